What follows belongs to an exercise in optimizing a design on an open flow for small area and a short achievable clock period; a production flow would make more cautious choices. Only simulation tests tie the RTL to the original design; equivalence was not proved. The runs stand in the order in which they began. Some may have run side by side, so a run need not build on the results above it, and the first need not be the original design. Not every run is shown, and edits may drop behaviour that the tests do not exercise. The clock port is modelled as an ideal driver; clocking choices that lean on that would not hold on a real chip. Power figures rest on the tool's default switching activity, not on a simulated workload.

==> design/flow/design.v <==
module mem_slave #(
  parameter int unsigned WIDTH       = 16,
  parameter int unsigned DEPTH       = 64,
  parameter int unsigned ADDR_WIDTH  = $clog2(DEPTH),
  parameter int unsigned WAIT_CYCLES = 2
) (
  input  logic                  clk,
  input  logic                  res,
  input  logic                  bus_wr_rd,
  input  logic [ADDR_WIDTH-1:0] bus_addr,
  input  logic [WIDTH-1:0]      bus_wdata,
  input  logic                  bus_valid,
  output logic                  bus_ready,
  output logic [WIDTH-1:0]      bus_rdata,
  output logic                  bus_rdata_vld
);
  localparam logic ST_IDLE = 1'b0;
  localparam logic ST_WAIT = 1'b1;
  localparam logic [3:0] CNT_INIT = (WAIT_CYCLES > 0) ? 4'(WAIT_CYCLES - 1) : 4'd0;
  logic                  state_q, state_d;
  logic [3:0]            cnt_q, cnt_d;
  logic                  ready_q, ready_d;
  logic [WIDTH-1:0]      rdata_q, rdata_d;
  logic                  rdata_vld_q, rdata_vld_d;
  logic                  req_we_q, req_we_d;
  logic [ADDR_WIDTH-1:0] req_addr_q, req_addr_d;
  logic [WIDTH-1:0]      req_wdata_q, req_wdata_d;
  logic [WIDTH-1:0]      mem_q [DEPTH];
  logic [WIDTH-1:0]      mem_d [DEPTH];
  logic                  accept;
  logic                  exec;
  logic                  ex_we;
  logic [ADDR_WIDTH-1:0] ex_addr;
  logic [WIDTH-1:0]      ex_wdata;
  logic                  ex_in_range;
  logic [WIDTH-1:0]      rd_word;
  assign accept = (state_q == ST_IDLE) && ready_q && bus_valid;
  assign ex_we    = (WAIT_CYCLES == 0) ? bus_wr_rd : req_we_q;
  assign ex_addr  = (WAIT_CYCLES == 0) ? bus_addr  : req_addr_q;
  assign ex_wdata = (WAIT_CYCLES == 0) ? bus_wdata : req_wdata_q;
  assign ex_in_range = {1'b0, ex_addr} < (ADDR_WIDTH + 1)'(DEPTH);
  assign rd_word     = ex_in_range ? mem_q[ex_addr] : '0;
  always_comb begin
    state_d     = state_q;
    cnt_d       = cnt_q;
    req_we_d    = req_we_q;
    req_addr_d  = req_addr_q;
    req_wdata_d = req_wdata_q;
    exec        = 1'b0;
    unique case (state_q)
      ST_IDLE: begin
        if (accept) begin
          req_we_d    = bus_wr_rd;
          req_addr_d  = bus_addr;
          req_wdata_d = bus_wdata;
          if (WAIT_CYCLES == 0) begin
            exec = 1'b1;
          end else begin
            state_d = ST_WAIT;
            cnt_d   = CNT_INIT;
          end
        end
      end
      ST_WAIT: begin
        if (cnt_q == 4'd0) begin
          exec    = 1'b1;
          state_d = ST_IDLE;
        end else begin
          cnt_d = cnt_q - 4'd1;
        end
      end
      default: state_d = ST_IDLE;
    endcase
  end
  always_comb begin
    for (int i = 0; i < int'(DEPTH); i++) begin
      mem_d[i] = mem_q[i];
      if (exec && ex_we && ex_in_range && (ex_addr == ADDR_WIDTH'(i))) begin
        mem_d[i] = ex_wdata;
      end
    end
  end
  always_comb begin
    ready_d     = (state_d == ST_IDLE);
    rdata_vld_d = exec && !ex_we;
    rdata_d     = (exec && !ex_we) ? rd_word : rdata_q;
  end
  always_ff @(posedge clk) begin
    if (res) begin
      state_q     <= ST_IDLE;
      cnt_q       <= 4'd0;
      ready_q     <= 1'b0;
      rdata_q     <= '0;
      rdata_vld_q <= 1'b0;
      req_we_q    <= 1'b0;
      req_addr_q  <= '0;
      req_wdata_q <= '0;
      for (int i = 0; i < int'(DEPTH); i++) begin
        mem_q[i] <= '0;
      end
    end else begin
      state_q     <= state_d;
      cnt_q       <= cnt_d;
      ready_q     <= ready_d;
      rdata_q     <= rdata_d;
      rdata_vld_q <= rdata_vld_d;
      req_we_q    <= req_we_d;
      req_addr_q  <= req_addr_d;
      req_wdata_q <= req_wdata_d;
      for (int i = 0; i < int'(DEPTH); i++) begin
        mem_q[i] <= mem_d[i];
      end
    end
  end
  assign bus_ready     = ready_q;
  assign bus_rdata     = rdata_q;
  assign bus_rdata_vld = rdata_vld_q;
endmodule
==> design/flow/run.sh <==
#!/bin/bash
# synth_recipe.tcl (not shown) runs the flow's synth.tcl, then flattens the netlist and writes it again
# the make line also repeats each setting of config.mk as NAME=value (left out here)
make -C /OpenROAD-flow-scripts/flow DESIGN_CONFIG=/design/flow/config.mk WORK_HOME=/design/flow/orfs CLKGATE_MAP_FILE= SYNTH_SCRIPT=/design/flow/synth_recipe.tcl finish
==> design/flow/config.mk <==
export PLATFORM = sky130hd
export DESIGN_NAME = mem_slave
export DESIGN_NICKNAME = mem_slave
export VERILOG_FILES = /design/flow/design.v
export SDC_FILE = /design/flow/constraint.sdc
export NUM_CORES = 4
export LEC_CHECK = 0
export CAP_MARGIN = 20
export CORE_MARGIN = 2
export CORE_UTILIZATION = 40
export SLEW_MARGIN = 20
==> design/flow/constraint.sdc <==
create_clock -name core_clock -period 5.0 [get_ports {clk}]
set_input_delay 1.0000 -clock core_clock [delete_from_list [all_inputs] [get_ports {clk}]]
set_output_delay 1.0000 -clock core_clock [all_outputs]
set_load 0.01 [all_outputs]
==> results by group, run 1 <==
Yosys
  – Synth Area per Inst: 7.60 µm²
  – XOR/XNOR share of the synthesized area: 0.0397%
  – Top post-synthesis cells by area: dfxtp_1 49%, nand2_1 18%, a21oi_1 12%, a22oi_1 6.1%, clkbuf_1 3.9%
  – Adder-Cell Fraction of Synth Area: 0.0567%
  – Post-synthesis mux area share: 2.04%
  – Sequential share of the synthesized area: 48.5%
  – Synth top area share: 48.5%
  – EDFF count, synth: 0
  – Syn Inst Count: 5806
  – Largest family of logic cells by synthesized area: simple AND/OR/NAND/NOR gates
  – Simple-Gate Fraction of Synth Area: 23.8%
  – Synth async-reset ratio: 0%
  – Mapped cell area: 0.0441 mm²
  – Synthesis-stage register bit count: 1070
  – Leading area contributor after synthesis: dfxtp_1
  – Complex-gate fraction of the synthesized area: 20.8%
  – Syn. warnings: 3
  – Netlist cell types: 61
  – Main synth FF type: dfxtp_1

Finish
  – Layout cell share with drive strength beyond 1: 9.89%
  – Most frequent cells in the layout: 2136 x nand2_1, 1052 x dfxtp_1, 1026 x a21oi_1, 361 x a22oi_1, 248 x buf_4
  – Non-Filler Instances: 7284
  – Area grow syn2layout: 15.3%
  – Final design instance area without fill: 0.0509 mm²
  – Nets: 5717
  – Final Util: 46.6%
  – Commonest non-fill, non-tap cell in the layout: nand2_1

Drt
  – First-pass detailed-route iteration total: 6
  – Starting DRT DRC Count: 8152
  – ANT nets after route: 0
  – Uppermost layer routed: met5
  – WL met1: 98.7 mm
  – Wire length per cell: 35.2 µm
  – Routed wire length: 257 mm
  – Drt drc: 0
  – Met2 wire len: 102 mm
  – Met3 wire length: 36.0 mm
  – DR vias: 45900
  – Via/cell ratio: 6.31

Clock tree
  – # Post-CTS Setup Buffers: 0
  – Num CTS Buffers: 116
  – CTS tree: done
  – Post-CTS resize count: 0
  – Clock H-tree levels: 3
  – Clock Pin Slew Worst Setup and Hold Paths: 0.06 ns
  – Hold-fix buffers at CTS: 0
  – Sink Count: 1070
  – Clk Latency, worst-skew pair: 0.75 ns
  – Max Root-Sink Buffers: 3
  – Root buffer cell: clkbuf_16

Placement
  – IO Port Bufs: 43
  – Post-Place Cells: 7047
  – Final RePlAce weighted congestion: 1.10
  – Post-DP HPWL: 178 mm
  – Area after DPL: 0.0467 mm²

Worst setup path
  – Reg2reg start: req_addr_q[3]
  – Slowest-stage cell, CP: or4_1
  – Critical path launch point type: register
  – WS Path Type: register to register
  – Slowest stage delay, CP: 0.71 ns
  – Crit path cell chain: buf_4, or2_1, nor3_2, buf_4, a2111oi_2, o2111ai_1, or4_1, o41a_1
  – R2r setup slk: 0.78 ns
  – Setup crit end kind: register
  – Worst r2r path cells: 8
  – Critical R2R Capture: rdata_q[9]
  – Critical Path RT: 5.62 ns
  – Crit-path most repeated cell: buf_4
  – Data arrival time of the critical path: 4.84 ns
  – CP max FO: 14

Die
  – Core Area: 0.109 mm²
  – # rows: 121
  – Die height: 336 µm
  – Die area: 0.113 mm²
  – Initial core utilization: 40.4%
  – Ports: 44
  – DIE WIDTH: 336 µm

Global route
  – Number of global-route vias before repair: 39900
  – Pin count of the biggest net entering global routing: 205
  – Overflow after GRT: 0
  – First-pass GRT wire length: 344 mm
  – Gr usage total: 44.3%
  – Initial antenna violation count: 33

Pwr
  – Leak: 16.6 nW
  – Cell Pwr Density: 369 mW/mm²
  – VDD IR max: 275 µV

Hold path
  – Hold Startpoint: mem_q[24][10]
  – HP Class: register to register
  – Worst Hold End: mem_q[24][10]
  – Hold depth: 2

Timing
  – Max Clk Rate: 0.237 GHz
  – Setup violators final: 0
  – Relative slew margins: 10.3%
  – Fin. max-slew vios: 0
  – Clock Skew: 0.0283 ns
  – RSZ-0062 raised after global routing: false
  – Minimum clock period: 4.22 ns
  – Slew @ Worst Pin: 1.35 ns
  – TNS Setup: 0 ns
  – Period Utilization, post-route: 84.4%
  – Final hold vios: 0

Job
  – MaxCap Viol Count: 0

Status
  – Status: finished clean
registers in the layout, summed over array words and instances, names as in the netlist, 4 cells and up:
signal / cells
rdata_q: 16
req_addr_q: 6
cnt_q: 4
mem_q: 1024
req_wdata_q: 16
cells by family after synthesis:
group	count (synthesis)
mux	89
xor+xnor	2
fa+ha+maj	2
buf+inv	539
flops	1070
simple gates	2557
compound gates	1547
cell type report:
| class | instances | area [µm²] |
|---|---|---|
| fill | 10900 | 58300 |
| sequential | 1070 | 21500 |
| multi-input combinational | 4197 | 20900 |
| clock buffer | 173 | 3560 |
| timing repair buffer | 300 | 2480 |
| tap | 1476 | 1850 |
| clock inverter | 42 | 533 |
| antenna | 22 | 55.1 |
| inverter | 4 | 15.0 |
metrics by stage:
step / setup slack [ns] / hold slack, ns / total power [mW]
after global routing: 0.873 / 0.466 / 19.1
final: 0.778 / 0.453 / 18.8
after CTS: 0.982 / 0.451 / 18.7
after floorplan: 2.57 / 0.432 / 9.20
after global placement: 1.08 / 0.437 / 9.69
after detailed placement: 0.981 / 0.443 / 9.68
cell usage after synthesis, types with 6 or more instances:
master     number
buf_4           6
a32oi_1        14
a221oi_1        6
and3_1         45
a21oi_1      1027
a22oi_1       361
nor2b_1        47
a22o_1         25
nand2_1      2141
o22ai_1        16
a2111oi_0      12
nor3_2         20
dfxtp_1      1070
a221o_1         7
nand3_1        36
and2_1         10
mux2i_1        80
clkbuf_1      463
nor2_1         88
buf_1          10
buf_2          56
nor3_1         46
a2bb2oi_1      24
a222oi_1        7
nor4_1         24
o21ai_0        18
or4_1          10
nand4_1        55
mux2_2          9
worst max-delay path by stage:
stage                        startpoint            to  slack (ns)  cells past startpoint
final                     req_addr_q[3]    rdata_q[9]        0.78                      8
after global routing      req_addr_q[3]    rdata_q[9]        0.87                      8
after CTS                 req_addr_q[3]    rdata_q[9]        0.98                      8
after detailed placement  req_addr_q[3]    rdata_q[9]        0.98                      8
after global placement    req_addr_q[3]    rdata_q[9]        1.08                      8
after floorplan                cnt_q[0]  mem_q[3][10]        2.57                     11
critical path: cells and delay by family (launching register included):
family | cells | cell delay, ns
buffers and inverters | 2 | 0.59
AOI/OAI and AO/OA | 3 | 1.17
DFF | 1 | 0.60
and+or+nand+nor | 3 | 1.74
where the power goes:
group          internal, mW  switching, mW  total, mW
clock network          5.38           3.85       9.23
registers              8.54          0.168       8.71
logic                 0.171          0.669      0.840
per-layer routing:
layer  GRT usage [%]  vias up
li1                -    19500
met1            58.6    22200
met2            61.0     3527
met3            14.9      759
met4            28.7       26
met5           0.468        -
==> inputs of run 2 (changes only) <==
==> design/flow/design.v (replaced) <==
module mem_slave #(
  parameter int unsigned WIDTH       = 16,
  parameter int unsigned DEPTH       = 64,
  parameter int unsigned ADDR_WIDTH  = $clog2(DEPTH),
  parameter int unsigned WAIT_CYCLES = 2
) (
  input  logic                  clk,
  input  logic                  res,
  input  logic                  bus_wr_rd,
  input  logic [ADDR_WIDTH-1:0] bus_addr,
  input  logic [WIDTH-1:0]      bus_wdata,
  input  logic                  bus_valid,
  output logic                  bus_ready,
  output logic [WIDTH-1:0]      bus_rdata,
  output logic                  bus_rdata_vld
);
  localparam int NR = 8;   
  localparam int RL = 8;   
  logic             ready_q, w1_q, w2_q, w3_q, rq1_q, rq2_q;
  logic [2:0]       ph_q;
  logic             we_q;
  logic [2:0]       ring_q, ofs_q;
  logic [WIDTH-1:0] wdata_q;
  logic [WIDTH-1:0] rdbuf_q;
  logic [WIDTH-1:0] rdata_q;
  logic             rdata_vld_q;
  logic [WIDTH-1:0] mem_q [NR][RL];
  logic             accept;
  logic             exec;
  logic             clr;
  logic             pend;
  logic [2:0]       pos;
  logic [1:0]       tap;
  logic [WIDTH-1:0] wsrc;
  logic [WIDTH-1:0] tap_word;
  logic [WIDTH-1:0] rd_word;
  assign accept = ready_q && bus_valid;
  assign exec   = w2_q;
  assign clr    = res || rq1_q || rq2_q;
  assign pend   = we_q && (w1_q || w2_q || w3_q);
  assign pos    = ofs_q + ph_q;           
  assign tap    = 2'((pos + 3'd1) >> 1);  
  assign wsrc   = clr ? '0 : wdata_q;
  assign tap_word = mem_q[ring_q][{tap, 1'b0}];
  assign rd_word  = pos[0] ? rdbuf_q : tap_word;
  always_ff @(posedge clk) begin
    if (res) begin
      ready_q     <= 1'b0;
      w1_q        <= 1'b0;
      w2_q        <= 1'b0;
      w3_q        <= 1'b0;
      ph_q        <= '0;
      rdata_q     <= '0;
      rdata_vld_q <= 1'b0;
    end else begin
      ready_q     <= !accept && !w1_q;
      w1_q        <= accept;
      w2_q        <= w1_q;
      w3_q        <= w2_q;
      ph_q        <= ph_q + 3'd1;
      rdata_vld_q <= exec && !we_q;
      if (exec && !we_q) rdata_q <= rd_word;
    end
    rq1_q <= res;
    rq2_q <= rq1_q;
  end
  always_ff @(posedge clk) begin
    if (ready_q) begin
      we_q    <= bus_wr_rd;
      ring_q  <= bus_addr[5:3];
      ofs_q   <= bus_addr[2:0];
      wdata_q <= bus_wdata;
    end
    rdbuf_q <= tap_word;
  end
  always_ff @(posedge clk) begin
    for (int r = 0; r < NR; r++) begin
      for (int k = 0; k < RL; k++) begin
        if ((k % 3) == 0 && (clr || (pend && ring_q == 3'(r) && pos == 3'((k + RL - 1) % RL))))
          mem_q[r][k] <= wsrc;
        else
          mem_q[r][k] <= mem_q[r][(k + RL - 1) % RL];
      end
    end
  end
  assign bus_ready     = ready_q;
  assign bus_rdata     = rdata_q;
  assign bus_rdata_vld = rdata_vld_q;
endmodule
==> run 2 against run 1 <==
Against the previous run: still clean on timing, DRC and antenna; clock skew down 0.00082 ns; worst hold slack lost 0.15 ns; synthesized cell count down 46%; clock power is 16% lower; global-route usage down 15 points; sequential power up 2%; area after synthesis shrank 26%; via count decreased by 47%; first-iteration DRC count down 66%; total power decreased by 4.3%; largest power group is now registers; highest routed layer unchanged.
==> results by group, run 2 <==
Timing
  – RSZ-0062 raised after global routing: false
  – Max Clk Rate: 0.225 GHz
  – Clock Skew: 0.0275 ns
  – Hold slack: 0.306 ns
  – Fin. max-slew vios: 0
  – Relative slew margins: 20.2%
  – Final hold vios: 0
  – Slew @ Worst Pin: 1.19 ns
  – Period Utilization, post-route: 89.0%
  – TNS Setup: 0 ns
  – Setup violators final: 0
  – Minimum clock period: 4.45 ns

Die
  – Die height: 291 µm
  – # rows: 105
  – Ports: 44
  – Die area: 0.0845 mm²
  – Core Area: 0.0817 mm²
  – Initial core utilization: 40.2%
  – DIE WIDTH: 291 µm

Global route
  – Number of global-route vias before repair: 23300
  – First-pass GRT wire length: 177 mm
  – Pin count of the biggest net entering global routing: 83
  – Overflow after GRT: 0
  – Initial antenna violation count: 2
  – Gr usage total: 29.6%

Pwr
  – Clock power frac: 43.4%
  – Power Internal: 13.6 mW
  – Sw Ratio: 24.4%
  – P_sw: 4.38 mW
  – Cell Pwr Density: 470 mW/mm²
  – Gate power share: 7.3%
  – Leak: 13.3 nW
  – Reg power frac: 49.3%
  – VDD IR max: 367 µV
  – Total power draw: 18.0 mW

Finish
  – Nets: 3245
  – Multi-input gate area: 0.0100 mm²
  – Area grow syn2layout: 16.4%
  – Commonest non-fill, non-tap cell in the layout: dfxtp_1
  – Biggest register: mem_q
  – Most frequent cells in the layout: 1065 x dfxtp_1, 839 x nand2_1, 415 x a21oi_1, 106 x buf_4, 105 x clkbuf_16
  – Layout cell share with drive strength beyond 1: 11.0%
  – Register area: 0.0220 mm²
  – Max FFs per register: 1024
  – Non-Filler Instances: 4363
  – Fillers: 7610
  – # diodes: 0
  – Final Util: 46.8%

Worst setup path
  – Critical path launch point type: register
  – WS Path Type: register to register
  – Reg2reg start: ofs_q[0]
  – CP max FO: 12
  – R2r setup slk: 0.55 ns
  – Setup crit end kind: register
  – Critical R2R Capture: rdata_q[14]
  – Critical Path RT: 5.58 ns
  – Worst r2r path cells: 13
  – Data arrival time of the critical path: 5.03 ns

Yosys
  – EDFF count, synth: 23
  – Syn Inst Count: 3156
  – Netlist cell types: 76
  – Syn. warnings: 2
  – Leading area contributor after synthesis: dfxtp_1
  – Top post-synthesis cells by area: dfxtp_1 65%, nand2_1 9.6%, a21oi_1 6.3%, mux2i_1 2.4%, edfxtp_1 2.1%
  – Synth async-reset ratio: 0%
  – Synth Area per Inst: 10.4 µm²
  – Mapped cell area: 0.0329 mm²
  – Synth top area share: 64.9%
  – Main synth FF type: dfxtp_1
  – Synthesis-stage register bit count: 1089
  – Sequential share of the synthesized area: 67.0%
  – Most frequent cell after synthesis: dfxtp_1
  – Commonest cells post-synth: 1066 x dfxtp_1, 839 x nand2_1, 415 x a21oi_1

Job
  – MaxCap Viol Count: 0

Placement
  – IO Port Bufs: 43
  – Final RePlAce weighted congestion: 0.994
  – Post-DP HPWL: 87.1 mm
  – Post-Place Cells: 4178

Drt
  – Routed wire length: 128 mm
  – First-pass detailed-route iteration total: 6
  – Wire length per cell: 29.3 µm
  – DR vias: 24500
  – Starting DRT DRC Count: 2797
  – Drt drc: 0
  – Via/cell ratio: 5.61
  – ANT nets after route: 0

Hold path
  – HP Class: register to register
  – Worst Hold End: mem_q[10][13]
  – Hold depth: 0
  – Hold Startpoint: mem_q[9][13]

Status
  – Status: finished clean

Clock tree
  – Sink Count: 1089
  – Max Root-Sink Buffers: 3
  – Root buffer cell: clkbuf_16
  – Hold-fix buffers at CTS: 0
  – Clk Latency, worst-skew pair: 0.69 ns
  – Post-CTS resize count: 0
  – Clock H-tree levels: 3
  – Clock Pin Slew Worst Setup and Hold Paths: 0.07 ns
  – Num CTS Buffers: 101
  – CTS tree: done
  – # Post-CTS Setup Buffers: 0
## run 2: changes by cell type in the layout (fill, tap and decap cells not counted), moves of 30 or more
cell     delta
nor2b_1    -30
nor3_2     -40
a22oi_1   -327
nand2_1  -1297
nand4_1    -46
buf_4     -142
and3_1     -32
a21oi_1   -611
## run 2: cell type report
| type | instances | share of cell area [%] |
|---|---|---|
| clock buffers | 145 | 7.81 |
| multi-input cells | 1849 | 26.2 |
| inverters | 12 | 0.118 |
| flip-flops and latches | 1089 | 57.6 |
| repair buffers | 159 | 3.75 |
| clock inverters | 39 | 1.07 |
| well taps | 1070 | 3.50 |
## run 2: critical path: stages, from the launching register on
cell and delay, ns:
edfxtp_1 0.36, ha_1 0.20, fa_1 0.36, xnor3_2 0.51
inv_1 0.11, ha_1 0.49, buf_4 0.28, nand4b_1 0.26
o22ai_1 0.14, a2111oi_0 0.54, o311ai_0 0.27, nor4b_1 0.56
o31a_1 0.21, nor2_1 0.05
## run 2: stage by stage
step	setup WS, ns	instance area [µm²]
2_1_floorplan	1.47	32900
3_3_place_gp	0.569	34900
3_5_place_dp	0.647	34900
4_1_cts	0.646	38300
5_1_grt	0.455	38300
6_report	0.551	38300
## run 2: power groups by stage
stage	clock (mW)	sequential [mW]	combinational, mW
floorplan	0	9.01	0.703
global placement	0	9.06	1.24
detailed placement	0	9.06	1.25
CTS	7.87	8.87	1.25
global route	8.23	8.87	1.32
finish	7.79	8.87	1.32
## run 2: layer usage
metal	track usage, %	wire (µm)
met1	39.7	52900
met2	44.6	55500
met3	4.86	10200
met4	18.8	9150
met5	0	13
## run 2: how the worst max path moves through the flow
| stage | from | end | slack (ns) | cells past startpoint |
|---|---|---|---|---|
| after global routing | ofs_q[0] | rdata_q[14] | 0.45 | 13 |
| after global placement | ofs_q[0] | rdata_q[14] | 0.57 | 13 |
| after floorplan | ofs_q[0] | rdata_q[5] | 1.47 | 14 |
| after detailed placement | ofs_q[0] | rdata_q[14] | 0.65 | 13 |
| final | ofs_q[0] | rdata_q[14] | 0.55 | 13 |
| after CTS | ofs_q[0] | rdata_q[14] | 0.65 | 12 |
## run 2: logic make-up (layout without fill, tap and decap cells)
kind of cell | Yosys count | after routing | synth area share [%]
flip-flops | 1089 | 1089 | 67.0
AND/OR/NAND/NOR | 1072 | 1072 | 13.3
AO/OA/AOI/OAI | 639 | 639 | 11.7
buffers and inverters | 218 | 355 | 2.81
multiplexers | 127 | 127 | 4.67
adder cells (fa/ha/maj) | 7 | 7 | 0.289
XOR/XNOR | 4 | 4 | 0.232
==> inputs of run 3 (changes only) <==
==> design/flow/design.v (replaced) <==
module mem_slave #(
  parameter int unsigned WIDTH       = 16,
  parameter int unsigned DEPTH       = 64,
  parameter int unsigned ADDR_WIDTH  = $clog2(DEPTH),
  parameter int unsigned WAIT_CYCLES = 2
) (
  input  logic                  clk,
  input  logic                  res,
  input  logic                  bus_wr_rd,
  input  logic [ADDR_WIDTH-1:0] bus_addr,
  input  logic [WIDTH-1:0]      bus_wdata,
  input  logic                  bus_valid,
  output logic                  bus_ready,
  output logic [WIDTH-1:0]      bus_rdata,
  output logic                  bus_rdata_vld
);
  localparam int NR = 8;   
  localparam int RL = 8;   
  localparam int NT = 4;   
  localparam int NS = 3;   
  logic             ready_q, w1_q, w2_q, rq1_q, rq2_q, pend_q;
  logic             rdt_q, rdb_q;
  logic [2:0]       ph_q;
  logic             we_q;
  logic [NR-1:0]    rsel_q;      
  logic [2:0]       pos_q;       
  logic [NT-1:0]    tsel_q;      
  logic [NS-1:0]    smatch_q;    
  logic [WIDTH-1:0] wdata_q;
  logic [WIDTH-1:0] rdbuf_q;
  logic [WIDTH-1:0] rdata_q;
  logic             rdata_vld_q;
  logic [WIDTH-1:0] mem_q [NR][RL];
  logic             accept;
  logic             clr;
  logic [2:0]       pos_d;
  logic [1:0]       tap_d;
  logic [WIDTH-1:0] wsrc;
  logic [WIDTH-1:0] tap_word [NT];
  logic [WIDTH-1:0] rd_word;
  logic [NR-1:0]    rdec;
  assign accept = ready_q && bus_valid;
  assign clr    = res || rq1_q || rq2_q;
  assign wsrc   = clr ? '0 : wdata_q;
  always_comb begin
    for (int r = 0; r < NR; r++) rdec[r] = (bus_addr[5:3] == 3'(r));
  end
  assign pos_d = ready_q ? (bus_addr[2:0] + ph_q + 3'd1) : (pos_q + 3'd1);
  assign tap_d = 2'((pos_d + 3'd1) >> 1);   
  always_comb begin
    for (int t = 0; t < NT; t++) begin
      tap_word[t] = '0;
      for (int r = 0; r < NR; r++)
        tap_word[t] = tap_word[t] | (mem_q[r][2*t] & {WIDTH{rsel_q[r]}});
    end
    rd_word = '0;
    for (int t = 0; t < NT; t++)
      rd_word = rd_word | (tap_word[t] & {WIDTH{tsel_q[t]}});
  end
  always_ff @(posedge clk) begin
    if (res) begin
      ready_q     <= 1'b0;
      w1_q        <= 1'b0;
      w2_q        <= 1'b0;
      pend_q      <= 1'b0;
      rdt_q       <= 1'b0;
      rdb_q       <= 1'b0;
      ph_q        <= '0;
      rdata_q     <= '0;
      rdata_vld_q <= 1'b0;
    end else begin
      ready_q     <= !accept && !w1_q;
      w1_q        <= accept;
      w2_q        <= w1_q;
      pend_q      <= (accept && bus_wr_rd) || (we_q && (w1_q || w2_q));
      rdt_q       <= w1_q && !we_q && !pos_d[0];
      rdb_q       <= w1_q && !we_q && pos_d[0];
      ph_q        <= ph_q + 3'd1;
      rdata_vld_q <= w2_q && !we_q;
      if (rdt_q) rdata_q <= rd_word;
      else if (rdb_q) rdata_q <= rdbuf_q;
    end
    rq1_q <= res;
    rq2_q <= rq1_q;
  end
  always_ff @(posedge clk) begin
    if (ready_q) begin
      we_q    <= bus_wr_rd;
      rsel_q  <= rdec;
      wdata_q <= bus_wdata;
    end
    pos_q       <= pos_d;
    tsel_q      <= NT'(1) << tap_d;
    smatch_q[0] <= (pos_d == 3'd7);
    smatch_q[1] <= (pos_d == 3'd2);
    smatch_q[2] <= (pos_d == 3'd5);
    rdbuf_q     <= rd_word;
  end
  always_ff @(posedge clk) begin
    for (int r = 0; r < NR; r++) begin
      for (int k = 0; k < RL; k++) begin
        if ((k % 3) == 0 && (clr || (pend_q && rsel_q[r] && smatch_q[k / 3])))
          mem_q[r][k] <= wsrc;
        else
          mem_q[r][k] <= mem_q[r][(k + RL - 1) % RL];
      end
    end
  end
  assign bus_ready     = ready_q;
  assign bus_rdata     = rdata_q;
  assign bus_rdata_vld = rdata_vld_q;
endmodule
==> run 3 against run 2 <==
Against the previous run: critical path type is now input pin to register; global-route usage shrank 6.2 points; largest cell class unchanged; clock power shrank 1%; via count shrank 11%; still clean on timing, DRC and antenna.
==> results by group, run 3 <==
Status
  – Status: finished clean

Yosys
  – Leading area contributor after synthesis: dfxtp_1
  – Sequential share of the synthesized area: 70.4%
  – Top post-synthesis cells by area: dfxtp_1 68%, nand2_1 7.9%, a22oi_1 6.8%, a21oi_1 3.6%, edfxtp_1 2.4%
  – Syn Inst Count: 2881
  – Syn. warnings: 3
  – Mapped cell area: 0.0317 mm²
  – Synth top area share: 68.0%
  – Netlist cell types: 32
  – Synth Area per Inst: 11.0 µm²
  – Main synth FF type: dfxtp_1
  – Synthesis-stage register bit count: 1103
  – EDFF count, synth: 25
  – Commonest cells post-synth: 1078 x dfxtp_1, 666 x nand2_1, 288 x a22oi_1
  – Synth async-reset ratio: 0%
  – Most frequent cell after synthesis: dfxtp_1

Finish
  – Non-Filler Instances: 3989
  – Nets: 2895
  – Most frequent cells in the layout: 1073 x dfxtp_1, 666 x nand2_1, 288 x a22oi_1, 231 x a21oi_1, 121 x o21ai_0
  – Area grow syn2layout: 13.9%
  – Register area: 0.0223 mm²
  – Commonest non-fill, non-tap cell in the layout: dfxtp_1
  – Biggest register: mem_q
  – Max FFs per register: 1024
  – Multi-input gate area: 0.00821 mm²
  – Layout cell share with drive strength beyond 1: 9.12%
  – Final design instance area without fill: 0.0361 mm²
  – Fillers: 7117

Die
  – # rows: 103
  – Initial core utilization: 40.3%
  – DIE WIDTH: 286 µm
  – Ports: 44
  – Die area: 0.0816 mm²
  – Die height: 286 µm
  – Core Area: 0.0787 mm²

Worst setup path
  – Critical Path RT: 5.52 ns
  – Worst setup path startpoint: res
  – Reg2reg start: rsel_q[2]
  – Data arrival time of the critical path: 3.44 ns
  – Worst r2r path cells: 5
  – CP max FO: 96
  – Setup crit end kind: register
  – Critical path launch point type: input pin
  – Critical R2R Capture: mem_q[22][2]
  – R2r setup slk: 2.09 ns
  – WS Path Type: input pin to register

Timing
  – Fin. max-slew vios: 0
  – TNS Setup: 0 ns
  – Minimum clock period: 2.92 ns
  – Clock Skew: 0.0235 ns
  – Final hold vios: 0
  – Max Clk Rate: 0.343 GHz
  – Slew @ Worst Pin: 1.03 ns
  – Period Utilization, post-route: 58.4%
  – Setup violators final: 0
  – RSZ-0062 raised after global routing: false
  – Relative slew margins: 31.3%

Placement
  – Post-Place Cells: 3811
  – IO Port Bufs: 43
  – Final RePlAce weighted congestion: 0.851
  – Post-DP HPWL: 57.0 mm
  – Area after DPL: 0.0328 mm²

Pwr
  – Cell Pwr Density: 486 mW/mm²
  – Leak: 12.8 nW
  – Total power draw: 17.6 mW
  – VDD IR max: 275 µV

Drt
  – Starting DRT DRC Count: 2451
  – Routed wire length: 97.7 mm
  – Drt drc: 0
  – Via/cell ratio: 5.48
  – ANT nets after route: 0
  – DR vias: 21900
  – Wire length per cell: 24.5 µm
  – First-pass detailed-route iteration total: 7

Hold path
  – HP Class: register to register
  – Hold Startpoint: mem_q[25][4]
  – Worst Hold End: mem_q[26][4]
  – Hold depth: 0

Clock tree
  – Root buffer cell: clkbuf_16
  – Hold-fix buffers at CTS: 0
  – Post-CTS resize count: 0
  – Clk Latency, worst-skew pair: 0.68 ns
  – Num CTS Buffers: 98
  – Clock Pin Slew Worst Setup and Hold Paths: 0.07 ns
  – Clock H-tree levels: 3
  – Max Root-Sink Buffers: 3
  – Sink Count: 1103
  – # Post-CTS Setup Buffers: 0
  – CTS tree: done

Global route
  – Pin count of the biggest net entering global routing: 97
  – Initial antenna violation count: 2
  – Overflow after GRT: 0
  – Gr usage total: 23.5%
  – Number of global-route vias before repair: 21300
  – First-pass GRT wire length: 141 mm

Job
  – MaxCap Viol Count: 0
[run 3: changes by cell type after synthesis, moves of 66 or more]
cell	previous run	this run
a22oi_1	34	288
o21ai_0	31	121
a21oi_1	415	231
nand2_1	839	666
mux2i_1	78	10
nor2_1	83	17
clkbuf_1	157	67
[run 3: cells by family (layout without fill, tap and decap cells)]
| family | after synthesis | after routing | synth area share [%] |
|---|---|---|---|
| other cells | 0 | 1 | 0 |
| mux | 10 | 10 | 0.315 |
| flops | 1103 | 1103 | 70.4 |
| buf+inv | 227 | 284 | 4.01 |
| xor+xnor | 4 | 4 | 0.110 |
| fa+ha+maj | 8 | 8 | 0.339 |
| simple gates | 829 | 829 | 10.9 |
| compound gates | 700 | 700 | 14.0 |
[run 3: power breakdown]
| part | switching [mW] | internal, mW |
|---|---|---|
| Sequential | 0.347 | 8.99 |
| Clock | 3.29 | 4.42 |
| Combinational | 0.385 | 0.148 |
[run 3: worst max-delay path by stage]
stage | depth (start not counted) | endpoint | slack (ns)
after global routing | 5 | mem_q[30][10] | 2.08
after floorplan | 9 | tsel_q[2] | 2.31
after detailed placement | 5 | mem_q[24][1] | 1.51
final | 5 | mem_q[19][3] | 2.08
after global placement | 5 | mem_q[14][10] | 1.51
after CTS | 5 | mem_q[19][3] | 2.19
[run 3: worst max-delay path, cell delays in order]
cell             delay, ns
clkdlybuf4s50_1       0.55
buf_4                 0.47
or3_4                 0.71
buf_12                0.47
a21oi_1               0.11
[run 3: final cells by class]
cell class | count | area share, %
antenna | 1 | 0.00692
clock buffer | 143 | 8.04
clock inverter | 34 | 1.20
inverter | 6 | 0.0623
multi-input combinational | 1551 | 22.7
sequential | 1103 | 61.8
tap | 1050 | 3.64
timing repair buffer | 101 | 2.53
[run 3: routing by layer]
layer / vias up / global-route usage (%) / routed length, µm
li1: 9785 / - / -
met1: 10800 / 32.0 / 41500
met2: 1102 / 36.0 / 42900
met3: 237 / 5.32 / 9190
met4: 2 / 9.70 / 4000
met5: - / 0 / 12
[run 3: stage by stage]
stage               setup slack [ns]  utilization (%)  hold slack (ns)
global placement                1.51             41.6            0.310
floorplan                       2.31                -            0.310
CTS                             2.19             45.9            0.317
detailed placement              1.51             41.6            0.312
finish                          2.08             45.9            0.317
global route                    2.08             45.9            0.320
==> inputs of run 4 (changes only) <==
--- a/design/flow/config.mk
+++ b/design/flow/config.mk
@@ -5,7 +5,9 @@
 export SDC_FILE = /design/flow/constraint.sdc
 export NUM_CORES = 4
 export LEC_CHECK = 0
+export ABC_CLOCK_PERIOD_IN_PS = 2000
 export CAP_MARGIN = 20
 export CORE_MARGIN = 2
 export CORE_UTILIZATION = 40
+export SETUP_SLACK_MARGIN = 2.8
 export SLEW_MARGIN = 20
==> run 4 against run 3 <==
Against the previous run: worst hold slack worse by 0.00053 ns; fmax up 34%; area after synthesis unchanged; sequential share of layout area down 0.69 points; die area unchanged; design area up 1.3%; clock-buffer cell count up 13; critical path type is now register to output pin; largest cell class unchanged.
==> results by group, run 4 <==
Global route
  – Gr usage total: 24.3%
  – Overflow after GRT: 0
  – Initial antenna violation count: 2
  – First-pass GRT wire length: 146 mm
  – Number of global-route vias before repair: 21500
  – Pin count of the biggest net entering global routing: 71

Finish
  – Non-Filler Instances: 4007
  – Area grow syn2layout: 15.3%
  – Biggest register: mem_q
  – Layout cell share with drive strength beyond 1: 11.7%
  – Final design instance area without fill: 0.0366 mm²
  – Nets: 2906
  – Commonest non-fill, non-tap cell in the layout: dfxtp_1
  – Most frequent cells in the layout: 1058 x dfxtp_1, 666 x nand2_1, 282 x a22oi_1, 230 x a21oi_1, 120 x o21ai_0
  – Max FFs per register: 1024
  – Fillers: 7038
  – # diodes: 0

Drt
  – First-pass detailed-route iteration total: 5
  – Drt drc: 0
  – ANT nets after route: 0
  – Routed wire length: 100 mm
  – Via/cell ratio: 5.50
  – Wire length per cell: 25.1 µm
  – Starting DRT DRC Count: 2473
  – DR vias: 22100

Pwr
  – Sw Ratio: 23.1%
  – Clock power frac: 43.7%
  – Reg power frac: 52.7%
  – Total power draw: 17.8 mW
  – Cell Pwr Density: 485 mW/mm²
  – Leak: 12.9 nW
  – VDD IR max: 288 µV
  – Gate power share: 3.6%
  – Power Internal: 13.6 mW
  – P_sw: 4.11 mW

Clock tree
  – Clock H-tree levels: 3
  – Num CTS Buffers: 100
  – Root buffer cell: clkbuf_16
  – Sink Count: 1103
  – Max Root-Sink Buffers: 3
  – Hold-fix buffers at CTS: 0
  – Clock Pin Slew Worst Setup and Hold Paths: 0.07 ns
  – Clk Latency, worst-skew pair: 0.66 ns
  – CTS tree: done

Timing
  – RSZ-0062 raised after global routing: true
  – Clock Skew: 0.0316 ns
  – Max Clk Rate: 0.460 GHz
  – Relative slew margins: 30.4%
  – Period Utilization, post-route: 43.5%
  – Fin. max-slew vios: 0
  – Setup violators final: 0
  – Slew @ Worst Pin: 1.04 ns
  – Final hold vios: 0
  – Minimum clock period: 2.17 ns
  – TNS Setup: 0 ns
  – Worst Slack Setup Final: 2.83 ns

Yosys
  – Mapped cell area: 0.0317 mm²
  – EDFF count, synth: 25
  – Top post-synthesis cells by area: dfxtp_1 68%, nand2_1 7.9%, a22oi_1 6.8%, a21oi_1 3.6%, edfxtp_1 2.4%
  – Commonest cells post-synth: 1078 x dfxtp_1, 666 x nand2_1, 288 x a22oi_1
  – Main synth FF type: dfxtp_1
  – Leading area contributor after synthesis: dfxtp_1
  – Most frequent cell after synthesis: dfxtp_1
  – Syn Inst Count: 2881
  – Netlist cell types: 32
  – Synthesis-stage register bit count: 1103
  – Sequential share of the synthesized area: 70.4%
  – Synth Area per Inst: 11.0 µm²
  – Synth async-reset ratio: 0%
  – Synth top area share: 68.0%
  – Syn. warnings: 3

Worst setup path
  – WS Path Type: register to output pin
  – CP bufs+invs: 1
  – Slowest stage delay, CP: 0.39 ns
  – Crit path cell chain: buf_6
  – Data arrival time of the critical path: 1.17 ns
  – Worst setup path startpoint: rdata_q[5]
  – Reg2reg start: rsel_q[5]
  – Slowest-stage cell, CP: dfxtp_4
  – CP max FO: 2
  – Setup crit end kind: output pin
  – CP delay by family, top: flip-flops
  – Critical path launch point type: register
  – Critical Path RT: 4.00 ns

Die
  – Core Area: 0.0787 mm²
  – # rows: 103
  – Die height: 286 µm
  – Initial core utilization: 40.3%
  – Die area: 0.0816 mm²
  – DIE WIDTH: 286 µm
  – Ports: 44

Placement
  – IO Port Bufs: 43
  – Area after DPL: 0.0328 mm²
  – Place WS: 1.47 ns
  – Final RePlAce weighted congestion: 0.840
  – Post-Place Cells: 3799
  – Post-DP HPWL: 56.6 mm

Job
  – MaxCap Viol Count: 0

Status
  – Status: finished clean

Hold path
  – HP Class: register to register
  – Hold Startpoint: mem_q[1][4]
run 4: cell types whose count changed in the layout (fill, tap and decap cells not counted), sizes merged, moves of 3 or more:
cell / delta
buf: +25
bufinv: -3
clkbuf: +14
clkdlybuf4s50: -21
clkinv: -5
clkinvlp: +4
run 4: worst paths after layout:
| path | end | slack (ns) | cells past startpoint |
|---|---|---|---|
| setup / recovery | bus_rdata[5] | 2.83 | 1 |
| hold / removal | mem_q[2][4] | 0.32 | 0 |
| setup reg to reg | mem_q[40][0] | 2.87 | 6 |
| hold reg to reg | mem_q[2][4] | 0.32 | 0 |
run 4: per-layer routing:
layer | part of all wire, % | GRT usage, % | vias up | routed length [µm]
li1 | - | - | 9830 | -
met1 | 43 | 33.8 | 10900 | 43100
met2 | 44 | 37.4 | 1118 | 44200
met3 | 9.3 | 4.97 | 249 | 9310
met4 | 3.9 | 9.20 | 2 | 3870
met5 | 0.034 | 0 | - | 34
run 4: cell families (layout without fill, tap and decap cells):
family	after synthesis	in the layout	share of synthesized area (%)
AOI/OAI and AO/OA	700	700	14.0
DFF	1103	1103	70.4
adders and majority gates	8	8	0.339
muxes	10	10	0.315
buffers and inverters	227	301	4.01
xor gates and xnor gates	4	4	0.110
and+or+nand+nor	829	831	10.9
run 4: area by class of cell:
type,instances,area [µm²],area share [%]
Sequential cell,1103,22400,61.1
Clock buffer,156,3070,8.38
Tap cell,1050,1310,3.59
Multi-Input combinational cell,1553,8450,23.1
Clock inverter,31,314,0.858
Timing Repair Buffer,108,1050,2.88
Inverter,6,30.0,0.0820
run 4: repair_timing:
item	4_1_cts	5_1_grt
pin swaps	6	3
setup buffers	15	4
gates cloned	2	0
setup endpoints to repair	428	203
resized for setup	136	39
run 4: power by group through the flow:
stage          clock [mW]  sequential [mW]  combinational [mW]
6_report             7.75             9.35               0.645
5_1_grt              8.19             9.34               0.691
4_1_cts              7.81             9.32               0.594
3_5_place_dp            0             9.50               0.540
3_3_place_gp            0             9.50               0.532
2_1_floorplan           0             9.23               0.440
run 4: stage by stage:
step                      hold slack [ns]  utilization, %
after global routing                0.325            46.5
after global placement              0.310            41.6
final                               0.316            46.5
after CTS                           0.320            46.3
after detailed placement            0.312            41.6
after floorplan                     0.310               -
==> inputs of run 5 (changes only) <==
--- a/design/flow/config.mk
+++ b/design/flow/config.mk
@@ -8,6 +8,8 @@
 export ABC_CLOCK_PERIOD_IN_PS = 2000
 export CAP_MARGIN = 20
 export CORE_MARGIN = 2
-export CORE_UTILIZATION = 40
-export SETUP_SLACK_MARGIN = 2.8
+export CORE_UTILIZATION = 60
+export CTS_CLUSTER_DIAMETER = 80
+export CTS_CLUSTER_SIZE = 25
+export SETUP_SLACK_MARGIN = 3.2
 export SLEW_MARGIN = 20
==> run 5 against run 4 <==
Against the previous run: still clean; core utilization grew 25 points; synthesized cell count unchanged; first-iteration DRC count is 12% higher; clock power fell by about 40%; clock skew grew 0.0062 ns; combinational power grew 35%; design area is 2.1% higher; die area is 33% lower; total power is 16% lower; routed wire length rose by 11%; global-route usage rose by 15 points; sequential power grew 0.5%; critical endpoint is now bus_ready; largest cell class unchanged; largest power group unchanged.
==> results by group, run 5 <==
Global route
  – Number of global-route vias before repair: 21800
  – Routing usage on met2: 61.2%
  – First-pass GRT wire length: 153 mm
  – Overflow after GRT: 0
  – Initial antenna violation count: 1
  – Met3 usage: 7.86%
  – GR peak layer: met2
  – Pin count of the biggest net entering global routing: 60
  – Met1 Use GR: 53.4%
  – Gr usage total: 39.5%

Die
  – # rows: 84
  – Core Area: 0.0524 mm²
  – Initial core utilization: 60.5%
  – DIE WIDTH: 234 µm
  – Die area: 0.0547 mm²
  – Die height: 234 µm
  – Ports: 44

Timing
  – Max Clk Rate: 0.454 GHz
  – RSZ-0062 raised after global routing: true
  – Period Utilization, post-route: 44.1%
  – Minimum clock period: 2.20 ns
  – TNS Setup: 0 ns
  – Fin. max-slew vios: 0
  – Final hold vios: 0
  – Setup violators final: 0
  – Clock Skew: 0.0378 ns
  – Relative slew margins: 25.7%
  – Slew @ Worst Pin: 1.12 ns
  – Hold slack: 0.321 ns
  – Worst Slack Setup Final: 2.80 ns

Worst setup path
  – Critical Path RT: 4.00 ns
  – R2r setup slk: 2.84 ns
  – CP delay by family, top: flip-flops
  – Critical path depth: 1
  – Slowest stage delay, CP: 0.42 ns
  – Crit path cell chain: buf_6
  – WS Path Type: register to output pin
  – Worst r2r path cells: 7
  – Data arrival time of the critical path: 1.20 ns
  – CP bufs+invs: 1
  – Slowest-stage cell, CP: dfxtp_4
  – CP max FO: 2
  – Critical path launch point type: register
  – Setup crit end kind: output pin

Yosys
  – Most frequent cell after synthesis: dfxtp_1
  – Syn. warnings: 3
  – Main synth FF type: dfxtp_1
  – EDFF count, synth: 25
  – Commonest cells post-synth: 1078 x dfxtp_1, 666 x nand2_1, 288 x a22oi_1
  – Synth Area per Inst: 11.0 µm²
  – Synth async-reset ratio: 0%
  – Synth top area share: 68.0%
  – Syn Inst Count: 2881
  – Top post-synthesis cells by area: dfxtp_1 68%, nand2_1 7.9%, a22oi_1 6.8%, a21oi_1 3.6%, edfxtp_1 2.4%
  – Netlist cell types: 32
  – Mapped cell area: 0.0317 mm²
  – Synthesis-stage register bit count: 1103
  – Leading area contributor after synthesis: dfxtp_1
  – Sequential share of the synthesized area: 70.4%

Drt
  – DR vias: 23300
  – First-pass detailed-route iteration total: 5
  – Via/cell ratio: 6.43
  – Routed wire length: 112 mm
  – Drt drc: 0
  – ANT nets after route: 0
  – Starting DRT DRC Count: 2773
  – Wire length per cell: 30.9 µm

Finish
  – Commonest non-fill, non-tap cell in the layout: dfxtp_1
  – Max FFs per register: 1024
  – Layout cell share with drive strength beyond 1: 23.1%
  – Biggest register: mem_q
  – Final design instance area without fill: 0.0374 mm²
  – Most frequent cells in the layout: 1052 x dfxtp_1, 651 x nand2_1, 257 x a21oi_2, 198 x a22oi_1, 105 x o21ai_1
  – Area grow syn2layout: 17.7%
  – Nets: 2945
  – # diodes: 0

Job
  – MaxCap Viol Count: 0

Clock tree
  – Clock Pin Slew Worst Setup and Hold Paths: 0.10 ns
  – Clk Latency, worst-skew pair: 0.66 ns
  – Root buffer cell: clkbuf_16
  – Max Root-Sink Buffers: 3
  – Sink Count: 1103
  – Hold-fix buffers at CTS: 0
  – Num CTS Buffers: 50
  – CTS tree: done
  – Clock H-tree levels: 2

Pwr
  – Cell Pwr Density: 400 mW/mm²
  – Leak: 12.7 nW
  – VDD IR max: 354 µV

Status
  – Status: finished clean

Placement
  – Final RePlAce weighted congestion: 0.852
  – Post-DP HPWL: 55.8 mm
  – Place WS: 1.47 ns
  – Area after DPL: 0.0333 mm²
  – IO Port Bufs: 43

Hold path
  – Hold depth: 0
  – HP Class: register to register
==> run 5: cell counts after synthesis <==
No cell type changed its count.
==> run 5: path summary, 6_finish.rpt <==
kind | startpoint | endpoint
worst min-delay path | mem_q[25][14] | mem_q[26][14]
worst min register to register | mem_q[25][14] | mem_q[26][14]
worst max register to register | ready_q | tsel_q[2]
worst max-delay path | ready_q | bus_ready
==> run 5: metrics by stage <==
step                      instances  utilization [%]  total power, mW
after CTS                      3589             69.4             14.7
after global placement         3431             63.5             10.1
final                          3618             71.2             14.9
after floorplan                2881                -             9.73
after detailed placement       3431             63.5             10.1
after global routing           3618             71.2             15.3
==> run 5: routing by layer <==
metal | part of all wire [%] | vias to the layer above | wire (µm)
met2 | 44 | 1433 | 49400
met1 | 40 | 11600 | 44200
li1 | - | 9880 | -
met3 | 10 | 378 | 11600
met4 | 5.8 | 2 | 6500
met5 | 0.012 | - | 13
==> run 5: repair_timing <==
item | 4_1_cts | 5_1_grt
resized for setup | 248 | 105
pin swaps | 21 | 36
hold endpoints to repair | 0 | 0
cloned | 16 | 8
setup buffers | 71 | 21
endpoints found under the setup margin | 446 | 191
==> run 5: area by class of cell <==
cell class | instances | area [µm²]
Sequential cell | 1103 | 22400
Timing Repair Buffer | 185 | 2510
Fill cell | 3716 | 15100
Clock buffer | 70 | 1390
Inverter | 6 | 30.0
Multi-Input combinational cell | 1565 | 10100
Tap cell | 688 | 861
Clock inverter | 1 | 30.0
==> run 5: logic make-up (layout without fill, tap and decap cells) <==
logic type | after synthesis | count (layout) | synth area share, %
DFF | 1103 | 1103 | 70.4
and+or+nand+nor | 829 | 843 | 10.9
AOI/OAI and AO/OA | 700 | 700 | 14.0
buffers and inverters | 227 | 262 | 4.01
muxes | 10 | 10 | 0.315
adders and majority gates | 8 | 8 | 0.339
xor gates and xnor gates | 4 | 4 | 0.110
==> run 5: where the power goes <==
part,switching [mW],internal [mW]
Sequential,0.415,8.98
Combinational,0.559,0.309
Clock,2.71,1.95
==> inputs of run 6 (changes only) <==
==> design/flow/design.v (replaced) <==
module ms_oai22 #(parameter int W = 1) (
  input  logic [W-1:0] a1, a2, b1, b2,
  output logic [W-1:0] y
);
  assign y = ~((a1 | a2) & (b1 | b2));
endmodule
module ms_aoi22 #(parameter int W = 1) (
  input  logic [W-1:0] a1, a2, b1, b2,
  output logic [W-1:0] y
);
  assign y = ~((a1 & a2) | (b1 & b2));
endmodule
module ms_rd_join (
  input  logic [10:0] p,
  input  logic [5:0]  n,
  output logic        y
);
  assign y = (|p) | ~(&n);
endmodule
module mem_slave #(
  parameter int unsigned WIDTH       = 16,
  parameter int unsigned DEPTH       = 64,
  parameter int unsigned ADDR_WIDTH  = $clog2(DEPTH),
  parameter int unsigned WAIT_CYCLES = 2
) (
  input  logic                  clk,
  input  logic                  res,
  input  logic                  bus_wr_rd,
  input  logic [ADDR_WIDTH-1:0] bus_addr,
  input  logic [WIDTH-1:0]      bus_wdata,
  input  logic                  bus_valid,
  output logic                  bus_ready,
  output logic [WIDTH-1:0]      bus_rdata,
  output logic                  bus_rdata_vld
);
  localparam int N6 = 10;   
  logic             ready_q, w1_q, w2_q, rq1_q, rq2_q, pend_q;
  logic             rdt_q, rdb_q;
  logic [2:0]       ph6_q;       
  logic [1:0]       ph4_q;
  logic             we_q;
  logic [N6:0]      rsel_q;      
  logic             is4_q;
  logic [2:0]       pos_q;       
  logic [3:0]       tsel_q;      
  logic [1:0]       smatch_q;    
  logic [WIDTH-1:0] wdata_q;
  logic [WIDTH-1:0] rdbuf_q;
  logic [WIDTH-1:0] rdata_q;
  logic             rdata_vld_q;
  logic [WIDTH-1:0] m6_q [N6][6];
  logic [WIDTH-1:0] m4_q [4];
  logic             accept;
  logic             clr;
  logic [2:0]       h, l;
  logic             is4_d;
  logic [N6:0]      rdec;
  logic [2:0]       ofs;
  logic [2:0]       pos_d;
  logic [2:0]       p6, p6n;
  logic [1:0]       p4;
  logic [WIDTH-1:0] wsrc, wsrc_n;
  logic [WIDTH-1:0] rd_word;
  assign accept = ready_q && bus_valid;
  assign clr    = res || rq1_q || rq2_q;
  assign wsrc   = clr ? '0 : wdata_q;
  assign wsrc_n = ~wsrc;
  assign h     = bus_addr[5:3];
  assign l     = bus_addr[2:0];
  assign is4_d = l[2] && l[1] && h[2] && h[1];
  always_comb begin
    for (int r = 0; r < 8; r++) rdec[r] = (h == 3'(r)) && !(l[2] && l[1]);
    rdec[8]  = l[2] && l[1] && !l[0] && !(h[2] && h[1]);
    rdec[9]  = l[2] && l[1] &&  l[0] && !(h[2] && h[1]);
    rdec[10] = is4_d;
  end
  assign ofs = !(l[2] && l[1]) ? l : !(h[2] && h[1]) ? h : {1'b0, l[0], h[0]};
  always_comb begin
    p6  = ready_q ? ofs : pos_q;
    p6n = 3'(({1'b0, p6} + (ready_q ? {1'b0, ph6_q} : 4'd0) + 4'd1) % 4'd6);
    p4  = 2'(p6[1:0] + (ready_q ? ph4_q : 2'd0) + 2'd1);
  end
  assign pos_d = (ready_q ? is4_d : is4_q) ? {1'b0, p4} : p6n;
  logic [N6:0]      s0, ns0;
  logic [N6-1:0]    s1, ns1, s2;
  logic             s3;
  always_comb begin
    for (int r = 0; r <= N6; r++) s0[r] = rsel_q[r] && tsel_q[0];
    for (int r = 0; r < N6; r++) begin
      s1[r] = rsel_q[r] && tsel_q[1];
      s2[r] = rsel_q[r] && tsel_q[2];
    end
    s3  = tsel_q[3];
    ns0 = ~s0;
    ns1 = ~s1;
  end
  logic [WIDTH-1:0] pp [11];
  logic [WIDTH-1:0] nn [6];
  for (genvar i = 0; i < 5; i++) begin : g_rd
    ms_oai22 #(.W(WIDTH)) u_g0 (
      .a1(m6_q[2*i][0]), .a2({WIDTH{ns0[2*i]}}),
      .b1(m6_q[2*i+1][0]), .b2({WIDTH{ns0[2*i+1]}}), .y(pp[i]));
    ms_oai22 #(.W(WIDTH)) u_g1 (
      .a1(m6_q[2*i][2]), .a2({WIDTH{ns1[2*i]}}),
      .b1(m6_q[2*i+1][2]), .b2({WIDTH{ns1[2*i+1]}}), .y(pp[5+i]));
    ms_aoi22 #(.W(WIDTH)) u_g2 (
      .a1(m6_q[2*i][4]), .a2({WIDTH{s2[2*i]}}),
      .b1(m6_q[2*i+1][4]), .b2({WIDTH{s2[2*i+1]}}), .y(nn[i]));
  end
  assign pp[10] = ~(m4_q[0] | {WIDTH{ns0[N6]}});
  assign nn[5]  = ~(m4_q[2] & {WIDTH{s3}});
  for (genvar b = 0; b < WIDTH; b++) begin : g_join
    logic [10:0] pb;
    logic [5:0]  nb;
    for (genvar i = 0; i < 11; i++) begin : g_p
      assign pb[i] = pp[i][b];
    end
    for (genvar i = 0; i < 6; i++) begin : g_n
      assign nb[i] = nn[i][b];
    end
    ms_rd_join u_join (.p(pb), .n(nb), .y(rd_word[b]));
  end
  always_ff @(posedge clk) begin
    if (res) begin
      ready_q     <= 1'b0;
      w1_q        <= 1'b0;
      w2_q        <= 1'b0;
      pend_q      <= 1'b0;
      rdt_q       <= 1'b0;
      rdb_q       <= 1'b0;
      ph6_q       <= '0;
      ph4_q       <= '0;
      rdata_q     <= '0;
      rdata_vld_q <= 1'b0;
    end else begin
      ready_q     <= !accept && !w1_q;
      w1_q        <= accept;
      w2_q        <= w1_q;
      pend_q      <= (accept && bus_wr_rd) || (we_q && (w1_q || w2_q));
      rdt_q       <= w1_q && !we_q && !pos_d[0];
      rdb_q       <= w1_q && !we_q && pos_d[0];
      ph6_q       <= (ph6_q == 3'd5) ? 3'd0 : ph6_q + 3'd1;
      ph4_q       <= ph4_q + 2'd1;
      rdata_vld_q <= w2_q && !we_q;
      if (rdt_q) rdata_q <= rd_word;
      else if (rdb_q) rdata_q <= rdbuf_q;
    end
    rq1_q <= res;
    rq2_q <= rq1_q;
  end
  always_ff @(posedge clk) begin
    if (ready_q) begin
      we_q    <= bus_wr_rd;
      rsel_q  <= rdec;
      is4_q   <= is4_d;
      wdata_q <= bus_wdata;
    end
    pos_q       <= pos_d;
    if (ready_q ? is4_d : is4_q) begin
      tsel_q      <= {pos_d[1:0] == 2'd1 || pos_d[1:0] == 2'd2, 2'b00,
                      pos_d[1:0] == 2'd0 || pos_d[1:0] == 2'd3};
      smatch_q[0] <= (pos_d[1:0] == 2'd3);
      smatch_q[1] <= (pos_d[1:0] == 2'd1);
    end else begin
      tsel_q      <= {1'b0, pos_d == 3'd3 || pos_d == 3'd4, pos_d == 3'd1 || pos_d == 3'd2,
                      pos_d == 3'd5 || pos_d == 3'd0};
      smatch_q[0] <= (pos_d == 3'd5);
      smatch_q[1] <= (pos_d == 3'd2);
    end
    rdbuf_q <= rd_word;
  end
  logic [N6:0] ws0, ws1, wk0, wk1;
  always_comb begin
    for (int r = 0; r <= N6; r++) begin
      ws0[r] = clr || (pend_q && rsel_q[r] && smatch_q[0]);
      ws1[r] = clr || (pend_q && rsel_q[r] && smatch_q[1]);
    end
    wk0 = ~ws0;
    wk1 = ~ws1;
  end
  logic [WIDTH-1:0] d6s0 [N6];
  logic [WIDTH-1:0] d6s1 [N6];
  logic [WIDTH-1:0] d4s0, d4s1;
  for (genvar r = 0; r < N6; r++) begin : g_slot
    ms_oai22 #(.W(WIDTH)) u_s0 (
      .a1(m6_q[r][5]), .a2({WIDTH{ws0[r]}}), .b1(wsrc), .b2({WIDTH{wk0[r]}}), .y(d6s0[r]));
    ms_oai22 #(.W(WIDTH)) u_s1 (
      .a1(m6_q[r][2]), .a2({WIDTH{ws1[r]}}), .b1(wsrc_n), .b2({WIDTH{wk1[r]}}), .y(d6s1[r]));
  end
  ms_oai22 #(.W(WIDTH)) u_s40 (
    .a1(m4_q[3]), .a2({WIDTH{ws0[N6]}}), .b1(wsrc), .b2({WIDTH{wk0[N6]}}), .y(d4s0));
  ms_oai22 #(.W(WIDTH)) u_s41 (
    .a1(m4_q[1]), .a2({WIDTH{ws1[N6]}}), .b1(wsrc_n), .b2({WIDTH{wk1[N6]}}), .y(d4s1));
  always_ff @(posedge clk) begin
    for (int r = 0; r < N6; r++) begin
      m6_q[r][0] <= d6s0[r];
      m6_q[r][1] <= m6_q[r][0];
      m6_q[r][2] <= m6_q[r][1];
      m6_q[r][3] <= d6s1[r];
      m6_q[r][4] <= m6_q[r][3];
      m6_q[r][5] <= m6_q[r][4];
    end
    m4_q[0] <= d4s0;
    m4_q[1] <= m4_q[0];
    m4_q[2] <= d4s1;
    m4_q[3] <= m4_q[2];
  end
  assign bus_ready     = ready_q;
  assign bus_rdata     = rdata_q;
  assign bus_rdata_vld = rdata_vld_q;
endmodule
--- a/design/flow/config.mk
+++ b/design/flow/config.mk
@@ -8,8 +8,7 @@
 export ABC_CLOCK_PERIOD_IN_PS = 2000
 export CAP_MARGIN = 20
 export CORE_MARGIN = 2
-export CORE_UTILIZATION = 60
-export CTS_CLUSTER_DIAMETER = 80
-export CTS_CLUSTER_SIZE = 25
-export SETUP_SLACK_MARGIN = 3.2
+export CORE_UTILIZATION = 40
+export SETUP_SLACK_MARGIN = 2.8
 export SLEW_MARGIN = 20
+export SYNTH_HIERARCHICAL = 1
==> run 6 against run 5 <==
Against the previous run: synthesized cell count decreased by 24%; sequential power rose by 3.4%; clock-buffer cell count rose by 81; critical path type is now input pin to register; clock power is 78% higher; core utilization is 21 points lower; combinational power rose by 120%; non-clock buffer count down 67.
==> results by group, run 6 <==
Worst setup path
  – CP max FO: 6
  – Critical path launch point type: input pin
  – Slowest stage delay, CP: 0.49 ns
  – Setup crit end kind: register
  – Slowest-stage cell, CP: fa_2
  – Data arrival time of the critical path: 3.21 ns
  – Crit path cell chain: buf_4, and2b_2, o21ai_2, nand3_1, nand2_2, fa_2, nor3_2, a21oi_2, mux2_4, ha_2, nor3_1, a311oi_1
  – Critical Path RT: 5.52 ns
  – WS Path Type: input pin to register

Pwr
  – Cell Pwr Density: 552 mW/mm²
  – VDD IR max: 269 µV
  – Leak: 13.8 nW
  – Total power draw: 19.9 mW

Drt
  – First-pass detailed-route iteration total: 6
  – WL met1: 40.8 mm
  – Starting DRT DRC Count: 2262
  – Uppermost layer routed: met5
  – Met2 wire len: 42.7 mm
  – Met3 wire length: 11.8 mm
  – Wire length per cell: 28.9 µm
  – DR vias: 20000
  – Routed wire length: 99.3 mm
  – Via/cell ratio: 5.82
  – Drt drc: 0
  – ANT nets after route: 0

Clock tree
  – Root buffer cell: clkbuf_16
  – Hold-fix buffers at CTS: 0
  – Max Root-Sink Buffers: 3
  – CTS tree: done
  – Sink Count: 1108
  – Clock Pin Slew Worst Setup and Hold Paths: 0.07 ns
  – Num CTS Buffers: 103
  – Clock H-tree levels: 3
  – Clk Latency, worst-skew pair: 0.68 ns

Yosys
  – Synth top area share: 74.1%
  – Syn. warnings: 17
  – Synth Area per Inst: 13.4 µm²
  – Most frequent cell after synthesis: dfxtp_1
  – Synthesis-stage register bit count: 1108
  – Syn Inst Count: 2184
  – Commonest cells post-synth: 1080 x dfxtp_1, 512 x o22ai_1, 125 x nand2_1
  – Sequential share of the synthesized area: 77.0%
  – Top post-synthesis cells by area: dfxtp_1 74%, o22ai_1 11%, a22oi_2 3.4%, edfxtp_1 2.9%, nand2_1 1.6%
  – Synth async-reset ratio: 0%
  – Main synth FF type: dfxtp_1
  – Netlist cell types: 46
  – Mapped cell area: 0.0292 mm²
  – Leading area contributor after synthesis: dfxtp_1
  – EDFF count, synth: 28

Job
  – MaxCap Viol Count: 0

Finish
  – Most frequent cells in the layout: 1072 x dfxtp_1, 512 x o22ai_1, 113 x nor2_1, 103 x clkbuf_16, 80 x a22oi_2
  – Fillers: 6228
  – Biggest register: m6_q
  – Nets: 2423
  – Layout cell share with drive strength beyond 1: 20.6%
  – Biggest regs: m6_q x960, m4_q x64
  – Commonest non-fill, non-tap cell in the layout: dfxtp_1
  – Area grow syn2layout: 23.9%
  – Max FFs per register: 960
  – Final Util: 49.8%

Timing
  – RSZ-0062 raised after global routing: true
  – Minimum clock period: 2.69 ns
  – Clock Skew: 0.0227 ns
  – Slew @ Worst Pin: 1.09 ns
  – Period Utilization, post-route: 53.8%
  – Relative slew margins: 27.5%
  – Fin. max-slew vios: 0
  – Setup violators final: 0
  – TNS Setup: 0 ns
  – Final hold vios: 0
  – Max Clk Rate: 0.372 GHz

Global route
  – Number of global-route vias before repair: 20200
  – Gr usage total: 26.3%
  – Pin count of the biggest net entering global routing: 27
  – First-pass GRT wire length: 140 mm
  – Initial antenna violation count: 5
  – Overflow after GRT: 0

Die
  – # rows: 99
  – Initial core utilization: 40.2%
  – Die area: 0.0751 mm²
  – Die height: 274 µm
  – DIE WIDTH: 274 µm
  – Core Area: 0.0726 mm²
  – Ports: 44

Status
  – Status: finished clean

Hold path
  – HP Class: register to register

Placement
  – Final RePlAce weighted congestion: 0.847
  – IO Port Bufs: 43
  – Post-DP HPWL: 57.1 mm
run 6: metrics by stage:
step                instances  setup slack [ns]  hold slack (ns)  cell area, µm²
floorplan                2184              1.94            0.310           29500
global placement         3195             0.994            0.310           31300
detailed placement       3195             0.807            0.312           31300
CTS                      3432              2.35            0.315           36000
global route             3436              2.24            0.322           36100
finish                   3439              2.31            0.314           36100
run 6: where the power goes:
part | total [mW] | switching [mW] | internal [mW]
sequential | 9.72 | 0.298 | 9.42
combinational | 1.90 | 1.32 | 0.584
clock | 8.33 | 3.40 | 4.93
run 6: cell type report:
| class | count | area (µm²) | share of cell area (%) |
|---|---|---|---|
| sequential | 1108 | 22500 | 62.2 |
| multi-input combinational | 1010 | 7190 | 19.9 |
| clock buffer | 151 | 3040 | 8.40 |
| tap | 959 | 1200 | 3.32 |
| timing repair buffer | 118 | 1100 | 3.04 |
| clock inverter | 45 | 681 | 1.88 |
| inverter | 45 | 453 | 1.25 |
| antenna | 3 | 7.51 | 0.0208 |
run 6: worst paths after layout:
| kind | startpoint | slack, ns | end | cells past startpoint |
|---|---|---|---|---|
| setup / recovery | bus_addr[5] | 2.31 | tsel_q[0] | 12 |
| hold / removal | m6_q[49][0] | 0.31 | m6_q[50][0] | 0 |
| setup reg to reg | tsel_q[0] | 2.34 | rdata_q[11] | 8 |
| hold reg to reg | m6_q[49][0] | 0.31 | m6_q[50][0] | 0 |
run 6: cell families after synthesis:
logic type      count (synthesis)  share of synthesized area, %
compound gates                623                          15.0
xor+xnor                        4                         0.120
fa+ha+maj                      11                         0.498
buf+inv                        66                         0.892
flops                        1108                          77.0
mux                            23                         0.884
simple gates                  349                          5.56
run 6: repair_timing:
action                                  in CTS  in global routing
setup buffers                               40                  4
endpoints found under the hold margin        0                  0
gates resized for setup                    284                 26
pin swaps                                   31                  9
endpoints found under the setup margin     412                 63
gates cloned                                 1                  0
run 6: critical path, delay by kind of cell:
| kind | cells | cell delay (ns) |
|---|---|---|
| and+or+nand+nor | 5 | 0.82 |
| AOI/OAI and AO/OA | 3 | 0.28 |
| adders and majority gates | 2 | 0.67 |
| buffers and inverters | 1 | 0.14 |
| muxes | 1 | 0.29 |
run 6: metal layers:
| metal | up-vias | global-route usage (%) |
|---|---|---|
| li1 | 8561 | - |
| met1 | 9965 | 35.6 |
| met2 | 1230 | 38.9 |
| met3 | 260 | 8.31 |
| met4 | 4 | 10.4 |
| met5 | - | 0.449 |
run 6: Yosys stat by module (local to each module, per instance), a selection:
module / cells / flops+latches / copies in the design / area [µm²]
ms_rd_join: 8 / 0 / 16 / 41.3
mem_slave: 1464 / 1108 / 1 / 24300
==> inputs of run 7 (changes only) <==
==> design/flow/flow/run.sh (new file) <==
#!/bin/bash
set -euo pipefail
R=orfs/results/${FLOW_PLATFORM}/mem_slave/base
bash standard.sh cts > std_cts.log 2>&1
cp $R/4_cts.odb $R/4_cts_orig.odb
openroad -no_init -exit flow/clkroot.tcl > clkroot.log 2>&1
bash standard.sh finish > std_finish.log 2>&1
==> design/flow/flow/clkroot.tcl (new file) <==
set R orfs/results/$::env(FLOW_PLATFORM)/mem_slave/base
read_db $R/4_cts_orig.odb
set block [ord::get_db_block]
set clknet [[$block findBTerm clk] getNet]
set its [$clknet getITerms]
if {[llength $its] != 1} { error "clock port drives [llength $its] pins" }
set root [[lindex $its 0] getInst]
set rootnet [[$root findITerm X] getNet]
set mids {}
foreach it [$rootnet getITerms] { if {[$it getInst] != $root} { lappend mids $it } }
puts "root [$root getName] ([[$root getMaster] getName]) drives [llength $mids] pins"
proc cx {it} { set b [[$it getInst] getBBox]; return [expr {([$b xMin]+[$b xMax])/2}] }
proc cy {it} { set b [[$it getInst] getBBox]; return [expr {([$b yMin]+[$b yMax])/2}] }
if {[llength $mids] <= 4} {
  foreach it [$rootnet getITerms] { $it disconnect }
  [$root findITerm A] disconnect
  odb::dbInst_destroy $root
  odb::dbNet_destroy $rootnet
  foreach it $mids { $it connect $clknet; puts "clk -> [[$it getInst] getName]" }
} else {
  # regroup the buffers under the mids into 4 groups by position, one new buffer each
  set master [[$root getMaster] getName]
  set leaves {}
  set midinsts {}
  foreach it $mids {
    set m [$it getInst]
    lappend midinsts $m
    foreach l [[[$m findITerm X] getNet] getITerms] { if {[$l getInst] != $m} { lappend leaves $l } }
  }
  set sx [lsort -command {apply {{a b} {expr {[cx $a]-[cx $b]}}}} $leaves]
  set h [expr {[llength $sx]/2}]
  set groups {}
  foreach half [list [lrange $sx 0 [expr {$h-1}]] [lrange $sx $h end]] {
    set sy [lsort -command {apply {{a b} {expr {[cy $a]-[cy $b]}}}} $half]
    set q [expr {[llength $sy]/2}]
    lappend groups [lrange $sy 0 [expr {$q-1}]] [lrange $sy $q end]
  }
  foreach m $midinsts {
    set onet [[$m findITerm X] getNet]
    foreach it [$onet getITerms] { $it disconnect }
    odb::dbInst_destroy $m
    odb::dbNet_destroy $onet
  }
  foreach it [$rootnet getITerms] { $it disconnect }
  odb::dbInst_destroy $root
  odb::dbNet_destroy $rootnet
  set mm [[ord::get_db] findMaster $master]
  set k 0
  foreach g $groups {
    set sx 0; set sy 0
    foreach it $g { set sx [expr {$sx+[cx $it]}]; set sy [expr {$sy+[cy $it]}] }
    set n [llength $g]
    set inst [odb::dbInst_create $block $mm clkroot_$k]
    $inst setLocation [expr {$sx/$n}] [expr {$sy/$n}]
    $inst setPlacementStatus PLACED
    set net [odb::dbNet_create $block clknet_root_$k]
    $net setSigType CLOCK
    [$inst findITerm A] connect $clknet
    [$inst findITerm X] connect $net
    foreach it $g { $it connect $net }
    puts "clkroot_$k drives $n buffers"
    incr k
  }
  detailed_placement
}
write_db $R/4_cts.odb
==> design/flow/standard.sh (new file) <==
#!/bin/bash
# synth_recipe.tcl (not shown) runs the flow's synth.tcl, then flattens the netlist and writes it again
# the make line also repeats each setting of config.mk as NAME=value (left out here)
make -C /OpenROAD-flow-scripts/flow DESIGN_CONFIG=/design/flow/config.mk WORK_HOME=/design/flow/orfs CLKGATE_MAP_FILE= SYNTH_SCRIPT=/design/flow/synth_recipe.tcl "${@:-finish}"
--- a/design/flow/config.mk
+++ b/design/flow/config.mk
@@ -9,6 +9,8 @@
 export CAP_MARGIN = 20
 export CORE_MARGIN = 2
 export CORE_UTILIZATION = 40
+export CTS_CLUSTER_DIAMETER = 80
+export CTS_CLUSTER_SIZE = 25
 export SETUP_SLACK_MARGIN = 2.8
 export SLEW_MARGIN = 20
 export SYNTH_HIERARCHICAL = 1
removed: design/flow/run.sh
==> run 7 against run 6 <==
Against the previous run: still clean; core utilization decreased by 2.7 points; global-route usage decreased by 0.50 points; flip-flop and latch count unchanged.
==> results by group, run 7 <==
Worst setup path
  – Data arrival time of the critical path: 3.25 ns
  – Critical path launch point type: input pin
  – WS Path Type: input pin to register
  – Crit path cell chain: buf_6, and2b_2, o21ai_2, nand3_1, nand2_2, fa_2, xor2_4, xor2_2, a21oi_2, mux2i_2, buf_4, ha_4, mux2i_1, nor2_1
  – CP delay by family, top: adder cells
  – Setup crit end kind: register
  – Critical Path RT: 5.33 ns
  – CP max FO: 4
  – Slowest stage delay, CP: 0.41 ns
  – CP bufs+invs: 2
  – Slowest-stage cell, CP: fa_2

Global route
  – Initial antenna violation count: 2
  – Overflow after GRT: 0
  – Gr usage total: 25.8%
  – Number of global-route vias before repair: 19400
  – First-pass GRT wire length: 138 mm
  – Pin count of the biggest net entering global routing: 27

Drt
  – Drt drc: 0
  – Wire length per cell: 29.9 µm
  – Routed wire length: 99.4 mm
  – First-pass detailed-route iteration total: 5
  – Met3 wire length: 11.2 mm
  – Via/cell ratio: 5.92
  – WL met1: 41.6 mm
  – DR vias: 19700
  – Starting DRT DRC Count: 2387
  – Uppermost layer routed: met4
  – ANT nets after route: 0
  – Met2 wire len: 42.5 mm

Timing
  – Relative slew margins: 29.0%
  – Setup violators final: 0
  – Final hold vios: 0
  – Period Utilization, post-route: 58.3%
  – Fin. max-slew vios: 0
  – TNS Setup: 0 ns
  – Slew @ Worst Pin: 1.06 ns
  – Minimum clock period: 2.91 ns
  – Worst Slack Setup Final: 2.09 ns
  – RSZ-0062 raised after global routing: true
  – Hold slack: 0.322 ns
  – Clock Skew: 0.0170 ns
  – Max Clk Rate: 0.343 GHz

Clock tree
  – Clk Latency, worst-skew pair: 0.44 ns
  – Hold-fix buffers at CTS: 0
  – Clock H-tree levels: 2
  – Num CTS Buffers: 50
  – Max Root-Sink Buffers: 3
  – CTS tree: done
  – Root buffer cell: clkbuf_16
  – Sink Count: 1108
  – Clock Pin Slew Worst Setup and Hold Paths: 0.10 ns

Yosys
  – EDFF count, synth: 28
  – Synthesis-stage register bit count: 1108
  – Synth top area share: 74.1%
  – Sequential share of the synthesized area: 77.0%
  – Synth Area per Inst: 13.4 µm²
  – Mapped cell area: 0.0292 mm²
  – Leading area contributor after synthesis: dfxtp_1
  – Most frequent cell after synthesis: dfxtp_1
  – Synth async-reset ratio: 0%
  – Commonest cells post-synth: 1080 x dfxtp_1, 512 x o22ai_1, 125 x nand2_1
  – Syn Inst Count: 2184
  – Main synth FF type: dfxtp_1
  – Syn. warnings: 17
  – Top post-synthesis cells by area: dfxtp_1 74%, o22ai_1 11%, a22oi_2 3.4%, edfxtp_1 2.9%, nand2_1 1.6%
  – Netlist cell types: 46

Finish
  – Nets: 2387
  – Biggest register: m6_q
  – Biggest regs: m6_q x960, m4_q x64
  – Final design instance area without fill: 0.0342 mm²
  – Max FFs per register: 960
  – # diodes: 0
  – Area grow syn2layout: 17.2%
  – Non-Filler Instances: 3324
  – Layout cell share with drive strength beyond 1: 17.4%
  – Final Util: 47.1%
  – Most frequent cells in the layout: 1068 x dfxtp_1, 512 x o22ai_1, 113 x nor2_1, 80 x a22oi_2, 65 x buf_4
  – Commonest non-fill, non-tap cell in the layout: dfxtp_1

Die
  – DIE WIDTH: 274 µm
  – Core Area: 0.0726 mm²
  – Initial core utilization: 40.2%
  – Die area: 0.0751 mm²
  – Die height: 274 µm
  – Ports: 44
  – # rows: 99

Pwr
  – Sw Ratio: 26.3%
  – Power Internal: 11.9 mW
  – VDD IR max: 228 µV
  – Leak: 12.9 nW
  – Clock power frac: 28.1%
  – Cell Pwr Density: 474 mW/mm²
  – Total power draw: 16.2 mW
  – Reg power frac: 59.9%
  – P_sw: 4.26 mW
  – Gate power share: 12.0%

Hold path
  – HP Class: register to register

Placement
  – Area after DPL: 0.0313 mm²
  – Final RePlAce weighted congestion: 0.847
  – IO Port Bufs: 43
  – Place WS: 0.807 ns
  – Post-Place Cells: 3195
  – Post-DP HPWL: 57.1 mm

Job
  – MaxCap Viol Count: 0

Status
  – Status: finished clean
[run 7: cell counts after synthesis]
No cell type changed its count.
[run 7: repair_timing]
action,4_1_cts,5_1_grt
gates cloned,1,3
setup buffers,41,18
hold endpoints to repair,0,0
endpoints found under the setup margin,412,392
pin swaps,29,15
gates resized for setup,286,41
[run 7: power by group through the flow]
stage / logic (mW) / registers, mW / clock network (mW)
after CTS: 1.77 / 9.70 / 4.68
after global routing: 1.97 / 9.76 / 4.90
after floorplan: 0.807 / 9.76 / 0
after detailed placement: 1.58 / 9.88 / 0
after global placement: 1.56 / 9.86 / 0
final: 1.94 / 9.71 / 4.56
[run 7: logic make-up after synthesis]
kind of cell,Yosys count,share of synthesized area (%)
muxes,23,0.884
DFF,1108,77.0
AOI/OAI and AO/OA,623,15.0
xor gates and xnor gates,4,0.120
adders and majority gates,11,0.498
and+or+nand+nor,349,5.56
buffers and inverters,66,0.892
[run 7: modules after synthesis (local to each module, per instance), a selection]
module,flops+latches,copies in the design
mem_slave,1108,1
ms_rd_join,0,16
[run 7: layout make-up]
cell class	count	area [µm²]
Timing Repair Buffer	133	1350
Multi-Input combinational cell	1012	7200
Tap cell	959	1200
Timing Repair inverter	1	16.3
Inverter	45	547
Fill cell	6406	38400
Clock inverter	2	16.3
Sequential cell	1108	22500
Clock buffer	64	1380
[run 7: worst reg2reg max path, cell delays in order (launching register included)]
cell and delay, ns:
dfxtp_1 0.92, nand2_2 0.61, buf_4 0.37, o22ai_1 0.14
nor2_1 0.09, nand4_1 0.29, a21oi_1 0.13, nor2_1 0.11
[run 7: worst paths after layout]
path,start,cells past startpoint,endpoint,slack [ns]
max,bus_addr[0],14,tsel_q[2],2.09
max reg2reg,tsel_q[0],7,rdata_q[2],2.29
min,m6_q[9][0],0,m6_q[10][0],0.32
min reg2reg,m6_q[9][0],0,m6_q[10][0],0.32
[run 7: metal layers]
| metal | track usage (%) | up-vias |
|---|---|---|
| li1 | - | 8398 |
| met1 | 35.8 | 9844 |
| met2 | 38.4 | 1183 |
| met3 | 6.67 | 254 |
| met4 | 9.85 | 0 |
| met5 | 0 | - |
==> inputs of run 8 (changes only) <==
--- a/design/flow/design.v
+++ b/design/flow/design.v
@@ -36,12 +36,12 @@
   localparam int N6 = 10;   
   logic             ready_q, w1_q, w2_q, rq1_q, rq2_q, pend_q;
   logic             rdt_q, rdb_q;
-  logic [2:0]       ph6_q;       
-  logic [1:0]       ph4_q;
+  logic [5:0]       ph6_q;       
+  logic [3:0]       ph4_q;
   logic             we_q;
   logic [N6:0]      rsel_q;      
-  logic             is4_q;
-  logic [2:0]       pos_q;       
+  logic [5:0]       p6_q;        
+  logic [3:0]       p4_q;        
   logic [3:0]       tsel_q;      
   logic [1:0]       smatch_q;    
   logic [WIDTH-1:0] wdata_q;
@@ -55,12 +55,13 @@
   logic [2:0]       h, l;
   logic             is4_d;
   logic [N6:0]      rdec;
-  logic [2:0]       ofs;
-  logic [2:0]       pos_d;
-  logic [2:0]       p6, p6n;
-  logic [1:0]       p4;
+  logic [5:0]       oh6;
+  logic [3:0]       oh4;
+  logic [5:0]       p6_d;
+  logic [3:0]       p4_d;
   logic [WIDTH-1:0] wsrc, wsrc_n;
   logic [WIDTH-1:0] rd_word;
+  logic             pos_odd;
   assign accept = ready_q && bus_valid;
   assign clr    = res || rq1_q || rq2_q;
   assign wsrc   = clr ? '0 : wdata_q;
@@ -74,13 +75,23 @@
     rdec[9]  = l[2] && l[1] &&  l[0] && !(h[2] && h[1]);
     rdec[10] = is4_d;
   end
-  assign ofs = !(l[2] && l[1]) ? l : !(h[2] && h[1]) ? h : {1'b0, l[0], h[0]};
-  always_comb begin
-    p6  = ready_q ? ofs : pos_q;
-    p6n = 3'(({1'b0, p6} + (ready_q ? {1'b0, ph6_q} : 4'd0) + 4'd1) % 4'd6);
-    p4  = 2'(p6[1:0] + (ready_q ? ph4_q : 2'd0) + 2'd1);
-  end
-  assign pos_d = (ready_q ? is4_d : is4_q) ? {1'b0, p4} : p6n;
+  always_comb begin
+    for (int o = 0; o < 6; o++) oh6[o] = (l == 3'(o)) || (l[2] && l[1] && h == 3'(o));
+    for (int o = 0; o < 4; o++) oh4[o] = is4_d && l[0] == o[1] && h[0] == o[0];
+  end
+  always_comb begin
+    for (int k = 0; k < 6; k++) begin
+      p6_d[k] = 1'b0;
+      for (int o = 0; o < 6; o++) p6_d[k] = p6_d[k] | (oh6[o] && ph6_q[(k - o + 11) % 6]);
+      if (!ready_q) p6_d[k] = p6_q[(k + 5) % 6];
+    end
+    for (int k = 0; k < 4; k++) begin
+      p4_d[k] = 1'b0;
+      for (int o = 0; o < 4; o++) p4_d[k] = p4_d[k] | (oh4[o] && ph4_q[(k - o + 7) % 4]);
+      if (!ready_q) p4_d[k] = p4_q[(k + 3) % 4];
+    end
+  end
+  assign pos_odd = p6_d[1] || p6_d[3] || p6_d[5] || p4_d[1] || p4_d[3];
   logic [N6:0]      s0, ns0;
   logic [N6-1:0]    s1, ns1, s2;
   logic             s3;
@@ -128,8 +139,8 @@
       pend_q      <= 1'b0;
       rdt_q       <= 1'b0;
       rdb_q       <= 1'b0;
-      ph6_q       <= '0;
-      ph4_q       <= '0;
+      ph6_q       <= 6'd1;
+      ph4_q       <= 4'd1;
       rdata_q     <= '0;
       rdata_vld_q <= 1'b0;
     end else begin
@@ -137,10 +148,10 @@
       w1_q        <= accept;
       w2_q        <= w1_q;
       pend_q      <= (accept && bus_wr_rd) || (we_q && (w1_q || w2_q));
-      rdt_q       <= w1_q && !we_q && !pos_d[0];
-      rdb_q       <= w1_q && !we_q && pos_d[0];
-      ph6_q       <= (ph6_q == 3'd5) ? 3'd0 : ph6_q + 3'd1;
-      ph4_q       <= ph4_q + 2'd1;
+      rdt_q       <= w1_q && !we_q && !pos_odd;
+      rdb_q       <= w1_q && !we_q && pos_odd;
+      ph6_q       <= {ph6_q[4:0], ph6_q[5]};
+      ph4_q       <= {ph4_q[2:0], ph4_q[3]};
       rdata_vld_q <= w2_q && !we_q;
       if (rdt_q) rdata_q <= rd_word;
       else if (rdb_q) rdata_q <= rdbuf_q;
@@ -152,21 +163,14 @@
     if (ready_q) begin
       we_q    <= bus_wr_rd;
       rsel_q  <= rdec;
-      is4_q   <= is4_d;
-      wdata_q <= bus_wdata;
-    end
-    pos_q       <= pos_d;
-    if (ready_q ? is4_d : is4_q) begin
-      tsel_q      <= {pos_d[1:0] == 2'd1 || pos_d[1:0] == 2'd2, 2'b00,
-                      pos_d[1:0] == 2'd0 || pos_d[1:0] == 2'd3};
-      smatch_q[0] <= (pos_d[1:0] == 2'd3);
-      smatch_q[1] <= (pos_d[1:0] == 2'd1);
-    end else begin
-      tsel_q      <= {1'b0, pos_d == 3'd3 || pos_d == 3'd4, pos_d == 3'd1 || pos_d == 3'd2,
-                      pos_d == 3'd5 || pos_d == 3'd0};
-      smatch_q[0] <= (pos_d == 3'd5);
-      smatch_q[1] <= (pos_d == 3'd2);
-    end
+        wdata_q <= bus_wdata;
+    end
+    p6_q        <= p6_d;
+    p4_q        <= p4_d;
+    tsel_q      <= {p4_d[1] || p4_d[2], p6_d[3] || p6_d[4], p6_d[1] || p6_d[2],
+                    p6_d[5] || p6_d[0] || p4_d[0] || p4_d[3]};
+    smatch_q[0] <= p6_d[5] || p4_d[3];
+    smatch_q[1] <= p6_d[2] || p4_d[1];
     rdbuf_q <= rd_word;
   end
   logic [N6:0] ws0, ws1, wk0, wk1;
==> run 8 against run 7 <==
Against the previous run: still clean; clock-buffer cell count fell by 2; fmax rose by 25%; worst setup slack improved by 0.58 ns; critical path type unchanged; largest cell class unchanged.
==> results by group, run 8 <==
Status
  – Status: finished clean

Worst setup path
  – Slowest-stage cell, CP: a222oi_1
  – Critical path launch point type: input pin
  – CP max FO: 5
  – Slowest stage delay, CP: 0.39 ns
  – Crit path cell chain: buf_12, nor4bb_4, o21a_2, a222oi_1, a31oi_2, or2_1, or3_1
  – Critical Path RT: 5.32 ns
  – Setup crit end kind: register
  – Data arrival time of the critical path: 2.65 ns
  – WS Path Type: input pin to register

Drt
  – Routed wire length: 101 mm
  – Via/cell ratio: 5.93
  – First-pass detailed-route iteration total: 6
  – Wire length per cell: 30.3 µm
  – Drt drc: 0
  – ANT nets after route: 0
  – Starting DRT DRC Count: 2445
  – DR vias: 19800

Timing
  – Period Utilization, post-route: 46.6%
  – Clock Skew: 0.0181 ns
  – Relative slew margins: 48.8%
  – RSZ-0062 raised after global routing: true
  – Minimum clock period: 2.33 ns
  – Max Clk Rate: 0.429 GHz
  – Setup violators final: 0
  – Fin. max-slew vios: 0
  – TNS Setup: 0 ns
  – Hold slack: 0.321 ns
  – Slew @ Worst Pin: 0.768 ns
  – Final hold vios: 0

Pwr
  – Sw Ratio: 24.4%
  – Leak: 12.5 nW
  – Reg power frac: 62.7%
  – VDD IR max: 263 µV
  – Cell Pwr Density: 461 mW/mm²
  – P_sw: 3.79 mW
  – Total power draw: 15.5 mW
  – Power Internal: 11.7 mW
  – Clock power frac: 29.2%
  – Gate power share: 8.1%

Yosys
  – Main synth FF type: dfxtp_1
  – Syn. warnings: 17
  – Largest family of logic cells by synthesized area: compound AO/OA/AOI/OAI gates
  – Synth Area per Inst: 13.3 µm²
  – Mapped cell area: 0.0294 mm²
  – EDFF count, synth: 28
  – Simple-Gate Fraction of Synth Area: 5.58%
  – Top post-synthesis cells by area: dfxtp_1 74%, o22ai_1 11%, a22oi_2 3.4%, edfxtp_1 2.9%, nand2_1 1.6%
  – Commonest cells post-synth: 1091 x dfxtp_1, 515 x o22ai_1, 122 x nand2_1
  – Leading area contributor after synthesis: dfxtp_1
  – Synth top area share: 74.2%
  – Adder-Cell Fraction of Synth Area: 0%
  – Sequential share of the synthesized area: 77.1%
  – Post-synthesis mux area share: 0.863%
  – Synthesis-stage register bit count: 1119
  – Most frequent cell after synthesis: dfxtp_1
  – Netlist cell types: 43
  – XOR/XNOR share of the synthesized area: 0%
  – Complex-gate fraction of the synthesized area: 15.5%
  – Syn Inst Count: 2214
  – Synth async-reset ratio: 0%

Clock tree
  – Sink Count: 1119
  – Clock H-tree levels: 2
  – Root buffer cell: clkbuf_16
  – Clock Pin Slew Worst Setup and Hold Paths: 0.10 ns
  – Hold-fix buffers at CTS: 0
  – CTS tree: done
  – Clk Latency, worst-skew pair: 0.44 ns
  – Max Root-Sink Buffers: 3
  – Num CTS Buffers: 51

Placement
  – IO Port Bufs: 43
  – Post-DP HPWL: 56.4 mm
  – Post-Place Cells: 3235
  – Area after DPL: 0.0315 mm²
  – Final RePlAce weighted congestion: 0.874

Die
  – # rows: 99
  – DIE WIDTH: 275 µm
  – Die area: 0.0757 mm²
  – Core Area: 0.0728 mm²
  – Die height: 275 µm
  – Ports: 44
  – Initial core utilization: 40.4%

Finish
  – Area grow syn2layout: 14.4%
  – Fillers: 6508
  – Most frequent cells in the layout: 1074 x dfxtp_1, 511 x o22ai_1, 109 x nor2_1, 80 x a22oi_2, 72 x nand2_1
  – Commonest non-fill, non-tap cell in the layout: dfxtp_1
  – Non-Filler Instances: 3336
  – Final design instance area without fill: 0.0337 mm²
  – Max FFs per register: 960
  – Layout cell share with drive strength beyond 1: 16.5%
  – # diodes: 0
  – Biggest register: m6_q
  – Nets: 2389
  – Biggest regs: m6_q x960, m4_q x64

Global route
  – Pin count of the biggest net entering global routing: 39
  – Number of global-route vias before repair: 19400
  – Overflow after GRT: 0
  – Gr usage total: 25.7%
  – First-pass GRT wire length: 137 mm
  – Initial antenna violation count: 1

Hold path
  – HP Class: register to register

Job
  – MaxCap Viol Count: 0
[run 8: cell types whose count changed after synthesis, moves of 4 or more]
cell and delta:
a222oi_1 +7, dfxtp_1 +11, clkbuf_1 +6, a221oi_1 +5
or2_2 +5, nand3_1 -4, a31oi_1 +4, nor2b_1 +8
nor3_1 -4, ha_1 -10
[run 8: per-stage QoR]
stage               util [%]  setup WS (ns)
CTS                     45.4           2.70
global placement        43.2           1.62
finish                  46.2           2.67
detailed placement      43.2           1.56
floorplan                  -           2.48
global route            46.2           2.63
[run 8: metal layers]
metal / global-route usage [%] / up-vias / share of wire [%] / wire, µm
li1: - / 8485 / - / -
met1: 34.9 / 9841 / 41 / 41500
met2: 38.0 / 1188 / 43 / 43000
met3: 8.30 / 271 / 12 / 12000
met4: 9.90 / 2 / 4.4 / 4410
met5: 0 / - / 0.013 / 13
[run 8: path summary, 6_finish.rpt]
check / startpoint / slack [ns] / cells past startpoint / end
worst min-delay path: m6_q[3][10] / 0.32 / 0 / m6_q[4][10]
worst max-delay path: bus_addr[5] / 2.67 / 7 / tsel_q[0]
worst min register to register: m6_q[3][10] / 0.32 / 0 / m6_q[4][10]
worst max register to register: rsel_q[5] / 2.79 / 8 / rdata_q[5]
[run 8: logic make-up (layout without fill, tap and decap cells)]
kind of cell,count (synthesis),count (layout)
flip-flops,1119,1119
multiplexers,25,25
buffers and inverters,71,234
AND/OR/NAND/NOR,352,352
AO/OA/AOI/OAI,647,647
[run 8: per-module statistics from Yosys, one instance, submodules excluded, excerpt]
module,flops+latches,cell area (µm²)
mem_slave,1119,24600
ms_rd_join,0,41.3
[run 8: timing repair]
item                       4_1_cts  5_1_grt
resized for setup              166      124
setup endpoints to repair      330      357
cloned                           0        8
pin swaps                        8       34
setup buffers                    6       21
[run 8: power groups by stage]
stage	registers, mW	clock network [mW]	logic (mW)
floorplan	9.80	0	0.530
global placement	9.88	0	1.06
detailed placement	9.90	0	1.07
CTS	9.71	4.66	1.10
global route	9.77	4.90	1.27
finish	9.72	4.54	1.26
[run 8: final cells by class]
cell class	count	area, µm²	area share [%]
Clock buffer	62	1330	3.94
Sequential cell	1119	22700	67.5
Timing Repair inverter	4	22.5	0.0669
Clock inverter	4	41.3	0.123
Tap cell	959	1200	3.57
Inverter	44	317	0.941
Timing Repair Buffer	120	1140	3.38
Multi-Input combinational cell	1024	6900	20.5
[run 8: worst max-delay path: cells and delay by family]
kind / cells / cell delay (ns)
compound gates: 3 / 0.81
simple gates: 3 / 0.73
buf+inv: 1 / 0.10
==> inputs of run 9 (changes only) <==
==> design/flow/run.sh (new file) <==
#!/bin/bash
# synth_recipe.tcl (not shown) runs the flow's synth.tcl, then flattens the netlist and writes it again
# the make line also repeats each setting of config.mk as NAME=value (left out here)
make -C /OpenROAD-flow-scripts/flow DESIGN_CONFIG=/design/flow/config.mk WORK_HOME=/design/flow/orfs CLKGATE_MAP_FILE= SYNTH_SCRIPT=/design/flow/synth_recipe.tcl finish
removed: design/flow/flow/run.sh
removed: design/flow/flow/clkroot.tcl
removed: design/flow/standard.sh
==> run 9 against run 8 <==
Against the previous run: final cell count fell by 0.39%; clock-buffer cell count rose by 1; area after synthesis did not move; total power rose by 0.36%; register-to-register slack barely moved; core utilization fell by 0.40 points; global-route usage rose by 0.068 points; combinational power fell by 4%; die area did not move; worst setup slack improved by 0.083 ns; largest power group unchanged.
==> results by group, run 9 <==
Finish
  – Area grow syn2layout: 13.4%
  – Biggest regs: m6_q x960, m4_q x64
  – # diodes: 0
  – Max FFs per register: 960
  – Commonest non-fill, non-tap cell in the layout: dfxtp_1
  – Fillers: 6549
  – Most frequent cells in the layout: 1074 x dfxtp_1, 513 x o22ai_1, 111 x nor2_1, 80 x a22oi_2, 72 x nand2_1
  – Biggest register: m6_q
  – Register area: 0.0227 mm²
  – Nets: 2376
  – Layout cell share with drive strength beyond 1: 15.5%
  – Multi-input gate area: 0.00680 mm²

Status
  – Status: finished clean

Yosys
  – Mapped cell area: 0.0294 mm²
  – Synth top area share: 74.2%
  – Main synth FF type: dfxtp_1
  – Netlist cell types: 43
  – Syn. warnings: 17
  – Synthesis-stage register bit count: 1119
  – Leading area contributor after synthesis: dfxtp_1
  – Commonest cells post-synth: 1091 x dfxtp_1, 515 x o22ai_1, 122 x nand2_1
  – EDFF count, synth: 28
  – Sequential share of the synthesized area: 77.1%
  – Most frequent cell after synthesis: dfxtp_1
  – Syn Inst Count: 2214
  – Top post-synthesis cells by area: dfxtp_1 74%, o22ai_1 11%, a22oi_2 3.4%, edfxtp_1 2.9%, nand2_1 1.6%
  – Synth Area per Inst: 13.3 µm²
  – Synth async-reset ratio: 0%

Clock tree
  – Root buffer cell: clkbuf_16
  – CTS tree: done
  – Sink Count: 1119
  – Clock Pin Slew Worst Setup and Hold Paths: 0.10 ns
  – Clock H-tree levels: 2
  – Num CTS Buffers: 51
  – Clk Latency, worst-skew pair: 0.64 ns
  – Hold-fix buffers at CTS: 0
  – Max Root-Sink Buffers: 3

Worst setup path
  – Setup crit end kind: register
  – Data arrival time of the critical path: 2.75 ns
  – CP max FO: 38
  – Critical path launch point type: input pin
  – Critical Path RT: 5.50 ns
  – Crit path cell chain: buf_2, nor3_2, buf_12, nand2_4, inv_6, o22ai_1
  – Worst r2r path cells: 7
  – WS Path Type: input pin to register
  – Slowest-stage cell, CP: nand2_4
  – Slowest stage delay, CP: 0.37 ns

Drt
  – First-pass detailed-route iteration total: 6
  – Wire length per cell: 30.0 µm
  – Via/cell ratio: 5.95
  – ANT nets after route: 0
  – Routed wire length: 99.8 mm
  – Drt drc: 0
  – DR vias: 19800
  – Starting DRT DRC Count: 2114

Global route
  – Gr usage total: 25.7%
  – First-pass GRT wire length: 137 mm
  – Number of global-route vias before repair: 19500
  – Initial antenna violation count: 3
  – Pin count of the biggest net entering global routing: 39
  – Overflow after GRT: 0

Placement
  – Final RePlAce weighted congestion: 0.874
  – Post-DP HPWL: 56.4 mm
  – IO Port Bufs: 43

Timing
  – Max Clk Rate: 0.445 GHz
  – Clock Skew: 0.0172 ns
  – Fin. max-slew vios: 0
  – Period Utilization, post-route: 44.9%
  – Slew @ Worst Pin: 0.894 ns
  – Setup violators final: 0
  – Minimum clock period: 2.25 ns
  – RSZ-0062 raised after global routing: true
  – Final hold vios: 0
  – Relative slew margins: 40.4%
  – TNS Setup: 0 ns

Pwr
  – Gate power share: 7.8%
  – Sw Ratio: 24.7%
  – Power Internal: 11.7 mW
  – Leak: 12.4 nW
  – Clock power frac: 29.8%
  – Cell Pwr Density: 467 mW/mm²
  – P_sw: 3.84 mW
  – Reg power frac: 62.4%
  – VDD IR max: 263 µV
  – Total power draw: 15.6 mW

Die
  – Ports: 44
  – DIE WIDTH: 275 µm
  – Die area: 0.0757 mm²
  – Die height: 275 µm
  – # rows: 99
  – Initial core utilization: 40.4%
  – Core Area: 0.0728 mm²

Hold path
  – Hold depth: 0
  – HP Class: register to register

Job
  – MaxCap Viol Count: 0
[run 9: cell counts after synthesis]
Identical to the previous run, type by type.
[run 9: Yosys stat by module (local to each module, per instance), excerpt]
module | cells | flip-flops and latches
ms_rd_join | 8 | 0
mem_slave | 1494 | 1119
[run 9: layer usage]
metal	wire length (µm)	vias up	track usage [%]	share of wire [%]
met5	0	-	0	0
met4	4380	0	10.7	4.4
met3	11800	278	8.22	12
met2	42800	1192	38.0	43
met1	40900	9833	34.9	41
li1	-	8462	-	-
[run 9: power by group through the flow]
stage / combinational (mW) / sequential (mW) / clock (mW)
floorplan: 0.530 / 9.80 / 0
CTS: 1.10 / 9.71 / 4.66
global route: 1.22 / 9.77 / 5.00
detailed placement: 1.07 / 9.90 / 0
global placement: 1.06 / 9.88 / 0
finish: 1.21 / 9.72 / 4.63
[run 9: repair_timing]
action,in CTS,in global routing
cloned,0,2
setup buffers,6,13
endpoints found under the setup margin,330,203
pin swaps,8,23
gates resized for setup,166,78
endpoints found under the hold margin,0,0
[run 9: worst paths after layout]
path,start,to,slack (ns)
setup reg to reg,rsel_q[8],rdata_q[8],2.78
hold reg to reg,m6_q[3][10],m6_q[4][10],0.32
setup / recovery,res,m6_q[12][13],2.75
hold / removal,m6_q[3][10],m6_q[4][10],0.32
[run 9: area by class of cell]
class / instances / area share (%)
clock inverters: 4 / 0.124
repair buffers: 110 / 2.91
clock buffers: 63 / 4.05
well taps: 959 / 3.60
flip-flops and latches: 1119 / 68.1
multi-input cells: 1024 / 20.4
inverters: 44 / 0.881
[run 9: critical path: cells and delay by family]
family	cells	cell delay [ns]
buffers and inverters	3	0.82
AOI/OAI and AO/OA	1	0.16
and+or+nand+nor	2	0.67
[run 9: cells by family after synthesis]
logic type             Yosys count  share of synthesized area (%)
AO/OA/AOI/OAI                  647                           15.5
buffers and inverters           71                          0.931
flip-flops                    1119                           77.1
multiplexers                    25                          0.863
AND/OR/NAND/NOR                352                           5.58
[run 9: through the flow]
step / cells / cell area [µm²] / utilization (%) / hold slack, ns / setup WS [ns]
final: 3323 / 33400 / 45.8 / 0.322 / 2.75
after floorplan: 2214 / 29600 / - / 0.310 / 2.48
after detailed placement: 3235 / 31500 / 43.2 / 0.312 / 1.56
after CTS: 3308 / 33100 / 45.4 / 0.323 / 2.70
after global routing: 3323 / 33400 / 45.8 / 0.327 / 2.72
after global placement: 3235 / 31500 / 43.2 / 0.309 / 1.62
==> inputs of run 10 (changes only) <==
--- a/design/flow/design.v
+++ b/design/flow/design.v
@@ -16,6 +16,18 @@
   output logic        y
 );
   assign y = (|p) | ~(&n);
+endmodule
+module ms_or2 (
+  input  logic a, b,
+  output logic y
+);
+  assign y = a | b;
+endmodule
+module ms_nor2 (
+  input  logic a, b,
+  output logic y
+);
+  assign y = ~(a | b);
 endmodule
 module mem_slave #(
   parameter int unsigned WIDTH       = 16,
@@ -173,14 +185,18 @@
     smatch_q[1] <= p6_d[2] || p4_d[1];
     rdbuf_q <= rd_word;
   end
-  logic [N6:0] ws0, ws1, wk0, wk1;
+  logic [N6:0] q0, q1, ws0, ws1, wk0, wk1;
   always_comb begin
     for (int r = 0; r <= N6; r++) begin
-      ws0[r] = clr || (pend_q && rsel_q[r] && smatch_q[0]);
-      ws1[r] = clr || (pend_q && rsel_q[r] && smatch_q[1]);
-    end
-    wk0 = ~ws0;
-    wk1 = ~ws1;
+      q0[r] = rq1_q || rq2_q || (pend_q && rsel_q[r] && smatch_q[0]);
+      q1[r] = rq1_q || rq2_q || (pend_q && rsel_q[r] && smatch_q[1]);
+    end
+  end
+  for (genvar r = 0; r <= N6; r++) begin : g_ws
+    ms_or2  u_ws0 (.a(res), .b(q0[r]), .y(ws0[r]));
+    ms_or2  u_ws1 (.a(res), .b(q1[r]), .y(ws1[r]));
+    ms_nor2 u_wk0 (.a(res), .b(q0[r]), .y(wk0[r]));
+    ms_nor2 u_wk1 (.a(res), .b(q1[r]), .y(wk1[r]));
   end
   logic [WIDTH-1:0] d6s0 [N6];
   logic [WIDTH-1:0] d6s1 [N6];
==> run 10 against run 9 <==
Against the previous run: register-to-register slack worse by 0.07 ns; non-clock buffer count is 50 higher; flip-flop and latch count stayed put; core utilization is 0.70 points higher; routed wire length is 2.0% lower; clock-buffer cell count is 2 lower; critical path depth stayed put; total power is 1.2% higher; sequential power hardly changed.
==> results by group, run 10 <==
Yosys
  – Main synth FF type: dfxtp_1
  – Leading area contributor after synthesis: dfxtp_1
  – Netlist cell types: 44
  – Commonest cells post-synth: 1091 x dfxtp_1, 515 x o22ai_1, 138 x nor2_1
  – Top post-synthesis cells by area: dfxtp_1 74%, o22ai_1 11%, a22oi_2 3.4%, edfxtp_1 2.8%, nor2_1 1.8%
  – Synthesis-stage register bit count: 1119
  – Synth top area share: 73.9%
  – Simple-Gate Fraction of Synth Area: 5.76%
  – Complex-gate fraction of the synthesized area: 16.0%
  – Sequential share of the synthesized area: 76.7%
  – Post-synthesis mux area share: 0.859%
  – Syn. warnings: 17
  – EDFF count, synth: 28
  – Synth async-reset ratio: 0%
  – Adder-Cell Fraction of Synth Area: 0%
  – Mapped cell area: 0.0296 mm²
  – XOR/XNOR share of the synthesized area: 0%
  – Most frequent cell after synthesis: dfxtp_1
  – Synth Area per Inst: 13.3 µm²
  – Syn Inst Count: 2215
  – Largest family of logic cells by synthesized area: compound AO/OA/AOI/OAI gates

Clock tree
  – Clock H-tree levels: 2
  – Sink Count: 1119
  – Clk Latency, worst-skew pair: 0.65 ns
  – Clock Pin Slew Worst Setup and Hold Paths: 0.10 ns
  – Root buffer cell: clkbuf_16
  – Max Root-Sink Buffers: 3
  – CTS tree: done
  – Num CTS Buffers: 51
  – Hold-fix buffers at CTS: 0

Finish
  – Nets: 2431
  – Biggest register: m6_q
  – Final design instance area without fill: 0.0340 mm²
  – Most frequent cells in the layout: 1071 x dfxtp_1, 513 x o22ai_1, 127 x nor2_1, 91 x buf_4, 80 x a22oi_2
  – Area grow syn2layout: 15.0%
  – Commonest non-fill, non-tap cell in the layout: dfxtp_1
  – Fillers: 6536
  – Max FFs per register: 960
  – Layout cell share with drive strength beyond 1: 17.1%
  – Final Util: 46.5%
  – Non-Filler Instances: 3379
  – Biggest regs: m6_q x960, m4_q x64
  – # diodes: 0

Status
  – Status: finished clean

Timing
  – Minimum clock period: 2.29 ns
  – TNS Setup: 0 ns
  – Max Clk Rate: 0.437 GHz
  – Hold slack: 0.322 ns
  – Final hold vios: 0
  – Clock Skew: 0.0242 ns
  – Relative slew margins: 29.1%
  – Setup violators final: 0
  – Slew @ Worst Pin: 1.06 ns
  – Period Utilization, post-route: 45.8%
  – Fin. max-slew vios: 0
  – RSZ-0062 raised after global routing: true

Hold path
  – Hold Startpoint: m6_q[43][6]
  – HP Class: register to register
  – Hold depth: 0

Placement
  – IO Port Bufs: 43
  – Post-Place Cells: 3263
  – Post-DP HPWL: 59.9 mm
  – Final RePlAce weighted congestion: 0.874
  – Area after DPL: 0.0317 mm²

Drt
  – ANT nets after route: 0
  – Routed wire length: 97.8 mm
  – Drt drc: 0
  – Starting DRT DRC Count: 2163
  – Wire length per cell: 28.9 µm
  – Via/cell ratio: 5.88
  – First-pass detailed-route iteration total: 6
  – DR vias: 19900

Worst setup path
  – CP endpoint: m6_q[12][12]
  – Critical Path RT: 5.51 ns
  – Worst r2r path cells: 6
  – Critical R2R Capture: m6_q[12][12]
  – CP max FO: 23
  – Critical path launch point type: register
  – Setup crit end kind: register
  – WS Path Type: register to register
  – R2r setup slk: 2.71 ns
  – Worst setup path startpoint: rq1_q
  – Reg2reg start: rq1_q
  – Data arrival time of the critical path: 2.81 ns

Global route
  – Initial antenna violation count: 0
  – Pin count of the biggest net entering global routing: 63
  – Gr usage total: 25.2%
  – Overflow after GRT: 0
  – First-pass GRT wire length: 135 mm
  – Number of global-route vias before repair: 19500

Die
  – DIE WIDTH: 276 µm
  – Initial core utilization: 40.5%
  – Ports: 44
  – Core Area: 0.0731 mm²
  – # rows: 99
  – Die area: 0.0761 mm²
  – Die height: 276 µm

Pwr
  – VDD IR max: 287 µV
  – Cell Pwr Density: 464 mW/mm²
  – Leak: 12.8 nW

Job
  – MaxCap Viol Count: 0
## run 10: changes by cell type after synthesis, sizes merged
cell,change
clkbuf,+1
nand2,-44
nor3,-1
or2,+23
inv,-22
nor2,+23
a21o,+22
buf,-1
## run 10: cell families after synthesis
group / after synthesis
AOI/OAI and AO/OA: 669
DFF: 1119
buffers and inverters: 49
muxes: 25
and+or+nand+nor: 353
## run 10: area by class of cell
type | count | area, µm² | area share, %
Clock buffer | 61 | 1310 | 3.86
Clock inverter | 7 | 116 | 0.342
Timing Repair Buffer | 160 | 1400 | 4.11
Multi-Input combinational cell | 1047 | 7120 | 20.9
Timing Repair inverter | 4 | 20.0 | 0.0589
Inverter | 22 | 115 | 0.339
Sequential cell | 1119 | 22700 | 66.8
Tap cell | 959 | 1200 | 3.53
## run 10: worst max-delay path: stages (launching register included)
cell and delay [ns]:
dfxtp_1 0.32, or2_2 0.49, nor2_2 0.17, buf_4 0.33, nand2_1 0.40, inv_2 0.33, o22ai_1 0.12
## run 10: metal layers
metal  up-vias  GRT usage [%]  share of wire, %
met4         0           14.1               6.7
li1       8596              -                 -
met2      1104           39.2                44
met1      9836           32.6                40
met5         -              0                 0
met3       321           5.55               9.2
## run 10: power by group
part | switching [mW] | internal (mW)
logic | 0.903 | 0.441
registers | 0.262 | 9.46
clock network | 2.74 | 1.95
## run 10: Yosys stat by module (local to each module, per instance), excerpt
module / cells inside / cell area (µm²)
ms_rd_join: 8 / 41.3
ms_or2: 1 / 6.26
mem_slave: 1451 / 24500
ms_nor2: 1 / 3.75
## run 10: stage by stage
stage / power, mW / setup slack [ns]
floorplan: 10.3 / 2.48
global placement: 11.0 / 1.54
detailed placement: 11.0 / 1.50
CTS: 15.7 / 2.77
global route: 16.2 / 2.63
finish: 15.8 / 2.71
## run 10: worst min path at each step
stage,to
after floorplan,m6_q[10][0]
after global placement,m6_q[38][10]
after detailed placement,m6_q[46][3]
after CTS,m6_q[44][6]
after global routing,m6_q[22][0]
final,m6_q[44][6]
## run 10: what timing repair did
| item | CTS | global route |
|---|---|---|
| pin swaps | 10 | 41 |
| gates resized for setup | 215 | 82 |
| endpoints found under the setup margin | 344 | 121 |
| gates cloned | 2 | 2 |
| setup buffers | 22 | 22 |
==> inputs of run 11 (changes only) <==
--- a/design/flow/design.v
+++ b/design/flow/design.v
@@ -16,6 +16,32 @@
   output logic        y
 );
   assign y = (|p) | ~(&n);
+endmodule
+module ms_mux8 #(parameter int W = 1) (
+  input  logic [8*W-1:0] d,
+  input  logic [2:0]     s,
+  output logic [W-1:0]   y
+);
+  logic [W-1:0] a, b;
+  always_comb begin
+    a = s[1] ? (s[0] ? d[3*W +: W] : d[2*W +: W]) : (s[0] ? d[1*W +: W] : d[0*W +: W]);
+    b = s[1] ? (s[0] ? d[7*W +: W] : d[6*W +: W]) : (s[0] ? d[5*W +: W] : d[4*W +: W]);
+    y = s[2] ? b : a;
+  end
+endmodule
+module ms_mux4 #(parameter int W = 1) (
+  input  logic [4*W-1:0] d,
+  input  logic [1:0]     s,
+  output logic [W-1:0]   y
+);
+  assign y = s[1] ? (s[0] ? d[3*W +: W] : d[2*W +: W]) : (s[0] ? d[1*W +: W] : d[0*W +: W]);
+endmodule
+module ms_aosel4 #(parameter int W = 1) (
+  input  logic [W-1:0] a, b, c, d,
+  input  logic         sa, sb, sc, sd,
+  output logic [W-1:0] y
+);
+  assign y = (a & {W{sa}}) | (b & {W{sb}}) | (c & {W{sc}}) | (d & {W{sd}});
 endmodule
 module ms_or2 (
   input  logic a, b,
@@ -52,8 +78,8 @@
   logic [3:0]       ph4_q;
   logic             we_q;
   logic [N6:0]      rsel_q;      
-  logic [5:0]       p6_q;        
-  logic [3:0]       p4_q;        
+  logic [5:0]       o6_q;        
+  logic [3:0]       o4_q;        
   logic [3:0]       tsel_q;      
   logic [1:0]       smatch_q;    
   logic [WIDTH-1:0] wdata_q;
@@ -69,8 +95,9 @@
   logic [N6:0]      rdec;
   logic [5:0]       oh6;
   logic [3:0]       oh4;
-  logic [5:0]       p6_d;
-  logic [3:0]       p4_d;
+  logic [5:0]       pn6;
+  logic [3:0]       pn4;
+  logic [5:0]       ctl_d;
   logic [WIDTH-1:0] wsrc, wsrc_n;
   logic [WIDTH-1:0] rd_word;
   logic             pos_odd;
@@ -91,19 +118,54 @@
     for (int o = 0; o < 6; o++) oh6[o] = (l == 3'(o)) || (l[2] && l[1] && h == 3'(o));
     for (int o = 0; o < 4; o++) oh4[o] = is4_d && l[0] == o[1] && h[0] == o[0];
   end
+  function automatic logic [5:0] ctl_of(input logic [5:0] p6, input logic [3:0] p4);
+    ctl_of = {p6[2] || p4[1], p6[5] || p4[3],
+              p4[1] || p4[2], p6[3] || p6[4], p6[1] || p6[2], p6[5] || p6[0] || p4[0] || p4[3]};
+  endfunction
+  logic [5*8-1:0] tab6;
+  logic [4*4-1:0] tab4;
+  logic [5:0]     ctl_hold, ctl_l, ctl_h, ctl_4;
   always_comb begin
     for (int k = 0; k < 6; k++) begin
-      p6_d[k] = 1'b0;
-      for (int o = 0; o < 6; o++) p6_d[k] = p6_d[k] | (oh6[o] && ph6_q[(k - o + 11) % 6]);
-      if (!ready_q) p6_d[k] = p6_q[(k + 5) % 6];
+      pn6[k] = 1'b0;
+      for (int o = 0; o < 6; o++) pn6[k] = pn6[k] | (o6_q[o] && ph6_q[(k - o + 11) % 6]);
     end
     for (int k = 0; k < 4; k++) begin
-      p4_d[k] = 1'b0;
-      for (int o = 0; o < 4; o++) p4_d[k] = p4_d[k] | (oh4[o] && ph4_q[(k - o + 7) % 4]);
-      if (!ready_q) p4_d[k] = p4_q[(k + 3) % 4];
-    end
-  end
-  assign pos_odd = p6_d[1] || p6_d[3] || p6_d[5] || p4_d[1] || p4_d[3];
+      pn4[k] = 1'b0;
+      for (int o = 0; o < 4; o++) pn4[k] = pn4[k] | (o4_q[o] && ph4_q[(k - o + 7) % 4]);
+    end
+    ctl_hold = ctl_of(pn6, pn4);
+    tab6 = '0;
+    tab4 = '0;
+    for (int o = 0; o < 6; o++) begin
+      logic [5:0] t6, c6;
+      for (int k = 0; k < 6; k++) t6[k] = ph6_q[(k - o + 11) % 6];
+      c6 = ctl_of(t6, 4'd0);
+      tab6[o*5 +: 5] = {c6[5:4], c6[2:0]};
+    end
+    for (int o = 0; o < 4; o++) begin
+      logic [3:0] t4;
+      logic [5:0] c4;
+      for (int k = 0; k < 4; k++) t4[k] = ph4_q[(k - o + 7) % 4];
+      c4 = ctl_of(6'd0, t4);
+      tab4[o*4 +: 4] = {c4[5:3], c4[0]};
+    end
+  end
+  logic [4:0] vl, vh;
+  logic [3:0] v4;
+  ms_mux8 #(.W(5)) u_tl (.d(tab6), .s(l), .y(vl));
+  ms_mux8 #(.W(5)) u_th (.d(tab6), .s(h), .y(vh));
+  ms_mux4 #(.W(4)) u_t4 (.d(tab4), .s({l[0], h[0]}), .y(v4));
+  assign ctl_l = {vl[4:3], 1'b0, vl[2:0]};
+  assign ctl_h = {vh[4:3], 1'b0, vh[2:0]};
+  assign ctl_4 = {v4[3:1], 2'b00, v4[0]};
+  logic sel_l, sel_h, sel_4;
+  assign sel_l = ready_q && !(l[2] && l[1]);
+  assign sel_h = ready_q && l[2] && l[1] && !(h[2] && h[1]);
+  assign sel_4 = ready_q && is4_d;
+  ms_aosel4 #(.W(6)) u_ctl (.a(ctl_l), .b(ctl_h), .c(ctl_4), .d(ctl_hold),
+                            .sa(sel_l), .sb(sel_h), .sc(sel_4), .sd(!ready_q), .y(ctl_d));
+  assign pos_odd = pn6[1] || pn6[3] || pn6[5] || pn4[1] || pn4[3];
   logic [N6:0]      s0, ns0;
   logic [N6-1:0]    s1, ns1, s2;
   logic             s3;
@@ -175,14 +237,11 @@
     if (ready_q) begin
       we_q    <= bus_wr_rd;
       rsel_q  <= rdec;
+      o6_q    <= oh6;
+      o4_q    <= oh4;
         wdata_q <= bus_wdata;
     end
-    p6_q        <= p6_d;
-    p4_q        <= p4_d;
-    tsel_q      <= {p4_d[1] || p4_d[2], p6_d[3] || p6_d[4], p6_d[1] || p6_d[2],
-                    p6_d[5] || p6_d[0] || p4_d[0] || p4_d[3]};
-    smatch_q[0] <= p6_d[5] || p4_d[3];
-    smatch_q[1] <= p6_d[2] || p4_d[1];
+    {smatch_q, tsel_q} <= ctl_d;
     rdbuf_q <= rd_word;
   end
   logic [N6:0] q0, q1, ws0, ws1, wk0, wk1;
==> design/flow/flow/run.sh (new file) <==
#!/bin/bash
set -euo pipefail
R=orfs/results/${FLOW_PLATFORM}/mem_slave/base
bash standard.sh cts > std_cts.log 2>&1
cp $R/4_cts.odb $R/4_cts_orig.odb
openroad -no_init -exit flow/clkroot.tcl > clkroot.log 2>&1
bash standard.sh finish > std_finish.log 2>&1
==> design/flow/flow/clkroot.tcl: back to that of run 7 <==
==> design/flow/standard.sh (new file) <==
#!/bin/bash
# synth_recipe.tcl (not shown) runs the flow's synth.tcl, then flattens the netlist and writes it again
# the make line also repeats each setting of config.mk as NAME=value (left out here)
make -C /OpenROAD-flow-scripts/flow DESIGN_CONFIG=/design/flow/config.mk WORK_HOME=/design/flow/orfs CLKGATE_MAP_FILE= SYNTH_SCRIPT=/design/flow/synth_recipe.tcl "${@:-finish}"
--- a/design/flow/config.mk
+++ b/design/flow/config.mk
@@ -11,6 +11,6 @@
 export CORE_UTILIZATION = 40
 export CTS_CLUSTER_DIAMETER = 80
 export CTS_CLUSTER_SIZE = 25
-export SETUP_SLACK_MARGIN = 2.8
+export SETUP_SLACK_MARGIN = 3.0
 export SLEW_MARGIN = 20
 export SYNTH_HIERARCHICAL = 1
removed: design/flow/run.sh
==> run 11 against run 10 <==
Against the previous run: non-clock buffer count rose by 60; global-route usage rose by 1.6 points; combinational power rose by about 10%; clock skew rose by 0.0016 ns; critical endpoint is now rdata_q[13]; highest routed layer is now met5.
==> results by group, run 11 <==
Timing
  – Final hold vios: 0
  – Fin. max-slew vios: 0
  – Setup violators final: 0
  – TNS Setup: 0 ns
  – Slew @ Worst Pin: 0.629 ns
  – Max Clk Rate: 0.453 GHz
  – Clock Skew: 0.0257 ns
  – Relative slew margins: 58.1%
  – RSZ-0062 raised after global routing: true
  – Period Utilization, post-route: 44.2%
  – Hold slack: 0.315 ns
  – Minimum clock period: 2.21 ns

Global route
  – Gr usage total: 26.8%
  – Pin count of the biggest net entering global routing: 56
  – First-pass GRT wire length: 149 mm
  – Overflow after GRT: 0
  – Initial antenna violation count: 4
  – Number of global-route vias before repair: 20700

Drt
  – Starting DRT DRC Count: 2812
  – First-pass detailed-route iteration total: 6
  – Wire length per cell: 30.6 µm
  – DR vias: 21500
  – Drt drc: 0
  – ANT nets after route: 0
  – Via/cell ratio: 6.09
  – Routed wire length: 108 mm

Yosys
  – Sequential share of the synthesized area: 74.6%
  – Most frequent cell after synthesis: dfxtp_1
  – Commonest cells post-synth: 1081 x dfxtp_1, 512 x o22ai_1, 129 x nor2_1
  – Leading area contributor after synthesis: dfxtp_1
  – Synthesis-stage register bit count: 1119
  – Netlist cell types: 45
  – Main synth FF type: dfxtp_1
  – Synth Area per Inst: 13.4 µm²
  – Synth top area share: 70.8%
  – Mapped cell area: 0.0305 mm²
  – EDFF count, synth: 38
  – Top post-synthesis cells by area: dfxtp_1 71%, o22ai_1 10%, edfxtp_1 3.7%, a22oi_2 3.3%, mux4_1 2.1%
  – Syn. warnings: 18
  – Synth async-reset ratio: 0%
  – Syn Inst Count: 2272

Die
  – Ports: 44
  – Core Area: 0.0758 mm²
  – # rows: 101
  – DIE WIDTH: 280 µm
  – Die area: 0.0786 mm²
  – Die height: 280 µm
  – Initial core utilization: 40.3%

Pwr
  – Reg power frac: 61.3%
  – Power Internal: 12.0 mW
  – Total power draw: 15.9 mW
  – Cell Pwr Density: 435 mW/mm²
  – Leak: 13.8 nW
  – Clock power frac: 29.3%
  – Sw Ratio: 24.6%
  – VDD IR max: 313 µV
  – P_sw: 3.90 mW
  – Gate power share: 9.3%

Clock tree
  – Max Root-Sink Buffers: 3
  – Root buffer cell: clkbuf_16
  – CTS tree: done
  – Clock Pin Slew Worst Setup and Hold Paths: 0.10 ns
  – Num CTS Buffers: 52
  – Sink Count: 1119
  – Clk Latency, worst-skew pair: 0.45 ns
  – Clock H-tree levels: 2

Worst setup path
  – Worst setup path startpoint: rsel_q[3]
  – Reg2reg start: rsel_q[3]
  – Worst r2r path cells: 9
  – Data arrival time of the critical path: 2.54 ns
  – Setup crit end kind: register
  – WS Path Type: register to register
  – CP max FO: 6
  – Critical R2R Capture: rdata_q[13]
  – R2r setup slk: 2.79 ns
  – Critical Path RT: 5.33 ns
  – Critical path launch point type: register
  – CP endpoint: rdata_q[13]

Finish
  – Area grow syn2layout: 19.5%
  – Layout cell share with drive strength beyond 1: 21.7%
  – Final design instance area without fill: 0.0365 mm²
  – Biggest register: m6_q
  – Commonest non-fill, non-tap cell in the layout: dfxtp_1
  – Most frequent cells in the layout: 1055 x dfxtp_1, 500 x o22ai_1, 104 x nor2_1, 93 x buf_4, 83 x a22oi_2
  – Max FFs per register: 960
  – Final Util: 48.1%
  – Nets: 2562
  – Biggest regs: m6_q x960, m4_q x64

Placement
  – IO Port Bufs: 43
  – Final RePlAce weighted congestion: 0.882
  – Area after DPL: 0.0327 mm²
  – Post-DP HPWL: 61.3 mm

Hold path
  – Hold depth: 0
  – Hold Startpoint: m6_q[37][0]
  – HP Class: register to register

Job
  – MaxCap Viol Count: 0

Status
  – Status: finished clean
-- run 11: changes by cell type after synthesis, moves of 10 or more --
cell and delta:
a22oi_1 +32, dfxtp_1 -10, edfxtp_1 +10, mux2_2 +10, mux4_1 +24
-- run 11: modules after synthesis (local to each module, per instance), a selection --
module | copies in the design | area [µm²]
ms_nor2 | 22 | 3.75
ms_rd_join | 16 | 41.3
ms_or2 | 22 | 6.26
mem_slave | 1 | 24600
-- run 11: timing repair --
| action | in CTS | in global routing |
|---|---|---|
| setup buffers | 93 | 25 |
| endpoints found under the setup margin | 429 | 294 |
| hold buffers | 0 | 0 |
| gates cloned | 3 | 3 |
| resized for setup | 281 | 95 |
| pin swaps | 94 | 23 |
-- run 11: critical path, cell delays in order (launching register included) --
cell and delay, ns:
edfxtp_1 0.51, nand2_4 0.15, buf_12 0.12, buf_12 0.13, o22ai_4 0.07, or4_1 0.47
nor2_1 0.13, nand4_1 0.24, a21oi_2 0.21, nor2_1 0.05
-- run 11: worst min path at each step --
| stage | to |
|---|---|
| 4_1_cts | m6_q[38][0] |
| 3_3_place_gp | m6_q[46][11] |
| 3_5_place_dp | m6_q[14][2] |
| 6_report | m6_q[38][0] |
| 5_1_grt | m6_q[16][15] |
| 2_1_floorplan | m6_q[10][0] |
-- run 11: cells by family after synthesis --
family,synth area share [%]
AO/OA/AOI/OAI,15.8
AND/OR/NAND/NOR,5.96
multiplexers,2.96
flip-flops,74.6
buffers and inverters,0.737
other,0.0123
-- run 11: through the flow --
step,std cells,setup WS (ns)
3_3_place_gp,3337,1.49
5_1_grt,3530,2.73
4_1_cts,3502,2.83
6_report,3531,2.79
3_5_place_dp,3337,1.37
2_1_floorplan,2295,2.81
-- run 11: per-layer routing --
| layer | global-route usage (%) | share of wire (%) |
|---|---|---|
| met3 | 7.68 | 13 |
| met4 | 12.6 | 5.2 |
| met2 | 39.0 | 42 |
| met1 | 36.6 | 40 |
| met5 | 0 | 0.012 |
-- run 11: cell type report --
type | count | area [µm²]
repair inverters | 3 | 22.5
inverters | 18 | 118
fillers | 6532 | 39300
repair buffers | 220 | 2690
flip-flops and latches | 1119 | 22800
well taps | 978 | 1220
multi-input cells | 1123 | 8170
diodes | 2 | 5.00
clock inverters | 6 | 77.6
clock buffers | 62 | 1360
-- run 11: power groups by stage --
stage                     clock, mW  sequential [mW]  combinational (mW)
after floorplan                   0             9.82               0.546
after global placement            0             9.90                1.10
after detailed placement          0             9.91                1.11
after CTS                      4.78             9.72                1.34
after global routing           4.99             9.78                1.49
final                          4.65             9.73                1.48
==> inputs of run 12 (changes only) <==
--- a/design/flow/design.v
+++ b/design/flow/design.v
@@ -103,8 +103,12 @@
   logic             pos_odd;
   assign accept = ready_q && bus_valid;
   assign clr    = res || rq1_q || rq2_q;
-  assign wsrc   = clr ? '0 : wdata_q;
-  assign wsrc_n = ~wsrc;
+  logic [WIDTH-1:0] wdata_n;
+  assign wdata_n = ~wdata_q;
+  for (genvar b = 0; b < WIDTH; b++) begin : g_wsrc
+    ms_nor2 u_p (.a(wdata_n[b]), .b(clr), .y(wsrc[b]));
+    ms_or2  u_n (.a(wdata_n[b]), .b(clr), .y(wsrc_n[b]));
+  end
   assign h     = bus_addr[5:3];
   assign l     = bus_addr[2:0];
   assign is4_d = l[2] && l[1] && h[2] && h[1];
==> design/flow/run.sh (new file) <==
#!/bin/bash
# synth_recipe.tcl (not shown) runs the flow's synth.tcl, then flattens the netlist and writes it again
# the make line also repeats each setting of config.mk as NAME=value (left out here)
make -C /OpenROAD-flow-scripts/flow DESIGN_CONFIG=/design/flow/config.mk WORK_HOME=/design/flow/orfs CLKGATE_MAP_FILE= SYNTH_SCRIPT=/design/flow/synth_recipe.tcl finish
--- a/design/flow/config.mk
+++ b/design/flow/config.mk
@@ -11,6 +11,6 @@
 export CORE_UTILIZATION = 40
 export CTS_CLUSTER_DIAMETER = 80
 export CTS_CLUSTER_SIZE = 25
-export SETUP_SLACK_MARGIN = 3.0
+export SETUP_SLACK_MARGIN = 2.8
 export SLEW_MARGIN = 20
 export SYNTH_HIERARCHICAL = 1
removed: design/flow/flow/run.sh
removed: design/flow/flow/clkroot.tcl
removed: design/flow/standard.sh
==> run 12 against run 11 <==
Against the previous run: die area is 0.30% higher; worst setup slack got worse by 0.040 ns; still clean; synthesized cell count is 0.62% higher; combinational power decreased by 24%; flip-flop and latch count is the same; clock power grew 1%; critical endpoint is now rdata_q[11]; via count fell by 8.5%; total power shrank 1.9%.
==> results by group, run 12 <==
Yosys
  – Main synth FF type: dfxtp_1
  – Leading area contributor after synthesis: dfxtp_1
  – Commonest cells post-synth: 1081 x dfxtp_1, 512 x o22ai_1, 145 x nor2_1
  – Synth Area per Inst: 13.4 µm²
  – Synth top area share: 70.6%
  – Netlist cell types: 46
  – EDFF count, synth: 38
  – Most frequent cell after synthesis: dfxtp_1
  – Syn. warnings: 18
  – Synth async-reset ratio: 0%
  – Sequential share of the synthesized area: 74.4%
  – Synthesis-stage register bit count: 1119
  – Top post-synthesis cells by area: dfxtp_1 71%, o22ai_1 10%, edfxtp_1 3.7%, a22oi_2 3.3%, mux4_1 2.1%
  – Syn Inst Count: 2286
  – Mapped cell area: 0.0306 mm²

Global route
  – Gr usage total: 21.3%
  – First-pass GRT wire length: 125 mm
  – Overflow after GRT: 0
  – Initial antenna violation count: 1
  – Pin count of the biggest net entering global routing: 62
  – Number of global-route vias before repair: 19200

Worst setup path
  – Setup crit end kind: register
  – Critical Path RT: 5.51 ns
  – Slowest stage delay, CP: 0.60 ns
  – Slowest-stage cell, CP: or4_4
  – Critical path launch point type: register
  – Data arrival time of the critical path: 2.76 ns
  – WS Path Type: register to register
  – CP max FO: 9
  – Crit path cell chain: nand2_4, o22ai_1, or4_4, nor2_1, nand4_1, a21oi_1, nor2_1
  – Crit-path most repeated cell: nor2_1

Placement
  – Post-DP HPWL: 58.4 mm
  – Post-Place Cells: 3380
  – IO Port Bufs: 43
  – Final RePlAce weighted congestion: 0.877

Finish
  – Nets: 2471
  – Area grow syn2layout: 13.6%
  – Non-Filler Instances: 3486
  – # diodes: 0
  – Most frequent cells in the layout: 1066 x dfxtp_1, 500 x o22ai_1, 123 x nor2_1, 80 x a22oi_2, 58 x buf_4
  – Fillers: 6792
  – Max FFs per register: 960
  – Commonest non-fill, non-tap cell in the layout: dfxtp_1
  – Biggest regs: m6_q x960, m4_q x64
  – Biggest register: m6_q
  – Layout cell share with drive strength beyond 1: 15.8%

Timing
  – Slew @ Worst Pin: 0.988 ns
  – Minimum clock period: 2.25 ns
  – Period Utilization, post-route: 45.0%
  – RSZ-0062 raised after global routing: true
  – Clock Skew: 0.0228 ns
  – Final hold vios: 0
  – Fin. max-slew vios: 0
  – Setup violators final: 0
  – Relative slew margins: 34.1%
  – TNS Setup: 0 ns
  – Max Clk Rate: 0.445 GHz

Pwr
  – Clock power frac: 30.2%
  – Cell Pwr Density: 447 mW/mm²
  – Power Internal: 11.8 mW
  – Leak: 13.0 nW
  – Gate power share: 7.2%
  – Sw Ratio: 23.9%
  – Reg power frac: 62.6%
  – Total power draw: 15.6 mW
  – P_sw: 3.72 mW
  – VDD IR max: 262 µV

Drt
  – Drt drc: 0
  – ANT nets after route: 0
  – Routed wire length: 85.8 mm
  – First-pass detailed-route iteration total: 5
  – Via/cell ratio: 5.64
  – DR vias: 19700
  – Starting DRT DRC Count: 1652
  – Wire length per cell: 24.6 µm

Clock tree
  – CTS tree: done
  – Clock H-tree levels: 2
  – Num CTS Buffers: 52
  – Clock Pin Slew Worst Setup and Hold Paths: 0.10 ns
  – Clk Latency, worst-skew pair: 0.64 ns
  – Max Root-Sink Buffers: 3
  – Root buffer cell: clkbuf_16
  – Sink Count: 1119
  – Hold-fix buffers at CTS: 0

Job
  – MaxCap Viol Count: 0

Die
  – Ports: 44
  – Die area: 0.0788 mm²
  – Die height: 281 µm
  – DIE WIDTH: 281 µm
  – Initial core utilization: 40.3%
  – Core Area: 0.0759 mm²
  – # rows: 101

Hold path
  – HP Class: register to register

Status
  – Status: finished clean
==> run 12: changes by cell type in the layout (fill, tap and decap cells not counted), moves of 13 or more <==
cell	change
mux4_1	+20
buf_2	+17
mux4_2	-20
buf_4	-35
buf_6	-25
or2_2	+21
inv_1	+16
nor2_1	+19
or2_4	-13
nand2_2	-13
buf_12	-56
==> run 12: final timing paths <==
path,from,endpoint,slack (ns),depth (start not counted)
min,m6_q[27][3],m6_q[28][3],0.31,0
max reg2reg,tsel_q[1],rdata_q[11],2.75,7
min reg2reg,m6_q[27][3],m6_q[28][3],0.31,0
max,tsel_q[1],rdata_q[11],2.75,7
==> run 12: per-stage QoR <==
step / util [%] / hold WS (ns) / instance area, µm² / setup slack [ns]
final: 45.8 / 0.314 / 34800 / 2.75
after CTS: 45.3 / 0.326 / 34400 / 2.63
after global routing: 45.8 / 0.331 / 34800 / 2.70
after detailed placement: 42.9 / 0.312 / 32600 / 1.47
after floorplan: - / 0.310 / 30800 / 2.76
after global placement: 42.9 / 0.310 / 32600 / 1.52
==> run 12: power by group through the flow <==
stage               clock network (mW)  registers [mW]  logic, mW
floorplan                            0            9.82      0.548
global placement                     0            9.90      0.935
detailed placement                   0            9.92      0.949
CTS                               4.79            9.73       1.02
global route                      5.10            9.79       1.18
finish                            4.70            9.74       1.12
==> run 12: critical path: cells and delay by family, from the launching register on <==
kind / cells / cell delay [ns]
flops: 1 / 0.48
simple gates: 5 / 1.23
compound gates: 2 / 0.39
==> run 12: logic make-up (layout without fill, tap and decap cells) <==
group | count (synthesis) | count (layout) | synth area share (%)
flops | 1119 | 1119 | 74.4
compound gates | 678 | 678 | 15.7
simple gates | 387 | 389 | 6.26
mux | 50 | 50 | 2.95
other cells | 1 | 24 | 0.0122
buf+inv | 51 | 196 | 0.706
==> run 12: timing repair <==
item	in CTS	in global routing
setup endpoints to repair	421	310
gates resized for setup	176	69
gates cloned	2	1
setup buffers	19	19
pin swaps	7	19
==> run 12: layout make-up <==
type | count | area [µm²] | area share, %
sequential | 1119 | 22800 | 65.5
multi-input combinational | 1141 | 8270 | 23.8
clock buffer | 59 | 1370 | 3.93
tap | 1030 | 1290 | 3.70
timing repair buffer | 113 | 942 | 2.71
clock inverter | 6 | 72.6 | 0.208
inverter | 18 | 67.6 | 0.194
==> run 12: per-layer routing <==
layer	vias up	global-route usage (%)	wire length (µm)
met5	-	0	0
met4	0	4.96	1670
met3	132	4.75	6770
met2	802	33.0	38200
met1	9869	30.3	39200
li1	8849	-	-
==> run 12: per-module statistics from Yosys (local to each module, per instance), excerpt <==
module      flip-flops and latches  copies in the design
mem_slave                     1119                     1
ms_or2                           0                    38
ms_nor2                          0                    38
ms_rd_join                       0                    16
==> inputs of run 13 (changes only) <==
--- a/design/flow/design.v
+++ b/design/flow/design.v
@@ -15,7 +15,40 @@
   input  logic [5:0]  n,
   output logic        y
 );
-  assign y = (|p) | ~(&n);
+  logic [5:0] q;
+  logic [2:0] m;
+  logic [1:0] r;
+  logic       t0, t1;
+  for (genvar i = 0; i < 5; i++) begin : g_q
+    ms_nor2 u_q (.a(p[2*i]), .b(p[2*i+1]), .y(q[i]));
+  end
+  ms_nor2 u_q5 (.a(p[10]), .b(1'b0), .y(q[5]));
+  for (genvar i = 0; i < 3; i++) begin : g_m
+    ms_nand2 u_m (.a(n[2*i]), .b(n[2*i+1]), .y(m[i]));
+  end
+  ms_nand3 u_r0 (.a(q[0]), .b(q[1]), .c(q[2]), .y(r[0]));
+  ms_nand3 u_r1 (.a(q[3]), .b(q[4]), .c(q[5]), .y(r[1]));
+  ms_nor3  u_t0 (.a(r[0]), .b(r[1]), .c(m[0]), .y(t0));
+  ms_nor2  u_t1 (.a(m[1]), .b(m[2]), .y(t1));
+  ms_nand2 u_y  (.a(t0), .b(t1), .y(y));
+endmodule
+module ms_nand2 (
+  input  logic a, b,
+  output logic y
+);
+  assign y = ~(a & b);
+endmodule
+module ms_nand3 (
+  input  logic a, b, c,
+  output logic y
+);
+  assign y = ~(a & b & c);
+endmodule
+module ms_nor3 (
+  input  logic a, b, c,
+  output logic y
+);
+  assign y = ~(a | b | c);
 endmodule
 module ms_mux8 #(parameter int W = 1) (
   input  logic [8*W-1:0] d,
==> design/flow/flow/run.sh (new file) <==
#!/bin/bash
set -euo pipefail
R=orfs/results/${FLOW_PLATFORM}/mem_slave/base
bash standard.sh cts > std_cts.log 2>&1
cp $R/4_cts.odb $R/4_cts_orig.odb
openroad -no_init -exit flow/clkroot.tcl > clkroot.log 2>&1
bash standard.sh finish > std_finish.log 2>&1
==> design/flow/flow/clkroot.tcl: back to that of run 7 <==
==> design/flow/standard.sh (new file) <==
#!/bin/bash
# synth_recipe.tcl (not shown) runs the flow's synth.tcl, then flattens the netlist and writes it again
# the make line also repeats each setting of config.mk as NAME=value (left out here)
make -C /OpenROAD-flow-scripts/flow DESIGN_CONFIG=/design/flow/config.mk WORK_HOME=/design/flow/orfs CLKGATE_MAP_FILE= SYNTH_SCRIPT=/design/flow/synth_recipe.tcl "${@:-finish}"
--- a/design/flow/config.mk
+++ b/design/flow/config.mk
@@ -11,6 +11,6 @@
 export CORE_UTILIZATION = 40
 export CTS_CLUSTER_DIAMETER = 80
 export CTS_CLUSTER_SIZE = 25
-export SETUP_SLACK_MARGIN = 2.8
+export SETUP_SLACK_MARGIN = 3.0
 export SLEW_MARGIN = 20
 export SYNTH_HIERARCHICAL = 1
removed: design/flow/run.sh
==> run 13 against run 12 <==
Against the previous run: area after synthesis grew 1.2%; first-iteration DRC count up 16%; flip-flop and latch count is the same; critical endpoint is now rdata_q[13]; clock skew grew 0.022 ns.
==> results by group, run 13 <==
Worst setup path
  – R2r setup slk: 2.94 ns
  – Setup crit end kind: register
  – Crit path cell chain: buf_12, nand2_4, clkbuf_16, o22ai_1, nor2_2, nand3_2, nor3_2, nand2_2, a21oi_2, nor2_1
  – Critical Path RT: 5.32 ns
  – Slowest-stage cell, CP: dfxtp_4
  – CP max FO: 6
  – Data arrival time of the critical path: 2.38 ns
  – Critical path launch point type: register
  – Slowest stage delay, CP: 0.44 ns
  – WS Path Type: register to register

Pwr
  – VDD IR max: 328 µV
  – Cell Pwr Density: 430 mW/mm²
  – Leak: 13.8 nW

Timing
  – Clock Skew: 0.0444 ns
  – TNS Setup: 0 ns
  – Max Clk Rate: 0.486 GHz
  – Fin. max-slew vios: 0
  – RSZ-0062 raised after global routing: true
  – Relative slew margins: 31.5%
  – Slew @ Worst Pin: 1.03 ns
  – Setup violators final: 0
  – Period Utilization, post-route: 41.2%
  – Final hold vios: 0
  – Minimum clock period: 2.06 ns

Placement
  – IO Port Bufs: 43
  – Final RePlAce weighted congestion: 0.879
  – Post-DP HPWL: 58.5 mm

Drt
  – DR vias: 20900
  – Routed wire length: 95.4 mm
  – Via/cell ratio: 5.67
  – Wire length per cell: 25.9 µm
  – First-pass detailed-route iteration total: 5
  – Starting DRT DRC Count: 1919
  – ANT nets after route: 0
  – Drt drc: 0

Finish
  – Area grow syn2layout: 18.4%
  – Biggest regs: m6_q x960, m4_q x64
  – Layout cell share with drive strength beyond 1: 21.0%
  – # diodes: 0
  – Most frequent cells in the layout: 1054 x dfxtp_1, 502 x o22ai_1, 153 x nor2_1, 90 x nand2_1, 80 x a22oi_2
  – Nets: 2652
  – Max FFs per register: 960
  – Commonest non-fill, non-tap cell in the layout: dfxtp_1
  – Biggest register: m6_q
  – Final Util: 47.6%

Yosys
  – Mapped cell area: 0.0310 mm²
  – Simple-Gate Fraction of Synth Area: 7.22%
  – Synthesis-stage register bit count: 1119
  – Syn Inst Count: 2398
  – Largest family of logic cells by synthesized area: compound AO/OA/AOI/OAI gates
  – Synth Area per Inst: 12.9 µm²
  – Adder-Cell Fraction of Synth Area: 0%
  – Top post-synthesis cells by area: dfxtp_1 70%, o22ai_1 10%, edfxtp_1 3.7%, a22oi_2 3.2%, nor2_1 2.5%
  – EDFF count, synth: 38
  – XOR/XNOR share of the synthesized area: 0%
  – Netlist cell types: 46
  – Synth top area share: 69.8%
  – Most frequent cell after synthesis: dfxtp_1
  – Main synth FF type: dfxtp_1
  – Post-synthesis mux area share: 2.91%
  – Leading area contributor after synthesis: dfxtp_1
  – Sequential share of the synthesized area: 73.4%
  – Syn. warnings: 18
  – Commonest cells post-synth: 1081 x dfxtp_1, 512 x o22ai_1, 209 x nor2_1
  – Complex-gate fraction of the synthesized area: 15.5%
  – Synth async-reset ratio: 0%

Clock tree
  – Num CTS Buffers: 52
  – Hold-fix buffers at CTS: 0
  – Clock H-tree levels: 2
  – Max Root-Sink Buffers: 3
  – CTS tree: done
  – Clock Pin Slew Worst Setup and Hold Paths: 0.10 ns
  – Sink Count: 1119
  – Clk Latency, worst-skew pair: 0.46 ns
  – Root buffer cell: clkbuf_16

Die
  – Initial core utilization: 40.2%
  – Ports: 44
  – Die area: 0.0798 mm²
  – Die height: 282 µm
  – Core Area: 0.0771 mm²
  – # rows: 102
  – DIE WIDTH: 282 µm

Global route
  – First-pass GRT wire length: 135 mm
  – Overflow after GRT: 0
  – Pin count of the biggest net entering global routing: 47
  – Number of global-route vias before repair: 20500
  – Initial antenna violation count: 0
  – Gr usage total: 23.0%

Status
  – Status: finished clean

Job
  – MaxCap Viol Count: 0

Hold path
  – HP Class: register to register
run 13: per-module statistics from Yosys, one instance, submodules excluded, excerpt:
module	flip-flops and latches	area (µm²)
ms_nand3	0	5.00
mem_slave	1119	24500
ms_nor3	0	10.0
ms_rd_join	0	3.75
ms_nand2	0	3.75
ms_or2	0	6.26
ms_nor2	0	3.75
run 13: area by class of cell:
class,count,area [µm²]
clock buffers,63,1410
clock inverters,4,65.1
fillers,6771,40400
inverters,18,67.6
multi-input cells,1257,9010
flip-flops and latches,1119,22800
well taps,1040,1300
repair buffers,179,2040
run 13: metrics by stage:
stage          hold slack, ns  instances  worst slack, ns  area [µm²]  power [mW]
2_1_floorplan           0.310       2421             2.81       31200        10.4
3_3_place_gp            0.310       3503             1.40       33100        10.9
3_5_place_dp            0.312       3503             1.42       33100        10.9
4_1_cts                 0.323       3609             2.87       35400        15.7
5_1_grt                 0.313       3680             2.89       36700        16.3
6_report                0.314       3680             2.94       36700        15.8
run 13: metal layers:
metal	up-vias	track usage [%]	routed length (µm)
li1	9202	-	-
met1	10500	32.3	41900
met2	978	36.5	43100
met3	214	3.86	7480
met4	0	6.69	2880
met5	-	0	0
run 13: where the power goes:
group	switching [mW]	internal (mW)	leakage, nW	total, mW
Sequential	0.262	9.45	9.28	9.71
Clock	2.70	2.01	0.722	4.71
Combinational	0.868	0.511	3.83	1.38
Total	3.83	12.0	13.8	15.8
run 13: path summary, 6_finish.rpt:
check | depth (start not counted) | end | from
max | 10 | rdata_q[13] | tsel_q[0]
min | 0 | m6_q[58][0] | m6_q[57][0]
min reg2reg | 0 | m6_q[58][0] | m6_q[57][0]
max reg2reg | 10 | rdata_q[13] | tsel_q[0]
run 13: cell families (layout without fill, tap and decap cells):
logic type	count (synthesis)	in the layout
AO/OA/AOI/OAI	678	678
multiplexers	50	50
AND/OR/NAND/NOR	483	489
buffers and inverters	51	264
flip-flops	1119	1119
other	17	40
run 13: what timing repair did:
| item | CTS | global route |
|---|---|---|
| resized for setup | 243 | 120 |
| setup buffers | 37 | 66 |
| hold endpoints to repair | 0 | 0 |
| gates cloned | 1 | 6 |
| setup endpoints to repair | 429 | 360 |
| pin swaps | 5 | 89 |
run 13: worst max-delay path: cells and delay by family (launching register included):
| kind | cells | cell delay (ns) |
|---|---|---|
| AND/OR/NAND/NOR | 6 | 0.88 |
| AO/OA/AOI/OAI | 2 | 0.26 |
| flip-flops | 1 | 0.44 |
| buffers and inverters | 2 | 0.35 |
==> inputs of run 14 (changes only) <==
--- a/design/flow/design.v
+++ b/design/flow/design.v
@@ -49,32 +49,6 @@
   output logic y
 );
   assign y = ~(a | b | c);
-endmodule
-module ms_mux8 #(parameter int W = 1) (
-  input  logic [8*W-1:0] d,
-  input  logic [2:0]     s,
-  output logic [W-1:0]   y
-);
-  logic [W-1:0] a, b;
-  always_comb begin
-    a = s[1] ? (s[0] ? d[3*W +: W] : d[2*W +: W]) : (s[0] ? d[1*W +: W] : d[0*W +: W]);
-    b = s[1] ? (s[0] ? d[7*W +: W] : d[6*W +: W]) : (s[0] ? d[5*W +: W] : d[4*W +: W]);
-    y = s[2] ? b : a;
-  end
-endmodule
-module ms_mux4 #(parameter int W = 1) (
-  input  logic [4*W-1:0] d,
-  input  logic [1:0]     s,
-  output logic [W-1:0]   y
-);
-  assign y = s[1] ? (s[0] ? d[3*W +: W] : d[2*W +: W]) : (s[0] ? d[1*W +: W] : d[0*W +: W]);
-endmodule
-module ms_aosel4 #(parameter int W = 1) (
-  input  logic [W-1:0] a, b, c, d,
-  input  logic         sa, sb, sc, sd,
-  output logic [W-1:0] y
-);
-  assign y = (a & {W{sa}}) | (b & {W{sb}}) | (c & {W{sc}}) | (d & {W{sd}});
 endmodule
 module ms_or2 (
   input  logic a, b,
@@ -111,8 +85,8 @@
   logic [3:0]       ph4_q;
   logic             we_q;
   logic [N6:0]      rsel_q;      
-  logic [5:0]       o6_q;        
-  logic [3:0]       o4_q;        
+  logic [5:0]       p6_q;        
+  logic [3:0]       p4_q;        
   logic [3:0]       tsel_q;      
   logic [1:0]       smatch_q;    
   logic [WIDTH-1:0] wdata_q;
@@ -128,9 +102,8 @@
   logic [N6:0]      rdec;
   logic [5:0]       oh6;
   logic [3:0]       oh4;
-  logic [5:0]       pn6;
-  logic [3:0]       pn4;
-  logic [5:0]       ctl_d;
+  logic [5:0]       p6_d;
+  logic [3:0]       p4_d;
   logic [WIDTH-1:0] wsrc, wsrc_n;
   logic [WIDTH-1:0] rd_word;
   logic             pos_odd;
@@ -155,54 +128,19 @@
     for (int o = 0; o < 6; o++) oh6[o] = (l == 3'(o)) || (l[2] && l[1] && h == 3'(o));
     for (int o = 0; o < 4; o++) oh4[o] = is4_d && l[0] == o[1] && h[0] == o[0];
   end
-  function automatic logic [5:0] ctl_of(input logic [5:0] p6, input logic [3:0] p4);
-    ctl_of = {p6[2] || p4[1], p6[5] || p4[3],
-              p4[1] || p4[2], p6[3] || p6[4], p6[1] || p6[2], p6[5] || p6[0] || p4[0] || p4[3]};
-  endfunction
-  logic [5*8-1:0] tab6;
-  logic [4*4-1:0] tab4;
-  logic [5:0]     ctl_hold, ctl_l, ctl_h, ctl_4;
   always_comb begin
     for (int k = 0; k < 6; k++) begin
-      pn6[k] = 1'b0;
-      for (int o = 0; o < 6; o++) pn6[k] = pn6[k] | (o6_q[o] && ph6_q[(k - o + 11) % 6]);
+      p6_d[k] = 1'b0;
+      for (int o = 0; o < 6; o++) p6_d[k] = p6_d[k] | (oh6[o] && ph6_q[(k - o + 11) % 6]);
+      if (!ready_q) p6_d[k] = p6_q[(k + 5) % 6];
     end
     for (int k = 0; k < 4; k++) begin
-      pn4[k] = 1'b0;
-      for (int o = 0; o < 4; o++) pn4[k] = pn4[k] | (o4_q[o] && ph4_q[(k - o + 7) % 4]);
-    end
-    ctl_hold = ctl_of(pn6, pn4);
-    tab6 = '0;
-    tab4 = '0;
-    for (int o = 0; o < 6; o++) begin
-      logic [5:0] t6, c6;
-      for (int k = 0; k < 6; k++) t6[k] = ph6_q[(k - o + 11) % 6];
-      c6 = ctl_of(t6, 4'd0);
-      tab6[o*5 +: 5] = {c6[5:4], c6[2:0]};
-    end
-    for (int o = 0; o < 4; o++) begin
-      logic [3:0] t4;
-      logic [5:0] c4;
-      for (int k = 0; k < 4; k++) t4[k] = ph4_q[(k - o + 7) % 4];
-      c4 = ctl_of(6'd0, t4);
-      tab4[o*4 +: 4] = {c4[5:3], c4[0]};
-    end
-  end
-  logic [4:0] vl, vh;
-  logic [3:0] v4;
-  ms_mux8 #(.W(5)) u_tl (.d(tab6), .s(l), .y(vl));
-  ms_mux8 #(.W(5)) u_th (.d(tab6), .s(h), .y(vh));
-  ms_mux4 #(.W(4)) u_t4 (.d(tab4), .s({l[0], h[0]}), .y(v4));
-  assign ctl_l = {vl[4:3], 1'b0, vl[2:0]};
-  assign ctl_h = {vh[4:3], 1'b0, vh[2:0]};
-  assign ctl_4 = {v4[3:1], 2'b00, v4[0]};
-  logic sel_l, sel_h, sel_4;
-  assign sel_l = ready_q && !(l[2] && l[1]);
-  assign sel_h = ready_q && l[2] && l[1] && !(h[2] && h[1]);
-  assign sel_4 = ready_q && is4_d;
-  ms_aosel4 #(.W(6)) u_ctl (.a(ctl_l), .b(ctl_h), .c(ctl_4), .d(ctl_hold),
-                            .sa(sel_l), .sb(sel_h), .sc(sel_4), .sd(!ready_q), .y(ctl_d));
-  assign pos_odd = pn6[1] || pn6[3] || pn6[5] || pn4[1] || pn4[3];
+      p4_d[k] = 1'b0;
+      for (int o = 0; o < 4; o++) p4_d[k] = p4_d[k] | (oh4[o] && ph4_q[(k - o + 7) % 4]);
+      if (!ready_q) p4_d[k] = p4_q[(k + 3) % 4];
+    end
+  end
+  assign pos_odd = p6_d[1] || p6_d[3] || p6_d[5] || p4_d[1] || p4_d[3];
   logic [N6:0]      s0, ns0;
   logic [N6-1:0]    s1, ns1, s2;
   logic             s3;
@@ -274,11 +212,14 @@
     if (ready_q) begin
       we_q    <= bus_wr_rd;
       rsel_q  <= rdec;
-      o6_q    <= oh6;
-      o4_q    <= oh4;
         wdata_q <= bus_wdata;
     end
-    {smatch_q, tsel_q} <= ctl_d;
+    p6_q        <= p6_d;
+    p4_q        <= p4_d;
+    tsel_q      <= {p4_d[1] || p4_d[2], p6_d[3] || p6_d[4], p6_d[1] || p6_d[2],
+                    p6_d[5] || p6_d[0] || p4_d[0] || p4_d[3]};
+    smatch_q[0] <= p6_d[5] || p4_d[3];
+    smatch_q[1] <= p6_d[2] || p4_d[1];
     rdbuf_q <= rd_word;
   end
   logic [N6:0] q0, q1, ws0, ws1, wk0, wk1;
==> design/flow/run.sh (new file) <==
#!/bin/bash
# synth_recipe.tcl (not shown) runs the flow's synth.tcl, then flattens the netlist and writes it again
# the make line also repeats each setting of config.mk as NAME=value (left out here)
make -C /OpenROAD-flow-scripts/flow DESIGN_CONFIG=/design/flow/config.mk WORK_HOME=/design/flow/orfs CLKGATE_MAP_FILE= SYNTH_SCRIPT=/design/flow/synth_recipe.tcl finish
--- a/design/flow/config.mk
+++ b/design/flow/config.mk
@@ -11,6 +11,6 @@
 export CORE_UTILIZATION = 40
 export CTS_CLUSTER_DIAMETER = 80
 export CTS_CLUSTER_SIZE = 25
-export SETUP_SLACK_MARGIN = 3.0
+export SETUP_SLACK_MARGIN = 2.8
 export SLEW_MARGIN = 20
 export SYNTH_HIERARCHICAL = 1
removed: design/flow/flow/run.sh
removed: design/flow/flow/clkroot.tcl
removed: design/flow/standard.sh
==> run 14 against run 13 <==
Against the previous run: sequential power about the same; fmax decreased by 8.3%; worst hold slack improved by 0.015 ns; critical path type unchanged; highest routed layer unchanged.
==> results by group, run 14 <==
Die
  – Core Area: 0.0746 mm²
  – Die area: 0.0777 mm²
  – Ports: 44
  – # rows: 100
  – Initial core utilization: 40.5%
  – Die height: 279 µm
  – DIE WIDTH: 279 µm

Yosys
  – Syn Inst Count: 2354
  – Sequential share of the synthesized area: 75.1%
  – EDFF count, synth: 28
  – Top post-synthesis cells by area: dfxtp_1 72%, o22ai_1 11%, a22oi_2 3.4%, edfxtp_1 2.8%, nor2_1 2.7%
  – Netlist cell types: 53
  – Commonest cells post-synth: 1091 x dfxtp_1, 514 x o22ai_1, 216 x nor2_1
  – Syn. warnings: 17
  – Synthesis-stage register bit count: 1119
  – Synth top area share: 72.3%
  – Synth Area per Inst: 12.8 µm²
  – Synth async-reset ratio: 0%
  – Leading area contributor after synthesis: dfxtp_1
  – Mapped cell area: 0.0302 mm²
  – Most frequent cell after synthesis: dfxtp_1
  – Main synth FF type: dfxtp_1

Finish
  – Commonest non-fill, non-tap cell in the layout: dfxtp_1
  – Biggest register: m6_q
  – Area grow syn2layout: 13.9%
  – Register area: 0.0227 mm²
  – Biggest regs: m6_q x960, m4_q x64
  – Most frequent cells in the layout: 1072 x dfxtp_1, 506 x o22ai_1, 170 x nor2_1, 89 x nand2_1, 82 x a22oi_2
  – Multi-input gate area: 0.00785 mm²
  – Nets: 2526
  – Final Util: 46.1%
  – # diodes: 0
  – Layout cell share with drive strength beyond 1: 16.6%
  – Fillers: 6706
  – Non-Filler Instances: 3478
  – Max FFs per register: 960
  – Final design instance area without fill: 0.0344 mm²

Clock tree
  – Root buffer cell: clkbuf_16
  – Max Root-Sink Buffers: 3
  – Num CTS Buffers: 51
  – Clock Pin Slew Worst Setup and Hold Paths: 0.10 ns
  – Clk Latency, worst-skew pair: 0.64 ns
  – Clock H-tree levels: 2
  – CTS tree: done
  – Sink Count: 1119

Timing
  – TNS Setup: 0 ns
  – Setup violators final: 0
  – Period Utilization, post-route: 44.9%
  – Max Clk Rate: 0.445 GHz
  – RSZ-0062 raised after global routing: true
  – Clock Skew: 0.0195 ns
  – Worst Slack Setup Final: 2.75 ns
  – Final hold vios: 0
  – Minimum clock period: 2.25 ns
  – Slew @ Worst Pin: 1.07 ns
  – Hold slack: 0.329 ns
  – Fin. max-slew vios: 0
  – Relative slew margins: 28.6%

Worst setup path
  – Critical path launch point type: register
  – Slowest stage delay, CP: 0.50 ns
  – Worst r2r path cells: 6
  – Crit-path most repeated cell: buf_4
  – R2r setup slk: 2.75 ns
  – Setup crit end kind: register
  – WS Path Type: register to register
  – Data arrival time of the critical path: 2.75 ns
  – Worst setup path startpoint: rq1_q
  – CP max FO: 22
  – Crit path cell chain: or2_0, buf_4, a21o_1, nor2_2, buf_4, o22ai_1
  – Critical Path RT: 5.50 ns
  – CP delay by family, top: simple AND/OR/NAND/NOR gates
  – CP bufs+invs: 2
  – Critical path depth: 6
  – Slowest-stage cell, CP: nor2_2
  – Reg2reg start: rq1_q

Hold path
  – Hold depth: 0
  – Hold Startpoint: m6_q[43][11]
  – HP Class: register to register

Placement
  – IO Port Bufs: 43
  – Place WS: 1.44 ns
  – Post-DP HPWL: 61.0 mm
  – Area after DPL: 0.0322 mm²
  – Final RePlAce weighted congestion: 0.879
  – Post-Place Cells: 3382

Job
  – MaxCap Viol Count: 0

Pwr
  – Cell Pwr Density: 455 mW/mm²
  – Total power draw: 15.7 mW
  – Leak: 13.0 nW
  – VDD IR max: 270 µV

Status
  – Status: finished clean

Global route
  – Initial antenna violation count: 1
  – Pin count of the biggest net entering global routing: 51
  – Gr usage total: 24.2%
  – Overflow after GRT: 0
  – First-pass GRT wire length: 135 mm
  – Number of global-route vias before repair: 20000

Drt
  – First-pass detailed-route iteration total: 5
  – ANT nets after route: 0
  – DR vias: 19900
  – Starting DRT DRC Count: 1874
  – Drt drc: 0
  – Routed wire length: 97.3 mm
  – Wire length per cell: 28.0 µm
  – Via/cell ratio: 5.72
run 14: changes by cell type in the layout (fill, tap and decap cells not counted), sizes merged, moves of 8 or more:
cell | before | now
dfxtp | 1081 | 1091
a22oi | 112 | 92
conb | 40 | 16
edfxtp | 38 | 28
mux4 | 24 | 0
buf | 157 | 100
nor2 | 209 | 217
mux2 | 10 | 2
mux2i | 16 | 24
nand2 | 123 | 111
or2 | 51 | 43
run 14: area by class of cell:
class	instances	share of cell area (%)
clock inverters	4	0.167
multi-input cells	1179	22.8
clock buffers	58	3.97
repair buffers	124	3.26
flip-flops and latches	1119	66.0
well taps	969	3.52
inverters	25	0.273
run 14: per-module statistics from Yosys (local to each module, per instance), excerpt:
| module | flops+latches | cells |
|---|---|---|
| mem_slave | 1119 | 1446 |
| ms_nor3 | 0 | 1 |
| ms_or2 | 0 | 1 |
| ms_nand3 | 0 | 1 |
| ms_nand2 | 0 | 1 |
| ms_nor2 | 0 | 1 |
| ms_rd_join | 0 | 1 |
run 14: cells by family after synthesis:
kind of cell / after synthesis / share of synthesized area [%]
AO/OA/AOI/OAI: 671 / 15.9
buffers and inverters: 57 / 0.849
flip-flops: 1119 / 75.1
multiplexers: 26 / 0.895
other: 16 / 0.199
AND/OR/NAND/NOR: 465 / 7.07
run 14: where the power goes:
| part | switching [mW] | internal, mW | total [mW] |
|---|---|---|---|
| Clock | 2.71 | 2.00 | 4.71 |
| Combinational | 0.883 | 0.389 | 1.27 |
| Sequential | 0.249 | 9.44 | 9.69 |
| Total | 3.84 | 11.8 | 15.7 |
run 14: per-layer routing:
layer  vias up  GRT usage (%)  wire length (µm)
met5         -          0.250                 0
met4         0           13.3              6070
met3       239           4.82              8630
met2       969           37.1             42400
met1      9875           32.1             40200
li1       8808              -                 -
run 14: timing repair:
| item | in CTS | in global routing |
|---|---|---|
| hold endpoints to repair | 0 | 0 |
| pin swaps | 8 | 8 |
| gates resized for setup | 194 | 72 |
| hold buffers | 0 | 0 |
| endpoints found under the setup margin | 419 | 332 |
| setup buffers | 21 | 12 |
| cloned | 0 | 1 |
run 14: path summary, 6_finish.rpt:
| check | end |
|---|---|
| worst max-delay path | m4_q[0][7] |
| worst min-delay path | m6_q[44][11] |
| worst min register to register | m6_q[44][11] |
| worst max register to register | m4_q[0][7] |
==> inputs of run 15 (changes only) <==
--- a/design/flow/design.v
+++ b/design/flow/design.v
@@ -13,12 +13,11 @@
 module ms_rd_join (
   input  logic [10:0] p,
   input  logic [5:0]  n,
-  output logic        y
+  output logic        t0, t1
 );
   logic [5:0] q;
   logic [2:0] m;
   logic [1:0] r;
-  logic       t0, t1;
   for (genvar i = 0; i < 5; i++) begin : g_q
     ms_nor2 u_q (.a(p[2*i]), .b(p[2*i+1]), .y(q[i]));
   end
@@ -30,7 +29,6 @@
   ms_nand3 u_r1 (.a(q[3]), .b(q[4]), .c(q[5]), .y(r[1]));
   ms_nor3  u_t0 (.a(r[0]), .b(r[1]), .c(m[0]), .y(t0));
   ms_nor2  u_t1 (.a(m[1]), .b(m[2]), .y(t1));
-  ms_nand2 u_y  (.a(t0), .b(t1), .y(y));
 endmodule
 module ms_nand2 (
   input  logic a, b,
@@ -49,6 +47,32 @@
   output logic y
 );
   assign y = ~(a | b | c);
+endmodule
+module ms_mux8 #(parameter int W = 1) (
+  input  logic [8*W-1:0] d,
+  input  logic [2:0]     s,
+  output logic [W-1:0]   y
+);
+  logic [W-1:0] a, b;
+  always_comb begin
+    a = s[1] ? (s[0] ? d[3*W +: W] : d[2*W +: W]) : (s[0] ? d[1*W +: W] : d[0*W +: W]);
+    b = s[1] ? (s[0] ? d[7*W +: W] : d[6*W +: W]) : (s[0] ? d[5*W +: W] : d[4*W +: W]);
+    y = s[2] ? b : a;
+  end
+endmodule
+module ms_mux4 #(parameter int W = 1) (
+  input  logic [4*W-1:0] d,
+  input  logic [1:0]     s,
+  output logic [W-1:0]   y
+);
+  assign y = s[1] ? (s[0] ? d[3*W +: W] : d[2*W +: W]) : (s[0] ? d[1*W +: W] : d[0*W +: W]);
+endmodule
+module ms_aosel4 #(parameter int W = 1) (
+  input  logic [W-1:0] a, b, c, d,
+  input  logic         sa, sb, sc, sd,
+  output logic [W-1:0] y
+);
+  assign y = (a & {W{sa}}) | (b & {W{sb}}) | (c & {W{sc}}) | (d & {W{sd}});
 endmodule
 module ms_or2 (
   input  logic a, b,
@@ -85,8 +109,8 @@
   logic [3:0]       ph4_q;
   logic             we_q;
   logic [N6:0]      rsel_q;      
-  logic [5:0]       p6_q;        
-  logic [3:0]       p4_q;        
+  logic [5:0]       o6_q;        
+  logic [3:0]       o4_q;        
   logic [3:0]       tsel_q;      
   logic [1:0]       smatch_q;    
   logic [WIDTH-1:0] wdata_q;
@@ -96,25 +120,20 @@
   logic [WIDTH-1:0] m6_q [N6][6];
   logic [WIDTH-1:0] m4_q [4];
   logic             accept;
-  logic             clr;
   logic [2:0]       h, l;
   logic             is4_d;
   logic [N6:0]      rdec;
   logic [5:0]       oh6;
   logic [3:0]       oh4;
-  logic [5:0]       p6_d;
-  logic [3:0]       p4_d;
-  logic [WIDTH-1:0] wsrc, wsrc_n;
+  logic [5:0]       pn6;
+  logic [3:0]       pn4;
+  logic [5:0]       ctl_d;
   logic [WIDTH-1:0] rd_word;
+  logic [WIDTH-1:0] rt0, rt1;
   logic             pos_odd;
   assign accept = ready_q && bus_valid;
-  assign clr    = res || rq1_q || rq2_q;
   logic [WIDTH-1:0] wdata_n;
   assign wdata_n = ~wdata_q;
-  for (genvar b = 0; b < WIDTH; b++) begin : g_wsrc
-    ms_nor2 u_p (.a(wdata_n[b]), .b(clr), .y(wsrc[b]));
-    ms_or2  u_n (.a(wdata_n[b]), .b(clr), .y(wsrc_n[b]));
-  end
   assign h     = bus_addr[5:3];
   assign l     = bus_addr[2:0];
   assign is4_d = l[2] && l[1] && h[2] && h[1];
@@ -128,19 +147,54 @@
     for (int o = 0; o < 6; o++) oh6[o] = (l == 3'(o)) || (l[2] && l[1] && h == 3'(o));
     for (int o = 0; o < 4; o++) oh4[o] = is4_d && l[0] == o[1] && h[0] == o[0];
   end
+  function automatic logic [5:0] ctl_of(input logic [5:0] p6, input logic [3:0] p4);
+    ctl_of = {p6[2] || p4[1], p6[5] || p4[3],
+              p4[1] || p4[2], p6[3] || p6[4], p6[1] || p6[2], p6[5] || p6[0] || p4[0] || p4[3]};
+  endfunction
+  logic [5*8-1:0] tab6;
+  logic [4*4-1:0] tab4;
+  logic [5:0]     ctl_hold, ctl_l, ctl_h, ctl_4;
   always_comb begin
     for (int k = 0; k < 6; k++) begin
-      p6_d[k] = 1'b0;
-      for (int o = 0; o < 6; o++) p6_d[k] = p6_d[k] | (oh6[o] && ph6_q[(k - o + 11) % 6]);
-      if (!ready_q) p6_d[k] = p6_q[(k + 5) % 6];
+      pn6[k] = 1'b0;
+      for (int o = 0; o < 6; o++) pn6[k] = pn6[k] | (o6_q[o] && ph6_q[(k - o + 11) % 6]);
     end
     for (int k = 0; k < 4; k++) begin
-      p4_d[k] = 1'b0;
-      for (int o = 0; o < 4; o++) p4_d[k] = p4_d[k] | (oh4[o] && ph4_q[(k - o + 7) % 4]);
-      if (!ready_q) p4_d[k] = p4_q[(k + 3) % 4];
-    end
-  end
-  assign pos_odd = p6_d[1] || p6_d[3] || p6_d[5] || p4_d[1] || p4_d[3];
+      pn4[k] = 1'b0;
+      for (int o = 0; o < 4; o++) pn4[k] = pn4[k] | (o4_q[o] && ph4_q[(k - o + 7) % 4]);
+    end
+    ctl_hold = ctl_of(pn6, pn4);
+    tab6 = '0;
+    tab4 = '0;
+    for (int o = 0; o < 6; o++) begin
+      logic [5:0] t6, c6;
+      for (int k = 0; k < 6; k++) t6[k] = ph6_q[(k - o + 11) % 6];
+      c6 = ctl_of(t6, 4'd0);
+      tab6[o*5 +: 5] = {c6[5:4], c6[2:0]};
+    end
+    for (int o = 0; o < 4; o++) begin
+      logic [3:0] t4;
+      logic [5:0] c4;
+      for (int k = 0; k < 4; k++) t4[k] = ph4_q[(k - o + 7) % 4];
+      c4 = ctl_of(6'd0, t4);
+      tab4[o*4 +: 4] = {c4[5:3], c4[0]};
+    end
+  end
+  logic [4:0] vl, vh;
+  logic [3:0] v4;
+  ms_mux8 #(.W(5)) u_tl (.d(tab6), .s(l), .y(vl));
+  ms_mux8 #(.W(5)) u_th (.d(tab6), .s(h), .y(vh));
+  ms_mux4 #(.W(4)) u_t4 (.d(tab4), .s({l[0], h[0]}), .y(v4));
+  assign ctl_l = {vl[4:3], 1'b0, vl[2:0]};
+  assign ctl_h = {vh[4:3], 1'b0, vh[2:0]};
+  assign ctl_4 = {v4[3:1], 2'b00, v4[0]};
+  logic sel_l, sel_h, sel_4;
+  assign sel_l = ready_q && !(l[2] && l[1]);
+  assign sel_h = ready_q && l[2] && l[1] && !(h[2] && h[1]);
+  assign sel_4 = ready_q && is4_d;
+  ms_aosel4 #(.W(6)) u_ctl (.a(ctl_l), .b(ctl_h), .c(ctl_4), .d(ctl_hold),
+                            .sa(sel_l), .sb(sel_h), .sc(sel_4), .sd(!ready_q), .y(ctl_d));
+  assign pos_odd = pn6[1] || pn6[3] || pn6[5] || pn4[1] || pn4[3];
   logic [N6:0]      s0, ns0;
   logic [N6-1:0]    s1, ns1, s2;
   logic             s3;
@@ -178,8 +232,9 @@
     for (genvar i = 0; i < 6; i++) begin : g_n
       assign nb[i] = nn[i][b];
     end
-    ms_rd_join u_join (.p(pb), .n(nb), .y(rd_word[b]));
-  end
+    ms_rd_join u_join (.p(pb), .n(nb), .t0(rt0[b]), .t1(rt1[b]));
+  end
+  assign rd_word = ~(rt0 & rt1);
   always_ff @(posedge clk) begin
     if (res) begin
       ready_q     <= 1'b0;
@@ -212,42 +267,43 @@
     if (ready_q) begin
       we_q    <= bus_wr_rd;
       rsel_q  <= rdec;
+      o6_q    <= oh6;
+      o4_q    <= oh4;
         wdata_q <= bus_wdata;
     end
-    p6_q        <= p6_d;
-    p4_q        <= p4_d;
-    tsel_q      <= {p4_d[1] || p4_d[2], p6_d[3] || p6_d[4], p6_d[1] || p6_d[2],
-                    p6_d[5] || p6_d[0] || p4_d[0] || p4_d[3]};
-    smatch_q[0] <= p6_d[5] || p4_d[3];
-    smatch_q[1] <= p6_d[2] || p4_d[1];
+    {smatch_q, tsel_q} <= ctl_d;
     rdbuf_q <= rd_word;
   end
-  logic [N6:0] q0, q1, ws0, ws1, wk0, wk1;
+  logic [N6:0] wr0, wr1, q0, q1, nwr0, nwr1, sel0, keep0, ws1, wk1;
   always_comb begin
     for (int r = 0; r <= N6; r++) begin
-      q0[r] = rq1_q || rq2_q || (pend_q && rsel_q[r] && smatch_q[0]);
-      q1[r] = rq1_q || rq2_q || (pend_q && rsel_q[r] && smatch_q[1]);
-    end
+      wr0[r]  = pend_q && rsel_q[r] && smatch_q[0];
+      wr1[r]  = pend_q && rsel_q[r] && smatch_q[1];
+      q0[r]   = rq1_q || rq2_q || wr0[r];
+      q1[r]   = rq1_q || rq2_q || wr1[r];
+    end
+    nwr0 = ~wr0;
+    nwr1 = ~wr1;
   end
   for (genvar r = 0; r <= N6; r++) begin : g_ws
-    ms_or2  u_ws0 (.a(res), .b(q0[r]), .y(ws0[r]));
-    ms_or2  u_ws1 (.a(res), .b(q1[r]), .y(ws1[r]));
-    ms_nor2 u_wk0 (.a(res), .b(q0[r]), .y(wk0[r]));
-    ms_nor2 u_wk1 (.a(res), .b(q1[r]), .y(wk1[r]));
+    ms_nor2 u_sel0  (.a(res), .b(nwr0[r]), .y(sel0[r]));
+    ms_nor2 u_keep0 (.a(res), .b(q0[r]),   .y(keep0[r]));
+    ms_or2  u_ws1   (.a(res), .b(q1[r]),   .y(ws1[r]));
+    ms_or2  u_wk1   (.a(res), .b(nwr1[r]), .y(wk1[r]));
   end
   logic [WIDTH-1:0] d6s0 [N6];
   logic [WIDTH-1:0] d6s1 [N6];
   logic [WIDTH-1:0] d4s0, d4s1;
   for (genvar r = 0; r < N6; r++) begin : g_slot
-    ms_oai22 #(.W(WIDTH)) u_s0 (
-      .a1(m6_q[r][5]), .a2({WIDTH{ws0[r]}}), .b1(wsrc), .b2({WIDTH{wk0[r]}}), .y(d6s0[r]));
+    ms_aoi22 #(.W(WIDTH)) u_s0 (
+      .a1(m6_q[r][5]), .a2({WIDTH{keep0[r]}}), .b1(wdata_q), .b2({WIDTH{sel0[r]}}), .y(d6s0[r]));
     ms_oai22 #(.W(WIDTH)) u_s1 (
-      .a1(m6_q[r][2]), .a2({WIDTH{ws1[r]}}), .b1(wsrc_n), .b2({WIDTH{wk1[r]}}), .y(d6s1[r]));
-  end
-  ms_oai22 #(.W(WIDTH)) u_s40 (
-    .a1(m4_q[3]), .a2({WIDTH{ws0[N6]}}), .b1(wsrc), .b2({WIDTH{wk0[N6]}}), .y(d4s0));
+      .a1(m6_q[r][2]), .a2({WIDTH{ws1[r]}}), .b1(wdata_n), .b2({WIDTH{wk1[r]}}), .y(d6s1[r]));
+  end
+  ms_aoi22 #(.W(WIDTH)) u_s40 (
+    .a1(m4_q[3]), .a2({WIDTH{keep0[N6]}}), .b1(wdata_q), .b2({WIDTH{sel0[N6]}}), .y(d4s0));
   ms_oai22 #(.W(WIDTH)) u_s41 (
-    .a1(m4_q[1]), .a2({WIDTH{ws1[N6]}}), .b1(wsrc_n), .b2({WIDTH{wk1[N6]}}), .y(d4s1));
+    .a1(m4_q[1]), .a2({WIDTH{ws1[N6]}}), .b1(wdata_n), .b2({WIDTH{wk1[N6]}}), .y(d4s1));
   always_ff @(posedge clk) begin
     for (int r = 0; r < N6; r++) begin
       m6_q[r][0] <= d6s0[r];
==> design/flow/flow/run.sh (new file) <==
#!/bin/bash
set -euo pipefail
R=orfs/results/${FLOW_PLATFORM}/mem_slave/base
bash standard.sh cts > std_cts.log 2>&1
cp $R/4_cts.odb $R/4_cts_orig.odb
openroad -no_init -exit flow/clkroot.tcl > clkroot.log 2>&1
bash standard.sh finish > std_finish.log 2>&1
==> design/flow/flow/clkroot.tcl: back to that of run 7 <==
==> design/flow/standard.sh (new file) <==
#!/bin/bash
# synth_recipe.tcl (not shown) runs the flow's synth.tcl, then flattens the netlist and writes it again
# the make line also repeats each setting of config.mk as NAME=value (left out here)
make -C /OpenROAD-flow-scripts/flow DESIGN_CONFIG=/design/flow/config.mk WORK_HOME=/design/flow/orfs CLKGATE_MAP_FILE= SYNTH_SCRIPT=/design/flow/synth_recipe.tcl "${@:-finish}"
--- a/design/flow/config.mk
+++ b/design/flow/config.mk
@@ -11,6 +11,6 @@
 export CORE_UTILIZATION = 40
 export CTS_CLUSTER_DIAMETER = 80
 export CTS_CLUSTER_SIZE = 25
-export SETUP_SLACK_MARGIN = 2.8
+export SETUP_SLACK_MARGIN = 3.0
 export SLEW_MARGIN = 20
 export SYNTH_HIERARCHICAL = 1
removed: design/flow/run.sh
==> run 15 against run 14 <==
Against the previous run: critical endpoint is now m6_q[54][14]; global-route usage down 1.0 points; worst hold slack got worse by 0.026 ns; fmax increased by 8.1%; total power fell by 7.2%; area after synthesis up 5.8%; sequential share of layout area decreased by 3.1 points; still clean on timing, DRC and antenna; non-clock buffer count shrank 1; clock power is 4% lower; critical path depth decreased by 1.
==> results by group, run 15 <==
Timing
  – Clock Skew: 0.0399 ns
  – Max Clk Rate: 0.482 GHz
  – TNS Setup: 0 ns
  – Slew @ Worst Pin: 1.02 ns
  – RSZ-0062 raised after global routing: true
  – Final hold vios: 0
  – Hold slack: 0.303 ns
  – Relative slew margins: 31.8%
  – Period Utilization, post-route: 41.5%
  – Minimum clock period: 2.08 ns
  – Fin. max-slew vios: 0
  – Setup violators final: 0

Pwr
  – Cell Pwr Density: 400 mW/mm²
  – Leak: 12.9 nW
  – VDD IR max: 262 µV
  – Total power draw: 14.5 mW

Drt
  – Uppermost layer routed: met4
  – Met3 wire length: 6.69 mm
  – Met2 wire len: 45.2 mm
  – DR vias: 20200
  – First-pass detailed-route iteration total: 8
  – Via/cell ratio: 5.62
  – Routed wire length: 97.4 mm
  – Drt drc: 0
  – ANT nets after route: 0
  – WL met1: 41.2 mm
  – Wire length per cell: 27.1 µm
  – Starting DRT DRC Count: 1725

Worst setup path
  – WS Path Type: input pin to register
  – CP delay by family, top: buffers and inverters
  – Critical Path RT: 5.29 ns
  – Crit path cell chain: buf_6, buf_8, nor2_2, buf_4, a22oi_2
  – Setup crit end kind: register
  – R2r setup slk: 2.99 ns
  – CP max FO: 44
  – Slowest-stage cell, CP: nor2_2
  – Slowest stage delay, CP: 0.38 ns
  – Data arrival time of the critical path: 2.36 ns
  – Critical path launch point type: input pin
  – CP bufs+invs: 3

Clock tree
  – Clk Latency, worst-skew pair: 0.46 ns
  – Sink Count: 1119
  – Max Root-Sink Buffers: 3
  – Root buffer cell: clkbuf_16
  – Clock Pin Slew Worst Setup and Hold Paths: 0.10 ns
  – Num CTS Buffers: 51
  – Hold-fix buffers at CTS: 0
  – Clock H-tree levels: 2
  – CTS tree: done

Finish
  – Register area: 0.0228 mm²
  – Final Util: 46.0%
  – Area grow syn2layout: 13.6%
  – Max FFs per register: 960
  – Commonest non-fill, non-tap cell in the layout: dfxtp_1
  – Fillers: 6977
  – Most frequent cells in the layout: 1055 x dfxtp_1, 323 x o22ai_1, 256 x a22oi_2, 140 x nand2_1, 128 x nor2_1
  – # diodes: 0
  – Biggest register: m6_q
  – Multi-input gate area: 0.00953 mm²
  – Layout cell share with drive strength beyond 1: 23.8%
  – Nets: 2563
  – Biggest regs: m6_q x960, m4_q x64

Yosys
  – Top post-synthesis cells by area: dfxtp_1 68%, a22oi_2 10%, o22ai_1 6.6%, edfxtp_1 3.6%, mux4_1 2.0%
  – Netlist cell types: 43
  – Sequential share of the synthesized area: 71.3%
  – Synthesis-stage register bit count: 1119
  – Commonest cells post-synth: 1081 x dfxtp_1, 336 x o22ai_1, 256 x a22oi_2
  – Mapped cell area: 0.0320 mm²
  – Synth top area share: 67.7%
  – Leading area contributor after synthesis: dfxtp_1
  – Main synth FF type: dfxtp_1
  – Syn Inst Count: 2372
  – Syn. warnings: 18
  – Most frequent cell after synthesis: dfxtp_1
  – Synth Area per Inst: 13.5 µm²
  – Synth async-reset ratio: 0%
  – EDFF count, synth: 38

Placement
  – IO Port Bufs: 43
  – Final RePlAce weighted congestion: 0.873
  – Post-DP HPWL: 63.2 mm

Global route
  – Number of global-route vias before repair: 20200
  – Initial antenna violation count: 0
  – First-pass GRT wire length: 139 mm
  – Pin count of the biggest net entering global routing: 45
  – Overflow after GRT: 0
  – Gr usage total: 23.2%

Job
  – MaxCap Viol Count: 0

Hold path
  – HP Class: register to register

Die
  – Core Area: 0.0790 mm²
  – Initial core utilization: 40.5%
  – Die height: 287 µm
  – Ports: 44
  – DIE WIDTH: 287 µm
  – Die area: 0.0822 mm²
  – # rows: 103

Status
  – Status: finished clean
==> run 15: cell type report <==
| cell class | count | share of cell area [%] |
|---|---|---|
| Multi-Input combinational cell | 1225 | 26.2 |
| Timing Repair Buffer | 123 | 3.36 |
| Sequential cell | 1119 | 62.9 |
| Clock inverter | 7 | 0.183 |
| Tap cell | 1050 | 3.62 |
| Clock buffer | 54 | 3.55 |
| Inverter | 18 | 0.186 |
==> run 15: logic make-up (layout without fill, tap and decap cells) <==
group                  Yosys count  count (layout)  synth area share, %
DFF                           1119            1119                 71.3
other                           17              40                0.200
AOI/OAI and AO/OA              672             672                 18.6
buffers and inverters           52             202                0.689
and+or+nand+nor                478             479                 6.93
muxes                           34              34                 2.33
==> run 15: metal layers <==
metal / GRT usage [%] / up-vias
met5: 0 / -
met4: 8.94 / 0
met3: 3.00 / 182
met2: 37.7 / 829
met1: 31.5 / 10200
li1: - / 9013
==> run 15: timing repair <==
action                                  in CTS  in global routing
gates cloned                                 1                  0
pin swaps                                    2                  5
gates resized for setup                    222                 72
endpoints found under the setup margin     397                298
setup buffers                               13                 23
==> run 15: per-module statistics from Yosys (local to each module, per instance), a selection <==
| module | times used | cells inside | area (µm²) | flip-flops and latches |
|---|---|---|---|---|
| mem_slave | 1 | 1456 | 24600 | 1119 |
| ms_nand2 | 48 | 1 | 3.75 | 0 |
| ms_nand3 | 32 | 1 | 5.00 | 0 |
| ms_nor3 | 16 | 1 | 10.0 | 0 |
| ms_or2 | 22 | 1 | 6.26 | 0 |
| ms_rd_join | 16 | 1 | 3.75 | 0 |
==> run 15: path summary, 6_finish.rpt <==
check,from,end,cells past startpoint
max,res,m6_q[54][14],5
min,m6_q[33][9],m6_q[34][9],0
max reg2reg,wdata_q[14],m6_q[21][14],2
min reg2reg,m6_q[33][9],m6_q[34][9],0
==> run 15: where the power goes <==
| group | leakage [nW] | internal, mW | total, mW | switching (mW) |
|---|---|---|---|---|
| sequential | 9.13 | 9.04 | 9.13 | 0.0840 |
| clock | 0.667 | 1.86 | 4.53 | 2.67 |
| combinational | 3.06 | 0.264 | 0.881 | 0.618 |
==> run 15: through the flow <==
| stage | setup WS, ns | instance area (µm²) | cells |
|---|---|---|---|
| finish | 2.92 | 36300 | 3596 |
| global route | 2.92 | 36300 | 3596 |
| CTS | 2.78 | 35900 | 3574 |
| detailed placement | 1.47 | 34000 | 3498 |
| global placement | 1.50 | 34000 | 3498 |
| floorplan | 2.81 | 32000 | 2395 |
==> inputs of run 16 (changes only) <==
--- a/design/flow/design.v
+++ b/design/flow/design.v
@@ -47,32 +47,6 @@
   output logic y
 );
   assign y = ~(a | b | c);
-endmodule
-module ms_mux8 #(parameter int W = 1) (
-  input  logic [8*W-1:0] d,
-  input  logic [2:0]     s,
-  output logic [W-1:0]   y
-);
-  logic [W-1:0] a, b;
-  always_comb begin
-    a = s[1] ? (s[0] ? d[3*W +: W] : d[2*W +: W]) : (s[0] ? d[1*W +: W] : d[0*W +: W]);
-    b = s[1] ? (s[0] ? d[7*W +: W] : d[6*W +: W]) : (s[0] ? d[5*W +: W] : d[4*W +: W]);
-    y = s[2] ? b : a;
-  end
-endmodule
-module ms_mux4 #(parameter int W = 1) (
-  input  logic [4*W-1:0] d,
-  input  logic [1:0]     s,
-  output logic [W-1:0]   y
-);
-  assign y = s[1] ? (s[0] ? d[3*W +: W] : d[2*W +: W]) : (s[0] ? d[1*W +: W] : d[0*W +: W]);
-endmodule
-module ms_aosel4 #(parameter int W = 1) (
-  input  logic [W-1:0] a, b, c, d,
-  input  logic         sa, sb, sc, sd,
-  output logic [W-1:0] y
-);
-  assign y = (a & {W{sa}}) | (b & {W{sb}}) | (c & {W{sc}}) | (d & {W{sd}});
 endmodule
 module ms_or2 (
   input  logic a, b,
@@ -109,8 +83,8 @@
   logic [3:0]       ph4_q;
   logic             we_q;
   logic [N6:0]      rsel_q;      
-  logic [5:0]       o6_q;        
-  logic [3:0]       o4_q;        
+  logic [5:0]       p6_q;        
+  logic [3:0]       p4_q;        
   logic [3:0]       tsel_q;      
   logic [1:0]       smatch_q;    
   logic [WIDTH-1:0] wdata_q;
@@ -125,9 +99,8 @@
   logic [N6:0]      rdec;
   logic [5:0]       oh6;
   logic [3:0]       oh4;
-  logic [5:0]       pn6;
-  logic [3:0]       pn4;
-  logic [5:0]       ctl_d;
+  logic [5:0]       p6_d;
+  logic [3:0]       p4_d;
   logic [WIDTH-1:0] rd_word;
   logic [WIDTH-1:0] rt0, rt1;
   logic             pos_odd;
@@ -147,54 +120,19 @@
     for (int o = 0; o < 6; o++) oh6[o] = (l == 3'(o)) || (l[2] && l[1] && h == 3'(o));
     for (int o = 0; o < 4; o++) oh4[o] = is4_d && l[0] == o[1] && h[0] == o[0];
   end
-  function automatic logic [5:0] ctl_of(input logic [5:0] p6, input logic [3:0] p4);
-    ctl_of = {p6[2] || p4[1], p6[5] || p4[3],
-              p4[1] || p4[2], p6[3] || p6[4], p6[1] || p6[2], p6[5] || p6[0] || p4[0] || p4[3]};
-  endfunction
-  logic [5*8-1:0] tab6;
-  logic [4*4-1:0] tab4;
-  logic [5:0]     ctl_hold, ctl_l, ctl_h, ctl_4;
   always_comb begin
     for (int k = 0; k < 6; k++) begin
-      pn6[k] = 1'b0;
-      for (int o = 0; o < 6; o++) pn6[k] = pn6[k] | (o6_q[o] && ph6_q[(k - o + 11) % 6]);
+      p6_d[k] = 1'b0;
+      for (int o = 0; o < 6; o++) p6_d[k] = p6_d[k] | (oh6[o] && ph6_q[(k - o + 11) % 6]);
+      if (!ready_q) p6_d[k] = p6_q[(k + 5) % 6];
     end
     for (int k = 0; k < 4; k++) begin
-      pn4[k] = 1'b0;
-      for (int o = 0; o < 4; o++) pn4[k] = pn4[k] | (o4_q[o] && ph4_q[(k - o + 7) % 4]);
-    end
-    ctl_hold = ctl_of(pn6, pn4);
-    tab6 = '0;
-    tab4 = '0;
-    for (int o = 0; o < 6; o++) begin
-      logic [5:0] t6, c6;
-      for (int k = 0; k < 6; k++) t6[k] = ph6_q[(k - o + 11) % 6];
-      c6 = ctl_of(t6, 4'd0);
-      tab6[o*5 +: 5] = {c6[5:4], c6[2:0]};
-    end
-    for (int o = 0; o < 4; o++) begin
-      logic [3:0] t4;
-      logic [5:0] c4;
-      for (int k = 0; k < 4; k++) t4[k] = ph4_q[(k - o + 7) % 4];
-      c4 = ctl_of(6'd0, t4);
-      tab4[o*4 +: 4] = {c4[5:3], c4[0]};
-    end
-  end
-  logic [4:0] vl, vh;
-  logic [3:0] v4;
-  ms_mux8 #(.W(5)) u_tl (.d(tab6), .s(l), .y(vl));
-  ms_mux8 #(.W(5)) u_th (.d(tab6), .s(h), .y(vh));
-  ms_mux4 #(.W(4)) u_t4 (.d(tab4), .s({l[0], h[0]}), .y(v4));
-  assign ctl_l = {vl[4:3], 1'b0, vl[2:0]};
-  assign ctl_h = {vh[4:3], 1'b0, vh[2:0]};
-  assign ctl_4 = {v4[3:1], 2'b00, v4[0]};
-  logic sel_l, sel_h, sel_4;
-  assign sel_l = ready_q && !(l[2] && l[1]);
-  assign sel_h = ready_q && l[2] && l[1] && !(h[2] && h[1]);
-  assign sel_4 = ready_q && is4_d;
-  ms_aosel4 #(.W(6)) u_ctl (.a(ctl_l), .b(ctl_h), .c(ctl_4), .d(ctl_hold),
-                            .sa(sel_l), .sb(sel_h), .sc(sel_4), .sd(!ready_q), .y(ctl_d));
-  assign pos_odd = pn6[1] || pn6[3] || pn6[5] || pn4[1] || pn4[3];
+      p4_d[k] = 1'b0;
+      for (int o = 0; o < 4; o++) p4_d[k] = p4_d[k] | (oh4[o] && ph4_q[(k - o + 7) % 4]);
+      if (!ready_q) p4_d[k] = p4_q[(k + 3) % 4];
+    end
+  end
+  assign pos_odd = p6_d[1] || p6_d[3] || p6_d[5] || p4_d[1] || p4_d[3];
   logic [N6:0]      s0, ns0;
   logic [N6-1:0]    s1, ns1, s2;
   logic             s3;
@@ -267,11 +205,14 @@
     if (ready_q) begin
       we_q    <= bus_wr_rd;
       rsel_q  <= rdec;
-      o6_q    <= oh6;
-      o4_q    <= oh4;
         wdata_q <= bus_wdata;
     end
-    {smatch_q, tsel_q} <= ctl_d;
+    p6_q        <= p6_d;
+    p4_q        <= p4_d;
+    tsel_q      <= {p4_d[1] || p4_d[2], p6_d[3] || p6_d[4], p6_d[1] || p6_d[2],
+                    p6_d[5] || p6_d[0] || p4_d[0] || p4_d[3]};
+    smatch_q[0] <= p6_d[5] || p4_d[3];
+    smatch_q[1] <= p6_d[2] || p4_d[1];
     rdbuf_q <= rd_word;
   end
   logic [N6:0] wr0, wr1, q0, q1, nwr0, nwr1, sel0, keep0, ws1, wk1;
==> design/flow/run.sh (new file) <==
#!/bin/bash
# synth_recipe.tcl (not shown) runs the flow's synth.tcl, then flattens the netlist and writes it again
# the make line also repeats each setting of config.mk as NAME=value (left out here)
make -C /OpenROAD-flow-scripts/flow DESIGN_CONFIG=/design/flow/config.mk WORK_HOME=/design/flow/orfs CLKGATE_MAP_FILE= SYNTH_SCRIPT=/design/flow/synth_recipe.tcl finish
--- a/design/flow/config.mk
+++ b/design/flow/config.mk
@@ -11,6 +11,6 @@
 export CORE_UTILIZATION = 40
 export CTS_CLUSTER_DIAMETER = 80
 export CTS_CLUSTER_SIZE = 25
-export SETUP_SLACK_MARGIN = 3.0
+export SETUP_SLACK_MARGIN = 2.8
 export SLEW_MARGIN = 20
 export SYNTH_HIERARCHICAL = 1
removed: design/flow/flow/run.sh
removed: design/flow/flow/clkroot.tcl
removed: design/flow/standard.sh
==> run 16 against run 15 <==
Against the previous run: largest cell class unchanged; still clean on timing, DRC and antenna; core utilization fell by 0.79 points; clock-buffer cell count rose by 3; non-clock buffer count down 27; die area decreased by 2.5%; critical path type unchanged; combinational power shrank 17%.
==> results by group, run 16 <==
Pwr
  – Cell Pwr Density: 414 mW/mm²
  – Gate power share: 5.1%
  – Reg power frac: 63.1%
  – Total power draw: 14.5 mW
  – P_sw: 3.37 mW
  – Leak: 12.4 nW
  – Power Internal: 11.1 mW
  – Sw Ratio: 23.3%
  – VDD IR max: 292 µV
  – Clock power frac: 31.8%

Die
  – Ports: 44
  – # rows: 102
  – Die area: 0.0801 mm²
  – Core Area: 0.0773 mm²
  – Initial core utilization: 40.3%
  – DIE WIDTH: 283 µm
  – Die height: 283 µm

Drt
  – ANT nets after route: 0
  – Starting DRT DRC Count: 1627
  – Via/cell ratio: 5.46
  – DR vias: 19100
  – First-pass detailed-route iteration total: 8
  – Wire length per cell: 25.1 µm
  – Routed wire length: 87.6 mm
  – Drt drc: 0

Worst setup path
  – Critical Path RT: 5.46 ns
  – Slowest stage delay, CP: 0.91 ns
  – CP max FO: 41
  – CP bufs+invs: 1
  – Critical path launch point type: input pin
  – Data arrival time of the critical path: 2.65 ns
  – Slowest-stage cell, CP: or2_1
  – Crit path cell chain: buf_4, or2_1, o22ai_1
  – CP delay by family, top: simple AND/OR/NAND/NOR gates
  – WS Path Type: input pin to register
  – Setup crit end kind: register

Clock tree
  – Clock Pin Slew Worst Setup and Hold Paths: 0.10 ns
  – Sink Count: 1119
  – Root buffer cell: clkbuf_16
  – Clock H-tree levels: 2
  – Clk Latency, worst-skew pair: 0.66 ns
  – CTS tree: done
  – Max Root-Sink Buffers: 3
  – Num CTS Buffers: 51
  – Hold-fix buffers at CTS: 0

Timing
  – TNS Setup: 0 ns
  – RSZ-0062 raised after global routing: true
  – Period Utilization, post-route: 43.8%
  – Worst Slack Setup Final: 2.81 ns
  – Final hold vios: 0
  – Slew @ Worst Pin: 1.08 ns
  – Relative slew margins: 27.7%
  – Max Clk Rate: 0.456 GHz
  – Hold slack: 0.318 ns
  – Minimum clock period: 2.19 ns
  – Setup violators final: 0
  – Clock Skew: 0.0313 ns
  – Fin. max-slew vios: 0

Global route
  – First-pass GRT wire length: 127 mm
  – Gr usage total: 21.3%
  – Pin count of the biggest net entering global routing: 51
  – Overflow after GRT: 0
  – Initial antenna violation count: 0
  – Number of global-route vias before repair: 18800

Yosys
  – Top post-synthesis cells by area: dfxtp_1 70%, a22oi_2 10%, o22ai_1 6.8%, edfxtp_1 2.7%, nor2_1 2.0%
  – Synth async-reset ratio: 0%
  – Commonest cells post-synth: 1091 x dfxtp_1, 338 x o22ai_1, 259 x a22oi_2
  – EDFF count, synth: 28
  – Synthesis-stage register bit count: 1119
  – Syn. warnings: 17
  – Main synth FF type: dfxtp_1
  – Synth top area share: 70.1%
  – Leading area contributor after synthesis: dfxtp_1
  – Most frequent cell after synthesis: dfxtp_1
  – Sequential share of the synthesized area: 72.8%
  – Netlist cell types: 49
  – Mapped cell area: 0.0312 mm²
  – Syn Inst Count: 2328
  – Synth Area per Inst: 13.4 µm²

Finish
  – Non-Filler Instances: 3495
  – Biggest register: m6_q
  – Register area: 0.0227 mm²
  – Area grow syn2layout: 12.1%
  – Most frequent cells in the layout: 1071 x dfxtp_1, 338 x o22ai_1, 259 x a22oi_2, 145 x nor2_1, 134 x nand2_1
  – Biggest regs: m6_q x960, m4_q x64
  – Fillers: 6977
  – Commonest non-fill, non-tap cell in the layout: dfxtp_1
  – Max FFs per register: 960
  – Nets: 2470
  – Multi-input gate area: 0.00857 mm²
  – # diodes: 0
  – Final design instance area without fill: 0.0349 mm²
  – Layout cell share with drive strength beyond 1: 21.0%
  – Final Util: 45.2%

Placement
  – Final RePlAce weighted congestion: 0.853
  – Post-Place Cells: 3423
  – Area after DPL: 0.0332 mm²
  – IO Port Bufs: 43
  – Post-DP HPWL: 60.7 mm
  – Place WS: 1.66 ns

Status
  – Status: finished clean

Hold path
  – HP Class: register to register

Job
  – MaxCap Viol Count: 0
run 16: cell count changes after synthesis, moves of 6 or more:
| cell | delta |
|---|---|
| a22oi_1 | -23 |
| edfxtp_1 | -10 |
| mux2i_1 | +8 |
| or2_2 | -10 |
| dfxtp_1 | +10 |
| mux2_2 | -10 |
| and3_1 | -7 |
| nand2_1 | -8 |
| mux4_1 | -24 |
| inv_1 | +7 |
| nand3_1 | -6 |
| nor2_1 | +7 |
run 16: logic make-up after synthesis:
kind of cell,count (synthesis),synth area share [%]
flip-flops,1119,72.8
AO/OA/AOI/OAI,665,19.0
AND/OR/NAND/NOR,460,6.78
buffers and inverters,58,0.847
other,16,0.193
multiplexers,10,0.353
run 16: path summary, 6_finish.rpt:
check             cells past startpoint  slack [ns]          from           end
setup / recovery                      3        2.81           res   m6_q[21][4]
setup reg to reg                      6        2.81     rsel_q[0]    rdata_q[6]
hold reg to reg                       0        0.32  m6_q[57][15]  m6_q[58][15]
hold / removal                        0        0.32  m6_q[57][15]  m6_q[58][15]
run 16: per-module statistics from Yosys (local to each module, per instance), a selection:
| module | cells inside | times used |
|---|---|---|
| ms_nor2 | 1 | 134 |
| mem_slave | 1468 | 1 |
| ms_rd_join | 1 | 16 |
| ms_nor3 | 1 | 16 |
| ms_or2 | 1 | 22 |
| ms_nand2 | 1 | 48 |
| ms_nand3 | 1 | 32 |
run 16: final cells by class:
class | instances | area share, %
well taps | 1040 | 3.73
flip-flops and latches | 1119 | 65.1
multi-input cells | 1151 | 24.5
clock inverters | 7 | 0.261
repair buffers | 96 | 2.40
clock buffers | 57 | 3.72
inverters | 25 | 0.269
run 16: worst reg2reg max path: stages, from the launching register on:
cell and delay, ns:
edfxtp_1 0.53, nand2_4 0.34, o22ai_1 0.17, nor2_1 0.31, nand3_1 0.15, nor3_2 0.40, a311oi_1 0.15
run 16: what timing repair did:
action	in CTS	in global routing
pin swaps	0	2
setup buffers	2	6
gates resized for setup	175	33
setup endpoints to repair	276	156
run 16: metal layers:
metal	GRT usage, %	up-vias	part of all wire (%)
met5	0	-	0
met4	5.41	0	2.3
met3	3.82	149	6.7
met2	33.0	635	44
met1	30.8	9597	47
li1	-	8694	-
run 16: power groups by stage:
| stage | logic [mW] | clock network, mW | registers (mW) |
|---|---|---|---|
| finish | 0.734 | 4.60 | 9.13 |
| global route | 0.760 | 4.97 | 9.14 |
| CTS | 0.707 | 4.66 | 9.12 |
| detailed placement | 0.688 | 0 | 9.32 |
| global placement | 0.684 | 0 | 9.32 |
| floorplan | 0.346 | 0 | 9.31 |
==> inputs of run 17 (changes only) <==
--- a/design/flow/design.v
+++ b/design/flow/design.v
@@ -47,6 +47,32 @@
   output logic y
 );
   assign y = ~(a | b | c);
+endmodule
+module ms_mux8 #(parameter int W = 1) (
+  input  logic [8*W-1:0] d,
+  input  logic [2:0]     s,
+  output logic [W-1:0]   y
+);
+  logic [W-1:0] a, b;
+  always_comb begin
+    a = s[1] ? (s[0] ? d[3*W +: W] : d[2*W +: W]) : (s[0] ? d[1*W +: W] : d[0*W +: W]);
+    b = s[1] ? (s[0] ? d[7*W +: W] : d[6*W +: W]) : (s[0] ? d[5*W +: W] : d[4*W +: W]);
+    y = s[2] ? b : a;
+  end
+endmodule
+module ms_mux4 #(parameter int W = 1) (
+  input  logic [4*W-1:0] d,
+  input  logic [1:0]     s,
+  output logic [W-1:0]   y
+);
+  assign y = s[1] ? (s[0] ? d[3*W +: W] : d[2*W +: W]) : (s[0] ? d[1*W +: W] : d[0*W +: W]);
+endmodule
+module ms_aosel4 #(parameter int W = 1) (
+  input  logic [W-1:0] a, b, c, d,
+  input  logic         sa, sb, sc, sd,
+  output logic [W-1:0] y
+);
+  assign y = (a & {W{sa}}) | (b & {W{sb}}) | (c & {W{sc}}) | (d & {W{sd}});
 endmodule
 module ms_or2 (
   input  logic a, b,
@@ -77,14 +103,14 @@
   output logic                  bus_rdata_vld
 );
   localparam int N6 = 10;   
-  logic             ready_q, w1_q, w2_q, rq1_q, rq2_q, pend_q;
+  logic             ready_q, w1_q, w2_q, rq1_q, rq2_q, rq3_q, pend_q;
   logic             rdt_q, rdb_q;
   logic [5:0]       ph6_q;       
   logic [3:0]       ph4_q;
   logic             we_q;
   logic [N6:0]      rsel_q;      
-  logic [5:0]       p6_q;        
-  logic [3:0]       p4_q;        
+  logic [5:0]       o6_q;        
+  logic [3:0]       o4_q;        
   logic [3:0]       tsel_q;      
   logic [1:0]       smatch_q;    
   logic [WIDTH-1:0] wdata_q;
@@ -99,8 +125,9 @@
   logic [N6:0]      rdec;
   logic [5:0]       oh6;
   logic [3:0]       oh4;
-  logic [5:0]       p6_d;
-  logic [3:0]       p4_d;
+  logic [5:0]       pn6;
+  logic [3:0]       pn4;
+  logic [5:0]       ctl_d;
   logic [WIDTH-1:0] rd_word;
   logic [WIDTH-1:0] rt0, rt1;
   logic             pos_odd;
@@ -120,19 +147,54 @@
     for (int o = 0; o < 6; o++) oh6[o] = (l == 3'(o)) || (l[2] && l[1] && h == 3'(o));
     for (int o = 0; o < 4; o++) oh4[o] = is4_d && l[0] == o[1] && h[0] == o[0];
   end
+  function automatic logic [5:0] ctl_of(input logic [5:0] p6, input logic [3:0] p4);
+    ctl_of = {p6[2] || p4[1], p6[5] || p4[3],
+              p4[1] || p4[2], p6[3] || p6[4], p6[1] || p6[2], p6[5] || p6[0] || p4[0] || p4[3]};
+  endfunction
+  logic [5*8-1:0] tab6;
+  logic [4*4-1:0] tab4;
+  logic [5:0]     ctl_hold, ctl_l, ctl_h, ctl_4;
   always_comb begin
     for (int k = 0; k < 6; k++) begin
-      p6_d[k] = 1'b0;
-      for (int o = 0; o < 6; o++) p6_d[k] = p6_d[k] | (oh6[o] && ph6_q[(k - o + 11) % 6]);
-      if (!ready_q) p6_d[k] = p6_q[(k + 5) % 6];
+      pn6[k] = 1'b0;
+      for (int o = 0; o < 6; o++) pn6[k] = pn6[k] | (o6_q[o] && ph6_q[(k - o + 11) % 6]);
     end
     for (int k = 0; k < 4; k++) begin
-      p4_d[k] = 1'b0;
-      for (int o = 0; o < 4; o++) p4_d[k] = p4_d[k] | (oh4[o] && ph4_q[(k - o + 7) % 4]);
-      if (!ready_q) p4_d[k] = p4_q[(k + 3) % 4];
-    end
-  end
-  assign pos_odd = p6_d[1] || p6_d[3] || p6_d[5] || p4_d[1] || p4_d[3];
+      pn4[k] = 1'b0;
+      for (int o = 0; o < 4; o++) pn4[k] = pn4[k] | (o4_q[o] && ph4_q[(k - o + 7) % 4]);
+    end
+    ctl_hold = ctl_of(pn6, pn4);
+    tab6 = '0;
+    tab4 = '0;
+    for (int o = 0; o < 6; o++) begin
+      logic [5:0] t6, c6;
+      for (int k = 0; k < 6; k++) t6[k] = ph6_q[(k - o + 11) % 6];
+      c6 = ctl_of(t6, 4'd0);
+      tab6[o*5 +: 5] = {c6[5:4], c6[2:0]};
+    end
+    for (int o = 0; o < 4; o++) begin
+      logic [3:0] t4;
+      logic [5:0] c4;
+      for (int k = 0; k < 4; k++) t4[k] = ph4_q[(k - o + 7) % 4];
+      c4 = ctl_of(6'd0, t4);
+      tab4[o*4 +: 4] = {c4[5:3], c4[0]};
+    end
+  end
+  logic [4:0] vl, vh;
+  logic [3:0] v4;
+  ms_mux8 #(.W(5)) u_tl (.d(tab6), .s(l), .y(vl));
+  ms_mux8 #(.W(5)) u_th (.d(tab6), .s(h), .y(vh));
+  ms_mux4 #(.W(4)) u_t4 (.d(tab4), .s({l[0], h[0]}), .y(v4));
+  assign ctl_l = {vl[4:3], 1'b0, vl[2:0]};
+  assign ctl_h = {vh[4:3], 1'b0, vh[2:0]};
+  assign ctl_4 = {v4[3:1], 2'b00, v4[0]};
+  logic sel_l, sel_h, sel_4;
+  assign sel_l = ready_q && !(l[2] && l[1]);
+  assign sel_h = ready_q && l[2] && l[1] && !(h[2] && h[1]);
+  assign sel_4 = ready_q && is4_d;
+  ms_aosel4 #(.W(6)) u_ctl (.a(ctl_l), .b(ctl_h), .c(ctl_4), .d(ctl_hold),
+                            .sa(sel_l), .sb(sel_h), .sc(sel_4), .sd(!ready_q), .y(ctl_d));
+  assign pos_odd = pn6[1] || pn6[3] || pn6[5] || pn4[1] || pn4[3];
   logic [N6:0]      s0, ns0;
   logic [N6-1:0]    s1, ns1, s2;
   logic             s3;
@@ -200,37 +262,35 @@
     end
     rq1_q <= res;
     rq2_q <= rq1_q;
+    rq3_q <= rq2_q;
   end
   always_ff @(posedge clk) begin
     if (ready_q) begin
       we_q    <= bus_wr_rd;
       rsel_q  <= rdec;
+      o6_q    <= oh6;
+      o4_q    <= oh4;
         wdata_q <= bus_wdata;
     end
-    p6_q        <= p6_d;
-    p4_q        <= p4_d;
-    tsel_q      <= {p4_d[1] || p4_d[2], p6_d[3] || p6_d[4], p6_d[1] || p6_d[2],
-                    p6_d[5] || p6_d[0] || p4_d[0] || p4_d[3]};
-    smatch_q[0] <= p6_d[5] || p4_d[3];
-    smatch_q[1] <= p6_d[2] || p4_d[1];
-    rdbuf_q <= rd_word;
+    {smatch_q, tsel_q} <= ctl_d;
+    rdbuf_q <= rq3_q ? '0 : rd_word;
   end
   logic [N6:0] wr0, wr1, q0, q1, nwr0, nwr1, sel0, keep0, ws1, wk1;
   always_comb begin
     for (int r = 0; r <= N6; r++) begin
       wr0[r]  = pend_q && rsel_q[r] && smatch_q[0];
       wr1[r]  = pend_q && rsel_q[r] && smatch_q[1];
-      q0[r]   = rq1_q || rq2_q || wr0[r];
-      q1[r]   = rq1_q || rq2_q || wr1[r];
+      q0[r]   = rq1_q || rq2_q || rq3_q || wr0[r];
+      q1[r]   = rq1_q || rq2_q || rq3_q || wr1[r];
     end
     nwr0 = ~wr0;
     nwr1 = ~wr1;
   end
   for (genvar r = 0; r <= N6; r++) begin : g_ws
-    ms_nor2 u_sel0  (.a(res), .b(nwr0[r]), .y(sel0[r]));
-    ms_nor2 u_keep0 (.a(res), .b(q0[r]),   .y(keep0[r]));
-    ms_or2  u_ws1   (.a(res), .b(q1[r]),   .y(ws1[r]));
-    ms_or2  u_wk1   (.a(res), .b(nwr1[r]), .y(wk1[r]));
+    ms_nor2 u_sel0  (.a(1'b0), .b(nwr0[r]), .y(sel0[r]));
+    ms_nor2 u_keep0 (.a(1'b0), .b(q0[r]),   .y(keep0[r]));
+    ms_or2  u_ws1   (.a(1'b0), .b(q1[r]),   .y(ws1[r]));
+    ms_or2  u_wk1   (.a(1'b0), .b(nwr1[r]), .y(wk1[r]));
   end
   logic [WIDTH-1:0] d6s0 [N6];
   logic [WIDTH-1:0] d6s1 [N6];
==> design/flow/flow/run.sh (new file) <==
#!/bin/bash
set -euo pipefail
R=orfs/results/${FLOW_PLATFORM}/mem_slave/base
bash standard.sh cts > std_cts.log 2>&1
cp $R/4_cts.odb $R/4_cts_orig.odb
openroad -no_init -exit flow/clkroot.tcl > clkroot.log 2>&1
bash standard.sh finish > std_finish.log 2>&1
==> design/flow/flow/clkroot.tcl: back to that of run 7 <==
==> design/flow/standard.sh (new file) <==
#!/bin/bash
# synth_recipe.tcl (not shown) runs the flow's synth.tcl, then flattens the netlist and writes it again
# the make line also repeats each setting of config.mk as NAME=value (left out here)
make -C /OpenROAD-flow-scripts/flow DESIGN_CONFIG=/design/flow/config.mk WORK_HOME=/design/flow/orfs CLKGATE_MAP_FILE= SYNTH_SCRIPT=/design/flow/synth_recipe.tcl "${@:-finish}"
--- a/design/flow/config.mk
+++ b/design/flow/config.mk
@@ -11,6 +11,6 @@
 export CORE_UTILIZATION = 40
 export CTS_CLUSTER_DIAMETER = 80
 export CTS_CLUSTER_SIZE = 25
-export SETUP_SLACK_MARGIN = 2.8
+export SETUP_SLACK_MARGIN = 3.0
 export SLEW_MARGIN = 20
 export SYNTH_HIERARCHICAL = 1
removed: design/flow/run.sh
==> run 17 against run 16 <==
Against the previous run: still clean; clock-buffer cell count down 2; total power increased by 0.89%; clock power about the same; via count up 9.2%; register-to-register slack gained 0.14 ns; area after synthesis rose by 2.7%; combinational power increased by 22%; final cell count increased by 4.4%.
==> results by group, run 17 <==
Status
  – Status: finished clean

Finish
  – Most frequent cells in the layout: 1054 x dfxtp_1, 309 x o22ai_1, 258 x a22oi_2, 121 x nand2_1, 117 x nor2_1
  – Multi-input gate area: 0.00991 mm²
  – Fillers: 7047
  – Non-Filler Instances: 3648
  – Max FFs per register: 960
  – Register area: 0.0229 mm²
  – # diodes: 0
  – Biggest regs: m6_q x960, m4_q x64
  – Area grow syn2layout: 15.8%
  – Layout cell share with drive strength beyond 1: 24.9%
  – Biggest register: m6_q
  – Commonest non-fill, non-tap cell in the layout: dfxtp_1
  – Nets: 2616

Yosys
  – Netlist cell types: 43
  – Sequential share of the synthesized area: 71.2%
  – Synth async-reset ratio: 0%
  – Most frequent cell after synthesis: dfxtp_1
  – Synth top area share: 67.7%
  – Commonest cells post-synth: 1082 x dfxtp_1, 336 x o22ai_1, 256 x a22oi_2
  – EDFF count, synth: 38
  – Synthesis-stage register bit count: 1120
  – Top post-synthesis cells by area: dfxtp_1 68%, a22oi_2 10%, o22ai_1 6.6%, edfxtp_1 3.6%, mux4_1 2.0%
  – Synth Area per Inst: 13.5 µm²
  – Syn Inst Count: 2375
  – Syn. warnings: 18
  – Main synth FF type: dfxtp_1
  – Mapped cell area: 0.0320 mm²
  – Leading area contributor after synthesis: dfxtp_1

Drt
  – ANT nets after route: 0
  – Starting DRT DRC Count: 2044
  – Drt drc: 0
  – DR vias: 20800
  – Via/cell ratio: 5.71
  – Wire length per cell: 28.9 µm
  – First-pass detailed-route iteration total: 5
  – Routed wire length: 106 mm

Clock tree
  – Max Root-Sink Buffers: 3
  – Clk Latency, worst-skew pair: 0.45 ns
  – Num CTS Buffers: 51
  – Sink Count: 1120
  – Hold-fix buffers at CTS: 0
  – Clock Pin Slew Worst Setup and Hold Paths: 0.10 ns
  – Clock H-tree levels: 2
  – Root buffer cell: clkbuf_16
  – CTS tree: done

Die
  – Core Area: 0.0791 mm²
  – Initial core utilization: 40.4%
  – Die height: 287 µm
  – Ports: 44
  – DIE WIDTH: 287 µm
  – Die area: 0.0823 mm²
  – # rows: 103

Global route
  – First-pass GRT wire length: 148 mm
  – Gr usage total: 25.1%
  – Met1 Use GR: 36.3%
  – Overflow after GRT: 0
  – Number of global-route vias before repair: 20400
  – Routing usage on met2: 36.6%
  – Initial antenna violation count: 3
  – Met3 usage: 5.38%
  – GR peak layer: met2
  – Pin count of the biggest net entering global routing: 43

Worst setup path
  – WS Path Type: register to register
  – Data arrival time of the critical path: 2.37 ns
  – Setup crit end kind: register
  – Critical path launch point type: register
  – Critical Path RT: 5.32 ns
  – CP max FO: 8

Hold path
  – HP Class: register to register

Timing
  – Period Utilization, post-route: 41.0%
  – Final hold vios: 0
  – Clock Skew: 0.0244 ns
  – Relative slew margins: 32.8%
  – RSZ-0062 raised after global routing: true
  – Hold slack: 0.324 ns
  – Max Clk Rate: 0.488 GHz
  – Setup violators final: 0
  – Minimum clock period: 2.05 ns
  – TNS Setup: 0 ns
  – Slew @ Worst Pin: 1.01 ns
  – Fin. max-slew vios: 0

Pwr
  – Total power draw: 14.6 mW
  – Leak: 13.1 nW
  – VDD IR max: 253 µV
  – Cell Pwr Density: 394 mW/mm²

Job
  – MaxCap Viol Count: 0

Placement
  – Final RePlAce weighted congestion: 0.914
  – Post-DP HPWL: 68.2 mm
  – IO Port Bufs: 43
  – Post-Place Cells: 3540
## run 17: timing repair
action | in CTS | in global routing
gates cloned | 0 | 1
endpoints found under the hold margin | 0 | 0
pin swaps | 16 | 10
gates resized for setup | 270 | 73
setup endpoints to repair | 431 | 154
setup buffers | 39 | 8
## run 17: layout make-up
cell class	count	share of cell area, %
flip-flops and latches	1120	61.7
multi-input cells	1269	26.7
repair buffers	131	4.15
well taps	1050	3.55
clock buffers	55	3.48
inverters	18	0.182
clock inverters	5	0.165
## run 17: per-stage QoR
stage          utilization, %  instance area, µm²  worst slack [ns]
2_1_floorplan               -               32300              2.81
3_3_place_gp             43.2               34200              1.42
3_5_place_dp             43.2               34200              1.44
4_1_cts                  46.3               36700              2.81
5_1_grt                  46.8               37100              2.93
6_report                 46.8               37100              2.95
## run 17: cell families (layout without fill, tap and decap cells)
group	Yosys count	in the layout	synth area share [%]
other cells	17	84	0.199
compound gates	688	688	18.8
mux	34	34	2.32
flops	1120	1120	71.2
simple gates	462	463	6.74
buf+inv	54	209	0.711
## run 17: metal layers
metal  vias up  share of wire, %
li1       9073                 -
met1     10600                44
met2      1024                42
met3       177               9.4
met4         2               4.0
met5         -            0.0085
## run 17: per-module statistics from Yosys, one instance, submodules excluded, a selection
module      cells inside  times used  flip-flops and latches  area, µm²
ms_nand2               1          48                       0       3.75
ms_nor3                1          16                       0       10.0
ms_nor2                1         134                       0       3.75
ms_or2                 1          22                       0       6.26
ms_nand3               1          32                       0       5.00
ms_rd_join             1          16                       0       3.75
mem_slave           1459           1                    1120      24600
## run 17: where the power goes
part           switching (mW)  internal [mW]
sequential             0.0916           9.04
combinational           0.624          0.270
clock                    2.70           1.87
total                    3.42           11.2
## run 17: worst max-delay path, cell delays in order (launching register included)
cell	delay (ns)
edfxtp_1	0.58
buf_4	0.25
nand2_4	0.20
o22ai_2	0.16
nor2_1	0.28
nand3_1	0.13
nor3_2	0.21
a311oi_1	0.12
## run 17: worst paths after layout
kind	endpoint	startpoint	cells after the start	slack [ns]
hold reg to reg	m6_q[52][9]	m6_q[51][9]	0	0.32
setup reg to reg	rdata_q[13]	rsel_q[0]	7	2.95
setup / recovery	rdata_q[13]	rsel_q[0]	7	2.95
hold / removal	m6_q[52][9]	m6_q[51][9]	0	0.32
==> inputs of run 18 (changes only) <==
--- a/design/flow/design.v
+++ b/design/flow/design.v
@@ -47,32 +47,6 @@
   output logic y
 );
   assign y = ~(a | b | c);
-endmodule
-module ms_mux8 #(parameter int W = 1) (
-  input  logic [8*W-1:0] d,
-  input  logic [2:0]     s,
-  output logic [W-1:0]   y
-);
-  logic [W-1:0] a, b;
-  always_comb begin
-    a = s[1] ? (s[0] ? d[3*W +: W] : d[2*W +: W]) : (s[0] ? d[1*W +: W] : d[0*W +: W]);
-    b = s[1] ? (s[0] ? d[7*W +: W] : d[6*W +: W]) : (s[0] ? d[5*W +: W] : d[4*W +: W]);
-    y = s[2] ? b : a;
-  end
-endmodule
-module ms_mux4 #(parameter int W = 1) (
-  input  logic [4*W-1:0] d,
-  input  logic [1:0]     s,
-  output logic [W-1:0]   y
-);
-  assign y = s[1] ? (s[0] ? d[3*W +: W] : d[2*W +: W]) : (s[0] ? d[1*W +: W] : d[0*W +: W]);
-endmodule
-module ms_aosel4 #(parameter int W = 1) (
-  input  logic [W-1:0] a, b, c, d,
-  input  logic         sa, sb, sc, sd,
-  output logic [W-1:0] y
-);
-  assign y = (a & {W{sa}}) | (b & {W{sb}}) | (c & {W{sc}}) | (d & {W{sd}});
 endmodule
 module ms_or2 (
   input  logic a, b,
@@ -109,8 +83,8 @@
   logic [3:0]       ph4_q;
   logic             we_q;
   logic [N6:0]      rsel_q;      
-  logic [5:0]       o6_q;        
-  logic [3:0]       o4_q;        
+  logic [5:0]       p6_q;        
+  logic [3:0]       p4_q;        
   logic [3:0]       tsel_q;      
   logic [1:0]       smatch_q;    
   logic [WIDTH-1:0] wdata_q;
@@ -125,9 +99,8 @@
   logic [N6:0]      rdec;
   logic [5:0]       oh6;
   logic [3:0]       oh4;
-  logic [5:0]       pn6;
-  logic [3:0]       pn4;
-  logic [5:0]       ctl_d;
+  logic [5:0]       p6_d;
+  logic [3:0]       p4_d;
   logic [WIDTH-1:0] rd_word;
   logic [WIDTH-1:0] rt0, rt1;
   logic             pos_odd;
@@ -147,54 +120,19 @@
     for (int o = 0; o < 6; o++) oh6[o] = (l == 3'(o)) || (l[2] && l[1] && h == 3'(o));
     for (int o = 0; o < 4; o++) oh4[o] = is4_d && l[0] == o[1] && h[0] == o[0];
   end
-  function automatic logic [5:0] ctl_of(input logic [5:0] p6, input logic [3:0] p4);
-    ctl_of = {p6[2] || p4[1], p6[5] || p4[3],
-              p4[1] || p4[2], p6[3] || p6[4], p6[1] || p6[2], p6[5] || p6[0] || p4[0] || p4[3]};
-  endfunction
-  logic [5*8-1:0] tab6;
-  logic [4*4-1:0] tab4;
-  logic [5:0]     ctl_hold, ctl_l, ctl_h, ctl_4;
   always_comb begin
     for (int k = 0; k < 6; k++) begin
-      pn6[k] = 1'b0;
-      for (int o = 0; o < 6; o++) pn6[k] = pn6[k] | (o6_q[o] && ph6_q[(k - o + 11) % 6]);
+      p6_d[k] = 1'b0;
+      for (int o = 0; o < 6; o++) p6_d[k] = p6_d[k] | (oh6[o] && ph6_q[(k - o + 11) % 6]);
+      if (!ready_q) p6_d[k] = p6_q[(k + 5) % 6];
     end
     for (int k = 0; k < 4; k++) begin
-      pn4[k] = 1'b0;
-      for (int o = 0; o < 4; o++) pn4[k] = pn4[k] | (o4_q[o] && ph4_q[(k - o + 7) % 4]);
-    end
-    ctl_hold = ctl_of(pn6, pn4);
-    tab6 = '0;
-    tab4 = '0;
-    for (int o = 0; o < 6; o++) begin
-      logic [5:0] t6, c6;
-      for (int k = 0; k < 6; k++) t6[k] = ph6_q[(k - o + 11) % 6];
-      c6 = ctl_of(t6, 4'd0);
-      tab6[o*5 +: 5] = {c6[5:4], c6[2:0]};
-    end
-    for (int o = 0; o < 4; o++) begin
-      logic [3:0] t4;
-      logic [5:0] c4;
-      for (int k = 0; k < 4; k++) t4[k] = ph4_q[(k - o + 7) % 4];
-      c4 = ctl_of(6'd0, t4);
-      tab4[o*4 +: 4] = {c4[5:3], c4[0]};
-    end
-  end
-  logic [4:0] vl, vh;
-  logic [3:0] v4;
-  ms_mux8 #(.W(5)) u_tl (.d(tab6), .s(l), .y(vl));
-  ms_mux8 #(.W(5)) u_th (.d(tab6), .s(h), .y(vh));
-  ms_mux4 #(.W(4)) u_t4 (.d(tab4), .s({l[0], h[0]}), .y(v4));
-  assign ctl_l = {vl[4:3], 1'b0, vl[2:0]};
-  assign ctl_h = {vh[4:3], 1'b0, vh[2:0]};
-  assign ctl_4 = {v4[3:1], 2'b00, v4[0]};
-  logic sel_l, sel_h, sel_4;
-  assign sel_l = ready_q && !(l[2] && l[1]);
-  assign sel_h = ready_q && l[2] && l[1] && !(h[2] && h[1]);
-  assign sel_4 = ready_q && is4_d;
-  ms_aosel4 #(.W(6)) u_ctl (.a(ctl_l), .b(ctl_h), .c(ctl_4), .d(ctl_hold),
-                            .sa(sel_l), .sb(sel_h), .sc(sel_4), .sd(!ready_q), .y(ctl_d));
-  assign pos_odd = pn6[1] || pn6[3] || pn6[5] || pn4[1] || pn4[3];
+      p4_d[k] = 1'b0;
+      for (int o = 0; o < 4; o++) p4_d[k] = p4_d[k] | (oh4[o] && ph4_q[(k - o + 7) % 4]);
+      if (!ready_q) p4_d[k] = p4_q[(k + 3) % 4];
+    end
+  end
+  assign pos_odd = p6_d[1] || p6_d[3] || p6_d[5] || p4_d[1] || p4_d[3];
   logic [N6:0]      s0, ns0;
   logic [N6-1:0]    s1, ns1, s2;
   logic             s3;
@@ -268,11 +206,14 @@
     if (ready_q) begin
       we_q    <= bus_wr_rd;
       rsel_q  <= rdec;
-      o6_q    <= oh6;
-      o4_q    <= oh4;
         wdata_q <= bus_wdata;
     end
-    {smatch_q, tsel_q} <= ctl_d;
+    p6_q        <= p6_d;
+    p4_q        <= p4_d;
+    tsel_q      <= {p4_d[1] || p4_d[2], p6_d[3] || p6_d[4], p6_d[1] || p6_d[2],
+                    p6_d[5] || p6_d[0] || p4_d[0] || p4_d[3]};
+    smatch_q[0] <= p6_d[5] || p4_d[3];
+    smatch_q[1] <= p6_d[2] || p4_d[1];
     rdbuf_q <= rq3_q ? '0 : rd_word;
   end
   logic [N6:0] wr0, wr1, q0, q1, nwr0, nwr1, sel0, keep0, ws1, wk1;
==> design/flow/run.sh (new file) <==
#!/bin/bash
# synth_recipe.tcl (not shown) runs the flow's synth.tcl, then flattens the netlist and writes it again
# the make line also repeats each setting of config.mk as NAME=value (left out here)
make -C /OpenROAD-flow-scripts/flow DESIGN_CONFIG=/design/flow/config.mk WORK_HOME=/design/flow/orfs CLKGATE_MAP_FILE= SYNTH_SCRIPT=/design/flow/synth_recipe.tcl finish
--- a/design/flow/config.mk
+++ b/design/flow/config.mk
@@ -11,6 +11,6 @@
 export CORE_UTILIZATION = 40
 export CTS_CLUSTER_DIAMETER = 80
 export CTS_CLUSTER_SIZE = 25
-export SETUP_SLACK_MARGIN = 3.0
+export SETUP_SLACK_MARGIN = 2.8
 export SLEW_MARGIN = 20
 export SYNTH_HIERARCHICAL = 1
removed: design/flow/flow/run.sh
removed: design/flow/flow/clkroot.tcl
removed: design/flow/standard.sh
==> run 18 against run 17 <==
Against the previous run: fmax is 7.1% lower; routed wire length is 5.2% lower; register-to-register slack worse by 0.16 ns; clock skew is 0.012 ns higher; worst hold slack worse by 0.016 ns; synthesized cell count is 1.8% lower; clock-buffer cell count is 1 higher; die area is 2.5% lower; global-route usage is 0.97 points lower; critical endpoint is now rdata_q[10]; sequential power hardly changed; area after synthesis is 2.5% lower; still clean on timing, DRC and antenna.
==> results by group, run 18 <==
Timing
  – Final hold vios: 0
  – Max Clk Rate: 0.453 GHz
  – Setup violators final: 0
  – Slew @ Worst Pin: 1.07 ns
  – RSZ-0062 raised after global routing: true
  – Clock Skew: 0.0365 ns
  – Fin. max-slew vios: 0
  – Minimum clock period: 2.21 ns
  – Relative slew margins: 28.3%
  – Period Utilization, post-route: 44.1%
  – TNS Setup: 0 ns

Worst setup path
  – Slowest-stage cell, CP: dfxtp_4
  – Reg2reg start: tsel_q[1]
  – Slowest stage delay, CP: 0.61 ns
  – WS Path Type: register to register
  – Critical Path RT: 5.52 ns
  – Worst r2r path cells: 7
  – CP max FO: 9
  – Critical R2R Capture: rdata_q[10]
  – Setup crit end kind: register
  – Crit path cell chain: nand2_4, buf_4, o22ai_1, nor2_1, nand3_1, nor3_2, a311oi_1
  – Data arrival time of the critical path: 2.73 ns
  – R2r setup slk: 2.79 ns
  – Critical path launch point type: register

Clock tree
  – Clock Pin Slew Worst Setup and Hold Paths: 0.10 ns
  – Sink Count: 1120
  – Root buffer cell: clkbuf_16
  – Clock H-tree levels: 2
  – Num CTS Buffers: 51
  – Clk Latency, worst-skew pair: 0.63 ns
  – CTS tree: done
  – Max Root-Sink Buffers: 3

Drt
  – Starting DRT DRC Count: 1680
  – Via/cell ratio: 5.59
  – Drt drc: 0
  – DR vias: 19900
  – ANT nets after route: 0
  – Routed wire length: 100 mm
  – First-pass detailed-route iteration total: 5
  – Wire length per cell: 28.1 µm

Yosys
  – Adder-Cell Fraction of Synth Area: 0%
  – EDFF count, synth: 28
  – Most frequent cell after synthesis: dfxtp_1
  – Top post-synthesis cells by area: dfxtp_1 70%, a22oi_2 10%, o22ai_1 6.8%, edfxtp_1 2.7%, nor2_1 2.0%
  – XOR/XNOR share of the synthesized area: 0%
  – Main synth FF type: dfxtp_1
  – Commonest cells post-synth: 1092 x dfxtp_1, 338 x o22ai_1, 258 x a22oi_2
  – Complex-gate fraction of the synthesized area: 19.2%
  – Largest family of logic cells by synthesized area: compound AO/OA/AOI/OAI gates
  – Sequential share of the synthesized area: 72.8%
  – Post-synthesis mux area share: 0.353%
  – Syn Inst Count: 2332
  – Leading area contributor after synthesis: dfxtp_1
  – Synthesis-stage register bit count: 1120
  – Synth async-reset ratio: 0%
  – Synth Area per Inst: 13.4 µm²
  – Synth top area share: 70.1%
  – Simple-Gate Fraction of Synth Area: 6.58%
  – Netlist cell types: 52
  – Syn. warnings: 17
  – Mapped cell area: 0.0312 mm²

Pwr
  – Cell Pwr Density: 409 mW/mm²
  – Leak: 12.6 nW
  – Total power draw: 14.5 mW
  – VDD IR max: 244 µV

Die
  – Die height: 283 µm
  – DIE WIDTH: 283 µm
  – Ports: 44
  – # rows: 102
  – Initial core utilization: 40.3%
  – Core Area: 0.0773 mm²
  – Die area: 0.0802 mm²

Finish
  – Area grow syn2layout: 13.2%
  – Biggest register: m6_q
  – Biggest regs: m6_q x960, m4_q x64
  – Most frequent cells in the layout: 1075 x dfxtp_1, 321 x o22ai_1, 258 x a22oi_2, 136 x nor2_1, 118 x nand2_1
  – Nets: 2538
  – # diodes: 0
  – Layout cell share with drive strength beyond 1: 21.9%
  – Commonest non-fill, non-tap cell in the layout: dfxtp_1
  – Max FFs per register: 960

Hold path
  – Hold Startpoint: m6_q[51][5]
  – HP Class: register to register
  – Worst Hold End: m6_q[52][5]
  – Hold depth: 0

Global route
  – Initial antenna violation count: 0
  – Number of global-route vias before repair: 19400
  – Gr usage total: 24.1%
  – Pin count of the biggest net entering global routing: 51
  – Overflow after GRT: 0
  – First-pass GRT wire length: 140 mm

Placement
  – IO Port Bufs: 43
  – Final RePlAce weighted congestion: 0.907
  – Post-DP HPWL: 65.2 mm

Job
  – MaxCap Viol Count: 0

Status
  – Status: finished clean
-- run 18: final cells by class --
class | instances | area, µm²
Clock buffer | 56 | 1290
Clock inverter | 3 | 47.5
Fill cell | 7026 | 42000
Inverter | 25 | 93.8
Multi-Input combinational cell | 1195 | 8860
Sequential cell | 1120 | 22700
Tap cell | 1040 | 1300
Timing Repair Buffer | 119 | 978
-- run 18: worst max path at each step --
stage,startpoint,to,slack [ns],depth (start not counted)
after floorplan,bus_addr[0],tsel_q[0],2.57,7
after global placement,bus_addr[0],rdb_q,1.66,7
after detailed placement,bus_addr[3],tsel_q[0],1.65,6
after CTS,rsel_q[4],rdata_q[14],2.75,6
after global routing,ready_q,rdb_q,2.79,6
final,tsel_q[1],rdata_q[10],2.79,7
-- run 18: layer usage --
metal / GRT usage [%] / wire length (µm) / up-vias
li1: - / - / 8776
met1: 33.8 / 44100 / 10100
met2: 36.4 / 43800 / 859
met3: 4.50 / 7400 / 161
met4: 10.3 / 4790 / 0
met5: 0 / 0 / -
-- run 18: power by group --
part           total [mW]  switching [mW]  internal [mW]
sequential           9.13          0.0949           9.04
combinational       0.794           0.588          0.206
clock                4.53            2.67           1.86
total                14.5            3.35           11.1
-- run 18: critical path: cells and delay by family (launching register included) --
family | cells | cell delay [ns]
AOI/OAI and AO/OA | 2 | 0.71
and+or+nand+nor | 4 | 0.57
buffers and inverters | 1 | 0.20
DFF | 1 | 0.61
-- run 18: cells by family (layout without fill, tap and decap cells) --
logic type | count (synthesis) | after routing
flip-flops | 1120 | 1120
AO/OA/AOI/OAI | 681 | 681
AND/OR/NAND/NOR | 444 | 444
buffers and inverters | 60 | 203
other | 17 | 60
multiplexers | 10 | 10
-- run 18: what timing repair did --
item | CTS | global route
setup buffers | 8 | 20
setup endpoints to repair | 323 | 94
pin swaps | 2 | 2
hold endpoints to repair | 0 | 0
cloned | 0 | 0
gates resized for setup | 194 | 34
hold buffers | 0 | 0
-- run 18: per-stage QoR --
step	std cells	worst slack, ns	instance area, µm²	hold WS [ns]	util [%]
floorplan	2375	2.57	31400	0.310	-
global placement	3471	1.66	33400	0.310	43.1
detailed placement	3471	1.65	33400	0.312	43.2
CTS	3538	2.75	35100	0.316	45.3
finish	3558	2.79	35300	0.308	45.7
global route	3558	2.79	35300	0.312	45.7
-- run 18: per-module statistics from Yosys (local to each module, per instance), excerpt --
module	cells inside	times used	cell area [µm²]
mem_slave	1472	1	24700
ms_nand2	1	48	3.75
ms_nand3	1	32	5.00
ms_nor2	1	134	3.75
ms_nor3	1	16	10.0
ms_or2	1	22	6.26
ms_rd_join	1	16	3.75
==> inputs of run 19 (changes only) <==
--- a/design/flow/design.v
+++ b/design/flow/design.v
@@ -47,6 +47,39 @@
   output logic y
 );
   assign y = ~(a | b | c);
+endmodule
+module ms_mux8 #(parameter int W = 1) (
+  input  logic [8*W-1:0] d,
+  input  logic [2:0]     s,
+  output logic [W-1:0]   y
+);
+  logic [W-1:0] a, b;
+  always_comb begin
+    a = s[1] ? (s[0] ? d[3*W +: W] : d[2*W +: W]) : (s[0] ? d[1*W +: W] : d[0*W +: W]);
+    b = s[1] ? (s[0] ? d[7*W +: W] : d[6*W +: W]) : (s[0] ? d[5*W +: W] : d[4*W +: W]);
+    y = s[2] ? b : a;
+  end
+endmodule
+module ms_mux2 #(parameter int W = 1) (
+  input  logic [W-1:0] d0, d1,
+  input  logic         s,
+  output logic [W-1:0] y
+);
+  assign y = s ? d1 : d0;
+endmodule
+module ms_mux4 #(parameter int W = 1) (
+  input  logic [4*W-1:0] d,
+  input  logic [1:0]     s,
+  output logic [W-1:0]   y
+);
+  assign y = s[1] ? (s[0] ? d[3*W +: W] : d[2*W +: W]) : (s[0] ? d[1*W +: W] : d[0*W +: W]);
+endmodule
+module ms_aosel4 #(parameter int W = 1) (
+  input  logic [W-1:0] a, b, c, d,
+  input  logic         sa, sb, sc, sd,
+  output logic [W-1:0] y
+);
+  assign y = (a & {W{sa}}) | (b & {W{sb}}) | (c & {W{sc}}) | (d & {W{sd}});
 endmodule
 module ms_or2 (
   input  logic a, b,
@@ -83,8 +116,8 @@
   logic [3:0]       ph4_q;
   logic             we_q;
   logic [N6:0]      rsel_q;      
-  logic [5:0]       p6_q;        
-  logic [3:0]       p4_q;        
+  logic [5:0]       o6_q;        
+  logic [3:0]       o4_q;        
   logic [3:0]       tsel_q;      
   logic [1:0]       smatch_q;    
   logic [WIDTH-1:0] wdata_q;
@@ -96,11 +129,12 @@
   logic             accept;
   logic [2:0]       h, l;
   logic             is4_d;
-  logic [N6:0]      rdec;
+  logic [N6:0]      rdec, rsel_d;
   logic [5:0]       oh6;
   logic [3:0]       oh4;
-  logic [5:0]       p6_d;
-  logic [3:0]       p4_d;
+  logic [5:0]       pn6;
+  logic [3:0]       pn4;
+  logic [5:0]       ctl_d;
   logic [WIDTH-1:0] rd_word;
   logic [WIDTH-1:0] rt0, rt1;
   logic             pos_odd;
@@ -120,19 +154,54 @@
     for (int o = 0; o < 6; o++) oh6[o] = (l == 3'(o)) || (l[2] && l[1] && h == 3'(o));
     for (int o = 0; o < 4; o++) oh4[o] = is4_d && l[0] == o[1] && h[0] == o[0];
   end
+  function automatic logic [5:0] ctl_of(input logic [5:0] p6, input logic [3:0] p4);
+    ctl_of = {p6[2] || p4[1], p6[5] || p4[3],
+              p4[1] || p4[2], p6[3] || p6[4], p6[1] || p6[2], p6[5] || p6[0] || p4[0] || p4[3]};
+  endfunction
+  logic [5*8-1:0] tab6;
+  logic [4*4-1:0] tab4;
+  logic [5:0]     ctl_hold, ctl_l, ctl_h, ctl_4;
   always_comb begin
     for (int k = 0; k < 6; k++) begin
-      p6_d[k] = 1'b0;
-      for (int o = 0; o < 6; o++) p6_d[k] = p6_d[k] | (oh6[o] && ph6_q[(k - o + 11) % 6]);
-      if (!ready_q) p6_d[k] = p6_q[(k + 5) % 6];
+      pn6[k] = 1'b0;
+      for (int o = 0; o < 6; o++) pn6[k] = pn6[k] | (o6_q[o] && ph6_q[(k - o + 11) % 6]);
     end
     for (int k = 0; k < 4; k++) begin
-      p4_d[k] = 1'b0;
-      for (int o = 0; o < 4; o++) p4_d[k] = p4_d[k] | (oh4[o] && ph4_q[(k - o + 7) % 4]);
-      if (!ready_q) p4_d[k] = p4_q[(k + 3) % 4];
-    end
-  end
-  assign pos_odd = p6_d[1] || p6_d[3] || p6_d[5] || p4_d[1] || p4_d[3];
+      pn4[k] = 1'b0;
+      for (int o = 0; o < 4; o++) pn4[k] = pn4[k] | (o4_q[o] && ph4_q[(k - o + 7) % 4]);
+    end
+    ctl_hold = ctl_of(pn6, pn4);
+    tab6 = '0;
+    tab4 = '0;
+    for (int o = 0; o < 6; o++) begin
+      logic [5:0] t6, c6;
+      for (int k = 0; k < 6; k++) t6[k] = ph6_q[(k - o + 11) % 6];
+      c6 = ctl_of(t6, 4'd0);
+      tab6[o*5 +: 5] = {c6[5:4], c6[2:0]};
+    end
+    for (int o = 0; o < 4; o++) begin
+      logic [3:0] t4;
+      logic [5:0] c4;
+      for (int k = 0; k < 4; k++) t4[k] = ph4_q[(k - o + 7) % 4];
+      c4 = ctl_of(6'd0, t4);
+      tab4[o*4 +: 4] = {c4[5:3], c4[0]};
+    end
+  end
+  logic [4:0] vl, vh;
+  logic [3:0] v4;
+  ms_mux8 #(.W(5)) u_tl (.d(tab6), .s(l), .y(vl));
+  ms_mux8 #(.W(5)) u_th (.d(tab6), .s(h), .y(vh));
+  ms_mux4 #(.W(4)) u_t4 (.d(tab4), .s({l[0], h[0]}), .y(v4));
+  assign ctl_l = {vl[4:3], 1'b0, vl[2:0]};
+  assign ctl_h = {vh[4:3], 1'b0, vh[2:0]};
+  assign ctl_4 = {v4[3:1], 2'b00, v4[0]};
+  logic sel_l, sel_h, sel_4;
+  assign sel_l = ready_q && !(l[2] && l[1]);
+  assign sel_h = ready_q && l[2] && l[1] && !(h[2] && h[1]);
+  assign sel_4 = ready_q && is4_d;
+  ms_aosel4 #(.W(6)) u_ctl (.a(ctl_l), .b(ctl_h), .c(ctl_4), .d(ctl_hold),
+                            .sa(sel_l), .sb(sel_h), .sc(sel_4), .sd(!ready_q), .y(ctl_d));
+  assign pos_odd = pn6[1] || pn6[3] || pn6[5] || pn4[1] || pn4[3];
   logic [N6:0]      s0, ns0;
   logic [N6-1:0]    s1, ns1, s2;
   logic             s3;
@@ -173,6 +242,7 @@
     ms_rd_join u_join (.p(pb), .n(nb), .t0(rt0[b]), .t1(rt1[b]));
   end
   assign rd_word = ~(rt0 & rt1);
+  ms_mux2 #(.W(N6+1)) u_rsel (.d0(rsel_q), .d1(rdec), .s(ready_q), .y(rsel_d));
   always_ff @(posedge clk) begin
     if (res) begin
       ready_q     <= 1'b0;
@@ -205,15 +275,12 @@
   always_ff @(posedge clk) begin
     if (ready_q) begin
       we_q    <= bus_wr_rd;
-      rsel_q  <= rdec;
+      o6_q    <= oh6;
+      o4_q    <= oh4;
         wdata_q <= bus_wdata;
     end
-    p6_q        <= p6_d;
-    p4_q        <= p4_d;
-    tsel_q      <= {p4_d[1] || p4_d[2], p6_d[3] || p6_d[4], p6_d[1] || p6_d[2],
-                    p6_d[5] || p6_d[0] || p4_d[0] || p4_d[3]};
-    smatch_q[0] <= p6_d[5] || p4_d[3];
-    smatch_q[1] <= p6_d[2] || p4_d[1];
+    {smatch_q, tsel_q} <= ctl_d;
+    rsel_q  <= rsel_d;
     rdbuf_q <= rq3_q ? '0 : rd_word;
   end
   logic [N6:0] wr0, wr1, q0, q1, nwr0, nwr1, sel0, keep0, ws1, wk1;
==> design/flow/flow/run.sh (new file) <==
#!/bin/bash
set -euo pipefail
R=orfs/results/${FLOW_PLATFORM}/mem_slave/base
bash standard.sh cts > std_cts.log 2>&1
cp $R/4_cts.odb $R/4_cts_orig.odb
openroad -no_init -exit flow/clkroot.tcl > clkroot.log 2>&1
bash standard.sh finish > std_finish.log 2>&1
==> design/flow/flow/clkroot.tcl: back to that of run 7 <==
==> design/flow/standard.sh (new file) <==
#!/bin/bash
# synth_recipe.tcl (not shown) runs the flow's synth.tcl, then flattens the netlist and writes it again
# the make line also repeats each setting of config.mk as NAME=value (left out here)
make -C /OpenROAD-flow-scripts/flow DESIGN_CONFIG=/design/flow/config.mk WORK_HOME=/design/flow/orfs CLKGATE_MAP_FILE= SYNTH_SCRIPT=/design/flow/synth_recipe.tcl "${@:-finish}"
--- a/design/flow/config.mk
+++ b/design/flow/config.mk
@@ -11,6 +11,6 @@
 export CORE_UTILIZATION = 40
 export CTS_CLUSTER_DIAMETER = 80
 export CTS_CLUSTER_SIZE = 25
-export SETUP_SLACK_MARGIN = 2.8
+export SETUP_SLACK_MARGIN = 3.0
 export SLEW_MARGIN = 20
 export SYNTH_HIERARCHICAL = 1
removed: design/flow/run.sh
==> run 19 against run 18 <==
Against the previous run: critical endpoint is now bus_rdata[13]; worst hold slack got worse by 0.0018 ns; largest power group unchanged; total power decreased by 1.3%; area after synthesis increased by 2.8%; still clean on timing, DRC and antenna; via count increased by 1.7%; flip-flop and latch count unchanged; register-to-register slack improved by 0.25 ns; clock power about the same; core utilization increased by 0.48 points; synthesized cell count increased by 2.4%; routed wire length decreased by 7.2%; first-iteration DRC count decreased by 2.9%.
==> results by group, run 19 <==
Timing
  – RSZ-0062 raised after global routing: true
  – Minimum clock period: 1.97 ns
  – Slew @ Worst Pin: 0.995 ns
  – Final hold vios: 0
  – Clock Skew: 0.0316 ns
  – Relative slew margins: 33.7%
  – TNS Setup: 0 ns
  – Fin. max-slew vios: 0
  – Period Utilization, post-route: 39.5%
  – Max Clk Rate: 0.507 GHz
  – Setup violators final: 0

Yosys
  – Leading area contributor after synthesis: dfxtp_1
  – Synthesis-stage register bit count: 1120
  – Commonest cells post-synth: 1093 x dfxtp_1, 336 x o22ai_1, 256 x a22oi_2
  – Top post-synthesis cells by area: dfxtp_1 68%, a22oi_2 10%, o22ai_1 6.6%, edfxtp_1 2.5%, mux4_1 2.0%
  – Netlist cell types: 44
  – Synth async-reset ratio: 0%
  – EDFF count, synth: 27
  – Synth top area share: 68.2%
  – Syn Inst Count: 2387
  – Synth Area per Inst: 13.4 µm²
  – Sequential share of the synthesized area: 70.8%
  – Most frequent cell after synthesis: dfxtp_1
  – Syn. warnings: 18
  – Main synth FF type: dfxtp_1
  – Mapped cell area: 0.0321 mm²

Worst setup path
  – WS Path Type: register to output pin
  – CP bufs+invs: 1
  – Worst setup path startpoint: rdata_q[13]
  – Worst r2r path cells: 5
  – CP endpoint: bus_rdata[13]
  – CP delay by family, top: flip-flops
  – Data arrival time of the critical path: 0.97 ns
  – Reg2reg start: rq3_q
  – R2r setup slk: 3.04 ns
  – Critical R2R Capture: m6_q[21][15]
  – Critical Path RT: 4.00 ns
  – Critical path depth: 1
  – CP max FO: 2
  – Setup crit end kind: output pin
  – Slowest stage delay, CP: 0.41 ns
  – Critical path launch point type: register
  – Slowest-stage cell, CP: dfxtp_4
  – Crit path cell chain: buf_6

Die
  – # rows: 103
  – Initial core utilization: 40.5%
  – Core Area: 0.0791 mm²
  – Die height: 287 µm
  – DIE WIDTH: 287 µm
  – Die area: 0.0824 mm²
  – Ports: 44

Pwr
  – Cell Pwr Density: 391 mW/mm²
  – Total power draw: 14.3 mW
  – VDD IR max: 272 µV
  – Leak: 12.9 nW

Drt
  – Met3 wire length: 5.13 mm
  – Via/cell ratio: 5.55
  – Starting DRT DRC Count: 1632
  – Wire length per cell: 25.5 µm
  – Drt drc: 0
  – Routed wire length: 92.8 mm
  – Met2 wire len: 43.9 mm
  – DR vias: 20200
  – Uppermost layer routed: met4
  – WL met1: 39.7 mm
  – ANT nets after route: 0
  – First-pass detailed-route iteration total: 5

Placement
  – IO Port Bufs: 43
  – Post-DP HPWL: 62.1 mm
  – Final RePlAce weighted congestion: 0.913

Clock tree
  – Root buffer cell: clkbuf_16
  – CTS tree: done
  – Clock H-tree levels: 2
  – Sink Count: 1120
  – Clock Pin Slew Worst Setup and Hold Paths: 0.10 ns
  – Max Root-Sink Buffers: 3
  – Num CTS Buffers: 51
  – Clk Latency, worst-skew pair: 0.46 ns

Global route
  – First-pass GRT wire length: 136 mm
  – Gr usage total: 22.2%
  – Initial antenna violation count: 0
  – Pin count of the biggest net entering global routing: 43
  – Overflow after GRT: 0
  – Number of global-route vias before repair: 21100

Finish
  – # diodes: 0
  – Max FFs per register: 960
  – Biggest register: m6_q
  – Layout cell share with drive strength beyond 1: 23.0%
  – Nets: 2614
  – Biggest regs: m6_q x960, m4_q x64
  – Commonest non-fill, non-tap cell in the layout: dfxtp_1
  – Most frequent cells in the layout: 1059 x dfxtp_1, 326 x o22ai_1, 256 x a22oi_2, 135 x nor2_1, 126 x nand2_1
  – Area grow syn2layout: 13.9%

Job
  – MaxCap Viol Count: 0

Status
  – Status: finished clean

Hold path
  – HP Class: register to register
-- run 19: cell count changes after synthesis, sizes merged, moves of 5 or more --
| cell | change |
|---|---|
| mux4 | +24 |
| a22oi | +20 |
| nand2 | +8 |
| mux2 | +19 |
| inv | -7 |
| and3 | +7 |
| mux2i | -8 |
| clkbuf | +5 |
| or2 | +8 |
| nor2 | -8 |
| nand3 | +6 |
-- run 19: how the worst min path moves through the flow --
stage                       from           end  slack [ns]  cells after the start
finish               m6_q[7][14]   m6_q[8][14]        0.31                      0
detailed placement   m6_q[25][5]   m6_q[26][5]        0.31                      0
floorplan             m6_q[9][0]   m6_q[10][0]        0.31                      0
CTS                  m6_q[7][14]   m6_q[8][14]        0.30                      0
global route         m6_q[7][14]   m6_q[8][14]        0.31                      0
global placement    m6_q[45][11]  m6_q[46][11]        0.31                      0
-- run 19: cells by family after synthesis --
logic type / Yosys count / synth area share [%]
buffers and inverters: 55 / 0.745
AOI/OAI and AO/OA: 688 / 18.7
muxes: 45 / 2.82
other: 17 / 0.199
DFF: 1120 / 70.8
and+or+nand+nor: 462 / 6.73
-- run 19: final cells by class --
type | count | area [µm²]
inverter | 18 | 67.6
fill | 7157 | 42600
multi-input combinational | 1280 | 9780
tap | 1050 | 1310
clock inverter | 3 | 55.1
clock buffer | 56 | 1330
sequential | 1120 | 22800
timing repair buffer | 118 | 1210
-- run 19: worst reg2reg max path, cell delays in order (launching register included) --
cell and delay [ns]:
dfxtp_2 0.50, nor3_4 0.28, buf_4 0.18, nand2_1 0.06
or2_2 0.53, o22ai_1 0.31
-- run 19: repair_timing --
item,in CTS,in global routing
setup endpoints to repair,431,154
gates resized for setup,213,48
pin swaps,7,6
gates cloned,1,0
setup buffers,15,18
hold buffers,0,0
-- run 19: modules after synthesis, one instance, submodules excluded, excerpt --
| module | area (µm²) | times used | flops+latches |
|---|---|---|---|
| ms_or2 | 6.26 | 22 | 0 |
| ms_nand3 | 5.00 | 32 | 0 |
| ms_nor3 | 10.0 | 16 | 0 |
| mem_slave | 24500 | 1 | 1120 |
| ms_nand2 | 3.75 | 48 | 0 |
| ms_rd_join | 3.75 | 16 | 0 |
| ms_nor2 | 3.75 | 134 | 0 |
-- run 19: where the power goes --
group / leakage, nW / internal, mW / total, mW / switching, mW
combinational: 3.11 / 0.207 / 0.633 / 0.426
sequential: 9.11 / 9.00 / 9.10 / 0.0926
clock: 0.674 / 1.90 / 4.54 / 2.64
total: 12.9 / 11.1 / 14.3 / 3.16
-- run 19: layer usage --
layer / up-vias / track usage, %
met5: - / 0
met2: 720 / 36.4
met3: 188 / 3.01
met1: 10300 / 29.4
li1: 9081 / -
met4: 0 / 9.52
-- run 19: metrics by stage --
stage	cell area, µm²	instances	setup WS [ns]	hold WS [ns]	utilization [%]
3_3_place_gp	34300	3552	1.62	0.310	43.3
4_1_cts	36200	3628	2.82	0.305	45.7
2_1_floorplan	32400	2454	2.81	0.310	-
6_report	36500	3645	3.03	0.306	46.1
5_1_grt	36500	3645	2.96	0.315	46.1
3_5_place_dp	34300	3552	1.56	0.312	43.3
==> inputs of run 20 (changes only) <==
--- a/design/flow/config.mk
+++ b/design/flow/config.mk
@@ -8,7 +8,7 @@
 export ABC_CLOCK_PERIOD_IN_PS = 2000
 export CAP_MARGIN = 20
 export CORE_MARGIN = 2
-export CORE_UTILIZATION = 40
+export CORE_UTILIZATION = 55
 export CTS_CLUSTER_DIAMETER = 80
 export CTS_CLUSTER_SIZE = 25
 export SETUP_SLACK_MARGIN = 3.0
==> run 20 against run 19 <==
Against the previous run: still clean on timing, DRC and antenna; register-to-register slack worse by 0.04 ns; clock power hardly changed; non-clock buffer count is 4 lower; clock-buffer cell count is 5 higher; sequential share of layout area is 0.60 points higher; clock skew is 0.0098 ns lower; worst hold slack better by 0.014 ns; core utilization is 17 points higher; highest routed layer unchanged; critical path type is now register to register; first-iteration DRC count is 3.5% lower; total power is 0.20% lower; routed wire length hardly changed.
==> results by group, run 20 <==
Timing
  – Slew @ Worst Pin: 1.00 ns
  – Final hold vios: 0
  – RSZ-0062 raised after global routing: true
  – TNS Setup: 0 ns
  – Clock Skew: 0.0217 ns
  – Period Utilization, post-route: 40.0%
  – Worst Slack Setup Final: 3.00 ns
  – Setup violators final: 0
  – Minimum clock period: 2.00 ns
  – Relative slew margins: 33.1%
  – Max Clk Rate: 0.501 GHz
  – Fin. max-slew vios: 0

Global route
  – Pin count of the biggest net entering global routing: 43
  – Number of global-route vias before repair: 20100
  – Gr usage total: 30.7%
  – Overflow after GRT: 0
  – First-pass GRT wire length: 134 mm
  – Initial antenna violation count: 0

Yosys
  – Synth async-reset ratio: 0%
  – Largest family of logic cells by synthesized area: compound AO/OA/AOI/OAI gates
  – Syn. warnings: 18
  – Post-synthesis mux area share: 2.82%
  – XOR/XNOR share of the synthesized area: 0%
  – Most frequent cell after synthesis: dfxtp_1
  – Syn Inst Count: 2387
  – Leading area contributor after synthesis: dfxtp_1
  – Synth Area per Inst: 13.4 µm²
  – Main synth FF type: dfxtp_1
  – Simple-Gate Fraction of Synth Area: 6.73%
  – Synth top area share: 68.2%
  – Top post-synthesis cells by area: dfxtp_1 68%, a22oi_2 10%, o22ai_1 6.6%, edfxtp_1 2.5%, mux4_1 2.0%
  – EDFF count, synth: 27
  – Commonest cells post-synth: 1093 x dfxtp_1, 336 x o22ai_1, 256 x a22oi_2
  – Complex-gate fraction of the synthesized area: 18.7%
  – Synthesis-stage register bit count: 1120
  – Mapped cell area: 0.0321 mm²
  – Adder-Cell Fraction of Synth Area: 0%
  – Netlist cell types: 44
  – Sequential share of the synthesized area: 70.8%

Worst setup path
  – CP max FO: 16
  – Worst r2r path cells: 6
  – Data arrival time of the critical path: 2.34 ns
  – Critical Path RT: 5.34 ns
  – WS Path Type: register to register
  – Setup crit end kind: register
  – Critical path launch point type: register

Clock tree
  – Clock Pin Slew Worst Setup and Hold Paths: 0.10 ns
  – Clk Latency, worst-skew pair: 0.45 ns
  – Clock H-tree levels: 2
  – Sink Count: 1120
  – Max Root-Sink Buffers: 3
  – Hold-fix buffers at CTS: 0
  – Num CTS Buffers: 51
  – Root buffer cell: clkbuf_16
  – CTS tree: done

Drt
  – Via/cell ratio: 5.94
  – Routed wire length: 92.7 mm
  – DR vias: 20000
  – Wire length per cell: 27.6 µm
  – Uppermost layer routed: met4
  – Drt drc: 0
  – Starting DRT DRC Count: 1575
  – First-pass detailed-route iteration total: 5
  – Met3 wire length: 4.68 mm
  – Met2 wire len: 44.6 mm
  – WL met1: 40.1 mm
  – ANT nets after route: 0

Finish
  – Fillers: 4529
  – Commonest non-fill, non-tap cell in the layout: dfxtp_1
  – Biggest register: m6_q
  – Max FFs per register: 960
  – Layout cell share with drive strength beyond 1: 22.7%
  – Nets: 2609
  – # diodes: 0
  – Biggest regs: m6_q x960, m4_q x64
  – Final Util: 62.7%
  – Area grow syn2layout: 12.8%
  – Most frequent cells in the layout: 1058 x dfxtp_1, 329 x o22ai_1, 258 x a22oi_2, 135 x nor2_1, 126 x nand2_1

Pwr
  – Total power draw: 14.2 mW
  – VDD IR max: 337 µV
  – Cell Pwr Density: 394 mW/mm²
  – Leak: 12.9 nW

Hold path
  – Hold depth: 0
  – HP Class: register to register

Job
  – MaxCap Viol Count: 0

Placement
  – IO Port Bufs: 43
  – Post-DP HPWL: 61.3 mm
  – Place WS: 1.53 ns
  – Final RePlAce weighted congestion: 0.855

Die
  – Die height: 245 µm
  – Die area: 0.0603 mm²
  – Initial core utilization: 55.6%
  – # rows: 88
  – Core Area: 0.0577 mm²
  – Ports: 44
  – DIE WIDTH: 245 µm

Status
  – Status: finished clean
==> run 20: changes by cell type in the layout (fill, tap and decap cells not counted), sizes merged <==
cell / delta
buf: -5
clkbuf: +5
clkdlybuf4s50: +1
clkinv: -1
inv: +2
nor3: -1
==> run 20: per-stage QoR <==
| stage | instances | cell area [µm²] | hold WS (ns) |
|---|---|---|---|
| floorplan | 2454 | 32400 | 0.310 |
| global placement | 3260 | 33900 | 0.310 |
| detailed placement | 3260 | 33900 | 0.312 |
| CTS | 3349 | 35900 | 0.326 |
| global route | 3361 | 36200 | 0.327 |
| finish | 3361 | 36200 | 0.320 |
==> run 20: final timing paths <==
check,start,endpoint,slack (ns)
setup / recovery,tsel_q[1],rdata_q[11],3.00
hold / removal,m6_q[1][0],m6_q[2][0],0.32
setup reg to reg,tsel_q[1],rdata_q[11],3.00
hold reg to reg,m6_q[1][0],m6_q[2][0],0.32
==> run 20: critical path, cell delays in order, from the launching register on <==
cell and delay (ns):
dfxtp_4 0.59, nand2_4 0.27, o22ai_1 0.48, nor2_1 0.10, nand3_1 0.12, nor3_2 0.06, a311oi_1 0.26
==> run 20: layer usage <==
layer / up-vias / track usage, %
met3: 150 / 3.75
met5: - / 0
met1: 10100 / 41.4
met2: 627 / 51.1
li1: 9075 / -
met4: 0 / 11.0
==> run 20: layout make-up <==
cell class / instances / area [µm²] / share of cell area [%]
clock buffers: 61 / 1310 / 3.63
clock inverters: 4 / 56.3 / 0.156
inverters: 18 / 67.6 / 0.187
multi-input cells: 1279 / 9750 / 27.0
flip-flops and latches: 1120 / 22800 / 62.9
well taps: 765 / 957 / 2.65
repair buffers: 114 / 1260 / 3.48
==> run 20: power by group <==
part | internal [mW] | switching, mW
clock network | 1.88 | 2.65
registers | 9.01 | 0.109
logic | 0.196 | 0.402
total | 11.1 | 3.16
==> run 20: timing repair <==
action,CTS,global route
cloned,0,1
gates resized for setup,203,60
pin swaps,13,0
setup endpoints to repair,429,68
setup buffers,23,12
==> run 20: cell families after synthesis <==
| group | Yosys count |
|---|---|
| flip-flops | 1120 |
| other | 17 |
| multiplexers | 45 |
| AND/OR/NAND/NOR | 462 |
| AO/OA/AOI/OAI | 688 |
| buffers and inverters | 55 |
==> run 20: Yosys stat by module (local to each module, per instance), excerpt <==
| module | flip-flops and latches | cells inside |
|---|---|---|
| ms_nand2 | 0 | 1 |
| ms_nor2 | 0 | 1 |
| mem_slave | 1120 | 1459 |
| ms_rd_join | 0 | 1 |
| ms_nand3 | 0 | 1 |
| ms_nor3 | 0 | 1 |
| ms_or2 | 0 | 1 |
==> inputs of run 21 (changes only) <==
--- a/design/flow/design.v
+++ b/design/flow/design.v
@@ -21,7 +21,7 @@
   for (genvar i = 0; i < 5; i++) begin : g_q
     ms_nor2 u_q (.a(p[2*i]), .b(p[2*i+1]), .y(q[i]));
   end
-  ms_nor2 u_q5 (.a(p[10]), .b(1'b0), .y(q[5]));
+  assign q[5] = ~p[10];
   for (genvar i = 0; i < 3; i++) begin : g_m
     ms_nand2 u_m (.a(n[2*i]), .b(n[2*i+1]), .y(m[i]));
   end
@@ -199,8 +199,16 @@
   assign sel_l = ready_q && !(l[2] && l[1]);
   assign sel_h = ready_q && l[2] && l[1] && !(h[2] && h[1]);
   assign sel_4 = ready_q && is4_d;
-  ms_aosel4 #(.W(6)) u_ctl (.a(ctl_l), .b(ctl_h), .c(ctl_4), .d(ctl_hold),
-                            .sa(sel_l), .sb(sel_h), .sc(sel_4), .sd(!ready_q), .y(ctl_d));
+  ms_aosel4 #(.W(3)) u_ctl (.a({ctl_l[5:4], ctl_l[0]}), .b({ctl_h[5:4], ctl_h[0]}),
+                            .c({ctl_4[5:4], ctl_4[0]}), .d({ctl_hold[5:4], ctl_hold[0]}),
+                            .sa(sel_l), .sb(sel_h), .sc(sel_4), .sd(!ready_q),
+                            .y({ctl_d[5:4], ctl_d[0]}));
+  ms_aosel4 #(.W(2)) u_ctl12 (.a(ctl_l[2:1]), .b(ctl_h[2:1]), .c(ctl_hold[2:1]), .d(ctl_hold[2:1]),
+                              .sa(sel_l), .sb(sel_h), .sc(!ready_q), .sd(!ready_q),
+                              .y(ctl_d[2:1]));
+  ms_aosel4 #(.W(1)) u_ctl3 (.a(ctl_4[3]), .b(ctl_hold[3]), .c(ctl_hold[3]), .d(ctl_hold[3]),
+                             .sa(sel_4), .sb(!ready_q), .sc(!ready_q), .sd(!ready_q),
+                             .y(ctl_d[3]));
   assign pos_odd = pn6[1] || pn6[3] || pn6[5] || pn4[1] || pn4[3];
   logic [N6:0]      s0, ns0;
   logic [N6-1:0]    s1, ns1, s2;
@@ -294,12 +302,10 @@
     nwr0 = ~wr0;
     nwr1 = ~wr1;
   end
-  for (genvar r = 0; r <= N6; r++) begin : g_ws
-    ms_nor2 u_sel0  (.a(1'b0), .b(nwr0[r]), .y(sel0[r]));
-    ms_nor2 u_keep0 (.a(1'b0), .b(q0[r]),   .y(keep0[r]));
-    ms_or2  u_ws1   (.a(1'b0), .b(q1[r]),   .y(ws1[r]));
-    ms_or2  u_wk1   (.a(1'b0), .b(nwr1[r]), .y(wk1[r]));
-  end
+  assign sel0  = wr0;
+  assign keep0 = ~q0;
+  assign ws1   = q1;
+  assign wk1   = nwr1;
   logic [WIDTH-1:0] d6s0 [N6];
   logic [WIDTH-1:0] d6s1 [N6];
   logic [WIDTH-1:0] d4s0, d4s1;
--- a/design/flow/config.mk
+++ b/design/flow/config.mk
@@ -8,7 +8,7 @@
 export ABC_CLOCK_PERIOD_IN_PS = 2000
 export CAP_MARGIN = 20
 export CORE_MARGIN = 2
-export CORE_UTILIZATION = 55
+export CORE_UTILIZATION = 40
 export CTS_CLUSTER_DIAMETER = 80
 export CTS_CLUSTER_SIZE = 25
 export SETUP_SLACK_MARGIN = 3.0
==> run 21 against run 20 <==
Against the previous run: synthesized cell count fell by 2.5%; critical path type unchanged; flip-flop and latch count did not move; critical endpoint is now rdata_q[7]; final cell count rose by 5.3%; combinational power rose by 6.9%; core utilization fell by 17 points; highest routed layer unchanged; largest power group unchanged; critical path depth rose by 1; total power rose by 0.55%; fmax fell by 2.4%; via count fell by 0.39%; first-iteration DRC count rose by 14%; worst setup slack got worse by 0.049 ns.
==> results by group, run 21 <==
Global route
  – Gr usage total: 22.5%
  – First-pass GRT wire length: 135 mm
  – Overflow after GRT: 0
  – Initial antenna violation count: 0
  – Pin count of the biggest net entering global routing: 43
  – Number of global-route vias before repair: 20100

Worst setup path
  – Setup crit end kind: register
  – Critical R2R Capture: rdata_q[7]
  – CP endpoint: rdata_q[7]
  – Reg2reg start: tsel_q[1]
  – WS Path Type: register to register
  – Critical path launch point type: register
  – Worst r2r path cells: 7
  – CP max FO: 10
  – Data arrival time of the critical path: 2.42 ns
  – Worst setup path startpoint: tsel_q[1]
  – Critical Path RT: 5.37 ns
  – R2r setup slk: 2.95 ns

Yosys
  – Commonest cells post-synth: 1093 x dfxtp_1, 336 x o22ai_1, 256 x a22oi_2
  – XOR/XNOR share of the synthesized area: 0%
  – Main synth FF type: dfxtp_1
  – Top post-synthesis cells by area: dfxtp_1 69%, a22oi_2 10%, o22ai_1 6.6%, edfxtp_1 2.5%, mux4_1 2.0%
  – Synthesis-stage register bit count: 1120
  – Synth top area share: 68.8%
  – Sequential share of the synthesized area: 71.3%
  – Complex-gate fraction of the synthesized area: 18.9%
  – Largest family of logic cells by synthesized area: compound AO/OA/AOI/OAI gates
  – Most frequent cell after synthesis: dfxtp_1
  – Syn. warnings: 18
  – Leading area contributor after synthesis: dfxtp_1
  – Synth async-reset ratio: 0%
  – Synth Area per Inst: 13.7 µm²
  – EDFF count, synth: 27
  – Post-synthesis mux area share: 2.84%
  – Simple-Gate Fraction of Synth Area: 5.99%
  – Netlist cell types: 44
  – Syn Inst Count: 2328
  – Adder-Cell Fraction of Synth Area: 0%
  – Mapped cell area: 0.0318 mm²

Finish
  – Commonest non-fill, non-tap cell in the layout: dfxtp_1
  – Biggest register: m6_q
  – Biggest regs: m6_q x960, m4_q x64
  – Layout cell share with drive strength beyond 1: 23.3%
  – Fillers: 7105
  – # diodes: 0
  – Area grow syn2layout: 13.3%
  – Nets: 2506
  – Most frequent cells in the layout: 1056 x dfxtp_1, 329 x o22ai_1, 256 x a22oi_2, 118 x nor2_1, 89 x nand2_1
  – Max FFs per register: 960
  – Final design instance area without fill: 0.0360 mm²

Clock tree
  – Sink Count: 1120
  – Hold-fix buffers at CTS: 0
  – Num CTS Buffers: 52
  – Root buffer cell: clkbuf_16
  – Clk Latency, worst-skew pair: 0.46 ns
  – Clock H-tree levels: 2
  – Clock Pin Slew Worst Setup and Hold Paths: 0.10 ns
  – Max Root-Sink Buffers: 3
  – CTS tree: done

Drt
  – ANT nets after route: 0
  – Met2 wire len: 42.8 mm
  – Wire length per cell: 26.5 µm
  – DR vias: 19900
  – WL met1: 40.7 mm
  – Uppermost layer routed: met4
  – First-pass detailed-route iteration total: 6
  – Starting DRT DRC Count: 1790
  – Via/cell ratio: 5.62
  – Routed wire length: 93.6 mm
  – Drt drc: 0
  – Met3 wire length: 6.49 mm

Placement
  – Post-DP HPWL: 61.5 mm
  – IO Port Bufs: 43
  – Area after DPL: 0.0339 mm²
  – Place WS: 1.45 ns
  – Final RePlAce weighted congestion: 0.865

Die
  – Initial core utilization: 40.3%
  – DIE WIDTH: 286 µm
  – Core Area: 0.0789 mm²
  – Die height: 286 µm
  – # rows: 103
  – Ports: 44
  – Die area: 0.0818 mm²

Timing
  – Final hold vios: 0
  – Period Utilization, post-route: 40.9%
  – Setup violators final: 0
  – Slew @ Worst Pin: 0.829 ns
  – TNS Setup: 0 ns
  – Worst Slack Setup Final: 2.95 ns
  – Hold slack: 0.326 ns
  – Fin. max-slew vios: 0
  – Relative slew margins: 44.7%
  – RSZ-0062 raised after global routing: true
  – Clock Skew: 0.0345 ns
  – Max Clk Rate: 0.489 GHz
  – Minimum clock period: 2.05 ns

Hold path
  – HP Class: register to register

Status
  – Status: finished clean

Pwr
  – Leak: 12.8 nW
  – Cell Pwr Density: 397 mW/mm²
  – Total power draw: 14.3 mW
  – VDD IR max: 277 µV

Job
  – MaxCap Viol Count: 0
==> run 21: cell count changes in the layout (fill, tap and decap cells not counted), sizes merged, moves of 9 or more <==
| cell | change |
|---|---|
| clkbuf | -9 |
| nand2 | -22 |
| or2 | -22 |
| and3 | +11 |
| conb | -64 |
| nor2 | -27 |
| inv | +18 |
==> run 21: worst min path at each step <==
stage                             from           end  slack [ns]  depth (start not counted)
after floorplan             m6_q[9][0]   m6_q[10][0]        0.31                          0
after detailed placement   m6_q[13][2]   m6_q[14][2]        0.31                          0
after global routing       m6_q[37][1]   m6_q[38][1]        0.33                          0
after global placement    m6_q[39][11]  m6_q[40][11]        0.31                          0
final                      m6_q[37][1]   m6_q[38][1]        0.33                          0
after CTS                  m6_q[37][1]   m6_q[38][1]        0.31                          0
==> run 21: cells by family (layout without fill, tap and decap cells) <==
kind of cell / count (synthesis) / after routing
buffers and inverters: 72 / 215
flip-flops: 1120 / 1120
multiplexers: 45 / 45
AND/OR/NAND/NOR: 402 / 402
AO/OA/AOI/OAI: 688 / 688
other: 1 / 20
==> run 21: area by class of cell <==
type	instances	area, µm²	area share, %
sequential	1120	22800	63.1
multi-input combinational	1155	9340	25.9
tap	1050	1310	3.64
clock buffer	54	1290	3.57
timing repair buffer	118	1120	3.10
inverter	34	128	0.354
clock inverter	9	111	0.309
==> run 21: what timing repair did <==
action	4_1_cts	5_1_grt
hold endpoints to repair	0	0
setup endpoints to repair	430	128
gates resized for setup	232	45
pin swaps	4	5
setup buffers	7	9
==> run 21: per-layer routing <==
metal	vias to the layer above	GRT usage (%)
met1	10000	31.1
met4	0	8.15
met3	180	3.30
met2	781	35.8
met5	-	0
li1	8903	-
==> run 21: critical path, cell delays in order, from the launching register on <==
cell and delay, ns:
dfxtp_4 0.58, nand2_4 0.23, buf_4 0.26, o22ai_1 0.36
nor2_1 0.08, nand3_1 0.13, nor3_4 0.08, a311oi_1 0.25
==> run 21: modules after synthesis (local to each module, per instance), a selection <==
module,flops+latches,cells,copies in the design,cell area (µm²)
mem_slave,1120,1460,1,24500
ms_nand2,0,1,48,3.75
ms_nand3,0,1,32,5.00
ms_nor2,0,1,96,3.75
ms_nor3,0,1,16,10.0
ms_rd_join,0,1,16,3.75
==> run 21: stage by stage <==
| stage | instances | util [%] |
|---|---|---|
| 6_report | 3540 | 45.7 |
| 5_1_grt | 3540 | 45.7 |
| 4_1_cts | 3532 | 45.4 |
| 3_3_place_gp | 3461 | 43.0 |
| 2_1_floorplan | 2347 | - |
| 3_5_place_dp | 3461 | 43.0 |
==> run 21: report_power, final <==
part	internal, mW	total (mW)	switching, mW
Sequential	9.01	9.12	0.105
Clock	1.88	4.57	2.69
Combinational	0.190	0.639	0.449
Total	11.1	14.3	3.24
==> inputs of run 22 (changes only) <==
--- a/design/flow/config.mk
+++ b/design/flow/config.mk
@@ -11,6 +11,6 @@
 export CORE_UTILIZATION = 40
 export CTS_CLUSTER_DIAMETER = 80
 export CTS_CLUSTER_SIZE = 25
-export SETUP_SLACK_MARGIN = 3.0
+export SETUP_SLACK_MARGIN = 3.1
 export SLEW_MARGIN = 20
 export SYNTH_HIERARCHICAL = 1
==> run 22 against run 21 <==
Against the previous run: largest power group unchanged; worst setup slack better by 0.071 ns; total power down 0.48%; flip-flop and latch count did not move; combinational power rose by 6.9%; highest routed layer unchanged.
==> results by group, run 22 <==
Timing
  – Hold slack: 0.328 ns
  – Fin. max-slew vios: 0
  – Setup violators final: 0
  – RSZ-0062 raised after global routing: true
  – TNS Setup: 0 ns
  – Minimum clock period: 1.98 ns
  – Final hold vios: 0
  – Slew @ Worst Pin: 0.945 ns
  – Clock Skew: 0.0297 ns
  – Worst Slack Setup Final: 3.02 ns
  – Period Utilization, post-route: 39.5%
  – Relative slew margins: 36.9%
  – Max Clk Rate: 0.506 GHz

Die
  – Die height: 286 µm
  – Core Area: 0.0789 mm²
  – Die area: 0.0818 mm²
  – # rows: 103
  – DIE WIDTH: 286 µm
  – Initial core utilization: 40.3%
  – Ports: 44

Finish
  – Max FFs per register: 960
  – Commonest non-fill, non-tap cell in the layout: dfxtp_1
  – Multi-input gate area: 0.00944 mm²
  – Layout cell share with drive strength beyond 1: 24.0%
  – Most frequent cells in the layout: 1055 x dfxtp_1, 328 x o22ai_1, 258 x a22oi_2, 108 x nor2_1, 93 x nand2_1
  – Nets: 2518
  – Area grow syn2layout: 14.1%
  – Final design instance area without fill: 0.0363 mm²
  – Biggest register: m6_q
  – Register area: 0.0228 mm²
  – Non-Filler Instances: 3548
  – # diodes: 0
  – Fillers: 6986
  – Final Util: 46.0%
  – Biggest regs: m6_q x960, m4_q x64

Clock tree
  – CTS tree: done
  – Max Root-Sink Buffers: 3
  – Root buffer cell: clkbuf_16
  – Clk Latency, worst-skew pair: 0.45 ns
  – Num CTS Buffers: 51
  – Clock H-tree levels: 2
  – Clock Pin Slew Worst Setup and Hold Paths: 0.10 ns
  – Sink Count: 1120

Hold path
  – Hold Startpoint: m6_q[9][1]
  – HP Class: register to register

Pwr
  – VDD IR max: 239 µV
  – Total power draw: 14.3 mW
  – Cell Pwr Density: 393 mW/mm²
  – Leak: 12.8 nW

Placement
  – IO Port Bufs: 43
  – Place WS: 1.40 ns
  – Final RePlAce weighted congestion: 0.865
  – Post-Place Cells: 3461
  – Area after DPL: 0.0339 mm²
  – Post-DP HPWL: 60.2 mm

Global route
  – First-pass GRT wire length: 134 mm
  – Overflow after GRT: 0
  – Pin count of the biggest net entering global routing: 43
  – Gr usage total: 22.2%
  – Initial antenna violation count: 0
  – Number of global-route vias before repair: 20200

Yosys
  – Most frequent cell after synthesis: dfxtp_1
  – Mapped cell area: 0.0318 mm²
  – Synth top area share: 68.8%
  – Synth async-reset ratio: 0%
  – Leading area contributor after synthesis: dfxtp_1
  – Commonest cells post-synth: 1093 x dfxtp_1, 336 x o22ai_1, 256 x a22oi_2
  – Top post-synthesis cells by area: dfxtp_1 69%, a22oi_2 10%, o22ai_1 6.6%, edfxtp_1 2.5%, mux4_1 2.0%
  – Sequential share of the synthesized area: 71.3%
  – EDFF count, synth: 27
  – Syn. warnings: 18
  – Netlist cell types: 44
  – Syn Inst Count: 2328
  – Synthesis-stage register bit count: 1120
  – Synth Area per Inst: 13.7 µm²
  – Main synth FF type: dfxtp_1

Worst setup path
  – CP max FO: 2
  – Setup crit end kind: output pin
  – R2r setup slk: 3.09 ns
  – Critical path depth: 1
  – Worst r2r path cells: 2
  – Slowest stage delay, CP: 0.41 ns
  – Critical Path RT: 4.00 ns
  – Worst setup path startpoint: rdata_q[3]
  – CP bufs+invs: 1
  – Reg2reg start: wdata_q[6]
  – CP endpoint: bus_rdata[3]
  – WS Path Type: register to output pin
  – Critical path launch point type: register
  – Critical R2R Capture: m6_q[21][6]
  – CP delay by family, top: flip-flops
  – Data arrival time of the critical path: 0.98 ns
  – Crit path cell chain: buf_6
  – Slowest-stage cell, CP: dfxtp_4

Drt
  – Drt drc: 0
  – WL met1: 40.2 mm
  – Routed wire length: 93.0 mm
  – Uppermost layer routed: met4
  – DR vias: 20100
  – Via/cell ratio: 5.66
  – Met2 wire len: 42.3 mm
  – Met3 wire length: 6.55 mm
  – ANT nets after route: 0
  – Starting DRT DRC Count: 1556
  – First-pass detailed-route iteration total: 5
  – Wire length per cell: 26.2 µm

Status
  – Status: finished clean

Job
  – MaxCap Viol Count: 0
## run 22: report_power, final
| part | total [mW] | internal (mW) | leakage [nW] | switching (mW) |
|---|---|---|---|---|
| sequential | 9.11 | 9.01 | 9.11 | 0.104 |
| clock | 4.46 | 1.83 | 0.640 | 2.63 |
| combinational | 0.683 | 0.213 | 3.06 | 0.470 |
## run 22: worst min path at each step
| stage | slack, ns | depth (start not counted) | to |
|---|---|---|---|
| after global placement | 0.31 | 0 | m6_q[40][13] |
| after global routing | 0.34 | 0 | m6_q[40][8] |
| after CTS | 0.33 | 0 | m6_q[26][8] |
| after detailed placement | 0.31 | 0 | m6_q[22][9] |
| after floorplan | 0.31 | 0 | m6_q[10][0] |
| final | 0.33 | 0 | m6_q[10][1] |
## run 22: repair_timing
action                                  CTS  global route
endpoints found under the setup margin  429           174
cloned                                    0             2
hold buffers                              0             0
pin swaps                                 3             3
gates resized for setup                 240            86
setup buffers                            11            16
## run 22: modules after synthesis (local to each module, per instance), a selection
module	times used	cells	flops+latches
mem_slave	1	1460	1120
ms_nand2	48	1	0
ms_nand3	32	1	0
ms_nor2	96	1	0
ms_nor3	16	1	0
ms_rd_join	16	1	0
## run 22: logic make-up after synthesis
logic type,after synthesis,share of synthesized area (%)
buffers and inverters,72,0.952
flip-flops,1120,71.3
AND/OR/NAND/NOR,402,5.99
other,1,0.0118
multiplexers,45,2.84
AO/OA/AOI/OAI,688,18.9
## run 22: cell type report
class	count	share of cell area, %
multi-input combinational	1155	26.0
tap	1050	3.62
inverter	34	0.362
clock buffer	54	3.49
timing repair buffer	131	3.67
sequential	1120	62.7
clock inverter	4	0.134
## run 22: per-layer routing
metal	vias up	global-route usage, %
li1	8927	-
met1	10100	30.5
met2	844	35.2
met3	179	3.25
met4	0	8.89
met5	-	0
## run 22: worst reg2reg max path: cells and delay by family (launching register included)
family / cells / cell delay, ns
flops: 1 / 0.95
buf+inv: 1 / 0.52
compound gates: 1 / 0.31
==> inputs of run 23 (changes only) <==
--- a/design/flow/design.v
+++ b/design/flow/design.v
@@ -120,8 +120,7 @@
   logic [3:0]       o4_q;        
   logic [3:0]       tsel_q;      
   logic [1:0]       smatch_q;    
-  logic [WIDTH-1:0] wdata_q;
-  logic [WIDTH-1:0] rdbuf_q;
+  logic [WIDTH-1:0] wdata_q;     
   logic [WIDTH-1:0] rdata_q;
   logic             rdata_vld_q;
   logic [WIDTH-1:0] m6_q [N6][6];
@@ -274,7 +273,7 @@
       ph4_q       <= {ph4_q[2:0], ph4_q[3]};
       rdata_vld_q <= w2_q && !we_q;
       if (rdt_q) rdata_q <= rd_word;
-      else if (rdb_q) rdata_q <= rdbuf_q;
+      else if (rdb_q) rdata_q <= wdata_q;
     end
     rq1_q <= res;
     rq2_q <= rq1_q;
@@ -285,11 +284,11 @@
       we_q    <= bus_wr_rd;
       o6_q    <= oh6;
       o4_q    <= oh4;
-        wdata_q <= bus_wdata;
     end
     {smatch_q, tsel_q} <= ctl_d;
     rsel_q  <= rsel_d;
-    rdbuf_q <= rq3_q ? '0 : rd_word;
+    if (ready_q) wdata_q <= bus_wdata;
+    else if (w1_q && !we_q) wdata_q <= rq3_q ? '0 : rd_word;
   end
   logic [N6:0] wr0, wr1, q0, q1, nwr0, nwr1, sel0, keep0, ws1, wk1;
   always_comb begin
==> run 23 against run 22 <==
Against the previous run: core utilization grew 3.0 points; clock skew grew 0.0080 ns; fmax shrank 8.0%; clock power grew 2%; flip-flop and latch count shrank 16; non-clock buffer count grew 104; area after synthesis shrank 0.44%; register-to-register slack lost 0.24 ns; critical path type is now register to register; critical endpoint is now wdata_q[14].
==> results by group, run 23 <==
Drt
  – Wire length per cell: 27.5 µm
  – Drt drc: 0
  – Starting DRT DRC Count: 2098
  – ANT nets after route: 0
  – Via/cell ratio: 5.68
  – DR vias: 20800
  – First-pass detailed-route iteration total: 6
  – Routed wire length: 101 mm

Pwr
  – Sw Ratio: 23.7%
  – Gate power share: 6.9%
  – Total power draw: 14.6 mW
  – Power Internal: 11.1 mW
  – VDD IR max: 289 µV
  – Leak: 13.9 nW
  – Clock power frac: 31.3%
  – Cell Pwr Density: 377 mW/mm²
  – Reg power frac: 61.7%
  – P_sw: 3.45 mW

Global route
  – Gr usage total: 24.0%
  – Number of global-route vias before repair: 21300
  – Pin count of the biggest net entering global routing: 33
  – Initial antenna violation count: 0
  – Overflow after GRT: 0
  – First-pass GRT wire length: 143 mm

Clock tree
  – Clock Pin Slew Worst Setup and Hold Paths: 0.10 ns
  – Root buffer cell: clkbuf_16
  – Max Root-Sink Buffers: 3
  – Clk Latency, worst-skew pair: 0.47 ns
  – Hold-fix buffers at CTS: 0
  – Sink Count: 1104
  – Num CTS Buffers: 51
  – Clock H-tree levels: 2
  – CTS tree: done

Finish
  – Non-Filler Instances: 3666
  – Most frequent cells in the layout: 1039 x dfxtp_1, 276 x o22ai_1, 257 x a22oi_2, 112 x buf_4, 99 x nand2_1
  – Final Util: 49.0%
  – Final design instance area without fill: 0.0386 mm²
  – Commonest non-fill, non-tap cell in the layout: dfxtp_1
  – Biggest regs: m6_q x960, m4_q x64
  – Biggest register: m6_q
  – Nets: 2629
  – Layout cell share with drive strength beyond 1: 32.3%
  – Area grow syn2layout: 21.9%
  – Max FFs per register: 960
  – # diodes: 0

Worst setup path
  – Critical Path RT: 5.23 ns
  – Slowest stage delay, CP: 0.40 ns
  – R2r setup slk: 2.85 ns
  – Setup crit end kind: register
  – Crit path cell chain: buf_12, buf_12, nand2_8, buf_6, o22ai_1, nor2_2, nand3_1, nor3_2, nand2_1, a22o_1
  – Slowest-stage cell, CP: dfxtp_4
  – Critical path launch point type: register
  – Crit-path most repeated cell: buf_12
  – WS Path Type: register to register
  – Data arrival time of the critical path: 2.38 ns
  – CP max FO: 8

Timing
  – Clock Skew: 0.0377 ns
  – Worst Slack Setup Final: 2.85 ns
  – Max Clk Rate: 0.466 GHz
  – Relative slew margins: 37.1%
  – TNS Setup: 0 ns
  – Minimum clock period: 2.15 ns
  – Slew @ Worst Pin: 0.943 ns
  – Fin. max-slew vios: 0
  – Setup violators final: 0
  – Hold slack: 0.308 ns
  – Final hold vios: 0
  – RSZ-0062 raised after global routing: true
  – Period Utilization, post-route: 43.0%

Die
  – Die area: 0.0815 mm²
  – Core Area: 0.0787 mm²
  – DIE WIDTH: 285 µm
  – Die height: 285 µm
  – Ports: 44
  – Initial core utilization: 40.2%
  – # rows: 103

Yosys
  – Synth Area per Inst: 13.6 µm²
  – Mapped cell area: 0.0317 mm²
  – Synth top area share: 68.1%
  – Main synth FF type: dfxtp_1
  – Leading area contributor after synthesis: dfxtp_1
  – Top post-synthesis cells by area: dfxtp_1 68%, a22oi_2 10%, o22ai_1 6.7%, edfxtp_1 2.6%, mux4_1 2.0%
  – Commonest cells post-synth: 1077 x dfxtp_1, 337 x o22ai_1, 256 x a22oi_2
  – Sequential share of the synthesized area: 70.6%
  – Netlist cell types: 49
  – Syn Inst Count: 2331
  – EDFF count, synth: 27
  – Most frequent cell after synthesis: dfxtp_1
  – Synth async-reset ratio: 0%
  – Synthesis-stage register bit count: 1104
  – Syn. warnings: 18

Job
  – MaxCap Viol Count: 0

Placement
  – Area after DPL: 0.0337 mm²
  – IO Port Bufs: 43
  – Post-DP HPWL: 60.6 mm
  – Place WS: 1.53 ns
  – Post-Place Cells: 3457
  – Final RePlAce weighted congestion: 0.893

Status
  – Status: finished clean

Hold path
  – HP Class: register to register
## run 23: cell types whose count changed after synthesis, moves of 3 or more
cell,delta
nand2_1,+17
a21oi_1,-16
a22o_1,+16
dfxtp_1,-16
or2_1,+12
or2_2,-12
and3_1,-4
buf_6,+3
clkbuf_1,-3
## run 23: timing repair
item,4_1_cts,5_1_grt
pin swaps,111,76
cloned,10,0
gates resized for setup,427,132
endpoints found under the setup margin,411,183
setup buffers,92,42
## run 23: area by class of cell
type                            count  area, µm²
Fill cell                        6744      40100
Sequential cell                  1104      22500
Multi-Input combinational cell   1177      10600
Timing Repair Buffer              235       2730
Tap cell                         1050       1310
Clock buffer                       57       1280
Inverter                           35        131
Clock inverter                      8        110
## run 23: cell families after synthesis
kind of cell,after synthesis,share of synthesized area [%]
flip-flops,1104,70.6
AO/OA/AOI/OAI,689,19.2
buffers and inverters,76,1.10
multiplexers,45,2.86
AND/OR/NAND/NOR,416,6.23
other,1,0.0118
## run 23: power by group through the flow
stage	combinational (mW)	sequential (mW)	clock, mW
6_report	1.01	9.00	4.57
5_1_grt	1.03	9.01	4.92
4_1_cts	0.889	8.99	4.70
3_5_place_dp	0.608	9.20	0
3_3_place_gp	0.604	9.19	0
2_1_floorplan	0.322	9.17	0
## run 23: worst max-delay path: cells and delay by family (launching register included)
kind                   cells  cell delay (ns)
AOI/OAI and AO/OA          2             0.28
buffers and inverters      3             0.45
DFF                        1             0.40
and+or+nand+nor            5             0.76
## run 23: routing by layer
metal  track usage [%]  up-vias  share of wire [%]
li1                  -     9194                  -
met1              32.9    10400                 42
met2              37.1      981                 44
met3              4.18      234                8.3
met4              11.0        0                5.0
met5                 0        -                  0
## run 23: Yosys stat by module (local to each module, per instance), excerpt
module	cells inside	area, µm²
ms_rd_join	1	3.75
ms_nand3	1	5.00
ms_nand2	1	3.75
mem_slave	1463	24400
ms_nor2	1	3.75
ms_nor3	1	10.0
## run 23: path summary, 6_finish.rpt
| kind | from | endpoint | depth (start not counted) |
|---|---|---|---|
| hold / removal | m6_q[49][3] | m6_q[50][3] | 0 |
| setup / recovery | tsel_q[0] | wdata_q[14] | 10 |
| setup reg to reg | tsel_q[0] | wdata_q[14] | 10 |
| hold reg to reg | m6_q[49][3] | m6_q[50][3] | 0 |

re-timing with driven ports:
No port has a modelled driver above. Below, the same layouts with a new extraction and two added sets of constraints.
Step 1 assumes that a clkbuf_16 drives the clock port and a buf_2 every other input.
Step 2 adds t to the input delays and takes it off the output delays; t is the mean of the earliest and latest rising clock arrival at the registers after step 1. Input paths then give back, and output paths get back, about the clock's delay inside the block.
a / b / c = no drivers / after step 1 / after step 2; a / b = the first two.
| run | shift t [ns] | slack for setup (ns) | hold slack, ns | worst setup path at the end |
|---|---|---|---|---|
| run 1 | 0.808 | 0.778 / 0.778 / 0.778 | 0.453 / 0.453 / 0.453 | register to register |
| run 2 | 0.742 | 0.551 / 0.551 / 0.551 | 0.306 / 0.306 / 0.306 | register to register |
| run 3 | 0.724 | 2.081 / 2.095 / 1.388 | 0.317 / 0.317 / 0.317 | input to register |
| run 4 | 0.713 | 2.826 / 2.761 / 2.286 | 0.316 / 0.316 / 0.316 | input to register |
| run 5 | 0.702 | 2.795 / 2.731 / 2.222 | 0.321 / 0.321 / 0.321 | input to register |
| run 6 | 0.730 | 2.309 / 2.335 / 1.617 | 0.314 / 0.314 / 0.314 | input to register |
| run 7 | 0.561 | 2.085 / 2.165 / 1.604 | 0.322 / 0.322 / 0.322 | input to register |
| run 8 | 0.563 | 2.670 / 2.754 / 2.191 | 0.321 / 0.321 / 0.321 | input to register |
| run 9 | 0.699 | 2.753 / 2.775 / 2.101 | 0.322 / 0.322 / 0.322 | input to register |
| run 10 | 0.698 | 2.709 / 2.709 / 2.087 | 0.322 / 0.322 / 0.322 | input to register |
| run 11 | 0.567 | 2.792 / 2.792 / 2.313 | 0.315 / 0.315 / 0.315 | input to register |
| run 12 | 0.691 | 2.752 / 2.752 / 2.163 | 0.314 / 0.314 / 0.314 | input to register |
| run 13 | 0.562 | 2.942 / 2.942 / 2.506 | 0.314 / 0.314 / 0.314 | input to register |
| run 14 | 0.693 | 2.755 / 2.755 / 2.105 | 0.329 / 0.329 / 0.329 | input to register |
| run 15 | 0.580 | 2.924 / 2.876 / 2.450 | 0.303 / 0.303 / 0.303 | input to register |
| run 16 | 0.708 | 2.809 / 2.776 / 2.140 | 0.318 / 0.318 / 0.318 | input to register |
| run 17 | 0.566 | 2.951 / 2.884 / 2.514 | 0.324 / 0.324 / 0.324 | input to register |
| run 18 | 0.679 | 2.793 / 2.772 / 2.218 | 0.308 / 0.308 / 0.308 | input to register |
| run 19 | 0.569 | 3.026 / 2.896 / 2.577 | 0.306 / 0.307 / 0.307 | input to register |
| run 20 | 0.566 | 3.002 / 2.909 / 2.538 | 0.320 / 0.321 / 0.321 | input to register |
| run 21 | 0.574 | 2.953 / 2.891 / 2.556 | 0.326 / 0.326 / 0.326 | input to register |
| run 22 | 0.556 | 3.024 / 2.900 / 2.534 | 0.328 / 0.328 / 0.328 | input to register |
| run 23 | 0.583 | 2.852 / 2.835 / 2.649 | 0.308 / 0.309 / 0.309 | input to register |
After both steps setup and hold are still met in every run listed. The setup slack of run 3, which loses most, moves by +0.014 ns with the drivers and by -0.693 ns with both steps.
